This design comes from an exercise in tuning for small area on the open sky130 flow, not from production work. Only simulation tests tie the RTL to the original design; equivalence was not proved. Runs are listed by start time; runs that overlapped did not see each other's results, and the first one shown may already differ from the original design. The series may have gaps, and a smaller design here may also do less where the tests do not look. No activity file was given, so power comes from the tool's default toggle rates.

===== constraint.sdc =====
create_clock -name core_clock -period 6.0 [get_ports {clk}]
set_input_delay 1.2000 -clock core_clock [delete_from_list [all_inputs] [get_ports {clk}]]
set_output_delay 1.2000 -clock core_clock [all_outputs]
set_load 0.01 [all_outputs]

===== design.v =====
`default_nettype none
package tester_regs_pkg;
    typedef logic [8-1:0] data_t;
    typedef logic [14-1:0] addr_t;
    typedef logic [12-1:0] offset_t;
    typedef enum logic [1:0] {
        BLK_CONTROL = 2'd0,
        BLK_SYS     = 2'd2
    } blk_sel_e;
    typedef enum logic [12-1:0] {
        CTRL_ID0  = 12'h000,
        CTRL_ID1  = 12'h001,
        CTRL_ID2  = 12'h002,
        CTRL_ID3  = 12'h003,
        CTRL_VER0 = 12'h010,
        CTRL_HWID = 12'h014,
        CTRL_INFO = 12'h020
    } ctrl_reg_e;
    localparam ctrl_reg_e CTRL_RESET = CTRL_ID0;
    typedef enum logic [12-1:0] {
        SYS_PWM_EN     = 12'hC01,
        SYS_PWM_PERIOD = 12'hC02,
        SYS_PWM_HIGH   = 12'hC06,
        SYS_MUX_MEAS   = 12'hC0A,
        SYS_SAMPLES    = 12'hC0C,
        SYS_CYCLES     = 12'hC10,
        SYS_SNAPSHOT   = 12'hC18,
        SYS_SAMPLE_ADC = 12'hC19,
        SYS_PWM_COUNT  = 12'hC1A,
        SYS_ANIN_BASE  = 12'hC30
    } sys_reg_e;
endpackage
`default_nettype wire
`default_nettype none
package tester_meas_pkg;
    typedef logic [15:0] meas_t;
    typedef logic [63:0] sum_t;
    typedef logic [31:0] samples_t;
    typedef logic [63:0] cycles_t;
    typedef logic [31:0] pwm_word_t;
endpackage
`default_nettype wire
`timescale 1ns/1ps
`default_nettype none
module apb_block_decode (
    input  logic     i_psel,
    input  tester_regs_pkg::blk_sel_e i_blk,
    input  tester_regs_pkg::data_t    i_ctrl_prdata,
    input  tester_regs_pkg::data_t    i_sys_prdata,
    output logic     o_ctrl_sel,
    output logic     o_sys_sel,
    output tester_regs_pkg::data_t    o_prdata
);
    assign o_ctrl_sel = i_psel && (i_blk == tester_regs_pkg::BLK_CONTROL);
    assign o_sys_sel = i_psel && (i_blk == tester_regs_pkg::BLK_SYS);
    always_comb begin
        case (i_blk)
            tester_regs_pkg::BLK_CONTROL: o_prdata = i_ctrl_prdata;
            tester_regs_pkg::BLK_SYS:     o_prdata = i_sys_prdata;
            default:     o_prdata = '0;
        endcase
    end
endmodule
`default_nettype wire
`timescale 1ns/1ps
`default_nettype none
module tester_control_regs (
    input  logic    clk,
    input  logic    rst,
    input  logic    i_sel,
    input  logic    i_penable,
    input  logic    i_pwrite,
    input  tester_regs_pkg::offset_t i_offset,
    input  tester_regs_pkg::data_t   i_pwdata,
    input  logic    i_reset_btn_n,
    input  logic [3-1:0] i_digital_id,
    output tester_regs_pkg::data_t   o_prdata,
    output logic    o_reset_req,
    output logic    o_reprogram_req,
    output logic    o_reset_peripherals
);
    localparam logic [31:0] VERSION_WORD = 32'h0000_0001;
    localparam int DB = 8;
    logic reset_req_q;
    tester_regs_pkg::data_t rd_next;
    assign o_reset_req = reset_req_q || !i_reset_btn_n;
    always_comb begin
        case (i_offset)
            tester_regs_pkg::CTRL_ID0:      rd_next = "m";
            tester_regs_pkg::CTRL_ID1:      rd_next = "b";
            tester_regs_pkg::CTRL_ID2:      rd_next = "e";
            tester_regs_pkg::CTRL_ID3:      rd_next = "d";
            tester_regs_pkg::CTRL_VER0:     rd_next = VERSION_WORD[0*DB +: DB];
            tester_regs_pkg::CTRL_VER0 + 1: rd_next = VERSION_WORD[1*DB +: DB];
            tester_regs_pkg::CTRL_VER0 + 2: rd_next = VERSION_WORD[2*DB +: DB];
            tester_regs_pkg::CTRL_VER0 + 3: rd_next = VERSION_WORD[3*DB +: DB];
            tester_regs_pkg::CTRL_HWID:     rd_next = tester_regs_pkg::data_t'(i_digital_id);
            tester_regs_pkg::CTRL_INFO:     rd_next = tester_regs_pkg::data_t'(16);
            tester_regs_pkg::CTRL_INFO + 1: rd_next = tester_regs_pkg::data_t'(8);
            tester_regs_pkg::CTRL_INFO + 2: rd_next = tester_regs_pkg::data_t'(2);
            default:       rd_next = '0;
        endcase
    end
    always_ff @(posedge clk) begin
        if (rst) begin
            o_prdata <= '0;
            reset_req_q <= 1'b0;
            o_reprogram_req <= 1'b0;
            o_reset_peripherals <= 1'b0;
        end else begin
            o_reset_peripherals <= 1'b0;
            if (i_sel && i_penable && i_pwrite && (i_offset == tester_regs_pkg::CTRL_RESET)) begin
                {o_reprogram_req, reset_req_q, o_reset_peripherals} <= i_pwdata[2:0];
            end
            if (i_sel && !i_pwrite) begin
                o_prdata <= rd_next;
            end
        end
    end
endmodule
`default_nettype wire
`timescale 1ns/1ps
`default_nettype none
module sys_regs (
    input  logic      clk,
    input  logic      rst,
    input  logic      i_sel,
    input  logic      i_penable,
    input  logic      i_pwrite,
    input  tester_regs_pkg::offset_t   i_offset,
    input  tester_regs_pkg::data_t     i_pwdata,
    output tester_regs_pkg::data_t     o_prdata,
    output logic      o_pwm_enable,
    output tester_meas_pkg::pwm_word_t o_pwm_period,
    output tester_meas_pkg::pwm_word_t o_pwm_high,
    output logic      o_sample_adc,
    input  tester_meas_pkg::meas_t     i_mux_sync,
    input  tester_meas_pkg::meas_t [4-1:0] i_anin_sync,
    input  tester_meas_pkg::samples_t  i_samples,
    input  tester_meas_pkg::cycles_t   i_cycles,
    input  tester_meas_pkg::sum_t [4-1:0] i_sums,
    output logic [3:0] o_ld_pwm_count,
    output logic [3:0] o_ld_samples,
    output logic [7:0] o_ld_cycles,
    output logic [4*8-1:0] o_ld_sums
);
    localparam int DB = 8;
    localparam int MEAS_BYTES = 16 / DB;
    localparam int SUM_BYTES = 64 / DB;
    localparam int ANIN_STRIDE = MEAS_BYTES + SUM_BYTES;
    logic wr_en;
    logic snap_pending;
    tester_regs_pkg::data_t rd_next;
    tester_meas_pkg::meas_t snap_mux;
    tester_meas_pkg::meas_t [4-1:0] snap_anin;
    tester_meas_pkg::samples_t snap_samples;
    tester_meas_pkg::cycles_t snap_cycles;
    tester_meas_pkg::sum_t [4-1:0] snap_sums;
    assign wr_en = i_sel && i_penable && i_pwrite;
    always_comb begin
        o_ld_pwm_count = '0;
        o_ld_samples = '0;
        o_ld_cycles = '0;
        o_ld_sums = '0;
        for (int k = 0; k < 4; k++) begin
            o_ld_pwm_count[k] = wr_en && (i_offset == tester_regs_pkg::offset_t'(tester_regs_pkg::SYS_PWM_COUNT + k));
            o_ld_samples[k] = wr_en && (i_offset == tester_regs_pkg::offset_t'(tester_regs_pkg::SYS_SAMPLES + k));
        end
        for (int k = 0; k < 8; k++) begin
            o_ld_cycles[k] = wr_en && (i_offset == tester_regs_pkg::offset_t'(tester_regs_pkg::SYS_CYCLES + k));
        end
        for (int ch = 0; ch < 4; ch++) begin
            for (int j = 0; j < SUM_BYTES; j++) begin
                o_ld_sums[ch*8 + j] = wr_en && (i_offset == tester_regs_pkg::offset_t'(tester_regs_pkg::SYS_ANIN_BASE + ch * ANIN_STRIDE + MEAS_BYTES + j));
            end
        end
    end
    always_ff @(posedge clk) begin
        if (rst) begin
            o_prdata <= '0;
            o_pwm_enable <= 1'b0;
            o_pwm_period <= '0;
            o_pwm_high <= '0;
            o_sample_adc <= 1'b0;
            snap_pending <= 1'b0;
            snap_mux <= '0;
            snap_anin <= '0;
            snap_samples <= '0;
            snap_cycles <= '0;
            snap_sums <= '0;
        end else begin
            if (snap_pending) begin
                snap_mux <= i_mux_sync;
                snap_anin <= i_anin_sync;
                snap_samples <= i_samples;
                snap_cycles <= i_cycles;
                snap_sums <= i_sums;
                snap_pending <= 1'b0;
            end
            if (wr_en) begin
                if (i_offset == tester_regs_pkg::SYS_PWM_EN) o_pwm_enable <= i_pwdata[0];
                if (i_offset == tester_regs_pkg::SYS_SNAPSHOT) snap_pending <= i_pwdata[0];
                if (i_offset == tester_regs_pkg::SYS_SAMPLE_ADC) o_sample_adc <= i_pwdata[0];
                for (int k = 0; k < 4; k++) begin
                    if (i_offset == tester_regs_pkg::offset_t'(tester_regs_pkg::SYS_PWM_PERIOD + k)) begin
                        o_pwm_period[k*DB +: DB] <= i_pwdata;
                    end
                    if (i_offset == tester_regs_pkg::offset_t'(tester_regs_pkg::SYS_PWM_HIGH + k)) begin
                        o_pwm_high[k*DB +: DB] <= i_pwdata;
                    end
                end
            end
            if (i_sel && !i_pwrite) begin
                o_prdata <= rd_next;
            end
        end
    end
    always_comb begin
        rd_next = '0;
        if (i_offset == tester_regs_pkg::SYS_PWM_EN) rd_next = tester_regs_pkg::data_t'(o_pwm_enable);
        if (i_offset == tester_regs_pkg::SYS_SAMPLE_ADC) rd_next = tester_regs_pkg::data_t'(o_sample_adc);
        for (int k = 0; k < 4; k++) begin
            if (i_offset == tester_regs_pkg::offset_t'(tester_regs_pkg::SYS_PWM_PERIOD + k)) rd_next = o_pwm_period[k*DB +: DB];
            if (i_offset == tester_regs_pkg::offset_t'(tester_regs_pkg::SYS_PWM_HIGH + k)) rd_next = o_pwm_high[k*DB +: DB];
            if (i_offset == tester_regs_pkg::offset_t'(tester_regs_pkg::SYS_SAMPLES + k)) rd_next = snap_samples[k*DB +: DB];
        end
        for (int k = 0; k < MEAS_BYTES; k++) begin
            if (i_offset == tester_regs_pkg::offset_t'(tester_regs_pkg::SYS_MUX_MEAS + k)) rd_next = snap_mux[k*DB +: DB];
        end
        for (int k = 0; k < 8; k++) begin
            if (i_offset == tester_regs_pkg::offset_t'(tester_regs_pkg::SYS_CYCLES + k)) rd_next = snap_cycles[k*DB +: DB];
        end
        for (int ch = 0; ch < 4; ch++) begin
            for (int j = 0; j < MEAS_BYTES; j++) begin
                if (i_offset == tester_regs_pkg::offset_t'(tester_regs_pkg::SYS_ANIN_BASE + ch * ANIN_STRIDE + j)) begin
                    rd_next = snap_anin[ch][j*DB +: DB];
                end
            end
            for (int j = 0; j < SUM_BYTES; j++) begin
                if (i_offset == tester_regs_pkg::offset_t'(tester_regs_pkg::SYS_ANIN_BASE + ch * ANIN_STRIDE + MEAS_BYTES + j)) begin
                    rd_next = snap_sums[ch][j*DB +: DB];
                end
            end
        end
    end
endmodule
`default_nettype wire
`timescale 1ns/1ps
`default_nettype none
module pwm_generator (
    input  logic      clk,
    input  logic      rst,
    input  logic      i_enable,
    input  tester_meas_pkg::pwm_word_t i_period,
    input  tester_meas_pkg::pwm_word_t i_high,
    output logic      o_pwm_val,
    output logic      o_pwm_drive,
    input  logic [3:0] i_ld_count,
    input  logic [7:0] i_ld_data
);
    tester_meas_pkg::pwm_word_t count;
    always_ff @(posedge clk) begin
        if (rst) begin
            count <= '0;
        end else begin
            if (!i_enable) begin
                count <= '0;
            end else if (count < i_period) begin
                count <= count + 1'b1;
            end else begin
                count <= '0;
            end
            for (int k = 0; k < 4; k++) begin
                if (i_ld_count[k]) count[k*8 +: 8] <= i_ld_data;
            end
        end
    end
    assign o_pwm_drive = i_enable;
    assign o_pwm_val = i_enable && (count < i_high);
endmodule
`default_nettype wire
`timescale 1ns/1ps
`default_nettype none
module adc_accumulator (
    input  logic     clk,
    input  logic     rst,
    input  logic     i_sample_adc,
    input  logic [12-1:0] i_mux_meas,
    input  logic     i_mux_updated,
    input  logic [4*12-1:0] i_anin_meas,
    input  logic [4-1:0] i_anin_updated,
    output tester_meas_pkg::meas_t    o_mux_sync,
    output tester_meas_pkg::meas_t [4-1:0] o_anin_sync,
    output tester_meas_pkg::samples_t o_samples,
    output tester_meas_pkg::cycles_t  o_cycles,
    output tester_meas_pkg::sum_t [4-1:0] o_sums,
    input  logic [3:0] i_ld_samples,
    input  logic [7:0] i_ld_cycles,
    input  logic [4*8-1:0] i_ld_sums,
    input  logic [7:0] i_ld_data
);
    localparam int SB = 12;
    localparam int SEQ_LEN = 4 + 1;
    localparam int CONV_BITS = $clog2(SEQ_LEN + 1);
    logic any_update;
    logic [CONV_BITS-1:0] conv_count;
    logic [CONV_BITS-1:0] conv_next;
    tester_meas_pkg::meas_t mux_meas;
    tester_meas_pkg::meas_t [4-1:0] anin_meas;
    assign any_update = i_mux_updated || (|i_anin_updated);
    assign conv_next = conv_count + CONV_BITS'(any_update);
    always_ff @(posedge clk) begin
        if (rst) begin
            conv_count <= '0;
            mux_meas <= '0;
            anin_meas <= '0;
            o_mux_sync <= '0;
            o_anin_sync <= '0;
            o_samples <= '0;
            o_cycles <= '0;
            o_sums <= '0;
        end else if (i_sample_adc) begin
            o_cycles <= o_cycles + 1'b1;
            if (i_mux_updated) begin
                mux_meas <= tester_meas_pkg::meas_t'(i_mux_meas);
            end
            for (int i = 0; i < 4; i++) begin
                if (i_anin_updated[i]) begin
                    anin_meas[i] <= tester_meas_pkg::meas_t'(i_anin_meas[i*SB +: SB]);
                    o_sums[i] <= o_sums[i] + tester_meas_pkg::sum_t'(i_anin_meas[i*SB +: SB]);
                end
            end
            if (conv_next == CONV_BITS'(SEQ_LEN)) begin
                conv_count <= '0;
                o_samples <= o_samples + 1'b1;
                o_mux_sync <= mux_meas;
                o_anin_sync <= anin_meas;
            end else begin
                conv_count <= conv_next;
            end
        end
        if (!rst) begin
            for (int k = 0; k < 4; k++) begin
                if (i_ld_samples[k]) o_samples[k*8 +: 8] <= i_ld_data;
            end
            for (int k = 0; k < 8; k++) begin
                if (i_ld_cycles[k]) o_cycles[k*8 +: 8] <= i_ld_data;
            end
            for (int i = 0; i < 4; i++) begin
                for (int k = 0; k < 8; k++) begin
                    if (i_ld_sums[i*8 + k]) o_sums[i][k*8 +: 8] <= i_ld_data;
                end
            end
        end
    end
endmodule
`default_nettype wire
`timescale 1ns/1ps
`default_nettype none
module mbed_tester_top (
    input  logic clk,
    input  logic rst,
    input  logic  i_psel,
    input  logic  i_penable,
    input  logic  i_pwrite,
    input  tester_regs_pkg::addr_t i_paddr,
    input  tester_regs_pkg::data_t i_pwdata,
    output tester_regs_pkg::data_t o_prdata,
    input  logic i_reset_btn_n,
    input  logic [3-1:0] i_digital_id,
    output logic o_reset_req,
    output logic o_reprogram_req,
    output logic o_reset_peripherals,
    output logic o_pwm_val,
    output logic o_pwm_drive,
    output logic o_sample_adc,
    input  logic [12-1:0] i_mux_meas,
    input  logic i_mux_updated,
    input  logic [4*12-1:0] i_anin_meas,
    input  logic [4-1:0] i_anin_updated
);
    tester_regs_pkg::blk_sel_e blk;
    tester_regs_pkg::offset_t offset;
    logic ctrl_sel;
    logic sys_sel;
    tester_regs_pkg::data_t ctrl_prdata;
    tester_regs_pkg::data_t sys_prdata;
    logic [3:0] ld_pwm_count;
    logic [3:0] ld_samples;
    logic [7:0] ld_cycles;
    logic [4*8-1:0] ld_sums;
    logic pwm_enable;
    tester_meas_pkg::pwm_word_t pwm_period;
    tester_meas_pkg::pwm_word_t pwm_high;
    tester_meas_pkg::meas_t mux_sync;
    tester_meas_pkg::meas_t [4-1:0] anin_sync;
    tester_meas_pkg::samples_t samples;
    tester_meas_pkg::cycles_t cycles;
    tester_meas_pkg::sum_t [4-1:0] sums;
    assign blk = tester_regs_pkg::blk_sel_e'(i_paddr[14-1:12]);
    assign offset = i_paddr[12-1:0];
    apb_block_decode u_decode (
        .i_psel(i_psel),
        .i_blk(blk),
        .i_ctrl_prdata(ctrl_prdata),
        .i_sys_prdata(sys_prdata),
        .o_ctrl_sel(ctrl_sel),
        .o_sys_sel(sys_sel),
        .o_prdata(o_prdata)
    );
    tester_control_regs u_control (
        .clk(clk),
        .rst(rst),
        .i_sel(ctrl_sel),
        .i_penable(i_penable),
        .i_pwrite(i_pwrite),
        .i_offset(offset),
        .i_pwdata(i_pwdata),
        .i_reset_btn_n(i_reset_btn_n),
        .i_digital_id(i_digital_id),
        .o_prdata(ctrl_prdata),
        .o_reset_req(o_reset_req),
        .o_reprogram_req(o_reprogram_req),
        .o_reset_peripherals(o_reset_peripherals)
    );
    sys_regs u_sys (
        .clk(clk),
        .rst(rst),
        .i_sel(sys_sel),
        .i_penable(i_penable),
        .i_pwrite(i_pwrite),
        .i_offset(offset),
        .i_pwdata(i_pwdata),
        .o_prdata(sys_prdata),
        .o_pwm_enable(pwm_enable),
        .o_pwm_period(pwm_period),
        .o_pwm_high(pwm_high),
        .o_sample_adc(o_sample_adc),
        .i_mux_sync(mux_sync),
        .i_anin_sync(anin_sync),
        .i_samples(samples),
        .i_cycles(cycles),
        .i_sums(sums),
        .o_ld_pwm_count(ld_pwm_count),
        .o_ld_samples(ld_samples),
        .o_ld_cycles(ld_cycles),
        .o_ld_sums(ld_sums)
    );
    pwm_generator u_pwm (
        .clk(clk),
        .rst(rst),
        .i_enable(pwm_enable),
        .i_period(pwm_period),
        .i_high(pwm_high),
        .o_pwm_val(o_pwm_val),
        .o_pwm_drive(o_pwm_drive),
        .i_ld_count(ld_pwm_count),
        .i_ld_data(i_pwdata)
    );
    adc_accumulator u_adc (
        .clk(clk),
        .rst(rst),
        .i_sample_adc(o_sample_adc),
        .i_mux_meas(i_mux_meas),
        .i_mux_updated(i_mux_updated),
        .i_anin_meas(i_anin_meas),
        .i_anin_updated(i_anin_updated),
        .o_mux_sync(mux_sync),
        .o_anin_sync(anin_sync),
        .o_samples(samples),
        .o_cycles(cycles),
        .o_sums(sums),
        .i_ld_samples(ld_samples),
        .i_ld_cycles(ld_cycles),
        .i_ld_sums(ld_sums),
        .i_ld_data(i_pwdata)
    );
endmodule
`default_nettype wire

===== config.mk =====
export PLATFORM = sky130hd
export DESIGN_NAME = mbed_tester_top
export DESIGN_NICKNAME = mbed_tester_top
export VERILOG_FILES = /design/flow/design.v
export SDC_FILE = /design/flow/constraint.sdc
export NUM_CORES = 4
export LEC_CHECK = 0
export CAP_MARGIN = 20
export CORE_MARGIN = 2
export CORE_UTILIZATION = 40
export SLEW_MARGIN = 20

===== run.sh =====
#!/bin/bash
# synth_recipe.tcl (not shown) runs the flow's synth.tcl, then flattens the netlist and writes it again
# the make line also repeats each setting of config.mk as NAME=value (left out here)
make -C /OpenROAD-flow-scripts/flow DESIGN_CONFIG=/design/flow/config.mk WORK_HOME=/design/flow/orfs CLKGATE_MAP_FILE= SYNTH_SCRIPT=/design/flow/synth_recipe.tcl finish

==> impl_results.md, run 1 <==
- Status: no timing/DRC/antenna violations
- Port Buf Inserts: 109
- R2r setup slk: 2050 ps
- Setup TNS Final: 0 ps
- Synth area leaders: dfxtp_1, mux2i_1, nor2_1, nand2_1, a21oi_1
- Setup violators final: 0
- Sequential share of the synthesized area: 0.3959
- Dpl ws: 485.2 ps
- TritonCTS clock tree: done
- Tmin final: 5081 ps
- Mapped Area: 50720 um2
- Syn_area_per_cell: 8.236 um2
- NumNets Final: 6332
- CTS Buffer Depth: 3
- Number of flops mapped to enable cells by yosys: 0
- Distinct cells, synth: 100
- Hold Path Class: register to register
- CP max FO: 11
- Share of cells above drive strength 1: 0.06792
- WL final: 197800 um
- Reg clk slew, reported paths: 60 ps
- Vias in the first global route: 43120
- Asr flop ratio synth: 0
- Data arrival, critical path: 5720 ps
- # hold bufs at CTS: 0
- PnR worst setup slack: 918.6 ps
- Largest net degree at the start of global routing: 183
- Row cnt: 130
- Vias per inst: 5.986
- Achievable Freq: 0.1968 GHz
- Worst Setup Start Kind: input port
- Initial core utilization: 0.4034
- Maximum vdd drop: 0.0002337 V
- Crit end category: register
- RSZ-0062 raised after global routing: false
- Hold Path Stages: 2
- Setup Crit Path Kind: input port to register
- Worst Path Required: 6640 ps
- Die area: 129700 um2
- YS warnings: 5
- Die Height: 360.1 um
- Worst Hold Launch: u_adc.anin_meas[21]
- Tightest Pin Transition: 1135 ps
- Top FF cell, synth: dfxtp_1
- Leakage power: 19.11 nW
- Die width: 360.1 um
- TritonRoute pass-1 iters: 6
- Worst slew margin: 0.2419
- Final Non-Filler Cells: 7870
- Total track usage: 0.2938
- Clock latency (worst-skew pair): 730 ps
- Post-Synthesis Cells: 6158
- Yosys reg bits: 1003
- First-pass GRT wire length: 290700 um
- Reg-to-Reg Start: u_sys.o_sample_adc
- Worst Reg-to-Reg Cells: 10
- Core box area: 125700 um2
- Hpwl dp: 139500 um
- Synth-to-Final Area Change: 12.88%
- Io pins: 110
- Initial DRC Count: 6232
- Sink of the worst hold path: u_adc.o_anin_sync[21]
- Post-CTS Resized: 0
- Num CTS Buffers: 113
- CTS sink count: 1003
- H-tree depth: 3
- Post-DRT Antenna Nets: 0
- Final hold violations: 0
- Via count: 47110
- Placed insts: 7651
- WHS: 447.1 ps
- Antenna violations before repair: 20
- PwrDens: 252.0 nW/um2
- Tcrit/Tclk final: 0.8469
- GRT Residual Overflow: 0
- Max Transition Viols Final: 0
- Synth top cells by count: dfxtp_1, nor2_1, nand2_1, mux2i_1, a21oi_1
- Mapped Nets: 6373
- Cell taking the most area after synthesis: dfxtp_1
- Post CTS Setup Buffer Count: 0
- Most common cell in the synthesized netlist: dfxtp_1
- Top-area cell type share of the netlist area: 0.3959
- Max-Cap Viols: 0
- Gp weighted congestion: 1.000
- Root Buffer: clkbuf_16
- Reg-to-Reg End: u_adc.o_cycles[54]
- Remaining DRCs: 0
- Setup Skew: 28.08 ps
- Routed len/inst: 25.13 um
## registers in the layout (all words and copies together), names as in the netlist, 3 cells and up
name / flops
u_adc.o_mux_sync: 12
u_adc.o_samples: 32
u_sys.o_pwm_period: 32
u_adc.o_sums: 256
u_sys.o_pwm_high: 32
u_sys.snap_mux: 12
u_sys.snap_samples: 32
u_adc.mux_meas: 12
u_sys.snap_anin: 48
u_control.o_prdata: 6
u_adc.conv_count: 3
u_adc.anin_meas: 48
u_sys.snap_cycles: 64
u_adc.o_cycles: 64
u_pwm.count: 32
u_sys.o_prdata: 8
u_adc.o_anin_sync: 48
u_sys.snap_sums: 256
## final cells by class
class	count	area, um2
diodes	7	17.52
clock buffers	172	3374
clock inverters	39	432.9
fillers	12410	68480
inverters	122	457.9
multi-input cells	4628	28640
flip-flops and latches	1003	20080
well taps	1650	2064
repair buffers	249	2183
## through the flow
stage	power [mW]	instance area [um2]	utilization
floorplan	7.102	50720	-
global placement	7.410	53420	0.4248
detailed placement	7.411	53420	0.4248
CTS	14.48	57220	0.4551
global route	14.79	57240	0.4552
finish	14.43	57250	0.4554
## per-layer routing
metal | global-route usage | up-vias | part of all wire
met4 | 0.1190 | 18 | 0.042
met3 | 0.07045 | 483 | 0.11
met2 | 0.4243 | 2307 | 0.41
met5 | 0 | - | 0.00057
met1 | 0.4165 | 22550 | 0.44
li1 | - | 21750 | -
## critical path, stage by stage
cell	delay, ps
clkdlybuf4s50_1	640
nand4bb_1	610
buf_4	380
nor3_1	840
a222oi_1	270
and3_1	280
a2111oi_1	880
o21ai_1	330
a311oi_1	280
## power breakdown
group | switching, mW | total, mW | leakage, nW | internal [mW]
clock | 3.00 | 7.14 | 1.85 | 4.14
combinational | 0.479 | 0.628 | 9.19 | 0.148
sequential | 0.00120 | 6.66 | 8.08 | 6.66
## kinds of logic after synthesis
logic type	count (synthesis)	synth area share
AOI/OAI and AO/OA	1232	0.1613
xor gates and xnor gates	323	0.05578
adders and majority gates	119	0.02995
buffers and inverters	527	0.04122
DFF	1003	0.3959
muxes	475	0.09520
and+or+nand+nor	2479	0.2207
## cells in the final DEF, fill, tap and decap left out, types with 15 or more instances in the layout
| cell type | Yosys | final |
|---|---|---|
| nand3_1 | 201 | 200 |
| o22ai_1 | 72 | 72 |
| a21o_1 | 37 | 37 |
| o21ai_0 | 176 | 176 |
| clkdlybuf4s50_1 | 0 | 96 |
| nor2_1 | 948 | 948 |
| a311oi_1 | 53 | 53 |
| o211ai_1 | 30 | 30 |
| a22oi_1 | 35 | 35 |
| or3_1 | 48 | 48 |
| nor3_1 | 136 | 136 |
| nand2_1 | 776 | 776 |
| o31ai_1 | 72 | 71 |
| o21a_1 | 23 | 23 |
| and3_1 | 74 | 73 |
| clkbuf_1 | 288 | 31 |
| ha_1 | 115 | 115 |
| nor4_1 | 21 | 20 |
| a31oi_1 | 25 | 25 |
| buf_4 | 7 | 134 |
| xnor2_1 | 143 | 143 |
| xor2_1 | 180 | 180 |
| clkinv_2 | 0 | 15 |
| a21oi_1 | 320 | 320 |
| clkbuf_16 | 0 | 117 |
| and4_1 | 30 | 30 |
| nand2b_1 | 18 | 18 |
| a211oi_1 | 206 | 206 |
| nand4_1 | 84 | 84 |
| dfxtp_1 | 1003 | 1001 |
| mux2i_1 | 461 | 461 |
| and2_1 | 26 | 26 |
| a221oi_1 | 21 | 21 |
| o221ai_1 | 15 | 15 |
| clkbuf_8 | 0 | 24 |
| inv_1 | 121 | 121 |
| nor2b_1 | 29 | 23 |
## how the worst max path moves through the flow
stage                    startpoint  depth (start not counted)                   to
2_1_floorplan     i_anin_updated[3]                         14  u_adc.o_samples[24]
3_3_place_gp             i_paddr[7]                          9    u_sys.o_prdata[4]
3_5_place_dp             i_paddr[7]                          9    u_sys.o_prdata[4]
4_1_cts        u_sys.o_pwm_high[17]                         12            o_pwm_val
5_1_grt        u_sys.o_pwm_high[17]                         12            o_pwm_val
6_report                 i_paddr[7]                          9    u_sys.o_prdata[4]
==> inputs of run 2 (changes only) <==
--- a/config.mk
+++ b/config.mk
@@ -7,2 +7,3 @@
 export LEC_CHECK = 0
+export ABC_AREA = 1
 export CAP_MARGIN = 20
==> run 2 against run 1 <==
Effect of this change: routed wire length up 10%; critical path type unchanged; register-to-register slack worse by 600 ps; largest cell class unchanged; synthesized cell count up 18%; total power up 1.0%; sequential cell count unchanged; via count up 11%; hold slack better by 12 ps; setup slack worse by 480 ps; combinational power down 8.0%; sequential share of layout area down 0.84 points; fmax down 8.7%; global-route usage up 3.8 points.
==> impl_results.md, run 2 <==
- Top flop regs: u_adc.o_sums x256, u_sys.snap_sums x256
- Leakage power: 23.29 nW (+22%)
- First-pass GRT wire length: 318600 um (+9.6%)
- Number of flops mapped to enable cells by yosys: 0 (unchanged)
- Worst slew margin: 0.2649 (+0.02293)
- NumNets Final: 7712 (+22%)
- Synth area leaders: dfxtp_1, nor2_1, o21ai_0, nand2_1, inv_1
- Synth-to-Final Area Change: 16.68%
- Initial core utilization: 0.4014 (-0.001995)
- Asr flop ratio synth: 0 (unchanged)
- Post-DRT Antenna Nets: 0 (unchanged)
- CTS Buffer Depth: 3 (unchanged)
- Max Transition Viols Final: 0 (unchanged)
- Commonest non-fill, non-tap cell in the layout: nor2_1
- Tightest Pin Transition: 1093 ps (-42.14 ps)
- Hold Path Class: register to register
- Distinct cells, synth: 55 (-45%)
- CP max FO: 4 (-7)
- Via count: 52150 (+11%)
- Hpwl dp: 161800 um (+16%)
- Data arrival, critical path: 6170 ps (+450 ps)
- Crit path max-delay family: simple AND/OR/NAND/NOR gates
- YS warnings: 5 (unchanged)
- Row cnt: 130 (unchanged)
- Worst Setup Start Kind: input port
- Bufs and invs on worst path: 2 (unchanged)
- RSZ-0062 raised after global routing: false
- Worst Path Required: 6610 ps (-30 ps)
- Vias in the first global route: 47840 (+11%)
- Setup Crit Path Kind: input port to register
- Sequential share of the synthesized area: 0.3994 (+0.003517)
- Setup violators final: 0 (unchanged)
- WHS: 459.3 ps (+12.22 ps)
- Die area: 128500 um2 (-0.87%)
- Maximum vdd drop: 0.0003193 V (+37%)
- Synth top cells by count: nor2_1, nand2_1, dfxtp_1, o21ai_0, inv_1
- Top FF cell, synth: dfxtp_1
- CTS sink count: 1003 (unchanged)
- Mapped Area: 50270 um2 (-0.88%)
- Status: no timing/DRC/antenna violations
- # hold bufs at CTS: 0 (unchanged)
- Syn_area_per_cell: 6.918 um2 (-16%)
- Final hold violations: 0 (unchanged)
- Largest family of logic cells by synthesized area: simple AND/OR/NAND/NOR gates
- Largest net degree at the start of global routing: 248 (+36%)
- Layout Cell Area excl Fill: 58660 um2 (+2.5%)
- Post-synthesis adder-cell area fraction: 0.03021 (+0.0002661)
- Cell taking the most area after synthesis: dfxtp_1
- Tmin final: 5564 ps (+482.4 ps)
- Mapped Nets: 7482 (+17%)
- Slowest Stage Delay on Critical Path: 520 ps (-360 ps)
- Vias per inst: 5.639 (-5.8%)
- GRT Residual Overflow: 0 (unchanged)
- Mux contribution to synthesized area: 0 (-0.09520)
- Critical-path top delay cell: clkdlybuf4s50_1
- TritonRoute pass-1 iters: 6 (unchanged)
- Setup Skew: 21.25 ps (-6.829 ps)
- Post-Synthesis Cells: 7267 (+18%)
- Max-Cap Viols: 0 (unchanged)
- Die Height: 358.5 um (-0.44%)
- Num CTS Buffers: 114 (+0.88%)
- Initial DRC Count: 6116 (-1.9%)
- Share of cells above drive strength 1: 0.07401 (+0.006084)
- Placed Area: 54720 um2 (+2.4%)
- Core box area: 125200 um2 (-0.39%)
- Crit end category: register
- Root Buffer: clkbuf_16
- Remaining DRCs: 0 (unchanged)
- Routed len/inst: 23.63 um (-6.0%)
- PwrDens: 248.5 nW/um2 (-1.4%)
- Yosys reg bits: 1003 (unchanged)
- Total track usage: 0.3320 (+0.03823)
- Commonest cells after routing, fill and taps aside: nor2_1, nand2_1, dfxtp_1
- Clock latency (worst-skew pair): 750 ps (+20 ps)
- Die width: 358.5 um (-0.44%)
- Achievable Freq: 0.1797 GHz (-8.7%)
- Xor/xnor share of the synthesized area: 0.04652 (-0.009261)
- Power after layout: 14.58 mW (+1.0%)
- Reg clk slew, reported paths: 60 ps (about the same)
- Top-area cell type share of the netlist area: 0.3994 (+0.003517)
- Most common cell in the synthesized netlist: nor2_1
- Antenna violations before repair: 9 (-55%)
- Tcrit/Tclk final: 0.9273 (+0.08040)
- Compound-Gate Fraction of Synth Area: 0.1796 (+0.01831)
- Gp weighted congestion: 1.027 (+2.6%)
- TritonCTS clock tree: done
- Io pins: 110 (unchanged)
- Port Buf Inserts: 109 (unchanged)
- Crit-path most repeated cell: nand4_1
- Simple-gate share of the synthesized area: 0.2582 (+0.03753)
- H-tree depth: 3 (unchanged)
- WL final: 218500 um (+10%)
run 2: cell count changes after synthesis, sizes merged, moves of 70 or more:
cell / change
nor2: +293
and3: -70
o21ai: +669
buf: -102
inv: +727
a211oi: -200
o22ai: +80
nor3: +106
nand4: +94
xnor2: -76
o31ai: -70
nand2: +266
mux2i: -461
a21oi: +143
run 2: power breakdown:
part           internal (mW)  leakage (nW)  switching (mW)
logic                  0.151          13.3           0.427
registers               6.66          8.07        0.000647
clock network           4.31          1.93            3.03
total                   11.1          23.3            3.46
run 2: final cells by class:
cell class | count | area, um2
multi-input combinational | 5114 | 25910
clock buffer | 165 | 3316
inverter | 859 | 3242
tap | 1650 | 2064
timing repair buffer | 405 | 3433
antenna | 3 | 7.507
clock inverter | 48 | 601.8
fill | 12940 | 66580
sequential | 1003 | 20080
run 2: through the flow:
stage	setup TNS, ps	instances	utilization	setup slack, ps
finish	0	9247	0.4684	436.2
global route	0	9244	0.4683	20.16
CTS	0	9244	0.4682	513.2
detailed placement	-1432	9031	0.4369	-253.4
global placement	-1096	9031	0.4369	-210.9
floorplan	0	7267	-	1545
run 2: layer usage:
| metal | vias to the layer above | GRT usage | routed length (um) |
|---|---|---|---|
| li1 | 24680 | - | - |
| met1 | 24880 | 0.4667 | 96930 |
| met2 | 2201 | 0.5009 | 93420 |
| met3 | 384 | 0.05371 | 17850 |
| met4 | 0 | 0.1438 | 10320 |
| met5 | - | 0 | 0 |
run 2: cell families (layout without fill, tap and decap cells):
| family | after synthesis | in the layout |
|---|---|---|
| flip-flops | 1003 | 1003 |
| AO/OA/AOI/OAI | 1659 | 1659 |
| other | 0 | 3 |
| buffers and inverters | 1150 | 1477 |
| AND/OR/NAND/NOR | 3069 | 3069 |
| adder cells (fa/ha/maj) | 119 | 119 |
| XOR/XNOR | 267 | 267 |
run 2: worst paths after layout:
kind	start	end	slack, ps	cells past startpoint
setup / recovery	i_paddr[2]	u_sys.o_prdata[0]	440	40
setup reg to reg	u_sys.snap_samples[1]	u_sys.o_prdata[1]	1450	34
hold reg to reg	u_sys.snap_sums[90]	u_sys.snap_sums[90]	460	2
hold / removal	u_sys.snap_sums[90]	u_sys.snap_sums[90]	460	2
run 2: tightest hold or removal path: cells and delay by family (launching register included):
family	cells	cell delay, ps
buffers and inverters	1	60
flip-flops	1	300
AO/OA/AOI/OAI	1	60
run 2: timing repair:
item,CTS,global route
setup buffers,0,0
resized for setup,0,4
endpoints found under the hold margin,0,0
endpoints found under the setup margin,0,2
==> inputs of run 3 (changes only) <==
==> design.v (replaced) <==
`default_nettype none
package tester_regs_pkg;
    typedef logic [8-1:0] data_t;
    typedef logic [14-1:0] addr_t;
    typedef logic [12-1:0] offset_t;
    typedef enum logic [1:0] {
        BLK_CONTROL = 2'd0,
        BLK_SYS     = 2'd2
    } blk_sel_e;
    typedef enum logic [12-1:0] {
        CTRL_ID0  = 12'h000,
        CTRL_ID1  = 12'h001,
        CTRL_ID2  = 12'h002,
        CTRL_ID3  = 12'h003,
        CTRL_VER0 = 12'h010,
        CTRL_HWID = 12'h014,
        CTRL_INFO = 12'h020
    } ctrl_reg_e;
    localparam ctrl_reg_e CTRL_RESET = CTRL_ID0;
    typedef enum logic [12-1:0] {
        SYS_PWM_EN     = 12'hC01,
        SYS_PWM_PERIOD = 12'hC02,
        SYS_PWM_HIGH   = 12'hC06,
        SYS_MUX_MEAS   = 12'hC0A,
        SYS_SAMPLES    = 12'hC0C,
        SYS_CYCLES     = 12'hC10,
        SYS_SNAPSHOT   = 12'hC18,
        SYS_SAMPLE_ADC = 12'hC19,
        SYS_PWM_COUNT  = 12'hC1A,
        SYS_ANIN_BASE  = 12'hC30
    } sys_reg_e;
endpackage
`default_nettype wire
`default_nettype none
package tester_meas_pkg;
    typedef logic [15:0] meas_t;
    typedef logic [63:0] sum_t;
    typedef logic [31:0] samples_t;
    typedef logic [63:0] cycles_t;
    typedef logic [31:0] pwm_word_t;
endpackage
`default_nettype wire
`timescale 1ns/1ps
`default_nettype none
module mbed_tester_top (
    input  logic clk,
    input  logic rst,
    input  logic  i_psel,
    input  logic  i_penable,
    input  logic  i_pwrite,
    input  tester_regs_pkg::addr_t i_paddr,
    input  tester_regs_pkg::data_t i_pwdata,
    output tester_regs_pkg::data_t o_prdata,
    input  logic i_reset_btn_n,
    input  logic [3-1:0] i_digital_id,
    output logic o_reset_req,
    output logic o_reprogram_req,
    output logic o_reset_peripherals,
    output logic o_pwm_val,
    output logic o_pwm_drive,
    output logic o_sample_adc,
    input  logic [12-1:0] i_mux_meas,
    input  logic i_mux_updated,
    input  logic [4*12-1:0] i_anin_meas,
    input  logic [4-1:0] i_anin_updated
);
    logic [1:0]  blk;
    logic [11:0] off;
    logic        wr;
    logic        wr_c;
    logic        wr_s;
    logic [7:0]  wd;
    assign blk  = i_paddr[13:12];
    assign off  = i_paddr[11:0];
    assign wr   = i_psel & i_penable & i_pwrite & ~rst;
    assign wr_c = wr & (blk == 2'd0);
    assign wr_s = wr & (blk == 2'd2);
    assign wd   = i_pwdata & {8{~rst}};
    logic w_ctrl;
    logic w_pwm_en;
    logic w_snap;
    logic w_sa;
    logic [3:0] w_period;
    logic [3:0] w_high;
    logic [3:0] w_pcnt;
    logic [3:0] w_smp;
    logic [7:0] w_cyc;
    logic [7:0] w_sum [4];
    always_comb begin
        w_ctrl   = wr_c && off == 12'h000;
        w_pwm_en = wr_s && off == 12'hC01;
        w_snap   = wr_s && off == 12'hC18;
        w_sa     = wr_s && off == 12'hC19;
        for (int k = 0; k < 4; k++) begin
            w_period[k] = wr_s && off == 12'(12'hC02 + k);
            w_high[k]   = wr_s && off == 12'(12'hC06 + k);
            w_smp[k]    = wr_s && off == 12'(12'hC0C + k);
            w_pcnt[k]   = wr_s && off == 12'(12'hC1A + k);
        end
        for (int k = 0; k < 8; k++) begin
            w_cyc[k] = wr_s && off == 12'(12'hC10 + k);
        end
        for (int i = 0; i < 4; i++) begin
            for (int k = 0; k < 8; k++) begin
                w_sum[i][k] = wr_s && off == 12'(12'hC32 + 10 * i + k);
            end
        end
    end
    logic reset_req_q;
    always_ff @(posedge clk) begin
        if (rst || w_ctrl) begin
            reset_req_q     <= wd[1];
            o_reprogram_req <= wd[2];
        end
        o_reset_peripherals <= w_ctrl & i_pwdata[0];
    end
    assign o_reset_req = reset_req_q | ~i_reset_btn_n;
    logic        pwm_en;
    logic        snap_pend;
    logic [31:0] period;
    logic [31:0] high;
    always_ff @(posedge clk) begin
        if (rst || w_pwm_en) pwm_en <= wd[0];
        if (rst || w_sa) o_sample_adc <= wd[0];
        snap_pend <= w_snap & i_pwdata[0];
        for (int k = 0; k < 4; k++) begin
            if (rst || w_period[k]) period[k*8 +: 8] <= wd;
            if (rst || w_high[k]) high[k*8 +: 8] <= wd;
        end
    end
    logic [31:0] pcnt;
    logic [31:0] pcnt_step;
    logic [31:0] pcnt_inc;
    tester_inc #(.W(32)) u_pcnt_inc (.i_q(pcnt), .i_c(1'b1), .o_s(pcnt_inc));
    assign pcnt_step = (pwm_en && pcnt < period) ? pcnt_inc : 32'd0;
    always_ff @(posedge clk) begin
        for (int k = 0; k < 4; k++) begin
            pcnt[k*8 +: 8] <= (rst || w_pcnt[k]) ? wd : pcnt_step[k*8 +: 8];
        end
    end
    assign o_pwm_drive = pwm_en;
    assign o_pwm_val   = pwm_en && (pcnt < high);
    logic        sa;
    logic        any_upd;
    logic        step;
    logic        fifth;
    logic [2:0]  conv;
    assign sa      = o_sample_adc;
    assign any_upd = i_mux_updated | (|i_anin_updated);
    assign step    = sa & any_upd;
    assign fifth   = step & (conv == 3'd4);
    always_ff @(posedge clk) begin
        if (rst || fifth) conv <= 3'd0;
        else if (step) conv <= conv + 3'd1;
    end
    logic [11:0] mux_st;
    logic [11:0] an_st [4];
    always_ff @(posedge clk) begin
        if (rst || (sa && i_mux_updated)) mux_st <= i_mux_meas & {12{~rst}};
        for (int i = 0; i < 4; i++) begin
            if (rst || (sa && i_anin_updated[i])) an_st[i] <= i_anin_meas[i*12 +: 12] & {12{~rst}};
        end
    end
    logic [11:0] mux_sy;
    logic [11:0] an_sy [4];
    logic        sy_v;
    always_ff @(posedge clk) begin
        if (fifth) begin
            mux_sy <= mux_st;
            for (int i = 0; i < 4; i++) an_sy[i] <= an_st[i];
        end
        sy_v <= ~rst & (sy_v | fifth);
    end
    logic [31:0] smp;
    logic [63:0] cyc;
    logic [63:0] sum [4];
    logic [31:0] smp_n;
    logic [63:0] cyc_n;
    logic [63:0] sum_n [4];
    tester_inc #(.W(32)) u_smp_inc (.i_q(smp), .i_c(fifth), .o_s(smp_n));
    tester_inc #(.W(64)) u_cyc_inc (.i_q(cyc), .i_c(sa), .o_s(cyc_n));
    logic [3:0] sum_c12;
    for (genvar i = 0; i < 4; i++) begin : g_sum
        assign {sum_c12[i], sum_n[i][11:0]} = {1'b0, sum[i][11:0]} + {1'b0, i_anin_meas[i*12 +: 12] & {12{sa & i_anin_updated[i]}}};
        tester_inc #(.W(52)) u_inc (.i_q(sum[i][63:12]), .i_c(sum_c12[i]), .o_s(sum_n[i][63:12]));
    end
    always_ff @(posedge clk) begin
        for (int k = 0; k < 4; k++) begin
            smp[k*8 +: 8] <= (rst || w_smp[k]) ? wd : smp_n[k*8 +: 8];
        end
        for (int k = 0; k < 8; k++) begin
            cyc[k*8 +: 8] <= (rst || w_cyc[k]) ? wd : cyc_n[k*8 +: 8];
            for (int i = 0; i < 4; i++) begin
                sum[i][k*8 +: 8] <= (rst || w_sum[i][k]) ? wd : sum_n[i][k*8 +: 8];
            end
        end
    end
    logic [11:0] snap_mux;
    logic [11:0] snap_an [4];
    logic [31:0] snap_smp;
    logic [63:0] snap_cyc;
    logic [63:0] snap_sum [4];
    logic        snap_v;
    logic        snap_sy_v;
    always_ff @(posedge clk) begin
        if (snap_pend) begin
            snap_mux <= mux_sy;
            snap_smp <= smp;
            snap_cyc <= cyc;
            for (int i = 0; i < 4; i++) begin
                snap_an[i]  <= an_sy[i];
                snap_sum[i] <= sum[i];
            end
        end
        snap_v <= ~rst & (snap_v | snap_pend);
        if (rst || snap_pend) snap_sy_v <= ~rst & sy_v;
    end
    logic [7:0] rd_plain;
    logic [7:0] rd_cnt;
    logic [7:0] rd_meas;
    logic [7:0] rd_q;
    always_comb begin
        rd_plain = 8'h00;
        rd_cnt   = 8'h00;
        rd_meas  = 8'h00;
        if (blk == 2'd0) begin
            case (off)
                12'h000: rd_plain = 8'h6d;
                12'h001: rd_plain = 8'h62;
                12'h002: rd_plain = 8'h65;
                12'h003: rd_plain = 8'h64;
                12'h010: rd_plain = 8'h01;
                12'h014: rd_plain = {5'd0, i_digital_id};
                12'h020: rd_plain = 8'h10;
                12'h021: rd_plain = 8'h08;
                12'h022: rd_plain = 8'h02;
                default: rd_plain = 8'h00;
            endcase
        end
        if (blk == 2'd2) begin
            case (off)
                12'hC01: rd_plain = {7'd0, pwm_en};
                12'hC02: rd_plain = period[7:0];
                12'hC03: rd_plain = period[15:8];
                12'hC04: rd_plain = period[23:16];
                12'hC05: rd_plain = period[31:24];
                12'hC06: rd_plain = high[7:0];
                12'hC07: rd_plain = high[15:8];
                12'hC08: rd_plain = high[23:16];
                12'hC09: rd_plain = high[31:24];
                12'hC19: rd_plain = {7'd0, sa};
                default: rd_plain = 8'h00;
            endcase
            case (off)
                12'hC0A: rd_meas = snap_mux[7:0];
                12'hC0B: rd_meas = {4'd0, snap_mux[11:8]};
                12'hC30: rd_meas = snap_an[0][7:0];
                12'hC31: rd_meas = {4'd0, snap_an[0][11:8]};
                12'hC3A: rd_meas = snap_an[1][7:0];
                12'hC3B: rd_meas = {4'd0, snap_an[1][11:8]};
                12'hC44: rd_meas = snap_an[2][7:0];
                12'hC45: rd_meas = {4'd0, snap_an[2][11:8]};
                12'hC4E: rd_meas = snap_an[3][7:0];
                12'hC4F: rd_meas = {4'd0, snap_an[3][11:8]};
                default: rd_meas = 8'h00;
            endcase
            case (off)
                12'hC0C: rd_cnt = snap_smp[7:0];
                12'hC0D: rd_cnt = snap_smp[15:8];
                12'hC0E: rd_cnt = snap_smp[23:16];
                12'hC0F: rd_cnt = snap_smp[31:24];
                12'hC10: rd_cnt = snap_cyc[7:0];
                12'hC11: rd_cnt = snap_cyc[15:8];
                12'hC12: rd_cnt = snap_cyc[23:16];
                12'hC13: rd_cnt = snap_cyc[31:24];
                12'hC14: rd_cnt = snap_cyc[39:32];
                12'hC15: rd_cnt = snap_cyc[47:40];
                12'hC16: rd_cnt = snap_cyc[55:48];
                12'hC17: rd_cnt = snap_cyc[63:56];
                12'hC32: rd_cnt = snap_sum[0][7:0];
                12'hC33: rd_cnt = snap_sum[0][15:8];
                12'hC34: rd_cnt = snap_sum[0][23:16];
                12'hC35: rd_cnt = snap_sum[0][31:24];
                12'hC36: rd_cnt = snap_sum[0][39:32];
                12'hC37: rd_cnt = snap_sum[0][47:40];
                12'hC38: rd_cnt = snap_sum[0][55:48];
                12'hC39: rd_cnt = snap_sum[0][63:56];
                12'hC3C: rd_cnt = snap_sum[1][7:0];
                12'hC3D: rd_cnt = snap_sum[1][15:8];
                12'hC3E: rd_cnt = snap_sum[1][23:16];
                12'hC3F: rd_cnt = snap_sum[1][31:24];
                12'hC40: rd_cnt = snap_sum[1][39:32];
                12'hC41: rd_cnt = snap_sum[1][47:40];
                12'hC42: rd_cnt = snap_sum[1][55:48];
                12'hC43: rd_cnt = snap_sum[1][63:56];
                12'hC46: rd_cnt = snap_sum[2][7:0];
                12'hC47: rd_cnt = snap_sum[2][15:8];
                12'hC48: rd_cnt = snap_sum[2][23:16];
                12'hC49: rd_cnt = snap_sum[2][31:24];
                12'hC4A: rd_cnt = snap_sum[2][39:32];
                12'hC4B: rd_cnt = snap_sum[2][47:40];
                12'hC4C: rd_cnt = snap_sum[2][55:48];
                12'hC4D: rd_cnt = snap_sum[2][63:56];
                12'hC50: rd_cnt = snap_sum[3][7:0];
                12'hC51: rd_cnt = snap_sum[3][15:8];
                12'hC52: rd_cnt = snap_sum[3][23:16];
                12'hC53: rd_cnt = snap_sum[3][31:24];
                12'hC54: rd_cnt = snap_sum[3][39:32];
                12'hC55: rd_cnt = snap_sum[3][47:40];
                12'hC56: rd_cnt = snap_sum[3][55:48];
                12'hC57: rd_cnt = snap_sum[3][63:56];
                default: rd_cnt = 8'h00;
            endcase
        end
    end
    always_ff @(posedge clk) begin
        rd_q <= rd_plain | (rd_cnt & {8{snap_v}}) | (rd_meas & {8{snap_sy_v}});
    end
    assign o_prdata = rd_q;
endmodule
`default_nettype wire
`default_nettype none
module tester_inc #(
    parameter int W = 64
) (
    input  logic [W-1:0] i_q,
    input  logic         i_c,
    output logic [W-1:0] o_s
);
    localparam int G = (W + 7) / 8;
    logic [G-1:0] all1;
    logic [G:0]   pre;
    logic [W:0]   ch;
    always_comb begin
        for (int g = 0; g < G; g++) begin
            all1[g] = 1'b1;
            for (int b = g * 8; b < g * 8 + 8 && b < W; b++) all1[g] = all1[g] & i_q[b];
        end
        pre[0] = 1'b1;
        for (int g = 0; g < G; g++) pre[g+1] = pre[g] & all1[g];
        ch = '0;
        for (int g = 0; g < G; g++) begin
            ch[g*8] = i_c & pre[g];
            for (int b = g * 8; b < g * 8 + 8 && b < W; b++) begin
                if (b % 8 != 7 && b + 1 < W) ch[b+1] = ch[b] & i_q[b];
            end
        end
        o_s = i_q ^ ch[W-1:0];
    end
endmodule
`default_nettype wire
--- a/config.mk
+++ b/config.mk
@@ -7,3 +7,2 @@
 export LEC_CHECK = 0
-export ABC_AREA = 1
 export CAP_MARGIN = 20
==> run 3 against run 2 <==
Effect of this change: critical endpoint is now sum[3][59]; sequential cell count down 3; area after synthesis down 10%; critical path type unchanged; final area down 12%; sequential power up 11%; highest routed layer is now met5; hold slack worse by 52 ps; sequential share of layout area up 16 points; still clean; largest power group is now sequential cells; clock skew up 8.5 ps.
==> impl_results.md, run 3 <==
- Top flop regs: snap_sum x256, sum x256
- RSZ-0062 raised after global routing: false
- Share of cells above drive strength 1: 0.09464 (+0.02064)
- Max-Cap Viols: 0 (unchanged)
- Placed insts: 5541 (-39%)
- TritonRoute pass-1 iters: 6 (unchanged)
- Initial DRC Count: 4190 (-31%)
- NumNets Final: 4651 (-40%)
- Reg clk slew, reported paths: 60 ps (about the same)
- Die Height: 340.1 um (-5.1%)
- YS warnings: 18 (+13)
- WL final: 157200 um (-28%)
- GRT Residual Overflow: 0 (unchanged)
- Root Buffer: clkbuf_16
- Hold Path Class: register to register
- Synth-to-Final Area Change: 14.85%
- PwrDens: 287.3 nW/um2 (+16%)
- CTS Buffer Depth: 3 (unchanged)
- Post-CTS Resized: 0 (unchanged)
- Post-Synthesis Cells: 4005 (-45%)
- Post-DRT Antenna Nets: 0 (unchanged)
- Final Non-Filler Cells: 5741 (-38%)
- Crit end category: register
- Multi-input logic area: 18080 um2 (-30%)
- Setup Crit Path Kind: input port to register
- Gp weighted congestion: 1.008 (-1.8%)
- Largest net degree at the start of global routing: 174 (-30%)
- Top FF cell, synth: edfxtp_1
- Clock latency (worst-skew pair): 690 ps (-60 ps)
- Setup violators final: 0 (unchanged)
- Commonest non-fill, non-tap cell in the layout: nand2_1
- Vias in the first global route: 32440 (-32%)
- CP max FO: 3 (-1)
- Leakage power: 19.27 nW (-17%)
- Asr flop ratio synth: 0 (unchanged)
- Data arrival, critical path: 5880 ps (-290 ps)
- Port Buf Inserts: 109 (unchanged)
- Distinct cells, synth: 87 (+58%)
- Setup Skew: 29.76 ps (+8.507 ps)
- Status: no timing/DRC/antenna violations
- Achievable Freq: 0.1862 GHz (+3.6%)
- Cell taking the most area after synthesis: edfxtp_1
- Tightest Pin Transition: 1284 ps (+191.5 ps)
- Power after layout: 14.91 mW (+2.2%)
- First-pass GRT wire length: 225800 um (-29%)
- Met2 Usage GRT: 0.4122 (-0.08871)
- Sequential share of the synthesized area: 0.5762 (+0.1768)
- Core box area: 112200 um2 (-10%)
- Die width: 340.1 um (-5.1%)
- Tmin final: 5370 ps (-194.2 ps)
- # hold bufs at CTS: 0 (unchanged)
- Tcrit/Tclk final: 0.8949 (-0.03237)
- Maximum vdd drop: 0.0002372 V (-26%)
- Routed len/inst: 27.39 um (+16%)
- Die area: 115700 um2 (-10%)
- Vias per inst: 5.888 (+4.4%)
- Synth top cells by count: nand2_1, edfxtp_1, ha_1, dfxtp_1, a21oi_1
- Top-area cell type share of the netlist area: 0.3994 (about the same)
- Worst Setup Start Kind: input port
- Max Transition Viols Final: 0 (unchanged)
- Initial core utilization: 0.4027 (+0.001314)
- Num CTS Buffers: 104 (-8.8%)
- Mapped Area: 45180 um2 (-10%)
- # fillers: 10280 (-21%)
- Grt met3 use: 0.05876 (+0.005052)
- GR Layer Usage met1: 0.3617 (-0.1050)
- Mapped Nets: 4509 (-40%)
- CTS sink count: 1000 (-0.30%)
- Remaining DRCs: 0 (unchanged)
- Syn_area_per_cell: 11.28 um2 (+63%)
- Via count: 33800 (-35%)
- GR peak layer: met2
- H-tree depth: 3 (unchanged)
- Row cnt: 123 (-5.4%)
- Worst slew margin: 0.1439 (-0.1210)
- Synth area leaders: edfxtp_1, dfxtp_1, ha_1, nand2_1, a21oi_1
- Final hold violations: 0 (unchanged)
- Antenna violations before repair: 13 (+4)
- Seq. cell area: 26040 um2 (+30%)
- Number of flops mapped to enable cells by yosys: 601 (+601)
- Commonest cells after routing, fill and taps aside: nand2_1, edfxtp_1, ha_1
- Hpwl dp: 110300 um (-32%)
- Yosys reg bits: 1000 (-0.30%)
- TritonCTS clock tree: done
- Total track usage: 0.2669 (-0.06516)
- Final core occ: 0.4625 (-0.005850)
- Most common cell in the synthesized netlist: nand2_1
- Worst Path Required: 6510 ps (-100 ps)
- Io pins: 110 (unchanged)
- Post CTS Setup Buffer Count: 0 (unchanged)
run 3: logic make-up (layout without fill, tap and decap cells):
logic type               Yosys count  in the layout  synth area share
AO/OA/AOI/OAI                    867            867            0.1253
XOR/XNOR                          79             79           0.01531
adder cells (fa/ha/maj)          408            408            0.1137
buffers and inverters            292            524           0.02634
flip-flops                      1000           1000            0.5762
multiplexers                      19             19          0.004292
other                              0              4                 0
AND/OR/NAND/NOR                 1340           1340            0.1389
run 3: final timing paths:
| check | start | endpoint | slack, ps | cells after the start |
|---|---|---|---|---|
| setup / recovery | i_anin_updated[3] | sum[3][59] | 630 | 24 |
| hold / removal | an_sy[0][5] | snap_an[0][5] | 410 | 0 |
| setup reg to reg | o_sample_adc | sum[3][59] | 820 | 23 |
| hold reg to reg | an_sy[0][5] | snap_an[0][5] | 410 | 0 |
run 3: per-layer routing:
layer  wire [um]  up-vias  part of all wire
met5          13        -          0.000083
met4        7611        2             0.048
met3       14480      379             0.092
met2       69940     1678              0.44
met1       65200    16590              0.41
li1            -    15160                 -
run 3: stage by stage:
step	cell area [um2]	setup slack [ps]	hold WS (ps)	TNS (ps)
finish	51890	630.4	407.1	0
detailed placement	48380	-3.061	404.5	-3.061
global placement	48380	-40.27	400.1	-67.99
floorplan	45180	9.909	400.3	0
global route	51890	335.0	412.7	0
CTS	51870	659.7	405.4	0
run 3: final cells by class:
type                            instances  share of cell area
Sequential cell                      1000              0.5018
Multi-Input combinational cell       2713              0.3485
Clock buffer                          134             0.05408
Timing Repair Buffer                  235             0.03940
Tap cell                             1500             0.03617
Clock inverter                         62             0.01314
Inverter                               93            0.006727
Antenna cell                            4           0.0001929
run 3: where the power goes:
group          switching [mW]  internal, mW
Sequential             0.0585          7.34
Combinational           0.568         0.274
Clock                    2.83          3.84
run 3: critical path: stages:
cell and delay, ps:
clkdlybuf4s50_1 430, and3_1 180, ha_1 210, fa_1 420
a21o_1 190, a21o_1 210, a2111oi_0 410, buf_4 180
o31ai_1 150, a41oi_1 260, buf_4 190, nor4_1 80
and2_1 150, ha_1 180, ha_1 180, ha_1 180
ha_1 180, ha_1 180, ha_1 180, ha_1 180
xnor2_1 130, nor2_1 50, a21oi_1 110, nor2_1 50
==> inputs of run 4 (changes only) <==
--- a/config.mk
+++ b/config.mk
@@ -10,2 +10,3 @@
 export CORE_UTILIZATION = 40
+export CTS_BUF_LIST = sky130_fd_sc_hd__clkbuf_4
 export SLEW_MARGIN = 20
==> run 4 against run 3 <==
Effect of this change: total power down 2.3%; still clean on timing, DRC and antenna; register-to-register slack worse by 40 ps; critical path type is now register to output port; global-route usage up 0.38 points; non-clock buffer count unchanged; synthesized cell count unchanged; clock power down 5.0%.
==> impl_results.md, run 4 <==
- Worst slew margin: 0.1280 (-0.01588)
- Power after layout: 14.57 mW (-2.3%)
- Critical-path cell list: inv_1 > ha_1 > a21o_1 > a2111oi_0 > o21ai_0 > o211ai_1 > a311oi_1 > o31a_1 > nor4b_1 > clkdlybuf4s50_1
- Setup Skew: 99.75 ps (+70.00 ps)
- Met1 wire length: 64710 um (-0.75%)
- Hpwl dp: 110300 um (unchanged)
- Reg clk slew, reported paths: 70 ps (about the same)
- Post CTS Setup Buffer Count: 0 (unchanged)
- Cell taking the most area after synthesis: edfxtp_1
- Final core occ: 0.4632 (+0.0006360)
- NumNets Final: 4831 (+3.9%)
- GRT Residual Overflow: 0 (unchanged)
- Distinct cells, synth: 87 (unchanged)
- Post-CTS Resized: 0 (unchanged)
- Synth area leaders: edfxtp_1, dfxtp_1, ha_1, nand2_1, a21oi_1
- Mapped Nets: 4509 (unchanged)
- Top sig layer: met5
- WHS: 380.0 ps (-27.07 ps)
- Largest net degree at the start of global routing: 174 (unchanged)
- Synth top cells by count: nand2_1, edfxtp_1, ha_1, dfxtp_1, a21oi_1
- Hold Path Class: register to register
- Worst Setup Start Kind: register
- Setup Crit Path Kind: register to output port
- H-tree depth: 5 (+2)
- Number of flops mapped to enable cells by yosys: 601 (unchanged)
- Maximum vdd drop: 0.0001649 V (-30%)
- Met3 wire len: 15520 um (+7.2%)
- Most common cell in the synthesized netlist: nand2_1
- Io pins: 110 (unchanged)
- Max-Cap Viols: 0 (unchanged)
- WL final: 158900 um (+1.0%)
- Status: no timing/DRC/antenna violations
- PnR worst setup slack: 610.6 ps (-19.72 ps)
- # hold bufs at CTS: 0 (unchanged)
- Sequential share of the synthesized area: 0.5762 (unchanged)
- Mapped Area: 45180 um2 (unchanged)
- Dpl ws: -3.061 ps (unchanged)
- Commonest non-fill, non-tap cell in the layout: nand2_1
- CTS Buffer Depth: 4 (+1)
- Share of cells above drive strength 1: 0.1518 (+0.05711)
- Die area: 115700 um2 (unchanged)
- Gp weighted congestion: 1.008 (unchanged)
- Row cnt: 123 (unchanged)
- CTS sink count: 1000 (unchanged)
- Synth-to-Final Area Change: 15.01%
- Max Transition Viols Final: 0 (unchanged)
- Asr flop ratio synth: 0 (unchanged)
- Tcrit/Tclk final: 0.8982 (+0.003286)
- Routed len/inst: 26.33 um (-3.9%)
- Top flop regs: snap_sum x256, sum x256
- Remaining DRCs: 0 (unchanged)
- Setup violators final: 0 (unchanged)
- Antenna violations before repair: 13 (unchanged)
- Die width: 340.1 um (unchanged)
- Core box area: 112200 um2 (unchanged)
- Data arrival, critical path: 4190 ps (-1690 ps)
- Commonest cells after routing, fill and taps aside: nand2_1, edfxtp_1, clkbuf_4
- Top-area cell type share of the netlist area: 0.3994 (unchanged)
- Achievable Freq: 0.1856 GHz (-0.37%)
- Post-Synthesis Cells: 4005 (unchanged)
- Clock latency (worst-skew pair): 1190 ps (+500 ps)
- CP max FO: 2 (-1)
- Crit end category: output port
- Total track usage: 0.2706 (+0.003768)
- Root Buffer: clkbuf_4
- Slowest Stage Delay on Critical Path: 620 ps (+190 ps)
- Critical-path top delay cell: clkdlybuf4s50_1
- Final hold violations: 0 (unchanged)
- Bufs and invs on worst path: 2 (-1)
- Final Non-Filler Cells: 6034 (+5.1%)
- Vias in the first global route: 34030 (+4.9%)
- Placed insts: 5541 (unchanged)
- Post-DRT Antenna Nets: 0 (unchanged)
- Vias per inst: 5.773 (-1.9%)
- Top FF cell, synth: edfxtp_1
- TritonRoute pass-1 iters: 8 (+2)
- Crit path max-delay family: compound AO/OA/AOI/OAI gates
- Syn_area_per_cell: 11.28 um2 (unchanged)
- Initial DRC Count: 4247 (+1.4%)
- Met2 WL post-DR: 71330 um (+2.0%)
- TritonCTS clock tree: done
- Port Buf Inserts: 109 (unchanged)
- Worst Path Required: 4800 ps (-1710 ps)
- Leakage power: 19.71 nW (+2.3%)
- Die Height: 340.1 um (unchanged)
- RSZ-0062 raised after global routing: false
- R2r setup slk: 780 ps (-40 ps)
- First-pass GRT wire length: 228800 um (+1.4%)
- Tightest Pin Transition: 1308 ps (+23.82 ps)
- YS warnings: 18 (unchanged)
- Tmin final: 5389 ps (+19.72 ps)
- Via count: 34840 (+3.1%)
- Initial core utilization: 0.4027 (unchanged)
- Yosys reg bits: 1000 (unchanged)
- # fillers: 10450 (+1.6%)
- Num CTS Buffers: 284 (+170%)
- PwrDens: 280.4 nW/um2 (-2.4%)
[run 4: cell count changes in the layout (fill, tap and decap cells not counted), moves of 2 or more]
cell        previous run  this run
clkinv_1               9        36
clkinv_4               3         1
diode_2                4         7
clkinv_8               4         0
clkinv_2              25         5
clkbuf_1              22         0
clkbuf_4               0       435
clkinvlp_4             4         0
clkbuf_16            105         0
inv_2                  1         7
clkbuf_8               7         0
bufinv_16             12         3
inv_6                  4         0
[run 4: path summary, 6_finish.rpt]
path,from,endpoint,cells past startpoint
hold / removal,an_sy[2][6],snap_an[2][6],0
setup reg to reg,o_sample_adc,sum[3][59],23
setup / recovery,high[4],o_pwm_val,10
hold reg to reg,an_sy[2][6],snap_an[2][6],0
[run 4: metal layers]
layer | vias to the layer above | global-route usage
met5 | - | 0
met4 | 4 | 0.1294
met3 | 419 | 0.07177
met2 | 1770 | 0.4133
met1 | 16970 | 0.3575
li1 | 15670 | -
[run 4: area by class of cell]
type                       count  area [um2]  area share
sequential                  1000       26040      0.5011
multi-input combinational   2713       18090      0.3481
clock buffer                 435        3266     0.06285
timing repair buffer         235        2044     0.03935
tap                         1500        1877     0.03612
inverter                      93       349.1    0.006718
clock inverter                51       281.5    0.005418
antenna                        7       17.52   0.0003371
[run 4: power by group]
group,switching (mW),total (mW),internal [mW]
Combinational,0.568,0.842,0.274
Clock,2.91,6.33,3.42
Sequential,0.0582,7.40,7.34
Total,3.54,14.6,11.0
[run 4: cell families after synthesis]
logic type	share of synthesized area
XOR/XNOR	0.01531
AND/OR/NAND/NOR	0.1389
buffers and inverters	0.02634
adder cells (fa/ha/maj)	0.1137
flip-flops	0.5762
multiplexers	0.004292
AO/OA/AOI/OAI	0.1253
[run 4: through the flow]
stage	area (um2)	TNS [ps]
2_1_floorplan	45180	0
3_3_place_gp	48380	-67.99
3_5_place_dp	48380	-3.061
4_1_cts	51930	0
5_1_grt	51960	0
6_report	51960	0
==> inputs of run 5 (changes only) <==
==> flow/run.sh (new file) <==
#!/bin/bash
# Own flow: the standard synthesis, then its combinational logic re-mapped
# for area with ABC (every register kept, by name and cell type), then the standard flow's
# standard layout from that netlist. Each tool's output goes to a log here.
set -euo pipefail
W=$(pwd)
R=$W/orfs/results/$FLOW_PLATFORM/mbed_tester_top/base
YOSYS=$FLOW_HOME/../tools/install/yosys/bin/yosys

bash standard.sh synth > $W/log_1_synth.txt 2>&1
cp $R/1_2_yosys.v $W/std_1_2_yosys.v

printf 'set_driving_cell sky130_fd_sc_hd__buf_1\nset_load 5\n' > $W/reopt_constr.txt
export REOPT_LIB=$FLOW_HOME/platforms/sky130hd/lib/sky130_fd_sc_hd__tt_025C_1v80.lib
export REOPT_IN=$W/std_1_2_yosys.v
export REOPT_OUT=$W/reopt_1_2_yosys.v
export REOPT_STAT=$W/reopt_stat.txt
export REOPT_SCRIPT=$W/flow/abc_area.scr
export REOPT_CONSTR=$W/reopt_constr.txt
export REOPT_D=6000
export REOPT_DONT_USE="$(sed -n '/DONT_USE_CELLS/,/^$/p' $FLOW_HOME/platforms/sky130hd/config.mk | grep -o 'sky130_fd_sc_hd__[a-z0-9_]*' | tr '\n' ' ')"
$YOSYS -c $W/flow/reopt.tcl > $W/log_2_reopt.txt 2>&1

cp $REOPT_OUT $R/1_2_yosys.v
rm -f $R/1_synth.odb $R/1_synth.sdc
bash standard.sh finish > $W/log_3_layout.txt 2>&1
==> flow/abc_area.scr (new file) <==
strash
dch
amap
topo
buffer -c
upsize -c
dnsize -c
stime -c
==> flow/reopt.tcl (new file) <==
# Re-map the combinational logic of the standard synthesis netlist for area.
# Registers (and their names and cell types) are kept as they are.
yosys -import
set lib $::env(REOPT_LIB)
read_liberty -ignore_miss_func $lib
read_verilog $::env(REOPT_IN)
hierarchy -top $::env(FLOW_TOP)
setattr -mod -set keep_hierarchy 1 sky130_fd_sc_hd__*df* sky130_fd_sc_hd__*dl*
flatten
delete t:\$scopeinfo
yosys rename -hide w:_*_.*
opt_clean -purge
stat
set dont_use {}
foreach c $::env(REOPT_DONT_USE) { lappend dont_use -dont_use $c }
abc -script $::env(REOPT_SCRIPT) -liberty $lib {*}$dont_use -constr $::env(REOPT_CONSTR) -D $::env(REOPT_D)
opt_clean -purge
setundef -zero
hilomap -singleton -hicell sky130_fd_sc_hd__conb_1 HI -locell sky130_fd_sc_hd__conb_1 LO
splitnets
opt_clean -purge
insbuf -buf sky130_fd_sc_hd__buf_4 A X
opt_clean -purge
tee -o $::env(REOPT_STAT) stat -liberty $lib
delete sky130_fd_sc_hd__*
check
write_verilog -noattr -noexpr -nohex -nodec $::env(REOPT_OUT)
==> standard.sh (new file) <==
#!/bin/bash
# synth_recipe.tcl (not shown) runs the flow's synth.tcl, then flattens the netlist and writes it again
# the make line also repeats each setting of config.mk as NAME=value (left out here)
make -C /OpenROAD-flow-scripts/flow DESIGN_CONFIG=/design/flow/config.mk WORK_HOME=/design/flow/orfs CLKGATE_MAP_FILE= SYNTH_SCRIPT=/design/flow/synth_recipe.tcl "${@:-finish}"
--- a/config.mk
+++ b/config.mk
@@ -10,3 +10,2 @@
 export CORE_UTILIZATION = 40
-export CTS_BUF_LIST = sky130_fd_sc_hd__clkbuf_4
 export SLEW_MARGIN = 20
removed: run.sh
==> run 5 against run 4 <==
Effect of this change: core utilization rose by 2.3 points; clock-buffer cell count fell by 281; highest routed layer unchanged; via count rose by 4.0%; sequential cell count did not move; critical path depth rose by 20; non-clock buffer count rose by 194; global-route usage rose by 1.5 points; setup slack got worse by 420 ps; fmax fell by 7.3%.
==> impl_results.md, run 5 <==
- Num CTS Buffers: 105 (-63%)
- Setup Crit Path Kind: input port to register
- Vias in the first global route: 33020 (-3.0%)
- H-tree depth: 3 (-2)
- Crit-path most repeated cell: nor2_2
- Max Transition Viols Final: 0 (unchanged)
- Power after layout: 14.82 mW (+1.7%)
- Layout Cell Area excl Fill: 51340 um2 (-1.2%)
- # fillers: 9635 (-7.8%)
- First-pass GRT wire length: 226100 um (-1.2%)
- Multi-input logic area: 14620 um2 (-19%)
- Critical-path top delay cell: or4b_1
- Core box area: 105600 um2 (-5.9%)
- Commonest cells after routing, fill and taps aside: edfxtp_1, nor2_1, inv_1
- Setup violators final: 0 (unchanged)
- Row cnt: 119 (-3.3%)
- Tcrit/Tclk final: 0.9689 (+0.07069)
- NumNets Final: 4683 (-3.1%)
- Hold Path Class: register to register
- CTS sink count: 1000 (unchanged)
- Final hold violations: 0 (unchanged)
- Share of cells above drive strength 1: 0.1331 (-0.01864)
- Clock latency (worst-skew pair): 720 ps (-470 ps)
- Post-Synthesis Cells: 4171 (+4.1%)
- Hpwl dp: 112800 um (+2.3%)
- RSZ-0062 raised after global routing: true
- Max-Cap Viols: 0 (unchanged)
- Tightest Pin Transition: 1093 ps (-214.7 ps)
- GRT Residual Overflow: 0 (unchanged)
- Crit path to: sum[3][63]
- Reg clk slew, reported paths: 60 ps (about the same)
- Data arrival, critical path: 6370 ps (+2180 ps)
- Die width: 330.5 um (-2.8%)
- Largest net degree at the start of global routing: 140 (-20%)
- Die Height: 330.5 um (-2.8%)
- Post-DRT Antenna Nets: 0 (unchanged)
- TritonCTS clock tree: done
- Antenna violations before repair: 9 (-4)
- Worst Reg-to-Reg Cells: 34 (+48%)
- Worst Path Required: 6550 ps (+1750 ps)
- Reg-to-Reg Start: o_sample_adc
- Mapped Area: 42630 um2 (-5.6%)
- Die area: 109200 um2 (-5.6%)
- Slowest Stage Delay on Critical Path: 480 ps (-140 ps)
- Seq. cell area: 26040 um2 (unchanged)
- Leakage power: 17.94 nW (-9.0%)
- Commonest non-fill, non-tap cell in the layout: edfxtp_1
- Remaining DRCs: 0 (unchanged)
- Worst slew margin: 0.2685 (+0.1404)
- Reg-to-Reg End: sum[3][63]
- YS warnings: 18 (unchanged)
- TritonRoute pass-1 iters: 9 (+1)
- Port Buf Inserts: 109 (unchanged)
- Total track usage: 0.2857 (+0.01502)
- Gp weighted congestion: 1.026 (+1.8%)
- Placed Area: 47350 um2 (-2.1%)
- Top flop regs: snap_sum x256, sum x256
- Maximum vdd drop: 0.0002185 V (+32%)
- Setup Skew: 33.26 ps (-66.49 ps)
- Status: no timing/DRC/antenna violations
- Vias per inst: 5.961 (+3.3%)
- Crit path from: i_anin_meas[38]
- CP max FO: 3 (+1)
- Worst Setup Start Kind: input port
- Dpl ws: -699.1 ps (-696.0 ps)
- Crit end category: register
- WL final: 158800 um (about the same)
- Root Buffer: clkbuf_16
- Initial core utilization: 0.4039 (+0.001159)
- Routed len/inst: 26.14 um (-0.74%)
- Mapped Nets: 4267 (-5.4%)
- Final core occ: 0.4864 (+0.02321)
- Syn_area_per_cell: 10.22 um2 (-9.4%)
- CTS Buffer Depth: 3 (-1)
- Synth-to-Final Area Change: 20.43%
- PnR worst setup slack: 186.5 ps (-424.1 ps)
- Achievable Freq: 0.1720 GHz (-7.3%)
- Hold Path Stages: 0 (unchanged)
- PwrDens: 288.7 nW/um2 (+3.0%)
- Tmin final: 5813 ps (+424.1 ps)
- Io pins: 110 (unchanged)
- Via count: 36220 (+4.0%)
- R2r setup slk: 230 ps (-550 ps)
- Initial DRC Count: 5184 (+22%)
[run 5: layout make-up]
class                      count  share of cell area
antenna                        4           0.0001950
clock buffer                 154             0.05749
clock inverter                46             0.01082
inverter                     489             0.03609
multi-input combinational   2562              0.2848
sequential                  1000              0.5072
tap                         1391             0.03390
timing repair buffer         429             0.06957
[run 5: how the worst min path moves through the flow]
stage | slack [ps] | from | endpoint
after floorplan | 400 | an_st[0][0] | an_sy[0][0]
after global placement | 400 | an_st[3][2] | an_sy[3][2]
after detailed placement | 400 | an_st[1][10] | an_sy[1][10]
after CTS | 410 | an_sy[1][10] | snap_an[1][10]
after global routing | 420 | an_st[3][10] | an_sy[3][10]
final | 410 | an_sy[1][10] | snap_an[1][10]
[run 5: timing repair]
item,in CTS,in global routing
gates resized for setup,1,84
setup buffers,0,25
pin swaps,0,58
setup endpoints to repair,1,52
hold buffers,0,0
[run 5: worst max-delay path, delay by kind of cell]
| family | cells | cell delay [ps] |
|---|---|---|
| AND/OR/NAND/NOR | 19 | 3640 |
| AO/OA/AOI/OAI | 7 | 780 |
| buffers and inverters | 3 | 570 |
| XOR/XNOR | 1 | 180 |
[run 5: routing by layer]
| metal | vias up | GRT usage | wire, um |
|---|---|---|---|
| met4 | 4 | 0.1262 | 7548 |
| met3 | 362 | 0.05725 | 17190 |
| li1 | 16280 | - | - |
| met2 | 2077 | 0.4271 | 68170 |
| met5 | - | 0 | 27 |
| met1 | 17500 | 0.4019 | 65850 |
[run 5: power breakdown]
| group | switching, mW | internal, mW | total [mW] |
|---|---|---|---|
| logic | 0.547 | 0.262 | 0.809 |
| clock network | 2.84 | 3.75 | 6.59 |
| registers | 0.0779 | 7.35 | 7.42 |
[run 5: per-stage QoR]
stage	hold slack, ps	TNS (ps)	cells
after floorplan	400.3	0	4171
after CTS	411.5	0	6046
after global placement	401.1	-14580	5846
after detailed placement	404.5	-20610	5846
final	406.6	0	6075
after global routing	419.6	-637.6	6072
==> inputs of run 6 (changes only) <==
==> run.sh (new file) <==
#!/bin/bash
# synth_recipe.tcl (not shown) runs the flow's synth.tcl, then flattens the netlist and writes it again
# the make line also repeats each setting of config.mk as NAME=value (left out here)
make -C /OpenROAD-flow-scripts/flow DESIGN_CONFIG=/design/flow/config.mk WORK_HOME=/design/flow/orfs CLKGATE_MAP_FILE= SYNTH_SCRIPT=/design/flow/synth_recipe.tcl finish
--- a/config.mk
+++ b/config.mk
@@ -10,2 +10,5 @@
 export CORE_UTILIZATION = 40
+export CTS_BUF_LIST = sky130_fd_sc_hd__clkbuf_16
+export CTS_CLUSTER_DIAMETER = 100
+export CTS_CLUSTER_SIZE = 25
 export SLEW_MARGIN = 20
removed: flow/run.sh
removed: flow/abc_area.scr
removed: flow/reopt.tcl
removed: standard.sh
==> run 6 against run 5 <==
Effect of this change: via count fell by 8.3%; final area fell by 3.0%; sequential power barely moved; critical path depth fell by 6; still clean; critical endpoint is now sum[3][51]; core utilization fell by 4.2 points; final cell count fell by 7.3%; largest cell class unchanged; area after synthesis rose by 6.0%.
==> impl_results.md, run 6 <==
- Maximum vdd drop: 0.0002098 V (-4.0%)
- Die area: 115700 um2 (+5.9%)
- Setup Crit Path Kind: input port to register
- PnR worst setup slack: 636.1 ps (+449.5 ps)
- Die width: 340.1 um (+2.9%)
- R2r setup slk: 860 ps (+630 ps)
- Gp weighted congestion: 1.008 (-1.7%)
- Number of flops mapped to enable cells by yosys: 601
- RSZ-0062 raised after global routing: false
- Post CTS Setup Buffer Count: 0 (unchanged)
- Worst Path Required: 6510 ps (-40 ps)
- H-tree depth: 2 (-1)
- Post-DRT Antenna Nets: 0 (unchanged)
- Clock latency (worst-skew pair): 670 ps (-50 ps)
- Clock power frac: 0.316 (-0.128)
- Distinct cells, synth: 87
- WL final: 155000 um (-2.4%)
- Part of the power in registers: 0.614 (+0.113)
- Syn_area_per_cell: 11.28 um2 (+10%)
- CTS Buffer Depth: 3 (unchanged)
- Leakage power: 18.37 nW (+2.4%)
- Worst Reg-to-Reg Cells: 20 (-41%)
- Multi-input logic area: 18080 um2 (+24%)
- Routed len/inst: 27.52 um (+5.3%)
- # fillers: 10490 (+8.8%)
- Port Buf Inserts: 109 (unchanged)
- Hold Path Stages: 0 (unchanged)
- Share of cells above drive strength 1: 0.07025 (-0.06287)
- Top-area cell type share of the netlist area: 0.3994
- Vias in the first global route: 31720 (-3.9%)
- Row cnt: 123 (+3.4%)
- Reg clk slew, reported paths: 110 ps (+50 ps)
- CTS sink count: 1000 (unchanged)
- Io pins: 110 (unchanged)
- Reg-to-Reg Start: o_sample_adc
- Remaining DRCs: 0 (unchanged)
- Total track usage: 0.2627 (-0.02301)
- Sink of the worst hold path: an_sy[0][1]
- Mapped Area: 45180 um2 (+6.0%)
- Simple-gate share of the synthesized area: 0.1389
- Post-synthesis adder-cell area fraction: 0.1137
- Data arrival, critical path: 5880 ps (-490 ps)
- NumNets Final: 4594 (-1.9%)
- Achievable Freq: 0.1864 GHz (+8.4%)
- Root Buffer: clkbuf_16
- Final core occ: 0.4441 (-0.04225)
- Setup TNS Final: 0 ps (unchanged)
- Worst Hold Launch: an_st[0][1]
- Hpwl dp: 110300 um (-2.2%)
- WHS: 412.8 ps (+6.251 ps)
- Most common cell in the synthesized netlist: nand2_1
- Tmin final: 5364 ps (-449.5 ps)
- Setup violators final: 0 (unchanged)
- Post-Synthesis Cells: 4005 (-4.0%)
- Seq. cell area: 26040 um2 (unchanged)
- Sequential share of the synthesized area: 0.5762
- Crit end category: register
- CP max FO: 3 (unchanged)
- Largest family of logic cells by synthesized area: simple AND/OR/NAND/NOR gates
- Setup Skew: 39.47 ps (+6.208 ps)
- Asr flop ratio synth: 0
- TritonCTS clock tree: done
- Xor/xnor share of the synthesized area: 0.01531
- Dpl ws: -3.061 ps (+696.0 ps)
- Synth-to-Final Area Change: 10.28%
- Num CTS Buffers: 47 (-55%)
- # hold bufs at CTS: 0 (unchanged)
- Reg-to-Reg End: sum[0][59]
- Slowest Stage Delay on Critical Path: 430 ps (-50 ps)
- YS warnings: 18 (unchanged)
- Synth top cells by count: nand2_1, edfxtp_1, ha_1, dfxtp_1, a21oi_1
- Final hold violations: 0 (unchanged)
- TritonRoute pass-1 iters: 7 (-2)
- Antenna violations before repair: 14 (+5)
- Core box area: 112200 um2 (+6.3%)
- Max-Cap Viols: 0 (unchanged)
- Tcrit/Tclk final: 0.8940 (-0.07492)
- Yosys reg bits: 1000
- Compound-Gate Fraction of Synth Area: 0.1253
- Mux contribution to synthesized area: 0.004292
- Layout Cell Area excl Fill: 49830 um2 (-3.0%)
- Cell taking the most area after synthesis: edfxtp_1
- Critical-path top delay cell: clkdlybuf4s50_1
- Max Transition Viols Final: 0 (unchanged)
- PwrDens: 241.4 nW/um2 (-16%)
- GRT Residual Overflow: 0 (unchanged)
- Commonest non-fill, non-tap cell in the layout: nand2_1
- Largest net degree at the start of global routing: 174 (+24%)
- Status: no timing/DRC/antenna violations
- Top flop regs: snap_sum x256, sum x256
- Initial core utilization: 0.4027 (-0.001159)
- Post-CTS Resized: 0 (-1)
- Logic pwr share: 0.070 (+0.015)
- Hold Path Class: register to register
- Worst Setup Start Kind: input port
- Mapped Nets: 4509 (+5.7%)
- Tightest Pin Transition: 1355 ps (+261.7 ps)
- Worst slew margin: 0.09669 (-0.1718)
- Cell internal pwr: 9.145 mW (-19%)
- Switch Pwr: 2.885 mW (-17%)
- Placed Area: 48380 um2 (+2.2%)
- Vias per inst: 5.898 (-1.1%)
- Crit-path most repeated cell: ha_1
- Initial DRC Count: 4076 (-21%)
- Net Sw Frac: 0.2398 (+0.005970)
- Via count: 33210 (-8.3%)
- Die Height: 340.1 um (+2.9%)
- Top FF cell, synth: edfxtp_1
- Synth area leaders: edfxtp_1, dfxtp_1, ha_1, nand2_1, a21oi_1
- First-pass GRT wire length: 222500 um (-1.6%)
- Commonest cells after routing, fill and taps aside: nand2_1, edfxtp_1, ha_1
- Critical-path cell list: clkdlybuf4s50_1 > and3_1 > ha_1 > fa_1 > a21o_1 > a21o_1 > a2111oi_0 > buf_4 > o31ai_1 > a41oi_1 > buf_4 > nor4_1 > buf_4 > ha_1 > ha_1 > ha_1 > ha_1 > ha_1 > ha_1 > ha_1 > xnor2_1 > nor2_1 > a21oi_1 > nor2_1
run 6: how the worst max path moves through the flow:
stage | start | endpoint | slack, ps | cells past startpoint
6_report | i_anin_updated[3] | sum[3][51] | 640 | 24
5_1_grt | i_anin_meas[36] | sum[3][51] | 280 | 24
4_1_cts | i_anin_updated[3] | sum[3][51] | 660 | 24
3_5_place_dp | i_anin_updated[3] | sum[3][59] | -3 | 24
3_3_place_gp | i_anin_updated[3] | sum[3][51] | -40 | 24
2_1_floorplan | snap_pend | snap_sy_v | 10 | 1
run 6: power groups by stage:
stage	clock network (mW)	registers [mW]	logic, mW
2_1_floorplan	0	7.52	0.451
3_3_place_gp	0	7.55	0.810
3_5_place_dp	0	7.55	0.817
4_1_cts	3.85	7.39	0.821
5_1_grt	4.08	7.40	0.888
6_report	3.80	7.39	0.839
run 6: cells by family after synthesis:
group	after synthesis
compound gates	867
xor+xnor	79
fa+ha+maj	408
buf+inv	292
flops	1000
mux	19
simple gates	1340
run 6: area by class of cell:
class / count / area share
flip-flops and latches: 1000 / 0.5226
inverters: 93 / 0.007006
diodes: 2 / 0.0001004
repair buffers: 235 / 0.04103
multi-input cells: 2713 / 0.3629
clock inverters: 37 / 0.003541
clock buffers: 50 / 0.02511
well taps: 1500 / 0.03767
run 6: per-layer routing:
metal	wire (um)	global-route usage	part of all wire
met1	63030	0.3580	0.41
met2	69260	0.4074	0.45
met3	15240	0.05440	0.098
met4	7411	0.1091	0.048
met5	13	0	0.000084
run 6: metrics by stage:
stage / total power [mW] / std cells
floorplan: 7.970 / 4005
global placement: 8.356 / 5541
detailed placement: 8.366 / 5541
CTS: 12.07 / 5628
global route: 12.37 / 5629
finish: 12.03 / 5630
run 6: critical path, delay by kind of cell:
kind	cells	cell delay, ps
AO/OA/AOI/OAI	6	1340
XOR/XNOR	1	130
adder cells (fa/ha/maj)	9	1900
buffers and inverters	4	940
AND/OR/NAND/NOR	4	360
==> inputs of run 7 (changes only) <==
--- a/design.v
+++ b/design.v
@@ -217,98 +217,43 @@
     end
-    logic [7:0] rd_plain;
-    logic [7:0] rd_cnt;
-    logic [7:0] rd_meas;
+    logic [7:0] rd_n;
     logic [7:0] rd_q;
+    logic       c_blk;
+    logic       s_blk;
+    logic [6:0] x;
+    assign c_blk = (blk == 2'd0) && (off[11:6] == 6'd0);
+    assign s_blk = (blk == 2'd2) && (off[11:7] == 5'b11000);
+    assign x = off[6:0];
     always_comb begin
-        rd_plain = 8'h00;
-        rd_cnt   = 8'h00;
-        rd_meas  = 8'h00;
-        if (blk == 2'd0) begin
-            case (off)
-                12'h000: rd_plain = 8'h6d;
-                12'h001: rd_plain = 8'h62;
-                12'h002: rd_plain = 8'h65;
-                12'h003: rd_plain = 8'h64;
-                12'h010: rd_plain = 8'h01;
-                12'h014: rd_plain = {5'd0, i_digital_id};
-                12'h020: rd_plain = 8'h10;
-                12'h021: rd_plain = 8'h08;
-                12'h022: rd_plain = 8'h02;
-                default: rd_plain = 8'h00;
-            endcase
+        rd_n = 8'h00;
+        if (c_blk) begin
+            if (x == 7'h00) rd_n = rd_n | 8'h6d;
+            if (x == 7'h01) rd_n = rd_n | 8'h62;
+            if (x == 7'h02) rd_n = rd_n | 8'h65;
+            if (x == 7'h03) rd_n = rd_n | 8'h64;
+            if (x == 7'h10) rd_n = rd_n | 8'h01;
+            if (x == 7'h14) rd_n = rd_n | {5'd0, i_digital_id};
+            if (x == 7'h20) rd_n = rd_n | 8'h10;
+            if (x == 7'h21) rd_n = rd_n | 8'h08;
+            if (x == 7'h22) rd_n = rd_n | 8'h02;
         end
-        if (blk == 2'd2) begin
-            case (off)
-                12'hC01: rd_plain = {7'd0, pwm_en};
-                12'hC02: rd_plain = period[7:0];
-                12'hC03: rd_plain = period[15:8];
-                12'hC04: rd_plain = period[23:16];
-                12'hC05: rd_plain = period[31:24];
-                12'hC06: rd_plain = high[7:0];
-                12'hC07: rd_plain = high[15:8];
-                12'hC08: rd_plain = high[23:16];
-                12'hC09: rd_plain = high[31:24];
-                12'hC19: rd_plain = {7'd0, sa};
-                default: rd_plain = 8'h00;
-            endcase
-            case (off)
-                12'hC0A: rd_meas = snap_mux[7:0];
-                12'hC0B: rd_meas = {4'd0, snap_mux[11:8]};
-                12'hC30: rd_meas = snap_an[0][7:0];
-                12'hC31: rd_meas = {4'd0, snap_an[0][11:8]};
-                12'hC3A: rd_meas = snap_an[1][7:0];
-                12'hC3B: rd_meas = {4'd0, snap_an[1][11:8]};
-                12'hC44: rd_meas = snap_an[2][7:0];
-                12'hC45: rd_meas = {4'd0, snap_an[2][11:8]};
-                12'hC4E: rd_meas = snap_an[3][7:0];
-                12'hC4F: rd_meas = {4'd0, snap_an[3][11:8]};
-                default: rd_meas = 8'h00;
-            endcase
-            case (off)
-                12'hC0C: rd_cnt = snap_smp[7:0];
-                12'hC0D: rd_cnt = snap_smp[15:8];
-                12'hC0E: rd_cnt = snap_smp[23:16];
-                12'hC0F: rd_cnt = snap_smp[31:24];
-                12'hC10: rd_cnt = snap_cyc[7:0];
-                12'hC11: rd_cnt = snap_cyc[15:8];
-                12'hC12: rd_cnt = snap_cyc[23:16];
-                12'hC13: rd_cnt = snap_cyc[31:24];
-                12'hC14: rd_cnt = snap_cyc[39:32];
-                12'hC15: rd_cnt = snap_cyc[47:40];
-                12'hC16: rd_cnt = snap_cyc[55:48];
-                12'hC17: rd_cnt = snap_cyc[63:56];
-                12'hC32: rd_cnt = snap_sum[0][7:0];
-                12'hC33: rd_cnt = snap_sum[0][15:8];
-                12'hC34: rd_cnt = snap_sum[0][23:16];
-                12'hC35: rd_cnt = snap_sum[0][31:24];
-                12'hC36: rd_cnt = snap_sum[0][39:32];
-                12'hC37: rd_cnt = snap_sum[0][47:40];
-                12'hC38: rd_cnt = snap_sum[0][55:48];
-                12'hC39: rd_cnt = snap_sum[0][63:56];
-                12'hC3C: rd_cnt = snap_sum[1][7:0];
-                12'hC3D: rd_cnt = snap_sum[1][15:8];
-                12'hC3E: rd_cnt = snap_sum[1][23:16];
-                12'hC3F: rd_cnt = snap_sum[1][31:24];
-                12'hC40: rd_cnt = snap_sum[1][39:32];
-                12'hC41: rd_cnt = snap_sum[1][47:40];
-                12'hC42: rd_cnt = snap_sum[1][55:48];
-                12'hC43: rd_cnt = snap_sum[1][63:56];
-                12'hC46: rd_cnt = snap_sum[2][7:0];
-                12'hC47: rd_cnt = snap_sum[2][15:8];
-                12'hC48: rd_cnt = snap_sum[2][23:16];
-                12'hC49: rd_cnt = snap_sum[2][31:24];
-                12'hC4A: rd_cnt = snap_sum[2][39:32];
-                12'hC4B: rd_cnt = snap_sum[2][47:40];
-                12'hC4C: rd_cnt = snap_sum[2][55:48];
-                12'hC4D: rd_cnt = snap_sum[2][63:56];
-                12'hC50: rd_cnt = snap_sum[3][7:0];
-                12'hC51: rd_cnt = snap_sum[3][15:8];
-                12'hC52: rd_cnt = snap_sum[3][23:16];
-                12'hC53: rd_cnt = snap_sum[3][31:24];
-                12'hC54: rd_cnt = snap_sum[3][39:32];
-                12'hC55: rd_cnt = snap_sum[3][47:40];
-                12'hC56: rd_cnt = snap_sum[3][55:48];
-                12'hC57: rd_cnt = snap_sum[3][63:56];
-                default: rd_cnt = 8'h00;
-            endcase
+        if (s_blk) begin
+            if (x == 7'h01) rd_n = rd_n | {7'd0, pwm_en};
+            if (x == 7'h19) rd_n = rd_n | {7'd0, sa};
+            for (int k = 0; k < 4; k++) begin
+                if (x == 7'(7'h02 + k)) rd_n = rd_n | period[k*8 +: 8];
+                if (x == 7'(7'h06 + k)) rd_n = rd_n | high[k*8 +: 8];
+                if (x == 7'(7'h0C + k)) rd_n = rd_n | (snap_smp[k*8 +: 8] & {8{snap_v}});
+            end
+            for (int k = 0; k < 8; k++) begin
+                if (x == 7'(7'h10 + k)) rd_n = rd_n | (snap_cyc[k*8 +: 8] & {8{snap_v}});
+            end
+            if (x == 7'h0A) rd_n = rd_n | (snap_mux[7:0] & {8{snap_sy_v}});
+            if (x == 7'h0B) rd_n = rd_n | ({4'd0, snap_mux[11:8]} & {8{snap_sy_v}});
+            for (int i = 0; i < 4; i++) begin
+                if (x == 7'(7'h30 + 10 * i)) rd_n = rd_n | (snap_an[i][7:0] & {8{snap_sy_v}});
+                if (x == 7'(7'h31 + 10 * i)) rd_n = rd_n | ({4'd0, snap_an[i][11:8]} & {8{snap_sy_v}});
+                for (int k = 0; k < 8; k++) begin
+                    if (x == 7'(7'h32 + 10 * i + k)) rd_n = rd_n | (snap_sum[i][k*8 +: 8] & {8{snap_v}});
+                end
+            end
         end
@@ -316,3 +261,3 @@
     always_ff @(posedge clk) begin
-        rd_q <= rd_plain | (rd_cnt & {8{snap_v}}) | (rd_meas & {8{snap_sy_v}});
+        rd_q <= rd_n;
     end
==> flow/run.sh (new file) <==
#!/bin/bash
# Own flow: the standard synthesis, then its combinational logic re-mapped
# for area with ABC (every register kept, by name and cell type), then the standard flow's
# standard layout from that netlist. Each tool's output goes to a log here.
set -euo pipefail
W=$(pwd)
R=$W/orfs/results/$FLOW_PLATFORM/mbed_tester_top/base
YOSYS=$FLOW_HOME/../tools/install/yosys/bin/yosys

bash standard.sh synth > $W/log_1_synth.txt 2>&1
cp $R/1_2_yosys.v $W/std_1_2_yosys.v

printf 'set_driving_cell sky130_fd_sc_hd__buf_1\nset_load 5\n' > $W/reopt_constr.txt
export REOPT_LIB=$FLOW_HOME/platforms/sky130hd/lib/sky130_fd_sc_hd__tt_025C_1v80.lib
export REOPT_IN=$W/std_1_2_yosys.v
export REOPT_OUT=$W/reopt_1_2_yosys.v
export REOPT_STAT=$W/reopt_stat.txt
export REOPT_SCRIPT=$W/flow/abc_area.scr
export REOPT_CONSTR=$W/reopt_constr.txt
export REOPT_D=6000
export REOPT_DONT_USE="$(sed -n '/DONT_USE_CELLS/,/^$/p' $FLOW_HOME/platforms/sky130hd/config.mk | grep -o 'sky130_fd_sc_hd__[a-z0-9_]*' | tr '\n' ' ')"
$YOSYS -c $W/flow/reopt.tcl > $W/log_2_reopt.txt 2>&1

cp $REOPT_OUT $R/1_2_yosys.v
rm -f $R/1_synth.odb $R/1_synth.sdc
bash standard.sh finish > $W/log_3_layout.txt 2>&1
==> flow/abc_area.scr (new file) <==
strash
&get -n
&st
&dch -f
&nf -p -C 32 -F 8 -A 4
&put
topo
stime -c
==> flow/reopt.tcl (new file) <==
# Re-map the combinational logic of the standard synthesis netlist for area
# Registers (and their names and cell types) are kept as they are.
yosys -import
set lib $::env(REOPT_LIB)
read_liberty -ignore_miss_func $lib
read_verilog $::env(REOPT_IN)
hierarchy -top $::env(FLOW_TOP)
setattr -mod -set keep_hierarchy 1 sky130_fd_sc_hd__*df* sky130_fd_sc_hd__*dl*
flatten
delete t:\$scopeinfo
yosys rename -hide w:_*_.*
opt_clean -purge
stat
set dont_use {}
foreach c $::env(REOPT_DONT_USE) { lappend dont_use -dont_use $c }
abc -script $::env(REOPT_SCRIPT) -liberty $lib {*}$dont_use -constr $::env(REOPT_CONSTR) -D $::env(REOPT_D)
opt_clean -purge
setundef -zero
hilomap -singleton -hicell sky130_fd_sc_hd__conb_1 HI -locell sky130_fd_sc_hd__conb_1 LO
splitnets
opt_clean -purge
insbuf -buf sky130_fd_sc_hd__buf_4 A X
opt_clean -purge
tee -o $::env(REOPT_STAT) stat -liberty $lib
delete sky130_fd_sc_hd__*
check
write_verilog -noattr -noexpr -nohex -nodec $::env(REOPT_OUT)
==> standard.sh (new file) <==
#!/bin/bash
# synth_recipe.tcl (not shown) runs the flow's synth.tcl, then flattens the netlist and writes it again
# the make line also repeats each setting of config.mk as NAME=value (left out here)
make -C /OpenROAD-flow-scripts/flow DESIGN_CONFIG=/design/flow/config.mk WORK_HOME=/design/flow/orfs CLKGATE_MAP_FILE= SYNTH_SCRIPT=/design/flow/synth_recipe.tcl "${@:-finish}"
--- a/config.mk
+++ b/config.mk
@@ -9,3 +9,3 @@
 export CORE_MARGIN = 2
-export CORE_UTILIZATION = 40
+export CORE_UTILIZATION = 55
 export CTS_BUF_LIST = sky130_fd_sc_hd__clkbuf_16
removed: run.sh
==> run 7 against run 6 <==
Effect of this change: global-route usage grew 13 points; sequential power grew 0.8%; routed wire length grew 0.41%; synthesized cell count shrank 13%; non-clock buffer count shrank 21; fmax grew 3.8%; setup slack gained 190 ps; register-to-register slack gained 330 ps; clock-buffer cell count shrank 3; final cell count shrank 16%.
==> impl_results.md, run 7 <==
- CTS sink count: 1000 (unchanged)
- Post-DRT Antenna Nets: 0 (unchanged)
- Setup Crit Path Kind: input port to register
- Vias in the first global route: 31130 (-1.8%)
- Max Transition Viols Final: 0 (unchanged)
- Remaining DRCs: 0 (unchanged)
- Port Buf Inserts: 109 (unchanged)
- Initial DRC Count: 5693 (+40%)
- Data arrival, critical path: 5660 ps (-220 ps)
- # hold bufs at CTS: 0 (unchanged)
- NumNets Final: 3829 (-17%)
- Die area: 77170 um2 (-33%)
- Crit-path most repeated cell: a21oi_1
- Num CTS Buffers: 46 (-2.1%)
- Switch Pwr: 2.809 mW (-2.6%)
- Vias per inst: 7.185 (+22%)
- Post-Synthesis Cells: 3471 (-13%)
- RSZ-0062 raised after global routing: false
- CTS Buffer Depth: 3 (unchanged)
- TritonCTS clock tree: done
- Status: no timing/DRC/antenna violations
- Cell internal pwr: 9.037 mW (-1.2%)
- TritonRoute pass-1 iters: 9 (+2)
- Worst Hold Launch: an_sy[1][4]
- Clock power frac: 0.309 (-0.007)
- Share of cells above drive strength 1: 0.04879 (-0.02146)
- Net Sw Frac: 0.2371 (-0.002710)
- Setup violators final: 0 (unchanged)
- Hold Path Class: register to register
- Worst Setup Start Kind: input port
- PwrDens: 258.4 nW/um2 (+7.0%)
- Leakage power: 15.19 nW (-17%)
- Final core occ: 0.6169 (+0.1728)
- # fillers: 5934 (-43%)
- Die Height: 277.8 um (-18%)
- Max-Cap Viols: 0 (unchanged)
- Worst Reg-to-Reg Cells: 12 (-40%)
- Root Buffer: clkbuf_16
- Commonest cells after routing, fill and taps aside: edfxtp_1, dfxtp_1, nand2_1
- Achievable Freq: 0.1934 GHz (+3.8%)
- Setup Skew: 27.94 ps (-11.53 ps)
- R2r setup slk: 1190 ps (+330 ps)
- Setup TNS Final: 0 ps (unchanged)
- Crit path from: i_paddr[2]
- Mapped Area: 41230 um2 (-8.7%)
- Row cnt: 100 (-19%)
- Part of the power in registers: 0.629 (+0.015)
- Largest net degree at the start of global routing: 162 (-6.9%)
- Top flop regs: snap_sum x256, sum x256
- Maximum vdd drop: 0.0002143 V (+2.2%)
- Critical-path top delay cell: clkdlybuf4s50_1
- WHS: 404.2 ps (-8.634 ps)
- Slowest Stage Delay on Critical Path: 750 ps (+320 ps)
- Final hold violations: 0 (unchanged)
- Tightest Pin Transition: 1152 ps (-202.9 ps)
- GRT Residual Overflow: 0 (unchanged)
- Crit path to: rd_q[7]
- Tmin final: 5170 ps (-194.1 ps)
- Reg-to-Reg Start: o_sample_adc
- Initial core utilization: 0.5547 (+0.1520)
- Tcrit/Tclk final: 0.8616 (-0.03234)
- Mapped Nets: 3567 (-21%)
- First-pass GRT wire length: 220600 um (-0.83%)
- WL final: 155600 um (+0.41%)
- Total track usage: 0.3941 (+0.1314)
- Routed len/inst: 32.80 um (+19%)
- Via count: 34090 (+2.7%)
- Hpwl dp: 109700 um (-0.60%)
- Crit end category: register
- Clock latency (worst-skew pair): 660 ps (about the same)
- Worst Path Required: 6490 ps (-20 ps)
- YS warnings: 18 (unchanged)
- Core box area: 74320 um2 (-34%)
- Commonest non-fill, non-tap cell in the layout: edfxtp_1
- Io pins: 110 (unchanged)
- Post-CTS Resized: 0 (unchanged)
- Gp weighted congestion: 1.064 (+5.5%)
- H-tree depth: 2 (unchanged)
- Post CTS Setup Buffer Count: 0 (unchanged)
- Logic pwr share: 0.062 (-0.008)
- Syn_area_per_cell: 11.88 um2 (+5.3%)
- Critical-path cell list: clkdlybuf4s50_1 > nand2b_1 > nor2_2 > buf_4 > a222oi_1 > a21oi_1 > a2111oi_0 > o211ai_1 > o21ai_0 > a21oi_1
- Reg-to-Reg End: cyc[47]
- Worst slew margin: 0.2261 (+0.1294)
- Antenna violations before repair: 14 (unchanged)
- CP max FO: 11 (+8)
- Reg clk slew, reported paths: 110 ps (about the same)
- Synth-to-Final Area Change: 11.20%
- Die width: 277.8 um (-18%)
[run 7: changes by cell type in the layout (fill, tap and decap cells not counted), moves of 40 or more]
cell | previous run | this run
ha_1 | 404 | 0
xnor2_1 | 67 | 117
clkinv_1 | 2 | 68
nand2_1 | 677 | 346
nor2_1 | 222 | 127
o22ai_1 | 37 | 185
nand4_1 | 93 | 133
inv_1 | 123 | 33
o21ai_0 | 60 | 221
a222oi_1 | 16 | 65
a21oi_1 | 358 | 163
a211oi_1 | 54 | 13
xor2_1 | 12 | 116
nand3_1 | 49 | 117
[run 7: layout make-up]
| type | instances | area [um2] | area share |
|---|---|---|---|
| tap | 969 | 1212 | 0.02644 |
| multi-input combinational | 2403 | 15040 | 0.3280 |
| antenna | 4 | 10.01 | 0.0002183 |
| inverter | 68 | 256.5 | 0.005595 |
| clock inverter | 39 | 190.2 | 0.004148 |
| timing repair buffer | 214 | 1927 | 0.04203 |
| sequential | 1000 | 26040 | 0.5680 |
| clock buffer | 47 | 1176 | 0.02565 |
[run 7: worst max-delay path, delay by kind of cell]
family | cells | cell delay (ps)
buf+inv | 2 | 1030
simple gates | 2 | 880
compound gates | 6 | 2530
[run 7: layer usage]
metal / GRT usage / wire [um]
met5: 0 / 92
met4: 0.2049 / 9926
met3: 0.09753 / 21970
met2: 0.5630 / 64640
met1: 0.5573 / 58970
[run 7: worst min path at each step]
stage               endpoint  depth (start not counted)  slack [ps]
2_1_floorplan    an_sy[0][0]                          0         400
4_1_cts        snap_an[1][4]                          0         410
3_5_place_dp     an_sy[0][1]                          0         400
3_3_place_gp    an_sy[1][10]                          0         400
5_1_grt        snap_an[0][0]                          0         430
6_report       snap_an[1][4]                          0         400
[run 7: power groups by stage]
| stage | sequential (mW) | clock, mW | combinational (mW) |
|---|---|---|---|
| after CTS | 7.44 | 3.68 | 0.715 |
| after floorplan | 7.55 | 0 | 0.347 |
| after global placement | 7.59 | 0 | 0.695 |
| after detailed placement | 7.60 | 0 | 0.712 |
| after global routing | 7.46 | 3.89 | 0.767 |
| final | 7.45 | 3.66 | 0.740 |
[run 7: per-stage QoR]
step / power [mW] / std cells / setup slack, ps / area (um2)
floorplan: 7.901 / 3471 / 251.8 / 41230
global placement: 8.290 / 4654 / 512.1 / 44470
detailed placement: 8.311 / 4654 / 360.4 / 44470
CTS: 11.83 / 4740 / 834.3 / 45840
global route: 12.12 / 4741 / 615.8 / 45840
finish: 11.85 / 4744 / 830.1 / 45850
==> inputs of run 8 (changes only) <==
--- a/flow/run.sh
+++ b/flow/run.sh
@@ -25,2 +25,4 @@
 rm -f $R/1_synth.odb $R/1_synth.sdc
-bash standard.sh finish > $W/log_3_layout.txt 2>&1
+# Clock tree: the standard flow's CTS settings (from config.mk) without dummy loads
+CTS_ARGS="-sink_clustering_enable -repair_clock_nets -buf_list sky130_fd_sc_hd__clkbuf_16 -sink_clustering_size 25 -sink_clustering_max_diameter 100 -dont_use_dummy_load"
+bash standard.sh "CTS_ARGS=$CTS_ARGS" finish > $W/log_3_layout.txt 2>&1
==> run 8 against run 7 <==
Effect of this change: still clean on timing, DRC and antenna; final area shrank 0.46%; non-clock buffer count is the same; synthesized cell count is the same; core utilization shrank 0.29 points; hold slack lost 9.0 ps; routed wire length is essentially flat; largest power group unchanged; largest cell class unchanged; register-to-register slack lost 40 ps.
==> impl_results.md, run 8 <==
- Remaining DRCs: 0 (unchanged)
- Io pins: 110 (unchanged)
- GRT Residual Overflow: 0 (unchanged)
- Crit path to: sum[1][58]
- Port Buf Inserts: 109 (unchanged)
- Part of the power in registers: 0.638 (+0.009)
- Post-CTS Resized: 0 (unchanged)
- Crit path from: i_anin_updated[1]
- Commonest cells after routing, fill and taps aside: edfxtp_1, dfxtp_1, nand2_1
- Setup violators final: 0 (unchanged)
- Tmin final: 5262 ps (+92.60 ps)
- Worst Setup Start Kind: input port
- Switch Pwr: 2.708 mW (-3.6%)
- First-pass GRT wire length: 220300 um (-0.15%)
- TritonCTS clock tree: done
- Gp weighted congestion: 1.064 (unchanged)
- Die width: 277.8 um (unchanged)
- Mapped Nets: 3567 (unchanged)
- Hpwl dp: 109700 um (unchanged)
- Leakage power: 14.97 nW (-1.4%)
- Synth-to-Final Area Change: 10.68%
- Antenna violations before repair: 14 (unchanged)
- R2r setup slk: 1150 ps (-40 ps)
- Top sig layer: met5
- H-tree depth: 2 (unchanged)
- Setup Skew: 51.05 ps (+23.11 ps)
- Row cnt: 100 (unchanged)
- Total track usage: 0.3934 (-0.0006562)
- Final core occ: 0.6140 (-0.002862)
- Crit end category: register
- Setup Crit Path Kind: input port to register
- Cell internal pwr: 8.959 mW (-0.86%)
- Worst Reg-to-Reg Cells: 12 (unchanged)
- Layout Cell Area excl Fill: 45630 um2 (-0.46%)
- WL final: 155500 um (about the same)
- Met1 wire length: 59400 um (+0.74%)
- Share of cells above drive strength 1: 0.04771 (-0.001085)
- Clock power frac: 0.298 (-0.011)
- Via count: 34000 (-0.26%)
- Tcrit/Tclk final: 0.8771 (+0.01543)
- Met3 wire len: 21510 um (-2.1%)
- YS warnings: 18 (unchanged)
- Tightest Pin Transition: 1228 ps (+76.08 ps)
- Status: no timing/DRC/antenna violations
- Mapped Area: 41230 um2 (unchanged)
- Initial DRC Count: 5536 (-2.8%)
- TritonRoute pass-1 iters: 13 (+4)
- RSZ-0062 raised after global routing: false
- Routed len/inst: 33.05 um (+0.78%)
- Commonest non-fill, non-tap cell in the layout: edfxtp_1
- Setup TNS Final: 0 ps (unchanged)
- Data arrival, critical path: 5750 ps (+90 ps)
- CP max FO: 11 (unchanged)
- PwrDens: 255.7 nW/um2 (-1.0%)
- Vias per inst: 7.226 (+0.57%)
- Reg-to-Reg End: cyc[47]
- Largest net degree at the start of global routing: 162 (unchanged)
- Placed Area: 44470 um2 (unchanged)
- Clock latency (worst-skew pair): 660 ps (about the same)
- CTS Buffer Depth: 3 (unchanged)
- Die Height: 277.8 um (unchanged)
- Dpl ws: 360.4 ps (unchanged)
- Logic pwr share: 0.064 (+0.002)
- Core box area: 74320 um2 (unchanged)
- Top flop regs: snap_sum x256, sum x256
- Hold Path Class: register to register
- # fillers: 5936 (+0.034%)
- CTS sink count: 1000 (unchanged)
- Net Sw Frac: 0.2321 (-0.005014)
- Post-DRT Antenna Nets: 0 (unchanged)
- Syn_area_per_cell: 11.88 um2 (unchanged)
- Placed insts: 4654 (unchanged)
- NumNets Final: 3829 (unchanged)
- Achievable Freq: 0.1900 GHz (-1.8%)
- Worst slew margin: 0.1812 (-0.04481)
- Initial core utilization: 0.5547 (unchanged)
- PnR worst setup slack: 737.5 ps (-92.61 ps)
- Max-Cap Viols: 0 (unchanged)
- Vias in the first global route: 31110 (-0.071%)
- Die area: 77170 um2 (unchanged)
- Reg-to-Reg Start: o_sample_adc
- Max Transition Viols Final: 0 (unchanged)
- Maximum vdd drop: 0.0002124 V (-0.88%)
- # hold bufs at CTS: 0 (unchanged)
- Worst Path Required: 6490 ps (about the same)
- Post-Synthesis Cells: 3471 (unchanged)
- Reg clk slew, reported paths: 110 ps (about the same)
- Root Buffer: clkbuf_16
- Met2 WL post-DR: 64960 um (+0.50%)
- Num CTS Buffers: 46 (unchanged)
- Final Non-Filler Cells: 4705 (-0.82%)
- Final hold violations: 0 (unchanged)
- Post CTS Setup Buffer Count: 0 (unchanged)
[run 8: worst min path at each step]
stage | from | end | slack, ps | depth (start not counted)
CTS | an_sy[1][4] | snap_an[1][4] | 390 | 0
finish | an_sy[1][4] | snap_an[1][4] | 400 | 0
global route | an_sy[1][4] | snap_an[1][4] | 420 | 0
floorplan | an_st[0][0] | an_sy[0][0] | 400 | 0
global placement | an_st[1][10] | an_sy[1][10] | 400 | 0
detailed placement | an_st[0][1] | an_sy[0][1] | 400 | 0
[run 8: power groups by stage]
| stage | Sequential (mW) | Clock (mW) | Combinational [mW] |
|---|---|---|---|
| after detailed placement | 7.60 | 0 | 0.712 |
| after CTS | 7.44 | 3.50 | 0.715 |
| after global placement | 7.59 | 0 | 0.695 |
| final | 7.45 | 3.48 | 0.741 |
| after global routing | 7.46 | 3.69 | 0.767 |
| after floorplan | 7.55 | 0 | 0.347 |
[run 8: area by class of cell]
class	count	area (um2)	area share
repair buffers	214	1927	0.04222
flip-flops and latches	1000	26040	0.5706
inverters	68	256.5	0.005621
well taps	969	1212	0.02657
diodes	5	12.51	0.0002742
multi-input cells	2403	15040	0.3295
clock buffers	46	1151	0.02522
[run 8: worst max-delay path, stage by stage]
cell             delay (ps)
clkdlybuf4s50_1         670
and4_1                  330
o2111ai_1               170
a2111oi_0               540
o31ai_1                 240
o2111ai_1               470
nand4_1                 540
nor4bb_1                490
buf_4                   210
nand4_1                 220
nor3b_1                 390
nand3b_1                190
o21ai_0                  90
[run 8: through the flow]
step	hold slack [ps]	total power, mW
6_report	395.2	11.67
5_1_grt	422.6	11.92
4_1_cts	394.2	11.65
3_5_place_dp	404.5	8.311
3_3_place_gp	401.4	8.290
2_1_floorplan	400.3	7.901
[run 8: layer usage]
metal,global-route usage,up-vias
li1,-,14260
met1,0.5522,16610
met2,0.5669,2608
met3,0.1032,504
met4,0.1946,16
met5,0,-
==> inputs of run 9 (changes only) <==
--- a/flow/run.sh
+++ b/flow/run.sh
@@ -27,2 +27,4 @@
 CTS_ARGS="-sink_clustering_enable -repair_clock_nets -buf_list sky130_fd_sc_hd__clkbuf_16 -sink_clustering_size 25 -sink_clustering_max_diameter 100 -dont_use_dummy_load"
-bash standard.sh "CTS_ARGS=$CTS_ARGS" finish > $W/log_3_layout.txt 2>&1
+# Port buffers: one buf_1 on every input and output port
+PORT_ARGS="-inputs -outputs -buffer_cell sky130_fd_sc_hd__buf_1"
+bash standard.sh "CTS_ARGS=$CTS_ARGS" "BUFFER_PORTS_ARGS=$PORT_ARGS" finish > $W/log_3_layout.txt 2>&1
==> flow/abc_area.scr (replaced) <==
strash
&get -n
&st
&dch -f -x
&nf -p -C 32 -F 8 -A 4
&put
topo
stime -c
--- a/config.mk
+++ b/config.mk
@@ -9,3 +9,3 @@
 export CORE_MARGIN = 2
-export CORE_UTILIZATION = 55
+export CORE_UTILIZATION = 65
 export CTS_BUF_LIST = sky130_fd_sc_hd__clkbuf_16
==> run 9 against run 8 <==
Effect of this change: first-iteration DRC count is 8.3% higher; sequential power hardly changed; final area is 2.1% lower; total power is 0.52% lower; register-to-register slack worse by 80 ps; non-clock buffer count is 6 higher; via count is 0.46% lower; hold slack worse by 7.7 ps; area after synthesis is 0.53% lower; die area is 16% lower; critical endpoint is now rd_q[5]; final cell count is 4.2% lower.
==> impl_results.md, run 9 <==
- CTS sink count: 1000 (unchanged)
- Largest net degree at the start of global routing: 165 (+1.9%)
- Status: no timing/DRC/antenna violations
- Met2 Usage GRT: 0.6476 (+0.08067)
- Post-DRT Antenna Nets: 0 (unchanged)
- Crit path from: i_paddr[3]
- Setup Skew: 51.57 ps (+0.5136 ps)
- Total track usage: 0.4506 (+0.05716)
- Die width: 255.2 um (-8.1%)
- Routed len/inst: 32.85 um (-0.61%)
- Port Buf Inserts: 109 (unchanged)
- Tightest Pin Transition: 1313 ps (+84.52 ps)
- Commonest cells after routing, fill and taps aside: edfxtp_1, dfxtp_1, nand2_1
- Synth-to-Final Area Change: 8.943%
- Max Transition Viols Final: 0 (unchanged)
- Tcrit/Tclk final: 0.9210 (+0.04391)
- Achievable Freq: 0.1810 GHz (-4.8%)
- Vias in the first global route: 31390 (+0.91%)
- CTS Buffer Depth: 3 (unchanged)
- Commonest non-fill, non-tap cell in the layout: edfxtp_1
- Worst Path Required: 6400 ps (-90 ps)
- Leakage power: 14.48 nW (-3.3%)
- Maximum vdd drop: 0.0002288 V (+7.7%)
- Io pins: 110 (unchanged)
- Post-CTS Resized: 0 (unchanged)
- Placed insts: 4459 (-4.2%)
- WL final: 148100 um (-4.8%)
- Mapped Area: 41010 um2 (-0.53%)
- Crit path to: rd_q[5]
- Top flop regs: snap_sum x256, sum x256
- GR Layer Usage met1: 0.5943 (+0.04212)
- # fillers: 4332 (-27%)
- Clock latency (worst-skew pair): 670 ps (about the same)
- R2r setup slk: 1070 ps (-80 ps)
- Setup Crit Path Kind: input port to register
- Setup violators final: 0 (unchanged)
- Final hold violations: 0 (unchanged)
- # hold bufs at CTS: 0 (unchanged)
- Post CTS Setup Buffer Count: 0 (unchanged)
- Net Sw Frac: 0.2316 (-0.0005337)
- Gp weighted congestion: 1.023 (-3.9%)
- Initial core utilization: 0.6537 (+0.09894)
- Reg-to-Reg Start: o_sample_adc
- Root Buffer: clkbuf_16
- Grt met3 use: 0.1494 (+0.04622)
- Part of the power in registers: 0.642 (+0.004)
- Data arrival, critical path: 5930 ps (+180 ps)
- Initial DRC Count: 5997 (+8.3%)
- Clock power frac: 0.297 (about the same)
- Logic pwr share: 0.060 (-0.004)
- Reg clk slew, reported paths: 90 ps (-20 ps)
- GR peak layer: met2
- CP max FO: 22 (+11)
- YS warnings: 18 (unchanged)
- Reg-to-Reg End: sum[1][28]
- TritonCTS clock tree: done
- Final Non-Filler Cells: 4509 (-4.2%)
- Worst Reg-to-Reg Cells: 12 (unchanged)
- Mapped Nets: 3489 (-2.2%)
- Power after layout: 11.61 mW (-0.52%)
- Remaining DRCs: 0 (unchanged)
- TritonRoute pass-1 iters: 11 (-2)
- First-pass GRT wire length: 210400 um (-4.5%)
- Via count: 33840 (-0.46%)
- Worst Setup Start Kind: input port
- Vias per inst: 7.505 (+3.9%)
- Die area: 65120 um2 (-16%)
- Antenna violations before repair: 13 (-1)
- Core box area: 62740 um2 (-16%)
- Num CTS Buffers: 46 (unchanged)
- Share of cells above drive strength 1: 0.05001 (+0.002305)
- Hold Path Class: register to register
- RSZ-0062 raised after global routing: false
- Row cnt: 92 (-8.0%)
- Hpwl dp: 105500 um (-3.8%)
- WHS: 387.5 ps (-7.651 ps)
- Cell internal pwr: 8.919 mW (-0.45%)
- Die Height: 255.2 um (-8.1%)
- H-tree depth: 2 (unchanged)
- Layout Cell Area excl Fill: 44680 um2 (-2.1%)
- Placed Area: 43510 um2 (-2.2%)
- Post-Synthesis Cells: 3393 (-2.2%)
- Switch Pwr: 2.688 mW (-0.75%)
- GRT Residual Overflow: 0 (unchanged)
- PwrDens: 259.8 nW/um2 (+1.6%)
- Max-Cap Viols: 0 (unchanged)
- Worst slew margin: 0.1249 (-0.05634)
- Setup TNS Final: 0 ps (unchanged)
- NumNets Final: 3757 (-1.9%)
- Crit end category: register
- Syn_area_per_cell: 12.09 um2 (+1.8%)
- Tmin final: 5526 ps (+263.5 ps)
## run 9: cell type report
type | count | area, um2 | area share
Timing Repair Buffer | 220 | 1323 | 0.02960
Clock buffer | 46 | 1151 | 0.02577
Antenna cell | 4 | 10.01 | 0.0002240
Tap cell | 846 | 1059 | 0.02369
Multi-Input combinational cell | 2332 | 14860 | 0.3327
Sequential cell | 1000 | 26040 | 0.5828
Inverter | 61 | 231.5 | 0.005181
## run 9: power by group through the flow
stage          sequential [mW]  combinational [mW]  clock [mW]
6_report                  7.45               0.701        3.45
2_1_floorplan             7.56               0.347           0
3_5_place_dp              7.60               0.663           0
4_1_cts                   7.45               0.667        3.41
5_1_grt                   7.46               0.724        3.64
3_3_place_gp              7.60               0.644           0
## run 9: how the worst min path moves through the flow
stage | to | depth (start not counted) | from | slack, ps
2_1_floorplan | an_sy[0][0] | 0 | an_st[0][0] | 400
3_3_place_gp | an_sy[0][8] | 0 | an_st[0][8] | 400
3_5_place_dp | snap_an[1][1] | 0 | an_sy[1][1] | 400
4_1_cts | an_sy[0][9] | 0 | an_st[0][9] | 380
5_1_grt | an_sy[0][9] | 0 | an_st[0][9] | 400
6_report | an_sy[0][9] | 0 | an_st[0][9] | 390
## run 9: layer usage
layer | share of wire | routed length, um
met5 | 0.00045 | 66
met4 | 0.074 | 11020
met1 | 0.34 | 50980
met2 | 0.42 | 62230
met3 | 0.16 | 23830
## run 9: per-stage QoR
step / setup WS, ps / util
2_1_floorplan: 251.8 / -
3_3_place_gp: 712.7 / 0.6935
3_5_place_dp: 509.0 / 0.6936
4_1_cts: 1133 / 0.7119
5_1_grt: 713.7 / 0.7121
6_report: 474.0 / 0.7121
## run 9: worst max-delay path, stage by stage
cell and delay [ps]:
buf_1 370, nand2b_1 450, nor2_4 280, a222oi_1 1190, a211oi_1 290, a2111oi_0 440
nand4_1 190, a2111oi_0 1060, o21ai_0 420
==> inputs of run 10 (changes only) <==
--- a/flow/run.sh
+++ b/flow/run.sh
@@ -27,4 +27,2 @@
 CTS_ARGS="-sink_clustering_enable -repair_clock_nets -buf_list sky130_fd_sc_hd__clkbuf_16 -sink_clustering_size 25 -sink_clustering_max_diameter 100 -dont_use_dummy_load"
-# Port buffers: one buf_1 on every input and output port
-PORT_ARGS="-inputs -outputs -buffer_cell sky130_fd_sc_hd__buf_1"
-bash standard.sh "CTS_ARGS=$CTS_ARGS" "BUFFER_PORTS_ARGS=$PORT_ARGS" finish > $W/log_3_layout.txt 2>&1
+bash standard.sh "CTS_ARGS=$CTS_ARGS" finish > $W/log_3_layout.txt 2>&1
==> run 10 against run 9 <==
Effect of this change: largest cell class unchanged; non-clock buffer count fell by 12; critical endpoint is now sum[1][57]; highest routed layer unchanged; sequential power barely moved; die area did not move; sequential cell count did not move; critical path depth rose by 4.
==> impl_results.md, run 10 <==
- Status: no timing/DRC/antenna violations
- WP depth: 13 (+4)
- Syn_area_per_cell: 12.09 um2 (unchanged)
- Antenna violations before repair: 10 (-3)
- Die width: 255.2 um (unchanged)
- Part of the power in registers: 0.640 (-0.002)
- Crit path from: i_anin_updated[1]
- Remaining DRCs: 0 (unchanged)
- Crit-path most repeated cell: nand4_1
- Slowest Stage Delay on Critical Path: 880 ps (-310 ps)
- Leakage power: 14.71 nW (+1.6%)
- Synth-to-Final Area Change: 10.37%
- Vias in the first global route: 30680 (-2.3%)
- Worst Path Required: 6470 ps (+70 ps)
- Worst slew margin: 0.07308 (-0.05182)
- Post CTS Setup Buffer Count: 0 (unchanged)
- Tmin final: 5154 ps (-372.2 ps)
- GRT Residual Overflow: 0 (unchanged)
- Max Transition Viols Final: 0 (unchanged)
- Vias per inst: 7.495 (-0.13%)
- Reg-to-Reg Start: o_sample_adc
- WL final: 147000 um (-0.74%)
- Final hold violations: 0 (unchanged)
- Data arrival, critical path: 5630 ps (-300 ps)
- Routed len/inst: 32.71 um (-0.43%)
- Setup TNS Final: 0 ps (unchanged)
- Reg clk slew, reported paths: 100 ps (about the same)
- CTS sink count: 1000 (unchanged)
- Cell internal pwr: 8.963 mW (+0.50%)
- Initial DRC Count: 6228 (+3.9%)
- Clock latency (worst-skew pair): 650 ps (-20 ps)
- Port Buf Inserts: 109 (unchanged)
- Bufs and invs on worst path: 2 (+1)
- # hold bufs at CTS: 0 (unchanged)
- Max-Cap Viols: 0 (unchanged)
- Setup violators final: 0 (unchanged)
- Placed insts: 4446 (-0.29%)
- Final Non-Filler Cells: 4495 (-0.31%)
- Worst Reg-to-Reg Cells: 13 (+1)
- CP max FO: 13 (-41%)
- Clock power frac: 0.296 (about the same)
- YS warnings: 18 (unchanged)
- Core box area: 62740 um2 (unchanged)
- Total track usage: 0.4458 (-0.004799)
- Gp weighted congestion: 1.057 (+3.3%)
- Die Height: 255.2 um (unchanged)
- Top flop regs: snap_sum x256, sum x256
- Share of cells above drive strength 1: 0.04689 (-0.003126)
- Setup Skew: 51.84 ps (+0.2788 ps)
- H-tree depth: 2 (unchanged)
- R2r setup slk: 1250 ps (+180 ps)
- Critical-path top delay cell: a2111oi_0
- Hpwl dp: 103600 um (-1.8%)
- Mapped Area: 41010 um2 (unchanged)
- Initial core utilization: 0.6537 (unchanged)
- TritonCTS clock tree: done
- Post-Synthesis Cells: 3393 (unchanged)
- TritonRoute pass-1 iters: 9 (-2)
- NumNets Final: 3745 (-0.32%)
- First-pass GRT wire length: 208800 um (-0.73%)
- Tightest Pin Transition: 1390 ps (+77.73 ps)
- Achievable Freq: 0.1940 GHz (+7.2%)
- Commonest cells after routing, fill and taps aside: edfxtp_1, dfxtp_1, nand2_1
- Worst Hold Launch: an_st[0][11]
- Net Sw Frac: 0.2295 (-0.002060)
- Crit path to: sum[1][57]
- Setup Crit Path Kind: input port to register
- Num CTS Buffers: 46 (unchanged)
- Tcrit/Tclk final: 0.8590 (-0.06203)
- Die area: 65120 um2 (unchanged)
- Reg-to-Reg End: sum[1][57]
- Commonest non-fill, non-tap cell in the layout: edfxtp_1
- Critical-path cell list: clkdlybuf4s50_1 > nand4_1 > a2111oi_0 > o2111ai_1 > a31o_1 > o2111a_1 > nor3_1 > buf_4 > nand4_1 > and4b_1 > and3_1 > a21o_1 > o22ai_1
- Crit path max-delay family: compound AO/OA/AOI/OAI gates
- Mapped Nets: 3489 (unchanged)
- Via count: 33690 (-0.44%)
- RSZ-0062 raised after global routing: false
- Largest net degree at the start of global routing: 172 (+4.2%)
- Hold Path Class: register to register
- Root Buffer: clkbuf_16
- PwrDens: 257.0 nW/um2 (-1.1%)
- Post-DRT Antenna Nets: 0 (unchanged)
- Switch Pwr: 2.670 mW (-0.66%)
- Logic pwr share: 0.064 (+0.004)
- Maximum vdd drop: 0.0001990 V (-13%)
- Row cnt: 92 (unchanged)
- Post-CTS Resized: 0 (unchanged)
- Crit end category: register
- Worst Setup Start Kind: input port
- CTS Buffer Depth: 3 (unchanged)
- Io pins: 110 (unchanged)
## run 10: worst min-delay path by stage
stage	end	slack, ps	cells past startpoint
after CTS	an_sy[0][11]	410	0
after floorplan	an_sy[0][0]	400	0
after global placement	snap_an[3][3]	400	0
final	an_sy[0][11]	410	0
after global routing	snap_an[0][1]	430	0
after detailed placement	an_sy[0][1]	400	0
## run 10: per-layer routing
| layer | track usage | part of all wire |
|---|---|---|
| met4 | 0.2496 | 0.070 |
| met2 | 0.6542 | 0.42 |
| met5 | 0 | 0.00049 |
| met1 | 0.6025 | 0.35 |
| met3 | 0.1232 | 0.16 |
## run 10: layout make-up
class / count / area [um2]
Sequential cell: 1000 / 26040
Timing Repair Buffer: 208 / 1914
Inverter: 61 / 230.2
Antenna cell: 2 / 5.005
Fill cell: 4228 / 17470
Clock buffer: 46 / 1151
Multi-Input combinational cell: 2332 / 14860
Tap cell: 846 / 1059
## run 10: power by group through the flow
| stage | clock [mW] | sequential (mW) | combinational [mW] |
|---|---|---|---|
| floorplan | 0 | 7.56 | 0.347 |
| global placement | 0 | 7.59 | 0.681 |
| detailed placement | 0 | 7.60 | 0.702 |
| CTS | 3.40 | 7.44 | 0.706 |
| global route | 3.63 | 7.45 | 0.767 |
| finish | 3.44 | 7.45 | 0.744 |
## run 10: metrics by stage
stage	power, mW	hold WS [ps]	area (um2)	util	worst slack, ps
2_1_floorplan	7.904	400.3	41010	-	251.8
3_3_place_gp	8.275	403.4	44090	0.7028	521.0
3_5_place_dp	8.303	404.5	44090	0.7028	361.3
4_1_cts	11.55	410.0	45240	0.7212	860.6
5_1_grt	11.85	425.1	45260	0.7214	563.4
6_report	11.63	405.7	45260	0.7215	846.2
==> inputs of run 11 (changes only) <==
--- a/flow/run.sh
+++ b/flow/run.sh
@@ -27,2 +27,4 @@
 CTS_ARGS="-sink_clustering_enable -repair_clock_nets -buf_list sky130_fd_sc_hd__clkbuf_16 -sink_clustering_size 25 -sink_clustering_max_diameter 100 -dont_use_dummy_load"
-bash standard.sh "CTS_ARGS=$CTS_ARGS" finish > $W/log_3_layout.txt 2>&1
+# Port buffers: one buf_1 on every input and output port
+PORT_ARGS="-inputs -outputs -buffer_cell sky130_fd_sc_hd__buf_1"
+bash standard.sh "CTS_ARGS=$CTS_ARGS" "BUFFER_PORTS_ARGS=$PORT_ARGS" finish > $W/log_3_layout.txt 2>&1
--- a/config.mk
+++ b/config.mk
@@ -7,5 +7,5 @@
 export LEC_CHECK = 0
-export CAP_MARGIN = 20
+export CAP_MARGIN = 10
 export CORE_MARGIN = 2
-export CORE_UTILIZATION = 65
+export CORE_UTILIZATION = 70
 export CTS_BUF_LIST = sky130_fd_sc_hd__clkbuf_16
@@ -13,2 +13,2 @@
 export CTS_CLUSTER_SIZE = 25
-export SLEW_MARGIN = 20
+export SLEW_MARGIN = 10
==> run 11 against run 10 <==
Effect of this change: combinational power down 4.4%; largest power group unchanged; highest routed layer unchanged; fmax down 1.1%; critical endpoint is now sum[2][36]; hold slack worse by 25 ps.
==> impl_results.md, run 11 <==
- NumNets Final: 3750 (+0.13%)
- CTS Buffer Depth: 3 (unchanged)
- Commonest cells after routing, fill and taps aside: edfxtp_1, dfxtp_1, nand2_1
- Num CTS Buffers: 47 (+2.2%)
- Reg clk slew, reported paths: 100 ps (about the same)
- Syn_area_per_cell: 12.09 um2 (unchanged)
- Tmin final: 5209 ps (+54.79 ps)
- Final hold violations: 0 (unchanged)
- Leakage power: 14.45 nW (-1.8%)
- Initial DRC Count: 6414 (+3.0%)
- Hold Path Stages: 0 (unchanged)
- Die Height: 246.0 um (-3.6%)
- Die width: 246.0 um (-3.6%)
- Crit end category: register
- Worst Reg-to-Reg Cells: 12 (-1)
- Post-CTS Resized: 0 (unchanged)
- Row cnt: 88 (-4.3%)
- Placed insts: 4368 (-1.8%)
- Post-DRT Antenna Nets: 0 (unchanged)
- # hold bufs at CTS: 0 (unchanged)
- Antenna violations before repair: 14 (+4)
- Hpwl dp: 104700 um (+1.1%)
- Max Transition Viols Final: 0 (unchanged)
- Mapped Nets: 3489 (unchanged)
- Synth-to-Final Area Change: 8.549%
- First-pass GRT wire length: 214500 um (+2.7%)
- Setup TNS Final: 0 ps (unchanged)
- Worst Setup Start Kind: input port
- Mapped Area: 41010 um2 (unchanged)
- Clock latency (worst-skew pair): 650 ps (about the same)
- Core box area: 57810 um2 (-7.9%)
- Vias in the first global route: 31980 (+4.3%)
- R2r setup slk: 800 ps (-450 ps)
- Hold Path Class: register to register
- Routed len/inst: 34.04 um (+4.1%)
- Setup Skew: 68.79 ps (+16.95 ps)
- Share of cells above drive strength 1: 0.04819 (+0.001305)
- Root Buffer: clkbuf_16
- H-tree depth: 2 (unchanged)
- Post-Synthesis Cells: 3393 (unchanged)
- Sink of the worst hold path: an_sy[0][9]
- Commonest non-fill, non-tap cell in the layout: edfxtp_1
- # fillers: 3466 (-18%)
- Setup violators final: 0 (unchanged)
- CTS sink count: 1000 (unchanged)
- Reg-to-Reg Start: o_sample_adc
- Final Non-Filler Cells: 4420 (-1.7%)
- Critical-path cell list: buf_1 > and2_0 > nand3_1 > nor2b_1 > o31ai_1 > a21oi_1 > a21oi_1 > nand4b_1 > nor4bb_1 > nand3_1 > xor2_1 > o22ai_1
- GRT Residual Overflow: 0 (unchanged)
- Largest net degree at the start of global routing: 140 (-19%)
- PwrDens: 261.5 nW/um2 (+1.7%)
- RSZ-0062 raised after global routing: false
- Via count: 34470 (+2.3%)
- YS warnings: 18 (unchanged)
- Port Buf Inserts: 109 (unchanged)
- Top flop regs: snap_sum x256, sum x256
- Status: no timing/DRC/antenna violations
- TritonCTS clock tree: done
- TritonRoute pass-1 iters: 10 (+1)
- Post CTS Setup Buffer Count: 0 (unchanged)
- Maximum vdd drop: 0.0003316 V (+67%)
- Worst Hold Launch: an_st[0][9]
- Achievable Freq: 0.1920 GHz (-1.1%)
- Io pins: 110 (unchanged)
- Data arrival, critical path: 5680 ps (+50 ps)
- CP max FO: 17 (+4)
- Max-Cap Viols: 0 (unchanged)
- Worst Path Required: 6470 ps (about the same)
- Power after layout: 11.64 mW (about the same)
- Tightest Pin Transition: 1306 ps (-84.59 ps)
- Gp weighted congestion: 1.066 (+0.90%)
- WL final: 150400 um (+2.3%)
- Setup Crit Path Kind: input port to register
- Critical-path top delay cell: buf_1
- Vias per inst: 7.798 (+4.0%)
- Die area: 60540 um2 (-7.0%)
- Remaining DRCs: 0 (unchanged)
- Worst slew margin: 0.1214 (+0.04836)
- Tcrit/Tclk final: 0.8681 (+0.009132)
- Reg-to-Reg End: sum[3][28]
- Total track usage: 0.4918 (+0.04598)
- Initial core utilization: 0.7094 (+0.05575)
- Slowest Stage Delay on Critical Path: 790 ps (-90 ps)
run 11: how the worst max path moves through the flow:
stage                 startpoint    endpoint  slack, ps  cells past startpoint
2_1_floorplan          snap_pend   snap_sy_v        250                      1
3_3_place_gp   i_anin_updated[2]  sum[2][37]        550                     12
3_5_place_dp   i_anin_updated[2]  sum[2][36]        380                     12
4_1_cts             o_sample_adc  sum[3][28]       1020                     12
5_1_grt        i_anin_updated[2]  sum[2][37]        470                     12
6_report       i_anin_updated[2]  sum[2][36]        790                     12
run 11: metrics by stage:
stage	util	hold slack [ps]	cell area, um2	setup slack (ps)
2_1_floorplan	-	400.3	41010	251.8
3_3_place_gp	0.7492	401.1	43310	554.8
3_5_place_dp	0.7493	404.5	43310	384.0
4_1_cts	0.7697	380.7	44490	1021
5_1_grt	0.7700	387.1	44510	467.5
6_report	0.7701	380.7	44520	791.4
run 11: layout make-up:
cell class	count	area (um2)	area share
Antenna cell	3	7.507	0.0001686
Clock buffer	47	1176	0.02642
Inverter	61	230.2	0.005172
Multi-Input combinational cell	2332	14880	0.3343
Sequential cell	1000	26040	0.5849
Tap cell	765	957.2	0.02150
Timing Repair Buffer	212	1226	0.02755
run 11: per-layer routing:
metal / GRT usage / share of wire / vias up
li1: - / - / 14030
met4: 0.3050 / 0.081 / 12
met5: 0 / 0.00053 / -
met1: 0.6286 / 0.32 / 16310
met2: 0.7108 / 0.42 / 3329
met3: 0.1853 / 0.18 / 783
run 11: critical path: cells and delay by family:
kind                   cells  cell delay [ps]
AO/OA/AOI/OAI              4             1000
XOR/XNOR                   1              180
buffers and inverters      1              790
AND/OR/NAND/NOR            6             2500
run 11: power by group:
part / internal, mW / switching [mW] / leakage [nW]
logic: 0.196 / 0.514 / 4.73
clock network: 1.40 / 2.07 / 0.579
registers: 7.34 / 0.109 / 9.14
==> inputs of run 12 (changes only) <==
==> flow/abc_area.scr (replaced) <==
strash
&get -n
&st
&dch -f -x
&nf -p -C 32 -F 8 -A 4 -R 30
&put
topo
stime -c
--- a/config.mk
+++ b/config.mk
@@ -7,3 +7,3 @@
 export LEC_CHECK = 0
-export CAP_MARGIN = 10
+export CAP_MARGIN = 20
 export CORE_MARGIN = 2
@@ -13,2 +13,2 @@
 export CTS_CLUSTER_SIZE = 25
-export SLEW_MARGIN = 10
+export SLEW_MARGIN = 20
==> run 12 against run 11 <==
Effect of this change: synthesized cell count shrank 0.83%; clock power barely moved; sequential power about the same; routed wire length decreased by 2.8%; setup slack got worse by 320 ps; sequential share of layout area rose by 0.089 points; via count decreased by 1.3%; still clean on timing, DRC and antenna; combinational power is essentially flat.
==> impl_results.md, run 12 <==
- Share of cells above drive strength 1: 0.05610 (+0.007910)
- Via count: 34020 (-1.3%)
- Hold Path Class: register to register
- PnR worst setup slack: 466.9 ps (-324.5 ps)
- Tightest Pin Transition: 1332 ps (+26.21 ps)
- Root Buffer: clkbuf_16
- CTS sink count: 1000 (unchanged)
- Die area: 60160 um2 (-0.62%)
- Met2 WL post-DR: 60930 um (-3.0%)
- Setup Skew: 55.36 ps (-13.44 ps)
- Worst Setup Start Kind: register
- Status: no timing/DRC/antenna violations
- Total track usage: 0.4831 (-0.008690)
- Hpwl dp: 101100 um (-3.5%)
- Post-CTS Resized: 0 (unchanged)
- Tmin final: 5533 ps (+324.5 ps)
- Die width: 245.3 um (-0.31%)
- Port Buf Inserts: 109 (unchanged)
- Worst slew margin: 0.1120 (-0.009442)
- PwrDens: 261.6 nW/um2 (about the same)
- Met3 wire len: 25100 um (-5.7%)
- Top sig layer: met4
- NumNets Final: 3752 (+0.053%)
- Met1 wire length: 48170 um (-1.0%)
- Mapped Nets: 3461 (-0.80%)
- Gp weighted congestion: 1.046 (-1.9%)
- Achievable Freq: 0.1807 GHz (-5.9%)
- Mapped Area: 40750 um2 (-0.63%)
- Die Height: 245.3 um (-0.31%)
- Antenna violations before repair: 2 (-12)
- Setup TNS Final: 0 ps (unchanged)
- Final hold violations: 0 (unchanged)
- Remaining DRCs: 0 (unchanged)
- Initial DRC Count: 7041 (+9.8%)
- Commonest non-fill, non-tap cell in the layout: edfxtp_1
- # fillers: 3487 (+0.61%)
- RSZ-0062 raised after global routing: false
- Vias in the first global route: 31600 (-1.2%)
- Max Transition Viols Final: 0 (unchanged)
- Post CTS Setup Buffer Count: 0 (unchanged)
- H-tree depth: 2 (unchanged)
- GRT Residual Overflow: 0 (unchanged)
- Routed len/inst: 33.07 um (-2.8%)
- Core box area: 57590 um2 (-0.38%)
- WL final: 146200 um (-2.8%)
- Initial core utilization: 0.7077 (-0.001763)
- Tcrit/Tclk final: 0.9222 (+0.05408)
- Crit end category: register
- TritonCTS clock tree: done
- Num CTS Buffers: 46 (-2.1%)
- Max-Cap Viols: 0 (unchanged)
- Reg clk slew, reported paths: 100 ps (about the same)
- Post-DRT Antenna Nets: 0 (unchanged)
- Top flop regs: snap_sum x256, sum x256
- Dpl ws: 99.42 ps (-284.6 ps)
- Commonest cells after routing, fill and taps aside: edfxtp_1, dfxtp_1, nand2_1
- Data arrival, critical path: 6080 ps (+400 ps)
- WHS: 389.9 ps (+9.222 ps)
- CTS Buffer Depth: 3 (unchanged)
- First-pass GRT wire length: 210200 um (-2.0%)
- Setup Crit Path Kind: register to register
- Post-Synthesis Cells: 3365 (-0.83%)
- Row cnt: 88 (unchanged)
- CP max FO: 31 (+14)
- Leakage power: 14.78 nW (+2.3%)
- Synth-to-Final Area Change: 9.070%
- Largest net degree at the start of global routing: 174 (+24%)
- Clock latency (worst-skew pair): 670 ps (+20 ps)
- Maximum vdd drop: 0.0003092 V (-6.8%)
- # hold bufs at CTS: 0 (unchanged)
- Vias per inst: 7.697 (-1.3%)
- Worst Path Required: 6550 ps (+80 ps)
- TritonRoute pass-1 iters: 10 (unchanged)
- Setup violators final: 0 (unchanged)
- Io pins: 110 (unchanged)
- YS warnings: 18 (unchanged)
- Syn_area_per_cell: 12.11 um2 (+0.20%)
- Final core occ: 0.7719 (+0.001771)
-- run 12: final cells by class --
| class | instances | area, um2 | share of cell area |
|---|---|---|---|
| repair buffers | 243 | 1494 | 0.03361 |
| flip-flops and latches | 1000 | 26040 | 0.5858 |
| multi-input cells | 2304 | 14570 | 0.3279 |
| inverters | 61 | 230.2 | 0.005180 |
| well taps | 765 | 957.2 | 0.02153 |
| clock buffers | 46 | 1151 | 0.02590 |
| diodes | 1 | 2.502 | 0.00005630 |
-- run 12: critical path: stages, from the launching register on --
cell and delay [ps]:
edfxtp_1 370, buf_4 390, buf_4 290, nand4_1 160, a2111oi_0 750, a2111oi_0 250
o311a_1 440, o31a_1 340, a31oi_1 580, nand4_1 280, and4b_1 380, and3_1 260
and3_1 260, and3_1 270, nand3_1 120, xor2_1 150, a22oi_1 140
-- run 12: final timing paths --
path	from	end	slack, ps	depth (start not counted)
min	an_st[1][3]	an_sy[1][3]	390	0
min reg2reg	an_st[1][3]	an_sy[1][3]	390	0
max reg2reg	o_sample_adc	sum[3][63]	470	16
max	o_sample_adc	sum[3][63]	470	16
-- run 12: where the power goes --
part	switching, mW	internal, mW	leakage (nW)
sequential	0.111	7.34	9.20
combinational	0.509	0.204	5.02
clock	2.08	1.38	0.567
-- run 12: routing by layer --
metal,up-vias,GRT usage
li1,13940,-
met1,16100,0.6448
met2,3284,0.6979
met3,687,0.1435
met4,0,0.3002
met5,-,0
-- run 12: stage by stage --
step | std cells | cell area [um2] | total power [mW]
finish | 4420 | 44450 | 11.63
global route | 4419 | 44450 | 11.81
detailed placement | 4373 | 43290 | 8.268
CTS | 4419 | 44440 | 11.52
floorplan | 3365 | 40750 | 7.907
global placement | 4373 | 43290 | 8.230
==> inputs of run 13 (changes only) <==
--- a/flow/run.sh
+++ b/flow/run.sh
@@ -26,3 +26,3 @@
 # Clock tree: the standard flow's CTS settings (from config.mk) without dummy loads
-CTS_ARGS="-sink_clustering_enable -repair_clock_nets -buf_list sky130_fd_sc_hd__clkbuf_16 -sink_clustering_size 25 -sink_clustering_max_diameter 100 -dont_use_dummy_load"
+CTS_ARGS="-sink_clustering_enable -repair_clock_nets -buf_list sky130_fd_sc_hd__clkbuf_16 -sink_clustering_size 30 -sink_clustering_max_diameter 100 -dont_use_dummy_load"
 # Port buffers: one buf_1 on every input and output port
--- a/config.mk
+++ b/config.mk
@@ -12,3 +12,3 @@
 export CTS_CLUSTER_DIAMETER = 100
-export CTS_CLUSTER_SIZE = 25
+export CTS_CLUSTER_SIZE = 30
 export SLEW_MARGIN = 20
==> run 13 against run 12 <==
Effect of this change: still clean on timing, DRC and antenna; synthesized cell count unchanged; setup slack worse by 30 ps; area after synthesis unchanged; core utilization down 0.21 points; sequential power about the same; sequential cell count unchanged; die area did not move; critical path type unchanged; largest cell class unchanged.
==> impl_results.md, run 13 <==
- Largest net degree at the start of global routing: 174 (unchanged)
- Mapped Area: 40750 um2 (unchanged)
- Slowest Stage Delay on Critical Path: 710 ps (-40 ps)
- Root Buffer: clkbuf_16
- CP max FO: 31 (unchanged)
- Initial core utilization: 0.7077 (unchanged)
- Remaining DRCs: 0 (unchanged)
- Gp weighted congestion: 1.046 (unchanged)
- Routed len/inst: 32.87 um (-0.61%)
- NumNets Final: 3747 (-0.13%)
- WL final: 145200 um (-0.70%)
- Worst Reg-to-Reg Cells: 16 (unchanged)
- Grt met3 use: 0.1426 (-0.0008747)
- Crit-path most repeated cell: and3_1
- Die area: 60160 um2 (unchanged)
- Tmin final: 5563 ps (+30.43 ps)
- Max-Cap Viols: 0 (unchanged)
- Layout Cell Area excl Fill: 44330 um2 (-0.27%)
- R2r setup slk: 440 ps (-30 ps)
- Multi-input logic area: 14580 um2 (about the same)
- CTS Buffer Depth: 3 (unchanged)
- Seq. cell area: 26040 um2 (unchanged)
- Commonest cells after routing, fill and taps aside: edfxtp_1, dfxtp_1, nand2_1
- First-pass GRT wire length: 209200 um (-0.45%)
- Share of cells above drive strength 1: 0.05481 (-0.001293)
- Setup Crit Path Kind: register to register
- Clock latency (worst-skew pair): 630 ps (-40 ps)
- Met2 Usage GRT: 0.6967 (-0.001163)
- GR Layer Usage met1: 0.6413 (-0.003539)
- Reg clk slew, reported paths: 110 ps (about the same)
- Setup Skew: 45.93 ps (-9.424 ps)
- Data arrival, critical path: 6110 ps (+30 ps)
- Leakage power: 14.72 nW (-0.42%)
- Vias per inst: 7.638 (-0.76%)
- Maximum vdd drop: 0.0003056 V (-1.2%)
- Port Buf Inserts: 109 (unchanged)
- Total track usage: 0.4808 (-0.002320)
- WHS: 420.2 ps (+30.34 ps)
- TritonRoute pass-1 iters: 9 (-1)
- Worst slew margin: 0.1831 (+0.07105)
- Mapped Nets: 3461 (unchanged)
- Num CTS Buffers: 41 (-11%)
- Max Transition Viols Final: 0 (unchanged)
- Placed Area: 43290 um2 (unchanged)
- YS warnings: 18 (unchanged)
- Hold Path Class: register to register
- Worst Setup Start Kind: register
- Io pins: 110 (unchanged)
- Crit path max-delay family: compound AO/OA/AOI/OAI gates
- CTS sink count: 1000 (unchanged)
- Die Height: 245.3 um (unchanged)
- Critical-path top delay cell: a2111oi_1
- PwrDens: 258.2 nW/um2 (-1.3%)
- Reg-to-Reg End: sum[3][63]
- Core box area: 57590 um2 (unchanged)
- Worst Path Required: 6550 ps (about the same)
- Hold Path Stages: 0 (unchanged)
- Hpwl dp: 101100 um (unchanged)
- Top flop regs: snap_sum x256, sum x256
- Worst Hold Launch: an_st[1][7]
- Via count: 33730 (-0.85%)
- Post-Synthesis Cells: 3365 (unchanged)
- Setup TNS Final: 0 ps (unchanged)
- Bufs and invs on worst path: 2 (unchanged)
- Post-DRT Antenna Nets: 0 (unchanged)
- Tcrit/Tclk final: 0.9272 (+0.005071)
- Critical-path cell list: buf_4 > buf_4 > nand4_1 > a2111oi_1 > a2111oi_0 > o311a_1 > o31a_1 > a31oi_1 > nand4_1 > and4b_1 > and3_1 > and3_1 > and3_1 > nand3_1 > xor2_1 > a22oi_1
- Reg-to-Reg Start: o_sample_adc
- Die width: 245.3 um (unchanged)
- Vias in the first global route: 31470 (-0.42%)
- GRT Residual Overflow: 0 (unchanged)
- Syn_area_per_cell: 12.11 um2 (unchanged)
- GR peak layer: met2
- Final hold violations: 0 (unchanged)
- Synth-to-Final Area Change: 8.772%
- Tightest Pin Transition: 1210 ps (-122.4 ps)
- TritonCTS clock tree: done
- Crit end category: register
- Status: no timing/DRC/antenna violations
- RSZ-0062 raised after global routing: false
- H-tree depth: 2 (unchanged)
- Initial DRC Count: 6936 (-1.5%)
- Setup violators final: 0 (unchanged)
- # fillers: 3497 (+0.29%)
- Row cnt: 88 (unchanged)
- # hold bufs at CTS: 0 (unchanged)
- Commonest non-fill, non-tap cell in the layout: edfxtp_1
- Sink of the worst hold path: an_sy[1][7]
- Antenna violations before repair: 2 (unchanged)
- Achievable Freq: 0.1797 GHz (-0.55%)
-- run 13: report_power, final --
group | switching (mW) | leakage [nW] | internal [mW]
registers | 0.109 | 9.20 | 7.35
logic | 0.509 | 5.02 | 0.204
clock network | 2.04 | 0.505 | 1.24
total | 2.66 | 14.7 | 8.79
-- run 13: worst max path at each step --
stage                            from    endpoint  depth (start not counted)
floorplan                   snap_pend   snap_sy_v                          1
global placement    i_anin_updated[2]  sum[2][63]                         18
detailed placement  i_anin_updated[3]  sum[3][63]                         16
CTS                      o_sample_adc  sum[3][63]                         16
global route             o_sample_adc  sum[3][63]                         16
finish                   o_sample_adc  sum[3][63]                         16
-- run 13: final cells by class --
type	count	area share
Sequential cell	1000	0.5874
Timing Repair Buffer	243	0.03370
Clock buffer	41	0.02315
Antenna cell	2	0.0001129
Multi-Input combinational cell	2304	0.3288
Tap cell	765	0.02159
Inverter	61	0.005194
-- run 13: through the flow --
step / std cells / power (mW) / utilization / worst slack [ps]
2_1_floorplan: 3365 / 7.907 / - / 251.8
3_3_place_gp: 4373 / 8.230 / 0.7518 / 471.4
3_5_place_dp: 4373 / 8.268 / 0.7518 / 99.42
4_1_cts: 4414 / 11.35 / 0.7696 / 535.2
5_1_grt: 4414 / 11.62 / 0.7697 / 174.5
6_report: 4416 / 11.45 / 0.7698 / 436.5
-- run 13: timing repair --
item / CTS / global route
setup buffers: 0 / 0
endpoints found under the setup margin: 0 / 1
gates resized for setup: 0 / 1
-- run 13: layer usage --
| metal | routed length [um] | part of all wire | vias to the layer above |
|---|---|---|---|
| li1 | - | - | 13930 |
| met2 | 61310 | 0.42 | 3162 |
| met3 | 23920 | 0.16 | 654 |
| met1 | 48600 | 0.33 | 15990 |
| met4 | 11330 | 0.078 | 0 |
| met5 | 0 | 0 | - |
==> inputs of run 14 (changes only) <==
--- a/flow/run.sh
+++ b/flow/run.sh
@@ -26,5 +26,6 @@
 # Clock tree: the standard flow's CTS settings (from config.mk) without dummy loads
-CTS_ARGS="-sink_clustering_enable -repair_clock_nets -buf_list sky130_fd_sc_hd__clkbuf_16 -sink_clustering_size 30 -sink_clustering_max_diameter 100 -dont_use_dummy_load"
+CTS_ARGS="-sink_clustering_enable -repair_clock_nets -buf_list sky130_fd_sc_hd__clkbuf_16 -sink_clustering_size 25 -sink_clustering_max_diameter 100 -dont_use_dummy_load"
 # Port buffers: one buf_1 on every input and output port
 PORT_ARGS="-inputs -outputs -buffer_cell sky130_fd_sc_hd__buf_1"
-bash standard.sh "CTS_ARGS=$CTS_ARGS" "BUFFER_PORTS_ARGS=$PORT_ARGS" finish > $W/log_3_layout.txt 2>&1
+# Timing-driven placement reweights nets but keeps none of its trial buffers
+bash standard.sh "CTS_ARGS=$CTS_ARGS" "BUFFER_PORTS_ARGS=$PORT_ARGS" GPL_KEEP_OVERFLOW=0 finish > $W/log_3_layout.txt 2>&1
--- a/config.mk
+++ b/config.mk
@@ -12,3 +12,3 @@
 export CTS_CLUSTER_DIAMETER = 100
-export CTS_CLUSTER_SIZE = 30
+export CTS_CLUSTER_SIZE = 25
 export SLEW_MARGIN = 20
==> run 14 against run 13 <==
Effect of this change: routed wire length decreased by 1.7%; hold slack got worse by 28 ps; sequential cell count unchanged; fmax decreased by 3.1%; clock power increased by 5%; largest cell class unchanged; largest power group unchanged.
==> impl_results.md, run 14 <==
- Mapped Area: 40750 um2 (unchanged)
- Via count: 33320 (-1.2%)
- WL final: 142700 um (-1.7%)
- Port Buf Inserts: 109 (unchanged)
- PwrDens: 260.3 nW/um2 (+0.81%)
- CTS sink count: 1000 (unchanged)
- Gp weighted congestion: 0.9920 (-5.1%)
- Reg-to-Reg Start: o_sample_adc
- Syn_area_per_cell: 12.11 um2 (unchanged)
- Worst Reg-to-Reg Cells: 15 (-1)
- Critical-path cell list: buf_1 > nand2b_1 > nor3_2 > buf_6 > buf_4 > buf_4 > a222oi_1 > a211oi_1 > a2111oi_0 > nand4_1 > a2111oi_0 > o21ai_0
- Post-Synthesis Cells: 3365 (unchanged)
- Initial core utilization: 0.7077 (unchanged)
- Slowest Stage Delay on Critical Path: 900 ps (+190 ps)
- # fillers: 3515 (+0.51%)
- Worst slew margin: 0.1845 (+0.001402)
- GRT Residual Overflow: 0 (unchanged)
- Commonest non-fill, non-tap cell in the layout: edfxtp_1
- H-tree depth: 2 (unchanged)
- Achievable Freq: 0.1742 GHz (-3.1%)
- Worst Path Required: 6480 ps (-70 ps)
- Total track usage: 0.4699 (-0.01084)
- Setup TNS Final: 0 ps (unchanged)
- Tmin final: 5742 ps (+178.5 ps)
- Hpwl dp: 101300 um (+0.20%)
- WHS: 392.2 ps (-27.99 ps)
- Mapped Nets: 3461 (unchanged)
- Setup Crit Path Kind: input port to register
- Root Buffer: clkbuf_16
- Final hold violations: 0 (unchanged)
- Row cnt: 88 (unchanged)
- Worst Setup Start Kind: input port
- Bufs and invs on worst path: 4 (+2)
- Hold Path Stages: 0 (unchanged)
- Vias per inst: 7.652 (+0.18%)
- Num CTS Buffers: 46 (+12%)
- Die area: 60160 um2 (unchanged)
- Final core occ: 0.7730 (+0.003237)
- Maximum vdd drop: 0.0002570 V (-16%)
- Die width: 245.3 um (unchanged)
- Crit end category: register
- Leakage power: 14.64 nW (-0.50%)
- Hold Path Class: register to register
- Share of cells above drive strength 1: 0.04241 (-0.01240)
- Largest net degree at the start of global routing: 62 (-64%)
- Setup Skew: 72.71 ps (+26.78 ps)
- Synth-to-Final Area Change: 9.229%
- Remaining DRCs: 0 (unchanged)
- TritonRoute pass-1 iters: 10 (+1)
- NumNets Final: 3682 (-1.7%)
- CP max FO: 16 (-48%)
- Crit path max-delay family: compound AO/OA/AOI/OAI gates
- Max Transition Viols Final: 0 (unchanged)
- Status: no timing/DRC/antenna violations
- CTS Buffer Depth: 3 (unchanged)
- Tcrit/Tclk final: 0.9570 (+0.02976)
- Setup violators final: 0 (unchanged)
- Data arrival, critical path: 6220 ps (+110 ps)
- Commonest cells after routing, fill and taps aside: edfxtp_1, dfxtp_1, nand2_1
- YS warnings: 18 (unchanged)
- Power after layout: 11.59 mW (+1.2%)
- R2r setup slk: 370 ps (-70 ps)
- Vias in the first global route: 30820 (-2.0%)
- TritonCTS clock tree: done
- Routed len/inst: 32.78 um (-0.27%)
- Initial DRC Count: 5898 (-15%)
- Reg-to-Reg End: sum[2][63]
- Clock latency (worst-skew pair): 650 ps (+20 ps)
- RSZ-0062 raised after global routing: false
- Layout Cell Area excl Fill: 44510 um2 (+0.42%)
- Worst Hold Launch: an_st[1][2]
- Tightest Pin Transition: 1214 ps (+4.381 ps)
- Top flop regs: snap_sum x256, sum x256
- Sink of the worst hold path: an_sy[1][2]
- Placed Area: 43320 um2 (about the same)
- Core box area: 57590 um2 (unchanged)
- Critical-path top delay cell: a2111oi_0
- Max-Cap Viols: 0 (unchanged)
- Die Height: 245.3 um (unchanged)
- Antenna violations before repair: 6 (+4)
- Io pins: 110 (unchanged)
- Reg clk slew, reported paths: 100 ps (about the same)
- First-pass GRT wire length: 204100 um (-2.5%)
- Post-DRT Antenna Nets: 0 (unchanged)
==> run 14: how the worst max path moves through the flow <==
stage,start,endpoint,slack [ps],cells past startpoint
floorplan,snap_pend,snap_sy_v,250,1
global placement,rst,sum[0][30],-9510,6
detailed placement,i_anin_updated[2],sum[2][63],-810,15
CTS,o_sample_adc,sum[2][63],30,15
global route,i_anin_updated[3],sum[3][63],110,15
finish,i_paddr[0],rd_q[5],260,12
==> run 14: power by group <==
part / internal (mW) / switching, mW
combinational: 0.213 / 0.497
sequential: 7.34 / 0.105
clock: 1.38 / 2.05
total: 8.93 / 2.66
==> run 14: layout make-up <==
class	count	area, um2	area share
antenna	5	12.51	0.0002811
clock buffer	46	1151	0.02586
inverter	61	234.0	0.005256
multi-input combinational	2304	14700	0.3302
sequential	1000	26040	0.5850
tap	765	957.2	0.02150
timing repair buffer	173	1421	0.03193
==> run 14: through the flow <==
| stage | cells | worst slack (ps) |
|---|---|---|
| after floorplan | 3365 | 251.8 |
| after global placement | 4239 | -9510 |
| after detailed placement | 4302 | -809.2 |
| after CTS | 4348 | 34.52 |
| after global routing | 4349 | 108.7 |
| final | 4354 | 258.0 |
==> run 14: metal layers <==
metal / wire length (um) / GRT usage
met1: 48020 / 0.6121
met2: 60990 / 0.6891
met3: 22490 / 0.1437
met4: 11190 / 0.2988
met5: 39 / 0
==> run 14: timing repair <==
action,in CTS,in global routing
hold buffers,0,0
setup buffers,0,0
cloned,0,0
endpoints found under the setup margin,5,7
resized for setup,2,3
==> run 14: worst register-to-register path, cell delays in order (launching register included) <==
cell       delay (ps)
edfxtp_1          800
buf_8             280
and2_2            440
a21o_1            260
a311o_1           230
a41oi_1           250
o211a_1           400
a2111oi_2         680
nor4b_1           600
and4_1            390
and3_1            260
and3_1            280
and3_1            270
nand3_1           140
xor2_1            160
a22oi_1            80

## static timing again, ports no longer ideal
Ports are ideal in the flow. The routed layouts listed here were re-timed in OpenROAD. Step 1 (the two cells are an assumption about what drives the block):
set clk [get_ports {clk}]
set_driving_cell -lib_cell sky130_fd_sc_hd__clkbuf_16 $clk
set_driving_cell -lib_cell sky130_fd_sc_hd__buf_2 [delete_from_list [all_inputs] $clk]
Step 2 also shifts input and output timing later by t, the mid clock arrival at the registers, as if the neighbouring blocks saw the same clock. a / b / c = no drivers / after step 1 / after step 2; a / b = the first two.
run | t (ns) | setup WS [ns] | worst register clock-pin slew, ns
run 1 | 0.799 | 0.919 / 0.862 / 0.063 | 0.07 / 0.07
run 2 | 0.817 | 0.436 / 0.456 / -0.361 | 0.07 / 0.07
run 3 | 0.756 | 0.630 / 0.652 / -0.103 | 0.07 / 0.07
run 4 | 1.204 | 0.611 / 0.545 / -0.137 | 0.08 / 0.08
run 5 | 0.770 | 0.187 / 0.226 / -0.535 | 0.07 / 0.07
run 6 | 0.727 | 0.636 / 0.661 / -0.066 | 0.11 / 0.11
run 7 | 0.715 | 0.830 / 0.834 / 0.158 | 0.11 / 0.11
run 8 | 0.710 | 0.738 / 0.789 / 0.079 | 0.11 / 0.11
run 9 | 0.708 | 0.474 / 0.441 / -0.267 | 0.10 / 0.10
run 10 | 0.692 | 0.846 / 0.891 / 0.199 | 0.11 / 0.11
run 11 | 0.687 | 0.791 / 0.797 / 0.139 | 0.11 / 0.11
run 12 | 0.703 | 0.467 / 0.467 / -0.062 | 0.11 / 0.11
run 13 | 0.669 | 0.437 / 0.436 / -0.085 | 0.12 / 0.12
run 14 | 0.680 | 0.258 / 0.292 / -0.388 | 0.11 / 0.11
With both steps, setup timing fails in 9 of these runs, where it was met with ideal ports. The setup slack of run 1, which loses most, moves by -0.057 ns with the drivers and by -0.856 ns with both steps.
